Background: an optimization exercise with open tools, aiming at small area, a short achievable clock period and few clock cycles per item. Do not read the settings as production practice. In this exercise RTL edits were held to simulation tests only and were not proved equivalent to the original. The runs stand in the order in which they began. Some may have run side by side, so a run need not build on the results above it, and the first need not be the original design. Not every run is shown, and edits may drop behaviour that the tests do not exercise. No activity file was given, so power comes from the tool's default toggle rates.

==> design/flow/design.v <==
`default_nettype none
package zopc_pkg;
	localparam int PHASE_POINTS_DEF = 30;
	localparam int SMP_W = 18;
	localparam int SUM_W = 24;
	localparam int ANG_W = 16;
	localparam int XY_W = 27;
	localparam int Z_W = 18;
	localparam int ITERS = 15;
	localparam int IT_W = 4;
	localparam int PROD_W = XY_W + 17;
	localparam logic [15:0] INV_GAIN = 16'd39797;
	typedef struct packed {
		logic take;
		logic vec_load;
		logic step;
		logic rd;
		logic rot_load;
		logic mul;
		logic emit;
	} zopc_cmd_t;
	typedef struct packed {
		logic phase_ready;
		logic go_vec;
		logic sum_zero;
		logic iter_last;
		logic out_free;
		logic more;
	} zopc_stat_t;
endpackage
`default_nettype wire
`default_nettype none
import zopc_pkg::*;
module zopc_ctrl (
	input wire logic clk,
	input wire logic arst_n,
	input wire logic sample_valid,
	output logic sample_ready,
	input zopc_pkg::zopc_stat_t stat,
	output zopc_pkg::zopc_cmd_t cmd
);
	typedef enum logic [7:0] {
		ST_IDLE = 8'b0000_0001,
		ST_VEC_LOAD = 8'b0000_0010,
		ST_VEC_RUN = 8'b0000_0100,
		ST_RD = 8'b0000_1000,
		ST_ROT_LOAD = 8'b0001_0000,
		ST_ROT_RUN = 8'b0010_0000,
		ST_MUL = 8'b0100_0000,
		ST_EMIT = 8'b1000_0000
	} state_t;
	state_t state_q, state_d;
	always_ff @(posedge clk or negedge arst_n) begin
		if (!arst_n) state_q <= ST_IDLE;
		else state_q <= state_d;
	end
	always_comb begin
		cmd = '0;
		state_d = state_q;
		sample_ready = 1'b0;
		case (state_q)
			ST_IDLE: begin
				sample_ready = 1'b1;
				if (sample_valid) begin
					cmd.take = 1'b1;
					if (stat.phase_ready) state_d = ST_ROT_LOAD;
					else if (stat.go_vec) state_d = ST_VEC_LOAD;
				end
			end
			ST_VEC_LOAD: begin
				cmd.vec_load = 1'b1;
				state_d = stat.sum_zero ? ST_RD : ST_VEC_RUN;
			end
			ST_VEC_RUN: begin
				cmd.step = 1'b1;
				if (stat.iter_last) state_d = ST_RD;
			end
			ST_RD: begin
				cmd.rd = 1'b1;
				state_d = ST_ROT_LOAD;
			end
			ST_ROT_LOAD: begin
				cmd.rot_load = 1'b1;
				state_d = ST_ROT_RUN;
			end
			ST_ROT_RUN: begin
				cmd.step = 1'b1;
				if (stat.iter_last) state_d = ST_MUL;
			end
			ST_MUL: begin
				cmd.mul = 1'b1;
				state_d = ST_EMIT;
			end
			ST_EMIT: begin
				if (stat.out_free) begin
					cmd.emit = 1'b1;
					state_d = stat.more ? ST_RD : ST_IDLE;
				end
			end
			default: state_d = ST_IDLE;
		endcase
	end
endmodule
`default_nettype wire
`default_nettype none
import zopc_pkg::*;
module zopc_dp #(
	parameter int PHASE_POINTS = PHASE_POINTS_DEF
) (
	input wire logic clk,
	input wire logic arst_n,
	input wire logic signed [SMP_W-1:0] sample_real,
	input wire logic signed [SMP_W-1:0] sample_imag,
	input wire logic last_sample,
	output logic signed [SMP_W-1:0] rotated_real,
	output logic signed [SMP_W-1:0] rotated_imag,
	output logic last_out,
	output logic result_valid,
	input wire logic result_ready,
	input zopc_pkg::zopc_cmd_t cmd,
	output zopc_pkg::zopc_stat_t stat
);
	localparam int CNT_W = $clog2(PHASE_POINTS + 1);
	localparam int AW = (PHASE_POINTS > 1) ? $clog2(PHASE_POINTS) : 1;
	localparam logic [CNT_W:0] PP = (CNT_W + 1)'(PHASE_POINTS);
	localparam logic signed [SUM_W-1:0] SUM_MAX = {1'b0, {(SUM_W-1){1'b1}}};
	localparam logic signed [SUM_W-1:0] SUM_MIN = {1'b1, {(SUM_W-1){1'b0}}};
	localparam logic signed [Z_W-1:0] QTR = 18'sd16384;
	localparam logic signed [Z_W-1:0] HALF = 18'sd32768;
	localparam logic signed [PROD_W-1:0] RND = 44'sd524288;
	localparam logic signed [SUM_W:0] SUM_HI_X = 25'sd8388607;
	localparam logic signed [SUM_W:0] SUM_LO_X = -25'sd8388608;
	localparam logic signed [PROD_W-1:0] OUT_HI = 44'sd131071;
	localparam logic signed [PROD_W-1:0] OUT_LO = -44'sd131072;
	logic signed [SMP_W-1:0] mem_re [PHASE_POINTS];
	logic signed [SMP_W-1:0] mem_im [PHASE_POINTS];
	logic signed [SMP_W-1:0] rd_re_q, rd_im_q, smp_re_q, smp_im_q;
	logic signed [SUM_W-1:0] real_sum_q, imag_sum_q;
	logic [CNT_W-1:0] cnt_q;
	logic [AW-1:0] rd_q;
	logic [ANG_W-1:0] phase_q;
	logic phase_ready_q, last_q, flush_q, vec_q;
	logic signed [XY_W-1:0] x_q, y_q;
	logic signed [Z_W-1:0] z_q;
	logic [IT_W-1:0] iter_q;
	logic signed [PROD_W-1:0] px_q, py_q;
	logic signed [SMP_W-1:0] out_re_q, out_im_q;
	logic out_last_q, out_valid_q;
	function automatic logic [Z_W-1:0] atan_lut(input logic [IT_W-1:0] i);
		case (i)
			4'd0: atan_lut = 18'd8192;
			4'd1: atan_lut = 18'd4836;
			4'd2: atan_lut = 18'd2555;
			4'd3: atan_lut = 18'd1297;
			4'd4: atan_lut = 18'd651;
			4'd5: atan_lut = 18'd326;
			4'd6: atan_lut = 18'd163;
			4'd7: atan_lut = 18'd81;
			4'd8: atan_lut = 18'd41;
			4'd9: atan_lut = 18'd20;
			4'd10: atan_lut = 18'd10;
			4'd11: atan_lut = 18'd5;
			4'd12: atan_lut = 18'd3;
			4'd13: atan_lut = 18'd1;
			4'd14: atan_lut = 18'd1;
			default: atan_lut = '0;
		endcase
	endfunction
	function automatic logic signed [SUM_W-1:0] sat_add(
		input logic signed [SUM_W-1:0] a, input logic signed [SMP_W-1:0] b);
		logic signed [SUM_W:0] s;
		s = {a[SUM_W-1], a} + {{(SUM_W+1-SMP_W){b[SMP_W-1]}}, b};
		if (s > SUM_HI_X) sat_add = SUM_MAX;
		else if (s < SUM_LO_X) sat_add = SUM_MIN;
		else sat_add = s[SUM_W-1:0];
	endfunction
	function automatic logic signed [SMP_W-1:0] finish(input logic signed [PROD_W-1:0] p);
		logic signed [PROD_W-1:0] r;
		r = (p + RND) >>> 20;
		if (r > OUT_HI) finish = 18'sh1FFFF;
		else if (r < OUT_LO) finish = 18'sh20000;
		else finish = r[SMP_W-1:0];
	endfunction
	logic cw, more;
	logic signed [XY_W-1:0] xs, ys, vx0, vy0, rx0, ry0;
	logic signed [Z_W-1:0] at, rz0;
	logic signed [SMP_W-1:0] src_re, src_im;
	logic [ANG_W-1:0] nph;
	assign cw = vec_q ? (y_q > 0) : z_q[Z_W-1];
	assign xs = x_q >>> iter_q;
	assign ys = y_q >>> iter_q;
	assign at = atan_lut(iter_q);
	assign more = flush_q && ({1'b0, rd_q} + (AW+1)'(1) < (AW+1)'(cnt_q));
	always_comb begin
		vx0 = {{(XY_W-SUM_W){real_sum_q[SUM_W-1]}}, real_sum_q};
		vy0 = {{(XY_W-SUM_W){imag_sum_q[SUM_W-1]}}, imag_sum_q};
		if (real_sum_q < 0) begin
			vx0 = -vx0;
			vy0 = -vy0;
		end
		src_re = flush_q ? rd_re_q : smp_re_q;
		src_im = flush_q ? rd_im_q : smp_im_q;
		rx0 = {{(XY_W-SMP_W-4){src_re[SMP_W-1]}}, src_re, 4'b0000};
		ry0 = {{(XY_W-SMP_W-4){src_im[SMP_W-1]}}, src_im, 4'b0000};
		nph = -phase_q;
		rz0 = {{(Z_W-ANG_W){nph[ANG_W-1]}}, nph};
		if (rz0 > QTR) begin
			rx0 = -rx0;
			ry0 = -ry0;
			rz0 = rz0 - HALF;
		end else if (rz0 < -QTR) begin
			rx0 = -rx0;
			ry0 = -ry0;
			rz0 = rz0 + HALF;
		end
	end
	always_ff @(posedge clk) begin
		if (cmd.take && !phase_ready_q) begin
			mem_re[cnt_q[AW-1:0]] <= sample_real;
			mem_im[cnt_q[AW-1:0]] <= sample_imag;
		end
		if (cmd.rd) begin
			rd_re_q <= mem_re[rd_q];
			rd_im_q <= mem_im[rd_q];
		end
		if (cmd.take) begin
			smp_re_q <= sample_real;
			smp_im_q <= sample_imag;
		end
		if (cmd.vec_load) begin
			x_q <= vx0;
			y_q <= vy0;
			z_q <= (real_sum_q < 0) ? HALF : '0;
		end else if (cmd.rot_load) begin
			x_q <= rx0;
			y_q <= ry0;
			z_q <= rz0;
		end else if (cmd.step) begin
			if (cw) begin
				x_q <= x_q + ys;
				y_q <= y_q - xs;
				z_q <= z_q + at;
			end else begin
				x_q <= x_q - ys;
				y_q <= y_q + xs;
				z_q <= z_q - at;
			end
		end
		if (cmd.mul) begin
			px_q <= x_q * $signed({1'b0, INV_GAIN});
			py_q <= y_q * $signed({1'b0, INV_GAIN});
		end
		if (cmd.emit) begin
			out_re_q <= finish(px_q);
			out_im_q <= finish(py_q);
			out_last_q <= last_q && !more;
		end
	end
	always_ff @(posedge clk or negedge arst_n) begin
		if (!arst_n) begin
			real_sum_q <= '0;
			imag_sum_q <= '0;
			cnt_q <= '0;
			rd_q <= '0;
			phase_q <= '0;
			phase_ready_q <= 1'b0;
			last_q <= 1'b0;
			flush_q <= 1'b0;
			vec_q <= 1'b0;
			iter_q <= '0;
			out_valid_q <= 1'b0;
		end else begin
			if (cmd.take) begin
				last_q <= last_sample;
				if (!phase_ready_q) begin
					cnt_q <= cnt_q + CNT_W'(1);
					real_sum_q <= sat_add(real_sum_q, sample_real);
					imag_sum_q <= sat_add(imag_sum_q, sample_imag);
				end
			end
			if (cmd.vec_load) begin
				vec_q <= 1'b1;
				flush_q <= 1'b1;
				rd_q <= '0;
				if (real_sum_q == 0 && imag_sum_q == 0) phase_q <= '0;
			end
			if (cmd.rot_load) vec_q <= 1'b0;
			if (cmd.vec_load || cmd.rot_load) iter_q <= '0;
			else if (cmd.step) begin
				iter_q <= iter_q + IT_W'(1);
				if (vec_q && iter_q == IT_W'(ITERS - 1))
					phase_q <= cw ? ANG_W'(z_q + at) : ANG_W'(z_q - at);
			end
			if (cmd.emit) begin
				out_valid_q <= 1'b1;
				if (more) rd_q <= rd_q + AW'(1);
				else begin
					flush_q <= 1'b0;
					if (flush_q) phase_ready_q <= 1'b1;
					if (last_q) begin
						real_sum_q <= '0;
						imag_sum_q <= '0;
						cnt_q <= '0;
						phase_ready_q <= 1'b0;
					end
				end
			end else if (result_ready) out_valid_q <= 1'b0;
		end
	end
	assign stat.phase_ready = phase_ready_q;
	assign stat.go_vec = ((CNT_W+1)'(cnt_q) + (CNT_W+1)'(1) >= PP) || last_sample;
	assign stat.sum_zero = (real_sum_q == 0) && (imag_sum_q == 0);
	assign stat.iter_last = (iter_q == IT_W'(ITERS - 1));
	assign stat.out_free = !out_valid_q || result_ready;
	assign stat.more = more;
	assign rotated_real = out_re_q;
	assign rotated_imag = out_im_q;
	assign last_out = out_last_q;
	assign result_valid = out_valid_q;
endmodule
`default_nettype wire
`default_nettype none
import zopc_pkg::*;
module zero_order_phase_correct #(
	parameter int PHASE_POINTS = PHASE_POINTS_DEF
) (
	input wire logic clk,
	input wire logic arst_n,
	input wire logic sample_valid,
	output logic sample_ready,
	input wire logic signed [SMP_W-1:0] sample_real,
	input wire logic signed [SMP_W-1:0] sample_imag,
	input wire logic last_sample,
	output logic result_valid,
	input wire logic result_ready,
	output logic signed [SMP_W-1:0] rotated_real,
	output logic signed [SMP_W-1:0] rotated_imag,
	output logic last_out
);
	zopc_pkg::zopc_cmd_t cmd;
	zopc_pkg::zopc_stat_t stat;
	zopc_ctrl u_ctrl (
		.clk(clk),
		.arst_n(arst_n),
		.sample_valid(sample_valid),
		.sample_ready(sample_ready),
		.stat(stat),
		.cmd(cmd)
	);
	zopc_dp #(.PHASE_POINTS(PHASE_POINTS)) u_dp (
		.clk(clk),
		.arst_n(arst_n),
		.sample_real(sample_real),
		.sample_imag(sample_imag),
		.last_sample(last_sample),
		.rotated_real(rotated_real),
		.rotated_imag(rotated_imag),
		.last_out(last_out),
		.result_valid(result_valid),
		.result_ready(result_ready),
		.cmd(cmd),
		.stat(stat)
	);
endmodule
`default_nettype wire
==> design/flow/run.sh <==
#!/bin/bash
# synth_recipe.tcl (not shown) runs the flow's synth.tcl, then flattens the netlist and writes it again
# the make line also repeats each setting of config.mk as NAME=value (left out here)
make -C /OpenROAD-flow-scripts/flow DESIGN_CONFIG=/design/flow/config.mk WORK_HOME=/design/flow/orfs CLKGATE_MAP_FILE= SYNTH_SCRIPT=/design/flow/synth_recipe.tcl finish
==> design/flow/config.mk <==
export PLATFORM = sky130hd
export DESIGN_NAME = zero_order_phase_correct
export DESIGN_NICKNAME = zero_order_phase_correct
export VERILOG_FILES = /design/flow/design.v
export SDC_FILE = /design/flow/constraint.sdc
export NUM_CORES = 4
export LEC_CHECK = 0
export CAP_MARGIN = 20
export CORE_MARGIN = 2
export CORE_UTILIZATION = 40
export SLEW_MARGIN = 20
==> design/flow/constraint.sdc <==
create_clock -name core_clock -period 10.0 [get_ports {clk}]
set_input_delay 2.0000 -clock core_clock [delete_from_list [all_inputs] [get_ports {clk}]]
set_output_delay 2.0000 -clock core_clock [all_outputs]
set_load 0.01 [all_outputs]
==> results of run 1 <==
## state kept, by name, indices dropped and copies added, names as in the netlist, 24 cells and up
signal           count
u_dp.mem_re        540
u_dp.real_sum_q     24
u_dp.x_q            27
u_dp.py_q           25
u_dp.imag_sum_q     24
u_dp.y_q            27
u_dp.px_q           25
u_dp.mem_im        540
## stage by stage
| step | instance area [um2] | worst slack (ns) | std cells |
|---|---|---|---|
| 6_report | 94550 | 2.907 | 9271 |
| 5_1_grt | 94550 | 2.065 | 9270 |
| 4_1_cts | 94560 | 2.681 | 9268 |
| 3_5_place_dp | 89670 | 2.601 | 8998 |
| 3_3_place_gp | 89650 | 2.787 | 8997 |
| 2_1_floorplan | 85120 | 3.931 | 6200 |
## routing by layer
| metal | global-route usage (%) | vias up |
|---|---|---|
| li1 | - | 23213 |
| met1 | 26.86 | 26205 |
| met2 | 34.09 | 1502 |
| met3 | 2.514 | 318 |
| met4 | 5.849 | 0 |
| met5 | 0 | - |
## area by class of cell
class / instances / area, um2 / area share (%)
clock inverter: 85 / 1025 / 1.084
timing repair buffer: 192 / 1657 / 1.752
clock buffer: 185 / 3864 / 4.086
inverter: 662 / 2485 / 2.628
multi-input combinational: 3921 / 40310 / 42.63
tap: 2821 / 3530 / 3.733
antenna: 3 / 7.507 / 0.007940
sequential: 1402 / 41680 / 44.08
## how the worst min path moves through the flow
stage,slack (ns),cells past startpoint,endpoint
6_report,0.57,1,u_dp.last_q
5_1_grt,0.58,1,u_dp.last_q
3_5_place_dp,0.55,1,u_dp.last_q
2_1_floorplan,0.51,1,u_dp.last_q
3_3_place_gp,0.55,1,u_dp.last_q
4_1_cts,0.56,1,u_dp.last_q
## critical path, delay by kind of cell, from the launching register on
kind	cells	cell delay, ns
and+or+nand+nor	1	0.13
xor gates and xnor gates	2	0.31
buffers and inverters	5	0.30
AOI/OAI and AO/OA	8	2.48
DFF	1	0.68
adders and majority gates	7	2.95
## cell usage in the layout (no fill, tap or decap), types with 90 or more instances in the layout
cell type / n
a21oi_1: 321
buf_4: 110
clkbuf_16: 149
edfxtp_1: 1311
fa_1: 367
ha_1: 598
inv_1: 658
mux2_2: 100
mux4_2: 368
nand2_1: 226
nand3_1: 90
nor2_1: 244
o21ai_0: 259
xnor2_1: 206
xor2_1: 191
## cells by family after synthesis
| group | Yosys count | share of synthesized area (%) |
|---|---|---|
| flops | 1402 | 48.93 |
| compound gates | 999 | 7.238 |
| fa+ha+maj | 995 | 17.77 |
| simple gates | 964 | 5.540 |
| mux | 565 | 12.37 |
| buf+inv | 877 | 4.055 |
| xor+xnor | 398 | 4.095 |
==> flow_summary.json, run 1 <==
{
  "outcome": "no timing/DRC/antenna violations",
  "max_freq_mhz": 141.0,
  "async_flop_share_pct": 6.491,
  "die_area_um2": 216500,
  "yosysTopAreaCell": "edfxtp_1",
  "post-route-util_pct": 44.63,
  "vias": 51238,
  "rsz0062_at_grt": "false",
  "cts_made_buffers": 148,
  "cts_hold_buf": 0,
  "cts_resized": 0,
  "min_from": "u_dp.last_q",
  "ys_top_cells_by_area": "edfxtp_1, mux4_2, ha_1, fa_1, inv_1",
  "cap_violations": 0,
  "route.met2.wl_um": 106300,
  "synth_nets": 7206,
  "core_um2": 211900,
  "timing.rr.end": "u_dp.py_q[41]",
  "drc": 0,
  "worstSetupPathType": "register to register",
  "startpoint_type": "register",
  "setup.worst_path.end_class": "register",
  "yosysMostFrequentCell": "edfxtp_1",
  "place.port_buffers": 79,
  "htreeDepth": 4,
  "routedWlPerCell_um": 23.42,
  "finalCriticalPeriod_ns": 7.093,
  "drt-met1-wl_um": 93210,
  "cts.path.max_buffers": 3,
  "yosysSeqAreaShare_pct": 48.93,
  "post_cts_buffers": 0,
  "cpMostUsedCell": "inv_1",
  "clk_pin_slew_ns": 0.06,
  "grt_overflow_total": 0,
  "drt_iter0_drc": 4508,
  "wl_um": 217200,
  "placementRows": 169,
  "ant_nets": 0,
  "slew_headroom_pct": 25.42,
  "syn2layout_area_growth_pct": 11.08,
  "grt_pass1_wl_um": 330200,
  "synthCells": 6200,
  "layout.nets": 7333,
  "hold_violations": 0,
  "synth_cell_types": 103,
  "cpPeakStageDelay_ns": 0.72,
  "ys.flop_type": "edfxtp_1",
  "cp_slowest_cell": "a311oi_1",
  "clkSinkCount": 1402,
  "worst_hold_slack_ns": 0.5666,
  "synth_seq_cells": 1402,
  "die_h_um": 465.3,
  "drive_gt1_share_pct": 13.99,
  "regToRegSetupSlack_ns": 2.91,
  "grt_pass1_vias": 52863,
  "top_layer": "met4",
  "skew_ns": 0.07397,
  "reg2reg_depth": 23,
  "cts_tree": "built",
  "cp.required_ns": 10.58,
  "yosysWarningCount": 2,
  "gp_congestion": 0.8950,
  "track_usage_pct": 20.03,
  "final.setup.tns_ns": 0,
  "synth_edf_count": 1311,
  "fill_cells": 19015,
  "min_period_over_period_pct": 70.93,
  "die_w_um": 465.3,
  "reg2reg_from": "u_dp.y_q[8]",
  "crit_start": "u_dp.y_q[8]",
  "synth_area_um2": 85120,
  "grt_max_degree": 119,
  "antenna_found_initial": 7,
  "io_pins": 80,
  "syn_area_per_cell_um2": 13.73,
  "hpwl_um": 139700,
  "first_pass_iters": 6,
  "hold_path.class": "register to register",
  "setup_violations": 0,
  "crit_path_end": "u_dp.py_q[41]",
  "critPathArrivalTime_ns": 7.67,
  "clk_latency_ns": 0.84,
  "synth_top_cell_area_share_pct": 46.25,
  "synth_common_cells": "edfxtp_1, inv_1, ha_1",
  "initial_core_util_pct": 40.18,
  "path_cells": "inv_1 > ha_1 > xor2_1 > ha_1 > inv_1 > fa_1 > inv_1 > fa_1 > fa_1 > inv_1 > fa_1 > inv_1 > ha_1 > nand4_1 > a2111oi_0 > o31ai_1 > a311oi_1 > o211ai_1 > a211oi_1 > a2111oi_0 > o21bai_1 > a21oi_1 > xnor2_1",
  "worstPathMaxFanout": 13,
  "slew_violations": 0,
  "cts_root_buf": "clkbuf_16",
  "viasPerCell": 5.527,
  "wl_met3_um": 11430,
  "worstMarginPinSlew_ns": 1.119
}
Testbench counts, summed over its fixed seeds: cycles 245,181, items 12,447.
Power of run 1 is left out: the tool's default activity adds up to more than one toggle a clock period on the data nets, which glitch-free logic cannot reach.
==> run 2: changes to the inputs <==
==> design/flow/design.v (replaced) <==
`default_nettype none
package zopc_pkg;
	localparam int PHASE_POINTS_DEF = 30;
	localparam int SMP_W = 18;
	localparam int SUM_W = 24;
	localparam int ANG_W = 16;
	localparam int XY_W = 27;
	localparam int Z_W = 18;
	localparam int ITERS = 15;
	localparam int IT_W = 4;
	localparam int PROD_W = XY_W + 17;
	localparam logic [15:0] INV_GAIN = 16'd39797;
	typedef struct packed {
		logic take;
		logic vec_load;
		logic step;
		logic rd;
		logic rot_load;
		logic mul;
		logic emit;
	} zopc_cmd_t;
	typedef struct packed {
		logic phase_ready;
		logic go_vec;
		logic sum_zero;
		logic iter_last;
		logic out_free;
		logic more;
	} zopc_stat_t;
endpackage
`default_nettype wire
`default_nettype none
module zero_order_phase_correct (
	input wire logic clk,
	input wire logic arst_n,
	input wire logic sample_valid,
	output logic sample_ready,
	input wire logic signed [17:0] sample_real,
	input wire logic signed [17:0] sample_imag,
	input wire logic last_sample,
	output logic result_valid,
	input wire logic result_ready,
	output logic signed [17:0] rotated_real,
	output logic signed [17:0] rotated_imag,
	output logic last_out
);
	localparam int N = 47;            
	localparam int CW = 6;            
	localparam int XW = 24;           
	localparam int VW = 26;           
	localparam int NS = 15;           
	function automatic logic [15:0] atan_v(input logic [3:0] i);
		case (i)
			4'd0: atan_v = 16'd8192;
			4'd1: atan_v = 16'd4836;
			4'd2: atan_v = 16'd2555;
			4'd3: atan_v = 16'd1297;
			4'd4: atan_v = 16'd651;
			4'd5: atan_v = 16'd326;
			4'd6: atan_v = 16'd163;
			4'd7: atan_v = 16'd81;
			4'd8: atan_v = 16'd41;
			4'd9: atan_v = 16'd20;
			4'd10: atan_v = 16'd10;
			4'd11: atan_v = 16'd5;
			4'd12: atan_v = 16'd3;
			4'd13: atan_v = 16'd1;
			4'd14: atan_v = 16'd1;
			default: atan_v = 16'd0;
		endcase
	endfunction
	function automatic logic signed [23:0] sat_add(input logic signed [23:0] a,
			input logic signed [17:0] b);
		logic signed [24:0] s;
		s = {a[23], a} + {{7{b[17]}}, b};
		if (s[24] != s[23]) sat_add = s[24] ? 24'sh800000 : 24'sh7FFFFF;
		else sat_add = s[23:0];
	endfunction
	logic [36:0] rg [N];      
	logic        rgv [N];
	logic [36:0] wd;          
	logic        wv;
	logic        ready_q;     
	logic        ins;         
	logic        issue;       
	logic [CW-1:0] cnt;       
	logic [CW-1:0] ahead;     
	logic        ins_q;       
	assign ins = sample_valid & ready_q;
	assign sample_ready = ready_q;
	always_ff @(posedge clk) begin
		rg[0] <= wv ? wd : {last_sample, sample_imag, sample_real};
		for (int k = 1; k < N; k++) rg[k] <= rg[k-1];
		wd <= rg[N-1];
	end
	always_ff @(posedge clk or negedge arst_n) begin
		if (!arst_n) begin
			for (int k = 0; k < N; k++) rgv[k] <= 1'b0;
			wv <= 1'b0;
			cnt <= '0;
			ahead <= '0;
			ins_q <= 1'b0;
		end else begin
			rgv[0] <= wv | ins;
			for (int k = 1; k < N; k++) rgv[k] <= rgv[k-1];
			wv <= rgv[N-1] & ~issue;
			cnt <= cnt + CW'(ins) - CW'(issue);
			ins_q <= ins;
			if (rgv[N-1] & ~issue) begin
				if (ahead == '0) ahead <= cnt + CW'(ins) - CW'(1);
				else ahead <= ahead - CW'(1);
			end
		end
	end
	logic [4:0] hcnt;             
	logic signed [23:0] sum_re, sum_im;
	logic signed [23:0] s_re, s_im;
	logic in_head, hd;
	logic [4:0] hcnt_nx;
	assign in_head = (hcnt != 5'd30);
	assign hd = ins_q & in_head & ((hcnt == 5'd29) | rg[0][36]);
	assign s_re = sat_add((hcnt == 5'd0) ? 24'sd0 : sum_re, rg[0][17:0]);
	assign s_im = sat_add((hcnt == 5'd0) ? 24'sd0 : sum_im, rg[0][35:18]);
	assign hcnt_nx = !ins_q ? hcnt : rg[0][36] ? 5'd0 : in_head ? hcnt + 5'd1 : hcnt;
	always_ff @(posedge clk) begin
		if (ins_q & in_head) begin
			sum_re <= s_re;
			sum_im <= s_im;
		end
	end
	logic [47:0] sq0, sq1;
	logic [1:0] sqc;
	logic vbusy, vabs, vzero, vwait;
	logic [3:0] vit;
	logic signed [VW-1:0] vx, vy, vxs, vys;
	logic [15:0] vz, vat, vz_nx;
	logic vcw, vload, vdone;
	logic [47:0] vsrc;
	logic [15:0] pf0, pf1;
	logic [1:0] pfc;
	logic pf_pop;
	logic sq_push, sq_pop;
	assign sq_push = hd & ((sqc != 2'd0) | vbusy);
	assign sq_pop = vload & (sqc != 2'd0);
	assign vload = ~vbusy & ((sqc != 2'd0) | hd);
	assign vsrc = (sqc != 2'd0) ? sq0 : {s_im, s_re};
	assign vcw = ~vy[VW-1] & (vy != '0);
	assign vxs = vx >>> vit;
	assign vys = vy >>> vit;
	assign vat = atan_v(vit);
	assign vz_nx = vcw ? vz + vat : vz - vat;
	assign vdone = vbusy & ~vabs & (vit == 4'd14) & (pfc != 2'd2);
	assign vwait = vbusy & ~vabs & (vit == 4'd14) & (pfc == 2'd2);
	always_ff @(posedge clk) begin
		if (vload) begin
			vx <= {{(VW-24){vsrc[23]}}, vsrc[23:0]};
			vy <= {{(VW-24){vsrc[47]}}, vsrc[47:24]};
		end else if (vbusy & vabs) begin
			if (vx[VW-1]) begin
				vx <= -vx;
				vy <= -vy;
				vz <= 16'd32768;
			end else vz <= 16'd0;
			vzero <= (vx == '0) & (vy == '0);
		end else if (vbusy & ~vwait) begin
			vx <= vx + (vys ^ {VW{~vcw}}) + {{(VW-1){1'b0}}, ~vcw};
			vy <= vy + (vxs ^ {VW{vcw}}) + {{(VW-1){1'b0}}, vcw};
			vz <= vz_nx;
		end
		if (sq_pop) begin
			if (sqc == 2'd2) begin
				sq0 <= sq1;
				if (sq_push) sq1 <= {s_im, s_re};
			end else if (sq_push) sq0 <= {s_im, s_re};
		end else if (sq_push) begin
			if (sqc == 2'd0) sq0 <= {s_im, s_re};
			else sq1 <= {s_im, s_re};
		end
		if (vdone) begin
			if ((pfc == 2'd0) | ((pfc == 2'd1) & pf_pop)) pf0 <= vzero ? 16'd0 : vz_nx;
			else pf1 <= vzero ? 16'd0 : vz_nx;
		end
		if (pf_pop & (pfc == 2'd2)) pf0 <= pf1;
	end
	always_ff @(posedge clk or negedge arst_n) begin
		if (!arst_n) begin
			hcnt <= 5'd0;
			sqc <= 2'd0;
			vbusy <= 1'b0;
			vabs <= 1'b0;
			vit <= 4'd0;
			pfc <= 2'd0;
		end else begin
			hcnt <= hcnt_nx;
			sqc <= sqc + 2'(sq_push) - 2'(sq_pop);
			if (vload) begin
				vbusy <= 1'b1;
				vabs <= 1'b1;
			end else if (vbusy & vabs) begin
				vabs <= 1'b0;
				vit <= 4'd0;
			end else if (vdone) begin
				vbusy <= 1'b0;
			end else if (vbusy & ~vwait) begin
				vit <= vit + 4'd1;
			end
			pfc <= pfc + 2'(vdone) - 2'(pf_pop);
		end
	end
	logic adv;                    
	logic prev_last;              
	logic wact;                   
	logic [3:0] wk;
	logic signed [16:0] zc;
	logic [NS-1:0] dir;
	logic flipreg;
	logic first_iss;
	logic p_flip, p_d0;
	logic signed [16:0] p_z0, p_z1;
	logic signed [15:0] p_n;
	logic issue_ok;
	always_comb begin
		p_n = -$signed(pf0);
		if (p_n > 16'sd16384) p_z0 = {p_n[15], p_n} - 17'sd32768;
		else if (p_n < -16'sd16384) p_z0 = {p_n[15], p_n} + 17'sd32768;
		else p_z0 = {p_n[15], p_n};
		p_flip = (p_n > 16'sd16384) | (p_n < -16'sd16384);
		p_d0 = ~p_z0[16];
		p_z1 = p_d0 ? p_z0 - 17'sd8192 : p_z0 + 17'sd8192;
	end
	assign first_iss = prev_last;
	assign issue_ok = ~first_iss | ((pfc != 2'd0) & ~wact);
	assign issue = rgv[N-1] & (ahead == '0) & adv & issue_ok;
	assign pf_pop = issue & first_iss;
	always_ff @(posedge clk) begin
		if (pf_pop) begin
			dir[0] <= p_d0;
			flipreg <= p_flip;
			zc <= p_z1;
		end else if (adv & wact) begin
			for (int k = 1; k < NS; k++)
				if (wk == 4'(k)) dir[k] <= ~zc[16];
			zc <= zc[16] ? zc + $signed({1'b0, atan_v(wk)}) : zc - $signed({1'b0, atan_v(wk)});
		end
	end
	always_ff @(posedge clk or negedge arst_n) begin
		if (!arst_n) begin
			prev_last <= 1'b1;
			wact <= 1'b0;
			wk <= 4'd0;
		end else begin
			if (issue) prev_last <= rg[N-1][36];
			if (pf_pop) begin
				wact <= 1'b1;
				wk <= 4'd1;
			end else if (adv & wact) begin
				wk <= wk + 4'd1;
				if (wk == 4'd14) wact <= 1'b0;
			end
		end
	end
	logic signed [XW-1:0] px [NS+1];
	logic signed [XW-1:0] py [NS+1];
	logic pv [NS+1];
	logic pl [NS+1];
	logic flip_use;
	logic signed [18:0] i_re, i_im;
	assign flip_use = first_iss ? p_flip : flipreg;
	assign i_re = flip_use ? -$signed({rg[N-1][17], rg[N-1][17:0]}) : $signed({rg[N-1][17], rg[N-1][17:0]});
	assign i_im = flip_use ? -$signed({rg[N-1][35], rg[N-1][35:18]}) : $signed({rg[N-1][35], rg[N-1][35:18]});
	always_ff @(posedge clk) begin
		if (adv) begin
			px[0] <= {i_re[18], i_re, 4'b0000};
			py[0] <= {i_im[18], i_im, 4'b0000};
			pl[0] <= rg[N-1][36];
		end
	end
	for (genvar k = 0; k < NS; k++) begin : g_stage
		logic signed [XW-1:0] xs, ys, xn, yn;
		assign xs = px[k] >>> k;
		assign ys = py[k] >>> k;
		assign xn = px[k] + (ys ^ {XW{dir[k]}}) + {{(XW-1){1'b0}}, dir[k]};
		assign yn = py[k] + (xs ^ {XW{~dir[k]}}) + {{(XW-1){1'b0}}, ~dir[k]};
		always_ff @(posedge clk) begin
			if (adv) begin
				px[k+1] <= xn;
				py[k+1] <= yn;
				pl[k+1] <= pl[k];
			end
		end
	end
	logic signed [39:0] ma_x, mb_x, ma_y, mb_y;
	logic mv, ml;
	logic signed [39:0] gx, gy;
	assign gx = {{16{px[NS][XW-1]}}, px[NS]};
	assign gy = {{16{py[NS][XW-1]}}, py[NS]};
	always_ff @(posedge clk) begin
		if (adv) begin
			ma_x <= (gx <<< 15) + (gx <<< 13) - (gx <<< 10) - (gx <<< 7);
			mb_x <= (gx <<< 2) + gx - (gx <<< 4) + 40'sd524288;
			ma_y <= (gy <<< 15) + (gy <<< 13) - (gy <<< 10) - (gy <<< 7);
			mb_y <= (gy <<< 2) + gy - (gy <<< 4) + 40'sd524288;
			ml <= pl[NS];
		end
	end
	always_ff @(posedge clk or negedge arst_n) begin
		if (!arst_n) begin
			for (int k = 0; k <= NS; k++) pv[k] <= 1'b0;
			mv <= 1'b0;
		end else if (adv) begin
			pv[0] <= issue;
			for (int k = 0; k < NS; k++) pv[k+1] <= pv[k];
			mv <= pv[NS];
		end
	end
	function automatic logic [17:0] clip20(input logic signed [39:0] p);
		logic [19:0] r;
		r = p[39:20];
		if (r[19:17] == 3'b000 || r[19:17] == 3'b111) clip20 = r[17:0];
		else clip20 = r[19] ? 18'h20000 : 18'h1FFFF;
	endfunction
	logic [36:0] ob0, ob1;
	logic wp, rp;
	logic [1:0] ocnt;
	logic push, pop, rv_q;
	logic [1:0] ocnt_nx;
	assign adv = (ocnt != 2'd2);
	assign push = adv & mv;
	assign pop = rv_q & result_ready;
	assign ocnt_nx = ocnt + 2'(push) - 2'(pop);
	always_ff @(posedge clk) begin
		if (push) begin
			if (wp) ob1 <= {ml, clip20(ma_y + mb_y), clip20(ma_x + mb_x)};
			else ob0 <= {ml, clip20(ma_y + mb_y), clip20(ma_x + mb_x)};
		end
	end
	always_ff @(posedge clk or negedge arst_n) begin
		if (!arst_n) begin
			wp <= 1'b0;
			rp <= 1'b0;
			ocnt <= 2'd0;
			rv_q <= 1'b0;
		end else begin
			if (push) wp <= ~wp;
			if (pop) rp <= ~rp;
			ocnt <= ocnt_nx;
			rv_q <= (ocnt_nx != 2'd0);
		end
	end
	assign result_valid = rv_q;
	assign rotated_real = rp ? ob1[17:0] : ob0[17:0];
	assign rotated_imag = rp ? ob1[35:18] : ob0[35:18];
	assign last_out = rp ? ob1[36] : ob0[36];
	logic liwl;                   
	logic [3:0] sf;               
	logic first_next, first_now;
	logic [3:0] sf_nx;
	logic [2:0] occ_nx;
	logic pot;
	logic ready_d;
	assign first_now = liwl;
	assign first_next = ins ? last_sample : liwl;
	assign sf_nx = (ins & first_now) ? 4'd1 : (sf == 4'd15) ? 4'd15 : sf + 4'd1;
	assign pot = ins & (hcnt_nx != 5'd30);
	assign occ_nx = {2'b00, vbusy & ~vdone} + 3'(sqc) + 3'(hd) + 3'(pot) + 3'd1;
	assign ready_d = ~(rgv[N-1] & ~issue) & (ahead == '0)
		& (occ_nx <= 3'd3)
		& ~(first_next & (sf_nx < 4'd15));
	always_ff @(posedge clk or negedge arst_n) begin
		if (!arst_n) begin
			liwl <= 1'b1;
			sf <= 4'd15;
			ready_q <= 1'b0;
		end else begin
			if (ins) liwl <= last_sample;
			sf <= sf_nx;
			ready_q <= ready_d;
		end
	end
endmodule
`default_nettype wire
==> flow_summary.json, run 2 <==
{
  "outcome": "no timing/DRC/antenna violations",
  "clkSinkCount": 3109,
  "cts_hold_buf": 0,
  "ant_nets": 0,
  "place.port_buffers": 79,
  "clk_latency_ns": 0.91,
  "cts_root_buf": "clkbuf_16",
  "synth_common_cells": "dfxtp_1, edfxtp_1, ha_1",
  "hold_violations": 0,
  "placementRows": 214,
  "skew_ns": 0.06311,
  "cap_violations": 0,
  "ys_top_cells_by_area": "edfxtp_1, dfxtp_1, ha_1, xnor2_1, xor2_1",
  "final_cell_mix": "dfxtp_1, edfxtp_1, ha_1",
  "async_flop_share_pct": 3.538,
  "synth_edf_count": 1223,
  "cp.required_ns": 10.76,
  "setup_violations": 0,
  "post_cts_buffers": 0,
  "yosysMostFrequentCell": "dfxtp_1",
  "core_um2": 340300,
  "cts_made_buffers": 322,
  "die_w_um": 589,
  "startpoint_type": "register",
  "worstMarginPinSlew_ns": 1.053,
  "syn2layout_area_growth_pct": 12.69,
  "drive_gt1_share_pct": 7.447,
  "die_area_um2": 346900,
  "antenna_found_initial": 8,
  "hold_path.class": "register to register",
  "viasPerCell": 5.069,
  "final_common_cell": "dfxtp_1",
  "slew_violations": 0,
  "drc": 0,
  "gp_congestion": 0.8910,
  "grt_overflow_total": 0,
  "clk_pin_slew_ns": 0.06,
  "syn_area_per_cell_um2": 11.80,
  "synth_nets": 12873,
  "critPathArrivalTime_ns": 7.71,
  "yosysTopAreaCell": "edfxtp_1",
  "synth_cell_types": 105,
  "hpwl_um": 220100,
  "cts_tree": "built",
  "grt_pass1_wl_um": 474300,
  "worstSetupPathType": "register to register",
  "slew_headroom_pct": 29.78,
  "synth_top_cell_area_share_pct": 26.83,
  "finalCriticalPeriod_ns": 6.959,
  "synthCells": 11596,
  "yosysSeqAreaShare_pct": 54.82,
  "ys.flop_type": "dfxtp_1",
  "rsz0062_at_grt": "false",
  "top_register": "rg",
  "drt_iter0_drc": 4901,
  "initial_core_util_pct": 40.22,
  "yosysWarningCount": 7,
  "min_period_over_period_pct": 69.59,
  "grt_max_degree": 172,
  "max_freq_mhz": 143.7,
  "track_usage_pct": 16.98,
  "cts_resized": 0,
  "wl_um": 300200,
  "routedWlPerCell_um": 18.00,
  "worstPathMaxFanout": 27,
  "largest_reg_flops": 1739,
  "io_pins": 80,
  "first_pass_iters": 7,
  "synth_seq_cells": 3109,
  "synth_area_um2": 136900,
  "layout.nets": 13144,
  "grt_pass1_vias": 85840,
  "final.setup.tns_ns": 0,
  "regToRegSetupSlack_ns": 3.04,
  "cts.path.max_buffers": 4,
  "vias": 84538,
  "htreeDepth": 5,
  "setup.worst_path.end_class": "register",
  "die_h_um": 589
}
==> run 2: metal layers <==
metal,global-route usage (%),part of all wire [%]
met1,21.65,45
met5,0,0.012
met4,5.373,3.0
met2,29.66,48
met3,2.370,3.8
==> run 2: final cells by class <==
type	count	area (um2)
clock inverters	165	1802
clock buffers	431	9168
well taps	4536	5675
multi-input cells	7808	59370
diodes	2	5.005
fillers	30713	186100
repair buffers	161	1436
inverters	465	1753
flip-flops and latches	3109	75040
==> run 2: cell families after synthesis <==
family	Yosys count	share of synthesized area, %
xor+xnor	1470	9.411
compound gates	2359	11.12
flops	3109	54.82
simple gates	2555	8.807
mux	183	1.765
fa+ha+maj	1241	12.19
buf+inv	679	1.888
==> run 2: worst max-delay path: stages, from the launching register on <==
cell and delay (ns):
dfrtp_1 0.44, inv_1 0.15, ha_1 0.16, nor4b_2 0.25
buf_4 0.43, nor2b_1 0.16, ha_1 0.30, a21o_1 0.16
a21o_1 0.25, a21oi_1 0.35, o311ai_0 0.21, a31oi_1 0.26
o211ai_1 0.15, a21oi_1 0.23, o21ai_0 0.21, nor3_1 0.19
o21bai_1 0.09, a21o_1 0.21, xor2_1 0.15, ha_1 0.96
o21ai_0 0.44, buf_4 0.33, o21ai_0 0.20, nor2_1 0.07
nor3_1 0.21, a311o_1 0.15
==> run 2: path summary, 6_finish.rpt <==
kind / cells past startpoint / endpoint / from
min in group asynchronous: 1 / wact / arst_n
min reg2reg: 0 / rg[45][0] / rg[44][0]
min: 0 / rg[45][0] / rg[44][0]
max in group asynchronous: 3 / wv / arst_n
max: 25 / vx[4] / hcnt[0]
max reg2reg: 25 / vx[4] / hcnt[0]
==> run 2: through the flow <==
step	hold slack, ns	utilization (%)	worst slack [ns]	instance area (um2)	instances
after floorplan	0.3096	-	2.096	136900	11596
after global placement	0.3095	42.09	2.969	143200	16077
after detailed placement	0.3121	42.09	3.157	143200	16077
after CTS	0.2952	45.31	3.053	154200	16673
after global routing	0.3017	45.33	2.484	154300	16676
final	0.2999	45.33	3.041	154300	16677
Testbench counts for the RTL of run 2, summed over its fixed seeds: cycles 13,214, items 12,447.
Power of run 2 is left out for the same reason.
==> run 3: changes to the inputs <==
--- a/design/flow/design.v
+++ b/design/flow/design.v
@@ -44,11 +44,12 @@
 	output logic signed [17:0] rotated_imag,
 	output logic last_out
 );
-	localparam int N = 47;            
+	localparam int N = 48;            
 	localparam int CW = 6;            
 	localparam int XW = 24;           
 	localparam int VW = 26;           
 	localparam int NS = 15;           
+	localparam int NG = 8;            
 	function automatic logic [15:0] atan_v(input logic [3:0] i);
 		case (i)
 			4'd0: atan_v = 16'd8192;
@@ -128,41 +129,63 @@
 			sum_im <= s_im;
 		end
 	end
+	logic hd_q;
 	logic [47:0] sq0, sq1;
 	logic [1:0] sqc;
-	logic vbusy, vabs, vzero, vwait;
+	logic vbusy, vder, vzero;
 	logic [3:0] vit;
 	logic signed [VW-1:0] vx, vy, vxs, vys;
 	logic [15:0] vz, vat, vz_nx;
 	logic vcw, vload, vdone;
 	logic [47:0] vsrc;
-	logic [15:0] pf0, pf1;
+	logic signed [23:0] l_re, l_im;
+	logic [19:0] pf0, pf1;        
 	logic [1:0] pfc;
 	logic pf_pop;
 	logic sq_push, sq_pop;
-	assign sq_push = hd & ((sqc != 2'd0) | vbusy);
+	logic [19:0] der;
+	assign sq_push = hd_q & ((sqc != 2'd0) | vbusy);
 	assign sq_pop = vload & (sqc != 2'd0);
-	assign vload = ~vbusy & ((sqc != 2'd0) | hd);
-	assign vsrc = (sqc != 2'd0) ? sq0 : {s_im, s_re};
+	assign vload = ~vbusy & ((sqc != 2'd0) | hd_q);
+	assign vsrc = (sqc != 2'd0) ? sq0 : {sum_im, sum_re};
+	assign l_re = vsrc[23:0];
+	assign l_im = vsrc[47:24];
 	assign vcw = ~vy[VW-1] & (vy != '0);
 	assign vxs = vx >>> vit;
 	assign vys = vy >>> vit;
 	assign vat = atan_v(vit);
 	assign vz_nx = vcw ? vz + vat : vz - vat;
-	assign vdone = vbusy & ~vabs & (vit == 4'd14) & (pfc != 2'd2);
-	assign vwait = vbusy & ~vabs & (vit == 4'd14) & (pfc == 2'd2);
+	assign vdone = vbusy & vder & (pfc != 2'd2);
+	always_comb begin
+		logic [15:0] p;
+		logic signed [15:0] n;
+		logic signed [16:0] z0, z1, z2;
+		logic fl, d0, d1;
+		p = vzero ? 16'd0 : vz;
+		n = -$signed(p);
+		fl = (n > 16'sd16384) | (n < -16'sd16384);
+		if (n > 16'sd16384) z0 = $signed({n[15], n}) - 17'sd32768;
+		else if (n < -16'sd16384) z0 = $signed({n[15], n}) + 17'sd32768;
+		else z0 = $signed({n[15], n});
+		d0 = ~z0[16];
+		z1 = d0 ? z0 - 17'sd8192 : z0 + 17'sd8192;
+		d1 = ~z1[16];
+		z2 = d1 ? z1 - 17'sd4836 : z1 + 17'sd4836;
+		der = {fl, d0, d1, z2};
+	end
 	always_ff @(posedge clk) begin
 		if (vload) begin
-			vx <= {{(VW-24){vsrc[23]}}, vsrc[23:0]};
-			vy <= {{(VW-24){vsrc[47]}}, vsrc[47:24]};
-		end else if (vbusy & vabs) begin
-			if (vx[VW-1]) begin
-				vx <= -vx;
-				vy <= -vy;
+			if (l_re[23]) begin
+				vx <= -$signed({{(VW-24){l_re[23]}}, l_re});
+				vy <= -$signed({{(VW-24){l_im[23]}}, l_im});
 				vz <= 16'd32768;
-			end else vz <= 16'd0;
-			vzero <= (vx == '0) & (vy == '0);
-		end else if (vbusy & ~vwait) begin
+			end else begin
+				vx <= {{(VW-24){l_re[23]}}, l_re};
+				vy <= {{(VW-24){l_im[23]}}, l_im};
+				vz <= 16'd0;
+			end
+			vzero <= (l_re == '0) & (l_im == '0);
+		end else if (vbusy & ~vder) begin
 			vx <= vx + (vys ^ {VW{~vcw}}) + {{(VW-1){1'b0}}, ~vcw};
 			vy <= vy + (vxs ^ {VW{vcw}}) + {{(VW-1){1'b0}}, vcw};
 			vz <= vz_nx;
@@ -170,39 +193,41 @@
 		if (sq_pop) begin
 			if (sqc == 2'd2) begin
 				sq0 <= sq1;
-				if (sq_push) sq1 <= {s_im, s_re};
-			end else if (sq_push) sq0 <= {s_im, s_re};
+				if (sq_push) sq1 <= {sum_im, sum_re};
+			end else if (sq_push) sq0 <= {sum_im, sum_re};
 		end else if (sq_push) begin
-			if (sqc == 2'd0) sq0 <= {s_im, s_re};
-			else sq1 <= {s_im, s_re};
+			if (sqc == 2'd0) sq0 <= {sum_im, sum_re};
+			else sq1 <= {sum_im, sum_re};
 		end
 		if (vdone) begin
-			if ((pfc == 2'd0) | ((pfc == 2'd1) & pf_pop)) pf0 <= vzero ? 16'd0 : vz_nx;
-			else pf1 <= vzero ? 16'd0 : vz_nx;
+			if ((pfc == 2'd0) | ((pfc == 2'd1) & pf_pop)) pf0 <= der;
+			else pf1 <= der;
 		end
 		if (pf_pop & (pfc == 2'd2)) pf0 <= pf1;
 	end
 	always_ff @(posedge clk or negedge arst_n) begin
 		if (!arst_n) begin
 			hcnt <= 5'd0;
+			hd_q <= 1'b0;
 			sqc <= 2'd0;
 			vbusy <= 1'b0;
-			vabs <= 1'b0;
+			vder <= 1'b0;
 			vit <= 4'd0;
 			pfc <= 2'd0;
 		end else begin
 			hcnt <= hcnt_nx;
+			hd_q <= hd;
 			sqc <= sqc + 2'(sq_push) - 2'(sq_pop);
 			if (vload) begin
 				vbusy <= 1'b1;
-				vabs <= 1'b1;
-			end else if (vbusy & vabs) begin
-				vabs <= 1'b0;
+				vder <= 1'b0;
 				vit <= 4'd0;
 			end else if (vdone) begin
 				vbusy <= 1'b0;
-			end else if (vbusy & ~vwait) begin
+				vder <= 1'b0;
+			end else if (vbusy & ~vder) begin
 				vit <= vit + 4'd1;
+				if (vit == 4'd14) vder <= 1'b1;
 			end
 			pfc <= pfc + 2'(vdone) - 2'(pf_pop);
 		end
@@ -210,62 +235,62 @@
 	logic adv;                    
 	logic prev_last;              
 	logic wact;                   
-	logic [3:0] wk;
+	logic [2:0] wk;
 	logic signed [16:0] zc;
-	logic [NS-1:0] dir;
+	logic [NS:0] dir;
 	logic flipreg;
 	logic first_iss;
-	logic p_flip, p_d0;
-	logic signed [16:0] p_z0, p_z1;
-	logic signed [15:0] p_n;
 	logic issue_ok;
-	always_comb begin
-		p_n = -$signed(pf0);
-		if (p_n > 16'sd16384) p_z0 = {p_n[15], p_n} - 17'sd32768;
-		else if (p_n < -16'sd16384) p_z0 = {p_n[15], p_n} + 17'sd32768;
-		else p_z0 = {p_n[15], p_n};
-		p_flip = (p_n > 16'sd16384) | (p_n < -16'sd16384);
-		p_d0 = ~p_z0[16];
-		p_z1 = p_d0 ? p_z0 - 17'sd8192 : p_z0 + 17'sd8192;
-	end
+	logic w_da, w_db;
+	logic signed [16:0] w_za, w_zb;
 	assign first_iss = prev_last;
 	assign issue_ok = ~first_iss | ((pfc != 2'd0) & ~wact);
 	assign issue = rgv[N-1] & (ahead == '0) & adv & issue_ok;
 	assign pf_pop = issue & first_iss;
+	always_comb begin
+		w_da = ~zc[16];
+		w_za = w_da ? zc - $signed({1'b0, atan_v({wk, 1'b0})}) : zc + $signed({1'b0, atan_v({wk, 1'b0})});
+		w_db = ~w_za[16];
+		w_zb = w_db ? w_za - $signed({1'b0, atan_v({wk, 1'b1})}) : w_za + $signed({1'b0, atan_v({wk, 1'b1})});
+	end
 	always_ff @(posedge clk) begin
 		if (pf_pop) begin
-			dir[0] <= p_d0;
-			flipreg <= p_flip;
-			zc <= p_z1;
+			flipreg <= pf0[19];
+			dir[0] <= pf0[18];
+			dir[1] <= pf0[17];
+			zc <= pf0[16:0];
 		end else if (adv & wact) begin
-			for (int k = 1; k < NS; k++)
-				if (wk == 4'(k)) dir[k] <= ~zc[16];
-			zc <= zc[16] ? zc + $signed({1'b0, atan_v(wk)}) : zc - $signed({1'b0, atan_v(wk)});
+			for (int k = 1; k < NG; k++)
+				if (wk == 3'(k)) begin
+					dir[2*k] <= w_da;
+					dir[2*k+1] <= w_db;
+				end
+			zc <= w_zb;
 		end
 	end
 	always_ff @(posedge clk or negedge arst_n) begin
 		if (!arst_n) begin
 			prev_last <= 1'b1;
 			wact <= 1'b0;
-			wk <= 4'd0;
+			wk <= 3'd0;
 		end else begin
 			if (issue) prev_last <= rg[N-1][36];
 			if (pf_pop) begin
 				wact <= 1'b1;
-				wk <= 4'd1;
+				wk <= 3'd1;
 			end else if (adv & wact) begin
-				wk <= wk + 4'd1;
-				if (wk == 4'd14) wact <= 1'b0;
+				wk <= wk + 3'd1;
+				if (wk == 3'd7) wact <= 1'b0;
 			end
 		end
 	end
-	logic signed [XW-1:0] px [NS+1];
-	logic signed [XW-1:0] py [NS+1];
-	logic pv [NS+1];
-	logic pl [NS+1];
+	logic signed [XW-1:0] px [NG+1];
+	logic signed [XW-1:0] py [NG+1];
+	logic pv [NG+1];
+	logic pl [NG+1];
 	logic flip_use;
 	logic signed [18:0] i_re, i_im;
-	assign flip_use = first_iss ? p_flip : flipreg;
+	assign flip_use = first_iss ? pf0[19] : flipreg;
 	assign i_re = flip_use ? -$signed({rg[N-1][17], rg[N-1][17:0]}) : $signed({rg[N-1][17], rg[N-1][17:0]});
 	assign i_im = flip_use ? -$signed({rg[N-1][35], rg[N-1][35:18]}) : $signed({rg[N-1][35], rg[N-1][35:18]});
 	always_ff @(posedge clk) begin
@@ -275,42 +300,55 @@
 			pl[0] <= rg[N-1][36];
 		end
 	end
-	for (genvar k = 0; k < NS; k++) begin : g_stage
-		logic signed [XW-1:0] xs, ys, xn, yn;
-		assign xs = px[k] >>> k;
-		assign ys = py[k] >>> k;
-		assign xn = px[k] + (ys ^ {XW{dir[k]}}) + {{(XW-1){1'b0}}, dir[k]};
-		assign yn = py[k] + (xs ^ {XW{~dir[k]}}) + {{(XW-1){1'b0}}, ~dir[k]};
+	for (genvar g = 0; g < NG; g++) begin : g_stage
+		localparam int IA = 2 * g;
+		localparam int IB = 2 * g + 1;
+		logic signed [XW-1:0] xs, ys, xa, ya, xs2, ys2, xb, yb;
+		assign xs = px[g] >>> IA;
+		assign ys = py[g] >>> IA;
+		assign xa = px[g] + (ys ^ {XW{dir[IA]}}) + {{(XW-1){1'b0}}, dir[IA]};
+		assign ya = py[g] + (xs ^ {XW{~dir[IA]}}) + {{(XW-1){1'b0}}, ~dir[IA]};
+		if (IB < NS) begin : g_b
+			assign xs2 = xa >>> IB;
+			assign ys2 = ya >>> IB;
+			assign xb = xa + (ys2 ^ {XW{dir[IB]}}) + {{(XW-1){1'b0}}, dir[IB]};
+			assign yb = ya + (xs2 ^ {XW{~dir[IB]}}) + {{(XW-1){1'b0}}, ~dir[IB]};
+		end else begin : g_nb
+			assign xs2 = '0;
+			assign ys2 = '0;
+			assign xb = xa;
+			assign yb = ya;
+		end
 		always_ff @(posedge clk) begin
 			if (adv) begin
-				px[k+1] <= xn;
-				py[k+1] <= yn;
-				pl[k+1] <= pl[k];
+				px[g+1] <= xb;
+				py[g+1] <= yb;
+				pl[g+1] <= pl[g];
 			end
 		end
 	end
 	logic signed [39:0] ma_x, mb_x, ma_y, mb_y;
 	logic mv, ml;
 	logic signed [39:0] gx, gy;
-	assign gx = {{16{px[NS][XW-1]}}, px[NS]};
-	assign gy = {{16{py[NS][XW-1]}}, py[NS]};
+	assign gx = {{16{px[NG][XW-1]}}, px[NG]};
+	assign gy = {{16{py[NG][XW-1]}}, py[NG]};
 	always_ff @(posedge clk) begin
 		if (adv) begin
 			ma_x <= (gx <<< 15) + (gx <<< 13) - (gx <<< 10) - (gx <<< 7);
 			mb_x <= (gx <<< 2) + gx - (gx <<< 4) + 40'sd524288;
 			ma_y <= (gy <<< 15) + (gy <<< 13) - (gy <<< 10) - (gy <<< 7);
 			mb_y <= (gy <<< 2) + gy - (gy <<< 4) + 40'sd524288;
-			ml <= pl[NS];
+			ml <= pl[NG];
 		end
 	end
 	always_ff @(posedge clk or negedge arst_n) begin
 		if (!arst_n) begin
-			for (int k = 0; k <= NS; k++) pv[k] <= 1'b0;
+			for (int k = 0; k <= NG; k++) pv[k] <= 1'b0;
 			mv <= 1'b0;
 		end else if (adv) begin
 			pv[0] <= issue;
-			for (int k = 0; k < NS; k++) pv[k+1] <= pv[k];
-			mv <= pv[NS];
+			for (int k = 0; k < NG; k++) pv[k+1] <= pv[k];
+			mv <= pv[NG];
 		end
 	end
 	function automatic logic [17:0] clip20(input logic signed [39:0] p);
@@ -356,16 +394,19 @@
 	logic first_next, first_now;
 	logic [3:0] sf_nx;
 	logic [2:0] occ_nx;
-	logic pot;
+	logic hd_pin, next_head;
+	logic [4:0] hcnt_pin;
 	logic ready_d;
 	assign first_now = liwl;
 	assign first_next = ins ? last_sample : liwl;
 	assign sf_nx = (ins & first_now) ? 4'd1 : (sf == 4'd15) ? 4'd15 : sf + 4'd1;
-	assign pot = ins & (hcnt_nx != 5'd30);
-	assign occ_nx = {2'b00, vbusy & ~vdone} + 3'(sqc) + 3'(hd) + 3'(pot) + 3'd1;
+	assign hd_pin = ins & (hcnt_nx != 5'd30) & (last_sample | (hcnt_nx == 5'd29));
+	assign hcnt_pin = !ins ? hcnt_nx : last_sample ? 5'd0 : (hcnt_nx != 5'd30) ? hcnt_nx + 5'd1 : hcnt_nx;
+	assign next_head = (hcnt_pin != 5'd30);
+	assign occ_nx = {2'b00, vbusy & ~vdone} + 3'(sqc) + 3'(hd_q) + 3'(hd) + 3'(hd_pin) + 3'(next_head);
 	assign ready_d = ~(rgv[N-1] & ~issue) & (ahead == '0)
 		& (occ_nx <= 3'd3)
-		& ~(first_next & (sf_nx < 4'd15));
+		& ~(first_next & (sf_nx < 4'd8));
 	always_ff @(posedge clk or negedge arst_n) begin
 		if (!arst_n) begin
 			liwl <= 1'b1;
--- a/design/flow/config.mk
+++ b/design/flow/config.mk
@@ -5,7 +5,9 @@
 export SDC_FILE = /design/flow/constraint.sdc
 export NUM_CORES = 4
 export LEC_CHECK = 0
+export ABC_CLOCK_PERIOD_IN_PS = 4500
 export CAP_MARGIN = 20
 export CORE_MARGIN = 2
 export CORE_UTILIZATION = 40
+export SETUP_SLACK_MARGIN = 5
 export SLEW_MARGIN = 20
==> flow_summary.json, run 3 <==
{
  "outcome": "no timing/DRC/antenna violations",
  "setup.worst_path.end_class": "register",
  "die_h_um": 574.1,
  "initial_core_util_pct": 40.16,
  "drc": 0,
  "cts_made_buffers": 292,
  "synth_cell_types": 111,
  "min_period_over_period_pct": 66.93,
  "cap_violations": 0,
  "first_pass_iters": 7,
  "wl_um": 319800,
  "placementRows": 209,
  "place_area_um2": 136700,
  "largest_reg_flops": 1776,
  "synth_edf_count": 898,
  "vias": 89083,
  "yosysTopAreaCell": "dfxtp_1",
  "worstPathMaxFanout": 3,
  "cts_tree": "built",
  "async_flop_share_pct": 3.694,
  "drt_iter0_drc": 4863,
  "wl_met3_um": 12260,
  "drt-met1-wl_um": 134800,
  "cp_slowest_cell": "dfrtp_2",
  "grt_pass1_wl_um": 493400,
  "critPathArrivalTime_ns": 7.29,
  "fill_cells": 28235,
  "skew_ns": 0.06034,
  "die_area_um2": 329600,
  "viasPerCell": 5.159,
  "grt_pass1_vias": 90103,
  "routedWlPerCell_um": 18.52,
  "grt_overflow_total": 0,
  "cpPeakStageDelay_ns": 0.42,
  "cts_hold_buf": 0,
  "final_common_cell": "dfxtp_1",
  "syn_area_per_cell_um2": 11.28,
  "hold_violations": 0,
  "gp_congestion": 0.8928,
  "yosysMostFrequentCell": "dfxtp_1",
  "fin_cells": 17268,
  "cpMostUsedCell": "o21ai_2",
  "yosysWarningCount": 7,
  "drive_gt1_share_pct": 23.32,
  "grt_max_degree": 142,
  "ys.flop_type": "dfxtp_1",
  "yosysSeqAreaShare_pct": 50.66,
  "synth_nets": 12842,
  "antenna_found_initial": 3,
  "finalCriticalPeriod_ns": 6.693,
  "final_cell_mix": "dfxtp_1, ha_1, edfxtp_1",
  "hpwl_um": 220700,
  "synth_seq_cells": 2815,
  "hold_path.class": "register to register",
  "post-route-util_pct": 50.31,
  "final.setup.tns_ns": 0,
  "layout.nets": 14015,
  "track_usage_pct": 18.50,
  "clk_latency_ns": 0.92,
  "io_pins": 80,
  "ant_nets": 0,
  "syn2layout_area_growth_pct": 25.28,
  "setup_violations": 0,
  "ys_top_cells_by_area": "dfxtp_1, edfxtp_1, ha_1, xnor2_1, xor2_1",
  "cts_root_buf": "clkbuf_16",
  "synth_common_cells": "dfxtp_1, ha_1, xnor2_1",
  "final_area_um2": 162900,
  "cp.required_ns": 10.59,
  "slew_violations": 0,
  "synth_area_um2": 130000,
  "top_layer": "met4",
  "startpoint_type": "register",
  "die_w_um": 574.1,
  "cts.path.max_buffers": 4,
  "core_um2": 323700,
  "synthCells": 11527,
  "worstMarginPinSlew_ns": 1.107,
  "htreeDepth": 5,
  "top_register": "rg",
  "slew_headroom_pct": 25.19,
  "synth_top_cell_area_share_pct": 27.92,
  "clk_pin_slew_ns": 0.06,
  "max_freq_mhz": 149.4,
  "route.met2.wl_um": 158100,
  "worstSetupPathType": "register to register",
  "rsz0062_at_grt": "true",
  "clkSinkCount": 2815,
  "place.port_buffers": 79,
  "dp_cells": 15782
}
[run 3: layout make-up]
class                      instances  area (um2)  area share, %
clock inverter                   135        1649          1.012
inverter                         511        1946          1.195
multi-input combinational       7994       70020          42.99
antenna                            5       12.51       0.007682
sequential                      2815       65890          40.45
timing repair buffer            1086        9712          5.963
tap                             4325        5411          3.322
clock buffer                     397        8239          5.059
[run 3: final timing paths]
kind                             end  slack (ns)  startpoint  depth (start not counted)
max in group asynchronous         wv        7.70      arst_n                          2
max                           zc[16]        3.31       wk[0]                         36
max reg2reg                   zc[16]        3.31       wk[0]                         36
min                        rg[8][18]        0.30   rg[7][18]                          0
min in group asynchronous         rp        1.11      arst_n                          1
min reg2reg                rg[8][18]        0.30   rg[7][18]                          0
[run 3: stage by stage]
stage	hold slack [ns]	setup slack [ns]
after detailed placement	0.3121	1.950
after floorplan	0.3096	3.472
final	0.2987	3.307
after global routing	0.3018	2.858
after CTS	0.2953	3.057
after global placement	0.3095	1.807
[run 3: logic make-up after synthesis]
logic type,Yosys count,synth area share (%)
flops,2815,50.66
compound gates,2500,12.33
simple gates,2481,9.176
xor+xnor,1457,9.911
fa+ha+maj,1277,13.21
buf+inv,723,2.109
mux,274,2.598
[run 3: metal layers]
layer  global-route usage (%)  vias up
met5                        0        -
met4                    8.079        0
met3                    2.548      657
li1                         -    43370
met2                    32.43     1747
met1                    22.61    43309
[run 3: what timing repair did]
| action | 4_1_cts | 5_1_grt |
|---|---|---|
| setup buffers | 552 | 374 |
| endpoints found under the setup margin | 336 | 298 |
| resized for setup | 1002 | 729 |
| cloned | 18 | 5 |
| pin swaps | 639 | 762 |
[run 3: worst max-delay path: cells and delay by family, from the launching register on]
family	cells	cell delay [ns]
AOI/OAI and AO/OA	21	2.95
buffers and inverters	2	0.18
xor gates and xnor gates	1	0.18
and+or+nand+nor	7	1.30
muxes	1	0.25
DFF	1	0.42
adders and majority gates	4	1.14
Testbench counts for the RTL of run 3, summed over its fixed seeds: cycles 12,967, items 12,447.
Power of run 3 is left out for the same reason.
==> run 4: changes to the inputs <==
--- a/design/flow/design.v
+++ b/design/flow/design.v
@@ -49,7 +49,9 @@
 	localparam int XW = 24;           
 	localparam int VW = 26;           
 	localparam int NS = 15;           
-	localparam int NG = 8;            
+	localparam int K = 1;             
+	localparam int NG = (NS + K - 1) / K;   
+	localparam int PW = 18 + K;       
 	function automatic logic [15:0] atan_v(input logic [3:0] i);
 		case (i)
 			4'd0: atan_v = 16'd8192;
@@ -139,11 +141,11 @@
 	logic vcw, vload, vdone;
 	logic [47:0] vsrc;
 	logic signed [23:0] l_re, l_im;
-	logic [19:0] pf0, pf1;        
+	logic [PW-1:0] pf0, pf1;      
 	logic [1:0] pfc;
 	logic pf_pop;
 	logic sq_push, sq_pop;
-	logic [19:0] der;
+	logic [PW-1:0] der;
 	assign sq_push = hd_q & ((sqc != 2'd0) | vbusy);
 	assign sq_pop = vload & (sqc != 2'd0);
 	assign vload = ~vbusy & ((sqc != 2'd0) | hd_q);
@@ -159,19 +161,20 @@
 	always_comb begin
 		logic [15:0] p;
 		logic signed [15:0] n;
-		logic signed [16:0] z0, z1, z2;
-		logic fl, d0, d1;
+		logic signed [16:0] z;
+		logic [K-1:0] dd;
+		logic fl;
 		p = vzero ? 16'd0 : vz;
 		n = -$signed(p);
 		fl = (n > 16'sd16384) | (n < -16'sd16384);
-		if (n > 16'sd16384) z0 = $signed({n[15], n}) - 17'sd32768;
-		else if (n < -16'sd16384) z0 = $signed({n[15], n}) + 17'sd32768;
-		else z0 = $signed({n[15], n});
-		d0 = ~z0[16];
-		z1 = d0 ? z0 - 17'sd8192 : z0 + 17'sd8192;
-		d1 = ~z1[16];
-		z2 = d1 ? z1 - 17'sd4836 : z1 + 17'sd4836;
-		der = {fl, d0, d1, z2};
+		if (n > 16'sd16384) z = $signed({n[15], n}) - 17'sd32768;
+		else if (n < -16'sd16384) z = $signed({n[15], n}) + 17'sd32768;
+		else z = $signed({n[15], n});
+		for (int j = 0; j < K; j++) begin
+			dd[j] = ~z[16];
+			z = dd[j] ? z - $signed({1'b0, atan_v(4'(j))}) : z + $signed({1'b0, atan_v(4'(j))});
+		end
+		der = {fl, dd, z};
 	end
 	always_ff @(posedge clk) begin
 		if (vload) begin
@@ -235,52 +238,51 @@
 	logic adv;                    
 	logic prev_last;              
 	logic wact;                   
-	logic [2:0] wk;
+	logic [3:0] wk;
 	logic signed [16:0] zc;
-	logic [NS:0] dir;
+	logic [K*NG-1:0] dir;
 	logic flipreg;
 	logic first_iss;
 	logic issue_ok;
-	logic w_da, w_db;
-	logic signed [16:0] w_za, w_zb;
+	logic [K-1:0] w_d;
+	logic signed [16:0] w_z;
 	assign first_iss = prev_last;
 	assign issue_ok = ~first_iss | ((pfc != 2'd0) & ~wact);
 	assign issue = rgv[N-1] & (ahead == '0) & adv & issue_ok;
 	assign pf_pop = issue & first_iss;
 	always_comb begin
-		w_da = ~zc[16];
-		w_za = w_da ? zc - $signed({1'b0, atan_v({wk, 1'b0})}) : zc + $signed({1'b0, atan_v({wk, 1'b0})});
-		w_db = ~w_za[16];
-		w_zb = w_db ? w_za - $signed({1'b0, atan_v({wk, 1'b1})}) : w_za + $signed({1'b0, atan_v({wk, 1'b1})});
+		w_z = zc;
+		for (int j = 0; j < K; j++) begin
+			w_d[j] = ~w_z[16];
+			w_z = w_d[j] ? w_z - $signed({1'b0, atan_v(4'(K) * wk + 4'(j))})
+				: w_z + $signed({1'b0, atan_v(4'(K) * wk + 4'(j))});
+		end
 	end
 	always_ff @(posedge clk) begin
 		if (pf_pop) begin
-			flipreg <= pf0[19];
-			dir[0] <= pf0[18];
-			dir[1] <= pf0[17];
+			flipreg <= pf0[PW-1];
+			for (int j = 0; j < K; j++) dir[j] <= pf0[17+j];
 			zc <= pf0[16:0];
 		end else if (adv & wact) begin
 			for (int k = 1; k < NG; k++)
-				if (wk == 3'(k)) begin
-					dir[2*k] <= w_da;
-					dir[2*k+1] <= w_db;
-				end
-			zc <= w_zb;
+				if (wk == 4'(k))
+					for (int j = 0; j < K; j++) dir[K*k+j] <= w_d[j];
+			zc <= w_z;
 		end
 	end
 	always_ff @(posedge clk or negedge arst_n) begin
 		if (!arst_n) begin
 			prev_last <= 1'b1;
 			wact <= 1'b0;
-			wk <= 3'd0;
+			wk <= 4'd0;
 		end else begin
 			if (issue) prev_last <= rg[N-1][36];
 			if (pf_pop) begin
 				wact <= 1'b1;
-				wk <= 3'd1;
+				wk <= 4'd1;
 			end else if (adv & wact) begin
-				wk <= wk + 3'd1;
-				if (wk == 3'd7) wact <= 1'b0;
+				wk <= wk + 4'd1;
+				if (wk == 4'(NG - 1)) wact <= 1'b0;
 			end
 		end
 	end
@@ -290,7 +292,7 @@
 	logic pl [NG+1];
 	logic flip_use;
 	logic signed [18:0] i_re, i_im;
-	assign flip_use = first_iss ? pf0[19] : flipreg;
+	assign flip_use = first_iss ? pf0[PW-1] : flipreg;
 	assign i_re = flip_use ? -$signed({rg[N-1][17], rg[N-1][17:0]}) : $signed({rg[N-1][17], rg[N-1][17:0]});
 	assign i_im = flip_use ? -$signed({rg[N-1][35], rg[N-1][35:18]}) : $signed({rg[N-1][35], rg[N-1][35:18]});
 	always_ff @(posedge clk) begin
@@ -301,28 +303,29 @@
 		end
 	end
 	for (genvar g = 0; g < NG; g++) begin : g_stage
-		localparam int IA = 2 * g;
-		localparam int IB = 2 * g + 1;
-		logic signed [XW-1:0] xs, ys, xa, ya, xs2, ys2, xb, yb;
-		assign xs = px[g] >>> IA;
-		assign ys = py[g] >>> IA;
-		assign xa = px[g] + (ys ^ {XW{dir[IA]}}) + {{(XW-1){1'b0}}, dir[IA]};
-		assign ya = py[g] + (xs ^ {XW{~dir[IA]}}) + {{(XW-1){1'b0}}, ~dir[IA]};
-		if (IB < NS) begin : g_b
-			assign xs2 = xa >>> IB;
-			assign ys2 = ya >>> IB;
-			assign xb = xa + (ys2 ^ {XW{dir[IB]}}) + {{(XW-1){1'b0}}, dir[IB]};
-			assign yb = ya + (xs2 ^ {XW{~dir[IB]}}) + {{(XW-1){1'b0}}, ~dir[IB]};
-		end else begin : g_nb
-			assign xs2 = '0;
-			assign ys2 = '0;
-			assign xb = xa;
-			assign yb = ya;
+		logic signed [XW-1:0] sx [K+1];
+		logic signed [XW-1:0] sy [K+1];
+		assign sx[0] = px[g];
+		assign sy[0] = py[g];
+		for (genvar j = 0; j < K; j++) begin : g_it
+			localparam int I = K * g + j;
+			if (I < NS) begin : g_do
+				logic signed [XW-1:0] xs, ys;
+				logic d;
+				assign d = dir[I];
+				assign xs = sx[j] >>> I;
+				assign ys = sy[j] >>> I;
+				assign sx[j+1] = sx[j] + (ys ^ {XW{d}}) + {{(XW-1){1'b0}}, d};
+				assign sy[j+1] = sy[j] + (xs ^ {XW{~d}}) + {{(XW-1){1'b0}}, ~d};
+			end else begin : g_pass
+				assign sx[j+1] = sx[j];
+				assign sy[j+1] = sy[j];
+			end
 		end
 		always_ff @(posedge clk) begin
 			if (adv) begin
-				px[g+1] <= xb;
-				py[g+1] <= yb;
+				px[g+1] <= sx[K];
+				py[g+1] <= sy[K];
 				pl[g+1] <= pl[g];
 			end
 		end
@@ -406,7 +409,7 @@
 	assign occ_nx = {2'b00, vbusy & ~vdone} + 3'(sqc) + 3'(hd_q) + 3'(hd) + 3'(hd_pin) + 3'(next_head);
 	assign ready_d = ~(rgv[N-1] & ~issue) & (ahead == '0)
 		& (occ_nx <= 3'd3)
-		& ~(first_next & (sf_nx < 4'd8));
+		& ~(first_next & (sf_nx < 4'(NG)));
 	always_ff @(posedge clk or negedge arst_n) begin
 		if (!arst_n) begin
 			liwl <= 1'b1;
==> flow_summary.json, run 4 <==
{
  "ys.flop_type": "dfxtp_1",
  "cts_hold_buf": 0,
  "placementRows": 214,
  "htreeDepth": 5,
  "grt_max_degree": 161,
  "cp_slowest_cell": "dfrtp_4",
  "die_w_um": 587.5,
  "synth_common_cells": "dfxtp_1, edfxtp_1, ha_1",
  "die_area_um2": 345100,
  "hold_violations": 0,
  "synth_top_cell_area_share_pct": 27.10,
  "synth_area_um2": 136200,
  "critPathArrivalTime_ns": 5.80,
  "clkSinkCount": 3154,
  "vias": 82200,
  "yosysTopAreaCell": "edfxtp_1",
  "place.port_buffers": 79,
  "final_cell_mix": "dfxtp_1, edfxtp_1, ha_1",
  "track_usage_pct": 16.43,
  "finalCriticalPeriod_ns": 5.185,
  "final.setup.tns_ns": 0,
  "top_register": "rg",
  "hold_path.class": "register to register",
  "slew_headroom_pct": 27.98,
  "cts.path.max_buffers": 4,
  "drc": 0,
  "outcome": "no timing/DRC/antenna violations",
  "io_pins": 80,
  "cp.required_ns": 10.62,
  "yosysWarningCount": 37,
  "grt_overflow_total": 0,
  "die_h_um": 587.5,
  "syn_area_per_cell_um2": 12.04,
  "worstMarginPinSlew_ns": 1.080,
  "synth_nets": 12581,
  "min_period_over_period_pct": 51.85,
  "worstPathMaxFanout": 10,
  "drive_gt1_share_pct": 9.931,
  "cpMostUsedCell": "o21ai_2",
  "grt_pass1_wl_um": 456000,
  "layout.nets": 12971,
  "cpPeakStageDelay_ns": 0.53,
  "cap_violations": 0,
  "ant_nets": 0,
  "setup.worst_path.end_class": "register",
  "cts_tree": "built",
  "synth_seq_cells": 3154,
  "final_common_cell": "dfxtp_1",
  "synth_edf_count": 1229,
  "synth_cell_types": 85,
  "cts_made_buffers": 320,
  "syn2layout_area_growth_pct": 14.41,
  "async_flop_share_pct": 3.551,
  "wl_um": 291000,
  "gp_congestion": 0.8592,
  "synthCells": 11307,
  "ys_top_cells_by_area": "edfxtp_1, dfxtp_1, ha_1, xnor2_1, xor2_1",
  "core_um2": 339200,
  "setup_violations": 0,
  "grt_pass1_vias": 83162,
  "worstSetupPathType": "register to register",
  "slew_violations": 0,
  "routedWlPerCell_um": 17.63,
  "yosysMostFrequentCell": "dfxtp_1",
  "max_freq_mhz": 192.8,
  "first_pass_iters": 6,
  "initial_core_util_pct": 40.14,
  "yosysSeqAreaShare_pct": 55.81,
  "clk_latency_ns": 0.93,
  "drt_iter0_drc": 4186,
  "startpoint_type": "register",
  "antenna_found_initial": 12,
  "hpwl_um": 215000,
  "largest_reg_flops": 1776,
  "rsz0062_at_grt": "true",
  "viasPerCell": 4.979,
  "path_cells": "buf_16 > mux2_2 > mux4_2 > nor2_1 > a21oi_1 > xnor2_2 > ha_4 > a21oi_4 > and3_4 > inv_1 > a211o_1 > a41o_1 > o311a_1 > o21ai_2 > o21ai_2 > o31a_1 > or4_1 > a31oi_1 > xor2_1 > o21ai_1",
  "clk_pin_slew_ns": 0.06,
  "cts_root_buf": "clkbuf_16",
  "skew_ns": 0.06602
}
[run 4: changes by cell type after synthesis, moves of 27 or more]
cell	previous run	this run
ha_1	1114	1075
a21oi_1	803	745
nand3_1	194	158
o21ai_0	421	476
xnor2_1	974	906
o21ai_1	78	3
a21o_1	290	242
xor2_1	474	564
nand2_1	573	484
clkbuf_1	153	122
mux2_2	143	170
o21a_1	153	118
edfxtp_1	898	1229
[run 4: worst max-delay path, delay by kind of cell, from the launching register on]
kind	cells	cell delay [ns]
flops	1	0.53
buf+inv	2	0.21
xor+xnor	2	0.44
mux	2	0.83
simple gates	3	0.72
compound gates	10	1.90
fa+ha+maj	1	0.27
[run 4: cell type report]
class | count | area [um2]
antenna | 10 | 25.02
clock buffer | 425 | 9094
clock inverter | 162 | 1764
fill | 30513 | 183400
inverter | 482 | 1821
multi-input combinational | 7481 | 58790
sequential | 3154 | 76030
tap | 4536 | 5675
timing repair buffer | 258 | 2611
[run 4: timing repair]
item,CTS,global route
gates cloned,7,5
setup endpoints to repair,123,280
pin swaps,20,58
gates resized for setup,123,183
setup buffers,26,76
[run 4: cells by family (layout without fill, tap and decap cells)]
family                   count (synthesis)  count (layout)  share of synthesized area, %
AO/OA/AOI/OAI                         2221            2221                         10.19
other                                    0              10                             0
AND/OR/NAND/NOR                       2245            2248                         7.844
buffers and inverters                  675            1327                         1.868
adder cells (fa/ha/maj)               1235            1235                         12.21
XOR/XNOR                              1470            1470                         9.454
multiplexers                           307             307                         2.615
flip-flops                            3154            3154                         55.81
[run 4: final timing paths]
path	startpoint	to	slack (ns)	cells after the start
max	vit[0]	vy[25]	4.81	20
min	rg[4][31]	rg[5][31]	0.29	0
max reg2reg	vit[0]	vy[25]	4.81	20
min reg2reg	rg[4][31]	rg[5][31]	0.29	0
max in group asynchronous	arst_n	hcnt[0]	7.37	3
min in group asynchronous	arst_n	rp	0.96	1
[run 4: per-stage QoR]
step           util, %  worst slack (ns)  hold slack (ns)  instance area, um2  instances
4_1_cts          45.49             4.702           0.2908              154300      16416
3_5_place_dp     42.02             3.386           0.3121              142600      15796
6_report         45.93             4.815           0.2939              155800      16508
2_1_floorplan        -             4.904           0.3096              136300      11307
3_3_place_gp     42.02             3.490           0.3097              142600      15796
5_1_grt          45.93             4.623           0.2963              155800      16506
[run 4: per-layer routing]
metal / part of all wire, % / up-vias / routed length [um] / global-route usage (%)
li1: - / 40910 / - / -
met1: 44 / 39448 / 127700 / 20.60
met2: 49 / 1355 / 142500 / 28.83
met3: 3.2 / 487 / 9311 / 1.794
met4: 3.9 / 0 / 11440 / 6.535
met5: 0 / - / 0 / 0
Testbench counts for the RTL of run 4, summed over its fixed seeds: cycles 13,124, items 12,447.
Power of run 4 is not shown: the default activity estimate is doubtful for this run.
==> run 5: changes to the inputs <==
--- a/design/flow/design.v
+++ b/design/flow/design.v
@@ -132,8 +132,8 @@
 		end
 	end
 	logic hd_q;
-	logic [47:0] sq0, sq1;
-	logic [1:0] sqc;
+	logic [47:0] sq0;             
+	logic sqv;
 	logic vbusy, vder, vzero;
 	logic [3:0] vit;
 	logic signed [VW-1:0] vx, vy, vxs, vys;
@@ -141,35 +141,31 @@
 	logic vcw, vload, vdone;
 	logic [47:0] vsrc;
 	logic signed [23:0] l_re, l_im;
-	logic [PW-1:0] pf0, pf1;      
-	logic [1:0] pfc;
+	logic [PW-1:0] pf0;           
+	logic pfv;
 	logic pf_pop;
 	logic sq_push, sq_pop;
 	logic [PW-1:0] der;
-	assign sq_push = hd_q & ((sqc != 2'd0) | vbusy);
-	assign sq_pop = vload & (sqc != 2'd0);
-	assign vload = ~vbusy & ((sqc != 2'd0) | hd_q);
-	assign vsrc = (sqc != 2'd0) ? sq0 : {sum_im, sum_re};
+	assign sq_push = hd_q & (sqv | vbusy);
+	assign sq_pop = vload & sqv;
+	assign vload = ~vbusy & (sqv | hd_q);
+	assign vsrc = sqv ? sq0 : {sum_im, sum_re};
 	assign l_re = vsrc[23:0];
 	assign l_im = vsrc[47:24];
 	assign vcw = ~vy[VW-1] & (vy != '0);
 	assign vxs = vx >>> vit;
 	assign vys = vy >>> vit;
 	assign vat = atan_v(vit);
-	assign vz_nx = vcw ? vz + vat : vz - vat;
-	assign vdone = vbusy & vder & (pfc != 2'd2);
+	assign vz_nx = vcw ? vz - vat : vz + vat;    
+	assign vdone = vbusy & vder & ~pfv;
 	always_comb begin
-		logic [15:0] p;
-		logic signed [15:0] n;
+		logic [15:0] n;
 		logic signed [16:0] z;
 		logic [K-1:0] dd;
 		logic fl;
-		p = vzero ? 16'd0 : vz;
-		n = -$signed(p);
-		fl = (n > 16'sd16384) | (n < -16'sd16384);
-		if (n > 16'sd16384) z = $signed({n[15], n}) - 17'sd32768;
-		else if (n < -16'sd16384) z = $signed({n[15], n}) + 17'sd32768;
-		else z = $signed({n[15], n});
+		n = vzero ? 16'd0 : vz;      
+		fl = (n[15] != n[14]) & (n != 16'h4000);
+		z = fl ? {n[14], n[14], n[14:0]} : {n[15], n};
 		for (int j = 0; j < K; j++) begin
 			dd[j] = ~z[16];
 			z = dd[j] ? z - $signed({1'b0, atan_v(4'(j))}) : z + $signed({1'b0, atan_v(4'(j))});
@@ -181,7 +177,7 @@
 			if (l_re[23]) begin
 				vx <= -$signed({{(VW-24){l_re[23]}}, l_re});
 				vy <= -$signed({{(VW-24){l_im[23]}}, l_im});
-				vz <= 16'd32768;
+				vz <= 16'd32768;    
 			end else begin
 				vx <= {{(VW-24){l_re[23]}}, l_re};
 				vy <= {{(VW-24){l_im[23]}}, l_im};
@@ -193,34 +189,23 @@
 			vy <= vy + (vxs ^ {VW{vcw}}) + {{(VW-1){1'b0}}, vcw};
 			vz <= vz_nx;
 		end
-		if (sq_pop) begin
-			if (sqc == 2'd2) begin
-				sq0 <= sq1;
-				if (sq_push) sq1 <= {sum_im, sum_re};
-			end else if (sq_push) sq0 <= {sum_im, sum_re};
-		end else if (sq_push) begin
-			if (sqc == 2'd0) sq0 <= {sum_im, sum_re};
-			else sq1 <= {sum_im, sum_re};
-		end
-		if (vdone) begin
-			if ((pfc == 2'd0) | ((pfc == 2'd1) & pf_pop)) pf0 <= der;
-			else pf1 <= der;
-		end
-		if (pf_pop & (pfc == 2'd2)) pf0 <= pf1;
+		if (sq_push) sq0 <= {sum_im, sum_re};
+		if (vdone) pf0 <= der;
 	end
 	always_ff @(posedge clk or negedge arst_n) begin
 		if (!arst_n) begin
 			hcnt <= 5'd0;
 			hd_q <= 1'b0;
-			sqc <= 2'd0;
+			sqv <= 1'b0;
 			vbusy <= 1'b0;
 			vder <= 1'b0;
 			vit <= 4'd0;
-			pfc <= 2'd0;
+			pfv <= 1'b0;
 		end else begin
 			hcnt <= hcnt_nx;
 			hd_q <= hd;
-			sqc <= sqc + 2'(sq_push) - 2'(sq_pop);
+			if (sq_push) sqv <= 1'b1;
+			else if (sq_pop) sqv <= 1'b0;
 			if (vload) begin
 				vbusy <= 1'b1;
 				vder <= 1'b0;
@@ -232,7 +217,8 @@
 				vit <= vit + 4'd1;
 				if (vit == 4'd14) vder <= 1'b1;
 			end
-			pfc <= pfc + 2'(vdone) - 2'(pf_pop);
+			if (vdone) pfv <= 1'b1;
+			else if (pf_pop) pfv <= 1'b0;
 		end
 	end
 	logic adv;                    
@@ -246,16 +232,16 @@
 	logic issue_ok;
 	logic [K-1:0] w_d;
 	logic signed [16:0] w_z;
+	logic [15:0] w_a [K];          
 	assign first_iss = prev_last;
-	assign issue_ok = ~first_iss | ((pfc != 2'd0) & ~wact);
+	assign issue_ok = ~first_iss | (pfv & ~wact);
 	assign issue = rgv[N-1] & (ahead == '0) & adv & issue_ok;
 	assign pf_pop = issue & first_iss;
 	always_comb begin
 		w_z = zc;
 		for (int j = 0; j < K; j++) begin
 			w_d[j] = ~w_z[16];
-			w_z = w_d[j] ? w_z - $signed({1'b0, atan_v(4'(K) * wk + 4'(j))})
-				: w_z + $signed({1'b0, atan_v(4'(K) * wk + 4'(j))});
+			w_z = w_d[j] ? w_z - $signed({1'b0, w_a[j]}) : w_z + $signed({1'b0, w_a[j]});
 		end
 	end
 	always_ff @(posedge clk) begin
@@ -263,7 +249,9 @@
 			flipreg <= pf0[PW-1];
 			for (int j = 0; j < K; j++) dir[j] <= pf0[17+j];
 			zc <= pf0[16:0];
+			for (int j = 0; j < K; j++) w_a[j] <= atan_v(4'(K + j));
 		end else if (adv & wact) begin
+			for (int j = 0; j < K; j++) w_a[j] <= atan_v(4'(K) * (wk + 4'd1) + 4'(j));
 			for (int k = 1; k < NG; k++)
 				if (wk == 4'(k))
 					for (int j = 0; j < K; j++) dir[K*k+j] <= w_d[j];
@@ -406,9 +394,9 @@
 	assign hd_pin = ins & (hcnt_nx != 5'd30) & (last_sample | (hcnt_nx == 5'd29));
 	assign hcnt_pin = !ins ? hcnt_nx : last_sample ? 5'd0 : (hcnt_nx != 5'd30) ? hcnt_nx + 5'd1 : hcnt_nx;
 	assign next_head = (hcnt_pin != 5'd30);
-	assign occ_nx = {2'b00, vbusy & ~vdone} + 3'(sqc) + 3'(hd_q) + 3'(hd) + 3'(hd_pin) + 3'(next_head);
+	assign occ_nx = {2'b00, vbusy & ~vdone} + {2'b00, sqv} + 3'(hd_q) + 3'(hd) + 3'(hd_pin) + 3'(next_head);
 	assign ready_d = ~(rgv[N-1] & ~issue) & (ahead == '0)
-		& (occ_nx <= 3'd3)
+		& (occ_nx <= 3'd2)
 		& ~(first_next & (sf_nx < 4'(NG)));
 	always_ff @(posedge clk or negedge arst_n) begin
 		if (!arst_n) begin
--- a/design/flow/config.mk
+++ b/design/flow/config.mk
@@ -5,7 +5,7 @@
 export SDC_FILE = /design/flow/constraint.sdc
 export NUM_CORES = 4
 export LEC_CHECK = 0
-export ABC_CLOCK_PERIOD_IN_PS = 4500
+export ABC_CLOCK_PERIOD_IN_PS = 3000
 export CAP_MARGIN = 20
 export CORE_MARGIN = 2
 export CORE_UTILIZATION = 40
==> flow_summary.json, run 5 <==
{
  "outcome": "no timing/DRC/antenna violations",
  "worstMarginPinSlew_ns": 1.103,
  "viasPerCell": 5.048,
  "yosysWarningCount": 38,
  "routedWlPerCell_um": 17.31,
  "grt_overflow_total": 0,
  "drc": 0,
  "reg2reg_depth": 19,
  "track_usage_pct": 16.33,
  "ys.flop_type": "dfxtp_1",
  "synth_seq_cells": 3098,
  "synth_common_cells": "dfxtp_1, edfxtp_1, ha_1",
  "placementRows": 213,
  "first_pass_iters": 6,
  "drt_iter0_drc": 4369,
  "layout.nets": 12973,
  "async_flop_share_pct": 3.551,
  "htreeDepth": 5,
  "ant_nets": 0,
  "antenna_found_initial": 9,
  "clk_latency_ns": 0.94,
  "place.port_buffers": 79,
  "startpoint_type": "register",
  "synthCells": 11375,
  "io_pins": 80,
  "vias": 83162,
  "clkSinkCount": 3098,
  "setup_violations": 0,
  "synth_edf_count": 1161,
  "grt_pass1_vias": 84496,
  "hpwl_um": 209400,
  "regToRegSetupSlack_ns": 5.18,
  "yosysMostFrequentCell": "dfxtp_1",
  "wl_um": 285100,
  "synth_area_um2": 135200,
  "reg2reg_from": "hcnt[0]",
  "initial_core_util_pct": 40.17,
  "drive_gt1_share_pct": 7.653,
  "hold_end": "rg[29][1]",
  "cts_hold_buf": 0,
  "clk_pin_slew_ns": 0.06,
  "timing.rr.end": "sum_re[0]",
  "syn2layout_area_growth_pct": 13.29,
  "die_h_um": 585.4,
  "largest_reg_flops": 1776,
  "gp_congestion": 0.8776,
  "core_um2": 336600,
  "setup.worst_path.end_class": "register",
  "synth_nets": 12649,
  "cp.required_ns": 10.62,
  "final_common_cell": "dfxtp_1",
  "worstSetupPathType": "register to register",
  "die_w_um": 585.4,
  "cap_violations": 0,
  "synth_top_cell_area_share_pct": 27.05,
  "grt_pass1_wl_um": 452300,
  "cts.path.max_buffers": 4,
  "grt_max_degree": 167,
  "min_period_over_period_pct": 48.16,
  "worstPathMaxFanout": 48,
  "top_register": "rg",
  "slew_violations": 0,
  "ys_top_cells_by_area": "dfxtp_1, edfxtp_1, ha_1, xnor2_1, xor2_1",
  "skew_ns": 0.09470,
  "die_area_um2": 342700,
  "whs_path_depth": 0,
  "yosysSeqAreaShare_pct": 54.87,
  "max_freq_mhz": 207.6,
  "min_from": "rg[28][1]",
  "finalCriticalPeriod_ns": 4.816,
  "cts_made_buffers": 317,
  "cts_tree": "built",
  "critPathArrivalTime_ns": 5.44,
  "slew_headroom_pct": 26.39,
  "final_cell_mix": "dfxtp_1, edfxtp_1, ha_1",
  "final.setup.tns_ns": 0,
  "syn_area_per_cell_um2": 11.89,
  "hold_violations": 0,
  "hold_path.class": "register to register",
  "synth_cell_types": 95,
  "yosysTopAreaCell": "dfxtp_1",
  "cts_root_buf": "clkbuf_16",
  "rsz0062_at_grt": "true"
}
==> run 5: cell types whose count changed after synthesis, sizes merged, moves of 19 or more <==
cell and delta:
mux2 -52, o21a +51, o21ai +67, edfxtp -68, xnor2 -29, a21o +85, nor2b -19, xor2 -21
mux2i -24, nor3 -88, and3 +31
==> run 5: layout make-up <==
class | instances | area (um2)
Inverter | 468 | 1765
Clock buffer | 427 | 9029
Antenna cell | 4 | 10.01
Tap cell | 4515 | 5649
Timing Repair Buffer | 185 | 1906
Multi-Input combinational cell | 7628 | 58950
Sequential cell | 3098 | 74210
Timing Repair inverter | 1 | 7.507
Fill cell | 30200 | 183400
Clock inverter | 149 | 1673
==> run 5: worst max path at each step <==
stage                     cells after the start  slack (ns)         end     from
after floorplan                              19        5.01      vx[24]   vit[1]
after detailed placement                     16        3.93      vy[24]   vy[25]
after CTS                                    18        5.01      vx[24]   vit[0]
final                                        19        5.18   sum_re[0]  hcnt[0]
after global routing                         18        4.88  sum_re[10]  hcnt[0]
after global placement                       16        4.07      vy[24]   vy[25]
==> run 5: what timing repair did <==
action,4_1_cts,5_1_grt
gates resized for setup,35,59
endpoints found under the setup margin,70,67
pin swaps,4,17
cloned,6,3
setup buffers,10,30
==> run 5: per-stage QoR <==
stage | hold WS [ns] | cells | utilization (%) | cell area, um2 | setup WS (ns)
final | 0.2658 | 16475 | 45.51 | 153200 | 5.184
after global routing | 0.2677 | 16472 | 45.51 | 153200 | 4.881
after CTS | 0.2565 | 16436 | 45.32 | 152600 | 5.006
after detailed placement | 0.3121 | 15844 | 42.04 | 141500 | 3.928
after global placement | 0.3096 | 15843 | 42.04 | 141500 | 4.065
after floorplan | 0.3096 | 11375 | - | 135300 | 5.015
==> run 5: metal layers <==
layer  part of all wire (%)  global-route usage [%]  vias up
met3                    3.8                   2.104      594
met4                    3.8                   6.232        2
met5                 0.0025                       0        -
met2                     49                   28.96     1565
li1                       -                       -    41293
met1                     43                   20.12    39708
==> run 5: worst max-delay path, cell delays in order, from the launching register on <==
cell	delay, ns
dfrtp_1	0.43
inv_1	0.11
ha_1	0.16
nor4b_2	0.31
buf_12	0.29
nor2b_1	0.08
ha_1	0.20
inv_1	0.07
fa_1	0.20
nor2b_1	0.07
o21a_1	0.17
o21ai_0	0.40
a211oi_1	0.20
or3_1	0.42
o31a_1	0.33
o21bai_1	0.16
a21oi_1	0.17
a2bb2oi_4	0.25
nor2_2	0.39
nor2_1	0.11
==> run 5: logic make-up (layout without fill, tap and decap cells) <==
kind of cell	count (synthesis)	in the layout	synth area share, %
buffers and inverters	651	1230	1.820
XOR/XNOR	1420	1420	9.197
flip-flops	3098	3098	54.87
AO/OA/AOI/OAI	2502	2502	11.73
adder cells (fa/ha/maj)	1240	1240	12.34
AND/OR/NAND/NOR	2224	2226	7.878
multiplexers	240	240	2.164
other	0	4	0
Testbench counts for the RTL of run 5, summed over its fixed seeds: cycles 13,132, items 12,447.
Power of run 5 is left out: the tool's default activity adds up to more than one toggle a clock period on the data nets, which glitch-free logic cannot reach.
==> run 6: changes to the inputs <==
--- a/design/flow/design.v
+++ b/design/flow/design.v
@@ -49,9 +49,7 @@
 	localparam int XW = 24;           
 	localparam int VW = 26;           
 	localparam int NS = 15;           
-	localparam int K = 1;             
-	localparam int NG = (NS + K - 1) / K;   
-	localparam int PW = 18 + K;       
+	localparam int PW = 20;           
 	function automatic logic [15:0] atan_v(input logic [3:0] i);
 		case (i)
 			4'd0: atan_v = 16'd8192;
@@ -160,17 +158,16 @@
 	assign vdone = vbusy & vder & ~pfv;
 	always_comb begin
 		logic [15:0] n;
-		logic signed [16:0] z;
-		logic [K-1:0] dd;
-		logic fl;
+		logic signed [16:0] z0, z1, z2;
+		logic fl, d0, d1;
 		n = vzero ? 16'd0 : vz;      
 		fl = (n[15] != n[14]) & (n != 16'h4000);
-		z = fl ? {n[14], n[14], n[14:0]} : {n[15], n};
-		for (int j = 0; j < K; j++) begin
-			dd[j] = ~z[16];
-			z = dd[j] ? z - $signed({1'b0, atan_v(4'(j))}) : z + $signed({1'b0, atan_v(4'(j))});
-		end
-		der = {fl, dd, z};
+		z0 = fl ? {n[14], n[14], n[14:0]} : {n[15], n};
+		d0 = ~z0[16];
+		z1 = d0 ? z0 - 17'sd8192 : z0 + 17'sd8192;
+		d1 = ~z1[16];
+		z2 = d1 ? z1 - 17'sd4836 : z1 + 17'sd4836;
+		der = {fl, d0, d1, z2};
 	end
 	always_ff @(posedge clk) begin
 		if (vload) begin
@@ -226,36 +223,27 @@
 	logic wact;                   
 	logic [3:0] wk;
 	logic signed [16:0] zc;
-	logic [K*NG-1:0] dir;
+	logic [NS-1:0] dir;
 	logic flipreg;
 	logic first_iss;
 	logic issue_ok;
-	logic [K-1:0] w_d;
-	logic signed [16:0] w_z;
-	logic [15:0] w_a [K];          
+	logic [15:0] w_a;             
 	assign first_iss = prev_last;
 	assign issue_ok = ~first_iss | (pfv & ~wact);
 	assign issue = rgv[N-1] & (ahead == '0) & adv & issue_ok;
 	assign pf_pop = issue & first_iss;
-	always_comb begin
-		w_z = zc;
-		for (int j = 0; j < K; j++) begin
-			w_d[j] = ~w_z[16];
-			w_z = w_d[j] ? w_z - $signed({1'b0, w_a[j]}) : w_z + $signed({1'b0, w_a[j]});
-		end
-	end
 	always_ff @(posedge clk) begin
 		if (pf_pop) begin
-			flipreg <= pf0[PW-1];
-			for (int j = 0; j < K; j++) dir[j] <= pf0[17+j];
+			flipreg <= pf0[19];
+			dir[0] <= pf0[18];
+			dir[1] <= pf0[17];
 			zc <= pf0[16:0];
-			for (int j = 0; j < K; j++) w_a[j] <= atan_v(4'(K + j));
+			w_a <= atan_v(4'd2);
 		end else if (adv & wact) begin
-			for (int j = 0; j < K; j++) w_a[j] <= atan_v(4'(K) * (wk + 4'd1) + 4'(j));
-			for (int k = 1; k < NG; k++)
-				if (wk == 4'(k))
-					for (int j = 0; j < K; j++) dir[K*k+j] <= w_d[j];
-			zc <= w_z;
+			for (int k = 2; k < NS; k++)
+				if (wk == 4'(k)) dir[k] <= ~zc[16];
+			zc <= zc[16] ? zc + $signed({1'b0, w_a}) : zc - $signed({1'b0, w_a});
+			w_a <= atan_v(wk + 4'd1);
 		end
 	end
 	always_ff @(posedge clk or negedge arst_n) begin
@@ -267,53 +255,49 @@
 			if (issue) prev_last <= rg[N-1][36];
 			if (pf_pop) begin
 				wact <= 1'b1;
-				wk <= 4'd1;
+				wk <= 4'd2;
 			end else if (adv & wact) begin
 				wk <= wk + 4'd1;
-				if (wk == 4'(NG - 1)) wact <= 1'b0;
+				if (wk == 4'(NS - 1)) wact <= 1'b0;
 			end
 		end
 	end
-	logic signed [XW-1:0] px [NG+1];
-	logic signed [XW-1:0] py [NG+1];
-	logic pv [NG+1];
-	logic pl [NG+1];
-	logic flip_use;
-	logic signed [18:0] i_re, i_im;
-	assign flip_use = first_iss ? pf0[PW-1] : flipreg;
-	assign i_re = flip_use ? -$signed({rg[N-1][17], rg[N-1][17:0]}) : $signed({rg[N-1][17], rg[N-1][17:0]});
-	assign i_im = flip_use ? -$signed({rg[N-1][35], rg[N-1][35:18]}) : $signed({rg[N-1][35], rg[N-1][35:18]});
+	logic signed [XW-1:0] px [1:NS];
+	logic signed [XW-1:0] py [1:NS];
+	logic pv [1:NS];
+	logic pl [1:NS];
+	logic f0, d0u;
+	logic signed [19:0] o_re, o_im, s0x, s0y;
+	logic ax, bx, ay, by;
+	assign f0 = first_iss ? pf0[19] : flipreg;
+	assign d0u = first_iss ? pf0[18] : dir[0];
+	assign o_re = {{2{rg[N-1][17]}}, rg[N-1][17:0]};
+	assign o_im = {{2{rg[N-1][35]}}, rg[N-1][35:18]};
+	assign ax = f0;                  
+	assign bx = f0 ^ d0u;
+	assign ay = f0;
+	assign by = f0 ^ ~d0u;
+	assign s0x = (o_re ^ {20{ax}}) + (o_im ^ {20{bx}}) + {18'd0, ax & bx, ax ^ bx};
+	assign s0y = (o_im ^ {20{ay}}) + (o_re ^ {20{by}}) + {18'd0, ay & by, ay ^ by};
 	always_ff @(posedge clk) begin
 		if (adv) begin
-			px[0] <= {i_re[18], i_re, 4'b0000};
-			py[0] <= {i_im[18], i_im, 4'b0000};
-			pl[0] <= rg[N-1][36];
+			px[1] <= {s0x, 4'b0000};
+			py[1] <= {s0y, 4'b0000};
+			pl[1] <= rg[N-1][36];
 		end
 	end
-	for (genvar g = 0; g < NG; g++) begin : g_stage
-		logic signed [XW-1:0] sx [K+1];
-		logic signed [XW-1:0] sy [K+1];
-		assign sx[0] = px[g];
-		assign sy[0] = py[g];
-		for (genvar j = 0; j < K; j++) begin : g_it
-			localparam int I = K * g + j;
-			if (I < NS) begin : g_do
-				logic signed [XW-1:0] xs, ys;
-				logic d;
-				assign d = dir[I];
-				assign xs = sx[j] >>> I;
-				assign ys = sy[j] >>> I;
-				assign sx[j+1] = sx[j] + (ys ^ {XW{d}}) + {{(XW-1){1'b0}}, d};
-				assign sy[j+1] = sy[j] + (xs ^ {XW{~d}}) + {{(XW-1){1'b0}}, ~d};
-			end else begin : g_pass
-				assign sx[j+1] = sx[j];
-				assign sy[j+1] = sy[j];
-			end
-		end
+	for (genvar g = 1; g < NS; g++) begin : g_stage
+		logic signed [XW-1:0] xs, ys, xn, yn;
+		logic d;
+		assign d = dir[g];
+		assign xs = px[g] >>> g;
+		assign ys = py[g] >>> g;
+		assign xn = px[g] + (ys ^ {XW{d}}) + {{(XW-1){1'b0}}, d};
+		assign yn = py[g] + (xs ^ {XW{~d}}) + {{(XW-1){1'b0}}, ~d};
 		always_ff @(posedge clk) begin
 			if (adv) begin
-				px[g+1] <= sx[K];
-				py[g+1] <= sy[K];
+				px[g+1] <= xn;
+				py[g+1] <= yn;
 				pl[g+1] <= pl[g];
 			end
 		end
@@ -321,25 +305,25 @@
 	logic signed [39:0] ma_x, mb_x, ma_y, mb_y;
 	logic mv, ml;
 	logic signed [39:0] gx, gy;
-	assign gx = {{16{px[NG][XW-1]}}, px[NG]};
-	assign gy = {{16{py[NG][XW-1]}}, py[NG]};
+	assign gx = {{16{px[NS][XW-1]}}, px[NS]};
+	assign gy = {{16{py[NS][XW-1]}}, py[NS]};
 	always_ff @(posedge clk) begin
 		if (adv) begin
 			ma_x <= (gx <<< 15) + (gx <<< 13) - (gx <<< 10) - (gx <<< 7);
 			mb_x <= (gx <<< 2) + gx - (gx <<< 4) + 40'sd524288;
 			ma_y <= (gy <<< 15) + (gy <<< 13) - (gy <<< 10) - (gy <<< 7);
 			mb_y <= (gy <<< 2) + gy - (gy <<< 4) + 40'sd524288;
-			ml <= pl[NG];
+			ml <= pl[NS];
 		end
 	end
 	always_ff @(posedge clk or negedge arst_n) begin
 		if (!arst_n) begin
-			for (int k = 0; k <= NG; k++) pv[k] <= 1'b0;
+			for (int k = 1; k <= NS; k++) pv[k] <= 1'b0;
 			mv <= 1'b0;
 		end else if (adv) begin
-			pv[0] <= issue;
-			for (int k = 0; k < NG; k++) pv[k+1] <= pv[k];
-			mv <= pv[NG];
+			pv[1] <= issue;
+			for (int k = 1; k < NS; k++) pv[k+1] <= pv[k];
+			mv <= pv[NS];
 		end
 	end
 	function automatic logic [17:0] clip20(input logic signed [39:0] p);
@@ -348,38 +332,20 @@
 		if (r[19:17] == 3'b000 || r[19:17] == 3'b111) clip20 = r[17:0];
 		else clip20 = r[19] ? 18'h20000 : 18'h1FFFF;
 	endfunction
-	logic [36:0] ob0, ob1;
-	logic wp, rp;
-	logic [1:0] ocnt;
-	logic push, pop, rv_q;
-	logic [1:0] ocnt_nx;
-	assign adv = (ocnt != 2'd2);
-	assign push = adv & mv;
-	assign pop = rv_q & result_ready;
-	assign ocnt_nx = ocnt + 2'(push) - 2'(pop);
+	logic [36:0] ob;
+	logic rv_q;
+	assign adv = ~rv_q | result_ready;
 	always_ff @(posedge clk) begin
-		if (push) begin
-			if (wp) ob1 <= {ml, clip20(ma_y + mb_y), clip20(ma_x + mb_x)};
-			else ob0 <= {ml, clip20(ma_y + mb_y), clip20(ma_x + mb_x)};
-		end
+		if (adv) ob <= {ml, clip20(ma_y + mb_y), clip20(ma_x + mb_x)};
 	end
 	always_ff @(posedge clk or negedge arst_n) begin
-		if (!arst_n) begin
-			wp <= 1'b0;
-			rp <= 1'b0;
-			ocnt <= 2'd0;
-			rv_q <= 1'b0;
-		end else begin
-			if (push) wp <= ~wp;
-			if (pop) rp <= ~rp;
-			ocnt <= ocnt_nx;
-			rv_q <= (ocnt_nx != 2'd0);
-		end
+		if (!arst_n) rv_q <= 1'b0;
+		else if (adv) rv_q <= mv;
 	end
 	assign result_valid = rv_q;
-	assign rotated_real = rp ? ob1[17:0] : ob0[17:0];
-	assign rotated_imag = rp ? ob1[35:18] : ob0[35:18];
-	assign last_out = rp ? ob1[36] : ob0[36];
+	assign rotated_real = ob[17:0];
+	assign rotated_imag = ob[35:18];
+	assign last_out = ob[36];
 	logic liwl;                   
 	logic [3:0] sf;               
 	logic first_next, first_now;
@@ -397,7 +363,7 @@
 	assign occ_nx = {2'b00, vbusy & ~vdone} + {2'b00, sqv} + 3'(hd_q) + 3'(hd) + 3'(hd_pin) + 3'(next_head);
 	assign ready_d = ~(rgv[N-1] & ~issue) & (ahead == '0)
 		& (occ_nx <= 3'd2)
-		& ~(first_next & (sf_nx < 4'(NG)));
+		& ~(first_next & (sf_nx < 4'(NS - 1)));
 	always_ff @(posedge clk or negedge arst_n) begin
 		if (!arst_n) begin
 			liwl <= 1'b1;
--- a/design/flow/config.mk
+++ b/design/flow/config.mk
@@ -5,9 +5,11 @@
 export SDC_FILE = /design/flow/constraint.sdc
 export NUM_CORES = 4
 export LEC_CHECK = 0
-export ABC_CLOCK_PERIOD_IN_PS = 3000
 export CAP_MARGIN = 20
 export CORE_MARGIN = 2
 export CORE_UTILIZATION = 40
+export CTS_BUF_LIST = sky130_fd_sc_hd__clkbuf_8
+export CTS_CLUSTER_DIAMETER = 50
+export CTS_CLUSTER_SIZE = 16
 export SETUP_SLACK_MARGIN = 5
 export SLEW_MARGIN = 20
==> flow_summary.json, run 6 <==
{
  "outcome": "no timing/DRC/antenna violations",
  "synth_seq_cells": 3018,
  "place.port_buffers": 79,
  "layout.nets": 12905,
  "cp_slowest_cell": "edfxtp_1",
  "wl_um": 282200,
  "synthCells": 11284,
  "timing.rr.end": "vy[22]",
  "cts_root_buf": "clkbuf_8",
  "die_h_um": 580.2,
  "io_pins": 80,
  "place_worst_setup_slack_ns": 3.288,
  "worstPathMaxFanout": 21,
  "gp_congestion": 0.8727,
  "synth_edf_count": 1086,
  "ant_nets": 0,
  "place_area_um2": 138800,
  "initial_core_util_pct": 40.21,
  "synth_nets": 12601,
  "power.density_nw_per_um2": 240.8,
  "grt_overflow_total": 0,
  "syn2layout_area_growth_pct": 10.01,
  "crit_buf_inv": 2,
  "crit_path_end": "vy[22]",
  "syn_area_per_cell_um2": 11.77,
  "fin_ws_ns": 5.123,
  "leakage_nw": 60.95,
  "power_switching_mw": 12.09,
  "ys.flop_type": "dfxtp_1",
  "reg2reg_depth": 19,
  "cts.path.max_buffers": 4,
  "drc": 0,
  "dp_cells": 15593,
  "synth_common_cells": "dfxtp_1, ha_1, edfxtp_1",
  "synth_area_um2": 132800,
  "power_frac_clock_pct": 22.9,
  "die_area_um2": 336600,
  "clkSinkCount": 3018,
  "critPathTopFamily": "compound AO/OA/AOI/OAI gates",
  "min_period_over_period_pct": 48.77,
  "final_common_cell": "dfxtp_1",
  "cp.required_ns": 10.80,
  "reg2reg_from": "vy[5]",
  "final_area_um2": 146100,
  "viasPerCell": 5.076,
  "setup.worst_path.end_class": "register",
  "top_register": "rg",
  "max_freq_mhz": 205.1,
  "cpPeakStageDelay_ns": 0.51,
  "synth_cell_types": 107,
  "yosysMostFrequentCell": "dfxtp_1",
  "hpwl_um": 207700,
  "fin_cells": 16149,
  "rsz0062_at_grt": "true",
  "startpoint_type": "register",
  "die_w_um": 580.2,
  "slew_violations": 0,
  "setup_violations": 0,
  "core_um2": 330300,
  "grt_pass1_vias": 82263,
  "largest_reg_flops": 1776,
  "skew_ns": 0.1029,
  "regToRegSetupSlack_ns": 5.12,
  "yosysTopAreaCell": "dfxtp_1",
  "critPathArrivalTime_ns": 5.67,
  "cap_violations": 0,
  "drive_gt1_share_pct": 7.259,
  "vdd_ir_drop_max_mv": 0.3186,
  "grt_pass1_wl_um": 444500,
  "routedWlPerCell_um": 17.47,
  "final_cell_mix": "dfxtp_1, ha_1, edfxtp_1",
  "hold_path.class": "register to register",
  "p_int_mw": 23.09,
  "yosysSeqAreaShare_pct": 54.08,
  "antenna_found_initial": 12,
  "worst_hold_slack_ns": 0.2968,
  "path_cells": "nor4_1 > nand4_1 > o21a_4 > buf_4 > o211ai_2 > nand2_1 > fa_1 > a21o_1 > a21oi_1 > o21ba_2 > o21ai_1 > a211oi_2 > o21ai_2 > a2111oi_2 > buf_4 > o21bai_1 > a21oi_1 > xor2_1 > o21ai_0",
  "worstSetupPathType": "register to register",
  "worstMarginPinSlew_ns": 1.060,
  "placementRows": 211,
  "grt_max_degree": 179,
  "ys_top_cells_by_area": "dfxtp_1, edfxtp_1, ha_1, xnor2_1, xor2_1",
  "cp_num_cells": 19,
  "pwr-share-comb_pct": 34.2,
  "cts_tree": "built",
  "finalCriticalPeriod_ns": 4.877,
  "crit_start": "vy[5]",
  "first_pass_iters": 6,
  "hold_violations": 0,
  "clk_pin_slew_ns": 0.09,
  "cts_hold_buf": 0,
  "htreeDepth": 5,
  "track_usage_pct": 16.27,
  "drt_iter0_drc": 4383,
  "async_flop_share_pct": 3.479,
  "slew_headroom_pct": 28.81,
  "swShare_pct": 34.37,
  "clk_latency_ns": 1.05,
  "final.setup.tns_ns": 0,
  "seq_power_share_pct": 42.9,
  "yosysWarningCount": 7,
  "vias": 81977,
  "cts_made_buffers": 313,
  "synth_top_cell_area_share_pct": 27.54
}
## run 6: changes by cell type in the layout (fill, tap and decap cells not counted), sizes merged, moves of 35 or more
cell,before,now
nor2,700,613
nand3,161,205
clkinv,95,44
nor3,181,216
edfxtp,1161,1086
ha,1075,1113
mux2,119,72
a21o,327,264
a21oi,761,724
clkbuf,430,325
inv,489,592
nand2,499,581
o21a,169,106
## run 6: cells by family (layout without fill, tap and decap cells)
group           after synthesis  count (layout)  share of synthesized area [%]
other cells                   0               4                              0
fa+ha+maj                  1282            1282                          12.99
xor+xnor                   1441            1441                          9.509
compound gates             2376            2376                          11.43
flops                      3018            3018                          54.08
mux                         182             182                          1.656
simple gates               2309            2311                          8.375
buf+inv                     676            1169                          1.962
## run 6: layout make-up
type | instances | area [um2]
fill | 30245 | 184200
sequential | 3018 | 71830
multi-input combinational | 7592 | 58770
tap | 4366 | 5463
clock buffer | 321 | 4418
clock inverter | 185 | 1918
inverter | 486 | 1847
timing repair buffer | 176 | 1837
antenna | 4 | 10.01
timing repair inverter | 1 | 5.005
## run 6: worst min path at each step
stage | start | to | depth (start not counted)
2_1_floorplan | rg[9][0] | rg[10][0] | 0
3_3_place_gp | rg[28][15] | rg[29][15] | 0
3_5_place_dp | rg[14][24] | rg[15][24] | 0
4_1_cts | rg[24][36] | rg[25][36] | 0
5_1_grt | rg[24][36] | rg[25][36] | 0
6_report | rg[24][36] | rg[25][36] | 0
## run 6: power by group through the flow
stage / sequential (mW) / clock [mW] / combinational [mW]
after global placement: 15.3 / 0 / 11.2
final: 15.1 / 8.06 / 12.0
after detailed placement: 15.4 / 0 / 11.4
after floorplan: 15.0 / 0 / 9.12
after global routing: 15.2 / 8.88 / 13.4
after CTS: 15.1 / 8.42 / 11.7
## run 6: stage by stage
step	utilization, %	total power, mW
finish	44.24	35.18
global route	44.24	37.44
CTS	44.07	35.19
detailed placement	42.02	26.76
global placement	42.02	26.51
floorplan	-	24.11
## run 6: layer usage
layer | global-route usage (%) | share of wire (%)
met3 | 2.084 | 3.6
met5 | 0 | 0.011
met2 | 28.06 | 48
met1 | 20.44 | 44
met4 | 6.881 | 4.2
## run 6: what timing repair did
item | in CTS | in global routing
setup buffers | 17 | 19
pin swaps | 5 | 11
gates cloned | 3 | 7
setup endpoints to repair | 200 | 437
resized for setup | 49 | 66
endpoints found under the hold margin | 0 | 0
Testbench counts for the RTL of run 6, summed over its fixed seeds: cycles 13,108, items 12,447.
==> run 7: changes to the inputs <==
--- a/design/flow/design.v
+++ b/design/flow/design.v
@@ -133,7 +133,7 @@
 	logic [47:0] sq0;             
 	logic sqv;
 	logic vbusy, vder, vzero;
-	logic [3:0] vit;
+	logic [NS-1:0] vsel;          
 	logic signed [VW-1:0] vx, vy, vxs, vys;
 	logic [15:0] vz, vat, vz_nx;
 	logic vcw, vload, vdone;
@@ -151,9 +151,19 @@
 	assign l_re = vsrc[23:0];
 	assign l_im = vsrc[47:24];
 	assign vcw = ~vy[VW-1] & (vy != '0);
-	assign vxs = vx >>> vit;
-	assign vys = vy >>> vit;
-	assign vat = atan_v(vit);
+	always_comb begin
+		logic signed [VW-1:0] tx, ty;
+		vxs = '0;
+		vys = '0;
+		vat = '0;
+		for (int k = 0; k < NS; k++) begin
+			tx = vx >>> k;
+			ty = vy >>> k;
+			vxs = vxs | (tx & {VW{vsel[k]}});
+			vys = vys | (ty & {VW{vsel[k]}});
+			vat = vat | (atan_v(4'(k)) & {16{vsel[k]}});
+		end
+	end
 	assign vz_nx = vcw ? vz - vat : vz + vat;    
 	assign vdone = vbusy & vder & ~pfv;
 	always_comb begin
@@ -196,7 +206,7 @@
 			sqv <= 1'b0;
 			vbusy <= 1'b0;
 			vder <= 1'b0;
-			vit <= 4'd0;
+			vsel <= '0;
 			pfv <= 1'b0;
 		end else begin
 			hcnt <= hcnt_nx;
@@ -206,13 +216,13 @@
 			if (vload) begin
 				vbusy <= 1'b1;
 				vder <= 1'b0;
-				vit <= 4'd0;
+				vsel <= {{(NS-1){1'b0}}, 1'b1};
 			end else if (vdone) begin
 				vbusy <= 1'b0;
 				vder <= 1'b0;
 			end else if (vbusy & ~vder) begin
-				vit <= vit + 4'd1;
-				if (vit == 4'd14) vder <= 1'b1;
+				vsel <= {vsel[NS-2:0], 1'b0};
+				if (vsel[NS-1]) vder <= 1'b1;
 			end
 			if (vdone) pfv <= 1'b1;
 			else if (pf_pop) pfv <= 1'b0;
==> design/flow/flow/run.sh (new file) <==
#!/bin/bash
set -uo pipefail
bash standard.sh SETUP_SLACK_MARGIN=6 finish > standard_flow.log 2>&1
==> design/flow/standard.sh (new file) <==
#!/bin/bash
# synth_recipe.tcl (not shown) runs the flow's synth.tcl, then flattens the netlist and writes it again
# the make line also repeats each setting of config.mk as NAME=value (left out here)
make -C /OpenROAD-flow-scripts/flow DESIGN_CONFIG=/design/flow/config.mk WORK_HOME=/design/flow/orfs CLKGATE_MAP_FILE= SYNTH_SCRIPT=/design/flow/synth_recipe.tcl "${@:-finish}"
--- a/design/flow/config.mk
+++ b/design/flow/config.mk
@@ -11,5 +11,4 @@
 export CTS_BUF_LIST = sky130_fd_sc_hd__clkbuf_8
 export CTS_CLUSTER_DIAMETER = 50
 export CTS_CLUSTER_SIZE = 16
-export SETUP_SLACK_MARGIN = 5
 export SLEW_MARGIN = 20
removed: design/flow/run.sh
==> flow_summary.json, run 7 <==
{
  "wl_um": 315000,
  "worstMarginPinSlew_ns": 1.035,
  "final_area_um2": 158700,
  "cpPeakStageDelay_ns": 0.62,
  "antenna_found_initial": 18,
  "clkSinkCount": 3029,
  "setup.worst_path.end_class": "register",
  "ys_top_cells_by_area": "dfxtp_1, edfxtp_1, ha_1, xnor2_1, xor2_1",
  "hold_path.class": "register to register",
  "final_common_cell": "dfxtp_1",
  "synth_top_cell_area_share_pct": 27.46,
  "yosysMostFrequentCell": "dfxtp_1",
  "routedWlPerCell_um": 18.60,
  "synth_cell_types": 100,
  "placementRows": 211,
  "gp_congestion": 0.8703,
  "leakage_nw": 66.08,
  "skew_ns": 0.1001,
  "cts_tree": "built",
  "synth_edf_count": 1086,
  "viasPerCell": 5.206,
  "vdd_ir_drop_max_mv": 0.3154,
  "yosysTopAreaCell": "dfxtp_1",
  "slew_violations": 0,
  "grt_pass1_vias": 89233,
  "slew_headroom_pct": 31.02,
  "place_area_um2": 139200,
  "die_h_um": 581.0,
  "grt_max_degree": 180,
  "hpwl_um": 207100,
  "cts_root_buf": "clkbuf_8",
  "synth_seq_cells": 3029,
  "grt_pass1_wl_um": 484500,
  "drive_gt1_share_pct": 18.30,
  "syn_area_per_cell_um2": 11.72,
  "final_cell_mix": "dfxtp_1, edfxtp_1, ha_1",
  "rsz0062_at_grt": "true",
  "synth_area_um2": 133200,
  "max_freq_mhz": 213.0,
  "min_period_over_period_pct": 46.95,
  "startpoint_type": "register",
  "hold_violations": 0,
  "place.port_buffers": 79,
  "final.setup.tns_ns": 0,
  "drc": 0,
  "initial_core_util_pct": 40.26,
  "die_area_um2": 337600,
  "drt_iter0_drc": 5760,
  "layout.nets": 13663,
  "grt_overflow_total": 0,
  "fill_cells": 29097,
  "power.density_nw_per_um2": 273.3,
  "clk_latency_ns": 1.10,
  "ys.flop_type": "dfxtp_1",
  "cts_made_buffers": 320,
  "io_pins": 80,
  "htreeDepth": 5,
  "cp_slowest_cell": "fa_1",
  "worstSetupPathType": "register to register",
  "cp.required_ns": 10.80,
  "synth_common_cells": "dfxtp_1, ha_1, edfxtp_1",
  "ant_nets": 0,
  "path_cells": "inv_2 > fa_1 > fa_1 > ha_4 > a21o_1 > a21o_1 > a21oi_2 > o21ai_1 > a31o_2 > o21a_1 > o31a_1 > o41ai_4 > o21ai_2 > or4_4 > a31o_1 > a21oi_2 > xnor2_1",
  "outcome": "no timing/DRC/antenna violations",
  "cts.path.max_buffers": 4,
  "syn2layout_area_growth_pct": 19.15,
  "top_register": "rg",
  "clk_pin_slew_ns": 0.09,
  "largest_reg_flops": 1776,
  "yosysSeqAreaShare_pct": 54.13,
  "die_w_um": 581.0,
  "track_usage_pct": 17.76,
  "core_um2": 330800,
  "critPathArrivalTime_ns": 5.49,
  "first_pass_iters": 13,
  "worstPathMaxFanout": 2,
  "vias": 88164,
  "finalCriticalPeriod_ns": 4.695,
  "cap_violations": 0,
  "yosysWarningCount": 7,
  "synthCells": 11364,
  "async_flop_share_pct": 3.830,
  "synth_nets": 12674,
  "setup_violations": 0
}
==> run 7: worst paths after layout <==
kind / cells past startpoint / endpoint / slack [ns] / from
max: 17 / ma_x[38] / 5.31 / px[15][9]
min: 0 / rg[45][36] / 0.29 / rg[44][36]
max reg2reg: 17 / ma_x[38] / 5.31 / px[15][9]
min reg2reg: 0 / rg[45][36] / 0.29 / rg[44][36]
max in group asynchronous: 2 / wv / 7.93 / arst_n
min in group asynchronous: 1 / rgv[0] / 0.84 / arst_n
==> run 7: repair_timing <==
item	in CTS	in global routing
hold buffers	0	0
pin swaps	375	516
gates cloned	26	21
resized for setup	727	550
setup buffers	484	262
setup endpoints to repair	708	547
==> run 7: final cells by class <==
cell class	count	area, um2	area share (%)
Clock inverter	199	2112	1.331
Clock buffer	330	4542	2.862
Multi-Input combinational cell	7568	63530	40.03
Timing Repair Buffer	927	8947	5.638
Inverter	507	1947	1.227
Antenna cell	10	25.02	0.01577
Sequential cell	3029	72120	45.45
Tap cell	4366	5463	3.443
==> run 7: layer usage <==
| metal | up-vias | GRT usage (%) | wire [um] | share of wire, % |
|---|---|---|---|---|
| li1 | 42637 | - | - | - |
| met1 | 42425 | 21.10 | 127000 | 40 |
| met2 | 2264 | 30.90 | 154800 | 49 |
| met3 | 834 | 2.816 | 15940 | 5.1 |
| met4 | 4 | 9.181 | 17190 | 5.5 |
| met5 | - | 0 | 28 | 0.0089 |
==> run 7: worst max-delay path, delay by kind of cell (launching register included) <==
kind | cells | cell delay (ns)
buffers and inverters | 1 | 0.10
AND/OR/NAND/NOR | 1 | 0.44
flip-flops | 1 | 0.44
AO/OA/AOI/OAI | 11 | 2.08
XOR/XNOR | 1 | 0.07
adder cells (fa/ha/maj) | 3 | 1.29
==> run 7: per-stage QoR <==
| stage | utilization [%] | std cells | total power, mW | hold WS, ns | setup WS, ns |
|---|---|---|---|---|---|
| after detailed placement | 42.08 | 15604 | 28.85 | 0.3121 | 4.052 |
| final | 47.97 | 16936 | 43.37 | 0.2944 | 5.305 |
| after global routing | 47.96 | 16928 | 45.80 | 0.3034 | 5.103 |
| after global placement | 42.07 | 15603 | 28.49 | 0.3098 | 4.125 |
| after CTS | 46.43 | 16643 | 40.61 | 0.2897 | 5.304 |
| after floorplan | - | 11364 | 25.66 | 0.3096 | 5.045 |
==> run 7: logic make-up after synthesis <==
family / Yosys count / share of synthesized area [%]
AO/OA/AOI/OAI: 2402 / 11.99
adder cells (fa/ha/maj): 1273 / 12.87
multiplexers: 102 / 0.8183
buffers and inverters: 773 / 2.193
AND/OR/NAND/NOR: 2350 / 8.560
XOR/XNOR: 1435 / 9.437
flip-flops: 3029 / 54.13
==> run 7: report_power, final <==
group | switching, mW | total (mW) | internal (mW)
Sequential | 0.752 | 15.3 | 14.5
Clock | 4.68 | 8.29 | 3.61
Combinational | 10.4 | 19.8 | 9.34
Total | 15.9 | 43.4 | 27.5
Testbench counts for the RTL of run 7, summed over its fixed seeds: cycles 13,108, items 12,447.
==> run 8: changes to the inputs <==
--- a/design/flow/design.v
+++ b/design/flow/design.v
@@ -358,22 +358,19 @@
 	assign last_out = ob[36];
 	logic liwl;                   
 	logic [3:0] sf;               
-	logic first_next, first_now;
-	logic [3:0] sf_nx;
-	logic [2:0] occ_nx;
-	logic hd_pin, next_head;
-	logic [4:0] hcnt_pin;
-	logic ready_d;
-	assign first_now = liwl;
-	assign first_next = ins ? last_sample : liwl;
-	assign sf_nx = (ins & first_now) ? 4'd1 : (sf == 4'd15) ? 4'd15 : sf + 4'd1;
-	assign hd_pin = ins & (hcnt_nx != 5'd30) & (last_sample | (hcnt_nx == 5'd29));
-	assign hcnt_pin = !ins ? hcnt_nx : last_sample ? 5'd0 : (hcnt_nx != 5'd30) ? hcnt_nx + 5'd1 : hcnt_nx;
-	assign next_head = (hcnt_pin != 5'd30);
-	assign occ_nx = {2'b00, vbusy & ~vdone} + {2'b00, sqv} + 3'(hd_q) + 3'(hd) + 3'(hd_pin) + 3'(next_head);
+	logic [3:0] sf_i, sf_l, sf_nx;
+	logic [2:0] obs;
+	logic ih, ok_n, ok_l, ok_c, ready_d;
+	assign sf_i = (sf == 4'd15) ? 4'd15 : sf + 4'd1;
+	assign sf_l = liwl ? 4'd1 : sf_i;
+	assign obs = {2'b00, vbusy & ~vdone} + {2'b00, sqv} + {2'b00, hd_q} + {2'b00, hd};
+	assign ih = (hcnt_nx != 5'd30);    
+	assign ok_n = (obs + {2'b00, ih} <= 3'd2) & ~(liwl & (sf_i < 4'(NS - 1)));
+	assign ok_l = (obs + {2'b00, ih} + 3'd1 <= 3'd2) & ~(sf_l < 4'(NS - 1));
+	assign ok_c = (obs + {2'b00, ih} <= 3'd2);
+	assign sf_nx = (ins & liwl) ? 4'd1 : sf_i;
 	assign ready_d = ~(rgv[N-1] & ~issue) & (ahead == '0)
-		& (occ_nx <= 3'd2)
-		& ~(first_next & (sf_nx < 4'(NS - 1)));
+		& (ins ? (last_sample ? ok_l : ok_c) : ok_n);
 	always_ff @(posedge clk or negedge arst_n) begin
 		if (!arst_n) begin
 			liwl <= 1'b1;
==> design/flow/run.sh (new file) <==
#!/bin/bash
# synth_recipe.tcl (not shown) runs the flow's synth.tcl, then flattens the netlist and writes it again
# the make line also repeats each setting of config.mk as NAME=value (left out here)
make -C /OpenROAD-flow-scripts/flow DESIGN_CONFIG=/design/flow/config.mk WORK_HOME=/design/flow/orfs CLKGATE_MAP_FILE= SYNTH_SCRIPT=/design/flow/synth_recipe.tcl finish
--- a/design/flow/config.mk
+++ b/design/flow/config.mk
@@ -7,8 +7,9 @@
 export LEC_CHECK = 0
 export CAP_MARGIN = 20
 export CORE_MARGIN = 2
-export CORE_UTILIZATION = 40
+export CORE_UTILIZATION = 55
 export CTS_BUF_LIST = sky130_fd_sc_hd__clkbuf_8
 export CTS_CLUSTER_DIAMETER = 50
 export CTS_CLUSTER_SIZE = 16
+export SETUP_SLACK_MARGIN = 5
 export SLEW_MARGIN = 20
removed: design/flow/flow/run.sh
removed: design/flow/standard.sh
==> flow_summary.json, run 8 <==
{
  "final_common_cell": "dfxtp_1",
  "synth_top_cell_area_share_pct": 27.35,
  "top_usage_layer": "met2",
  "clk_pin_slew_ns": 0.10,
  "hold_path.class": "register to register",
  "largest_reg_flops": 1776,
  "grtUsageMet2_pct": 37.62,
  "htreeDepth": 5,
  "setup.worst_path.end_class": "register",
  "final_area_um2": 145900,
  "vdd_ir_drop_max_mv": 0.3060,
  "skew_ns": 0.1107,
  "syn_area_per_cell_um2": 11.63,
  "cts_made_buffers": 323,
  "final_cell_mix": "dfxtp_1, ha_1, edfxtp_1",
  "first_pass_iters": 9,
  "synth_cell_types": 105,
  "use_met1_pct": 30.08,
  "synth_edf_count": 1086,
  "layout.nets": 13093,
  "track_usage_pct": 22.74,
  "place_area_um2": 138000,
  "cts.path.max_buffers": 4,
  "async_flop_share_pct": 3.830,
  "startpoint_type": "register",
  "critPathArrivalTime_ns": 5.67,
  "viasPerCell": 5.555,
  "worstMarginPinSlew_ns": 1.044,
  "slew_headroom_pct": 30.38,
  "cap_violations": 0,
  "leakage_nw": 60.96,
  "initial_core_util_pct": 55.14,
  "synth_seq_cells": 3029,
  "worstSetupPathType": "register to register",
  "hold_violations": 0,
  "antenna_found_initial": 4,
  "outcome": "no timing/DRC/antenna violations",
  "synth_common_cells": "dfxtp_1, ha_1, edfxtp_1",
  "drc": 0,
  "drt_iter0_drc": 5851,
  "gp_congestion": 0.8884,
  "yosysWarningCount": 7,
  "io_pins": 80,
  "cts_root_buf": "clkbuf_8",
  "placementRows": 181,
  "synthCells": 11498,
  "power.density_nw_per_um2": 257.5,
  "synth_area_um2": 133700,
  "routedWlPerCell_um": 18.74,
  "clk_latency_ns": 1.11,
  "yosysSeqAreaShare_pct": 53.91,
  "min_period_over_period_pct": 47.93,
  "synth_nets": 12808,
  "slew_violations": 0,
  "ant_nets": 0,
  "die_w_um": 497.1,
  "worst_hold_slack_ns": 0.2643,
  "drive_gt1_share_pct": 7.284,
  "worstPathMaxFanout": 4,
  "max_freq_mhz": 208.7,
  "syn2layout_area_growth_pct": 9.093,
  "clkSinkCount": 3029,
  "place.port_buffers": 79,
  "cts_tree": "built",
  "grt_overflow_total": 0,
  "cts_hold_buf": 0,
  "grt_pass1_wl_um": 453900,
  "cp_slowest_cell": "or4b_4",
  "die_area_um2": 247100,
  "cpMostUsedCell": "buf_4",
  "hpwl_um": 204800,
  "setup_violations": 0,
  "core_um2": 242500,
  "cp.required_ns": 10.87,
  "ys_top_cells_by_area": "dfxtp_1, edfxtp_1, ha_1, xnor2_1, xor2_1",
  "vias": 84307,
  "fill_cells": 19716,
  "grt_max_degree": 149,
  "met3_usage_pct": 3.369,
  "final.setup.tns_ns": 0,
  "yosysTopAreaCell": "dfxtp_1",
  "wl_um": 284500,
  "cpPeakStageDelay_ns": 0.51,
  "finalCriticalPeriod_ns": 4.793,
  "rsz0062_at_grt": "true",
  "die_h_um": 497.1,
  "yosysMostFrequentCell": "dfxtp_1",
  "top_register": "rg",
  "ys.flop_type": "dfxtp_1",
  "grt_pass1_vias": 83895
}
==> run 8: worst paths after layout <==
| check | start | to | slack [ns] | depth (start not counted) |
|---|---|---|---|---|
| worst max-delay path | vzero | pf0[15] | 5.21 | 25 |
| worst min-delay path | rg[44][24] | rg[45][24] | 0.26 | 0 |
| worst max register to register | vzero | pf0[15] | 5.21 | 25 |
| worst min register to register | rg[44][24] | rg[45][24] | 0.26 | 0 |
| max in group asynchronous | arst_n | vsel[2] | 7.60 | 2 |
| min in group asynchronous | arst_n | hcnt[2] | 1.00 | 1 |
==> run 8: kinds of logic (layout without fill, tap and decap cells) <==
| kind of cell | Yosys count | after routing | synth area share (%) |
|---|---|---|---|
| flip-flops | 3029 | 3029 | 53.91 |
| AND/OR/NAND/NOR | 2497 | 2497 | 9.047 |
| AO/OA/AOI/OAI | 2422 | 2422 | 11.92 |
| XOR/XNOR | 1427 | 1427 | 9.352 |
| adder cells (fa/ha/maj) | 1272 | 1272 | 12.81 |
| buffers and inverters | 747 | 1221 | 2.113 |
| multiplexers | 104 | 104 | 0.8421 |
| other | 0 | 2 | 0 |
==> run 8: metal layers <==
layer | wire (um) | up-vias
met3 | 12530 | 549
met4 | 11210 | 2
met2 | 133400 | 1839
met1 | 127300 | 40195
li1 | - | 41722
met5 | 13 | -
==> run 8: cell type report <==
type	instances	area, um2	area share, %
timing repair buffer	236	2181	1.495
clock inverter	182	1942	1.331
sequential	3029	72110	49.43
clock buffer	332	4569	3.132
tap	3202	4006	2.746
multi-input combinational	7722	59280	40.64
inverter	471	1792	1.228
antenna	2	5.005	0.003431
==> run 8: critical path, delay by kind of cell, from the launching register on <==
| kind | cells | cell delay, ns |
|---|---|---|
| compound gates | 11 | 1.89 |
| simple gates | 7 | 1.24 |
| fa+ha+maj | 2 | 0.59 |
| buf+inv | 5 | 0.47 |
| flops | 1 | 0.42 |
==> run 8: where the power goes <==
part / internal [mW] / switching, mW
Clock: 3.78 / 4.46
Combinational: 6.04 / 7.92
Sequential: 14.5 / 0.855
Total: 24.3 / 13.2
==> run 8: what timing repair did <==
item / 4_1_cts / 5_1_grt
resized for setup: 50 / 73
setup buffers: 30 / 55
setup endpoints to repair: 233 / 232
cloned: 3 / 2
pin swaps: 4 / 30
hold endpoints to repair: 0 / 0
==> run 8: stage by stage <==
stage,utilization [%],std cells,setup slack [ns],power (mW)
finish,60.15,15176,5.207,37.57
global placement,56.91,14570,3.470,28.30
detailed placement,56.91,14570,3.369,28.58
floorplan,-,11498,5.017,25.53
CTS,59.82,15117,5.004,37.31
global route,60.15,15175,4.975,40.02
Testbench counts for the RTL of run 8, summed over its fixed seeds: cycles 13,108, items 12,447.
==> run 9: changes to the inputs <==
--- a/design/flow/design.v
+++ b/design/flow/design.v
@@ -44,12 +44,12 @@
 	output logic signed [17:0] rotated_imag,
 	output logic last_out
 );
-	localparam int N = 48;            
+	localparam int N = 47;            
 	localparam int CW = 6;            
 	localparam int XW = 24;           
 	localparam int VW = 26;           
 	localparam int NS = 15;           
-	localparam int PW = 20;           
+	localparam int PW = 17;           
 	function automatic logic [15:0] atan_v(input logic [3:0] i);
 		case (i)
 			4'd0: atan_v = 16'd8192;
@@ -132,7 +132,7 @@
 	logic hd_q;
 	logic [47:0] sq0;             
 	logic sqv;
-	logic vbusy, vder, vzero;
+	logic vbusy, vzero, vhold;
 	logic [NS-1:0] vsel;          
 	logic signed [VW-1:0] vx, vy, vxs, vys;
 	logic [15:0] vz, vat, vz_nx;
@@ -165,19 +165,12 @@
 		end
 	end
 	assign vz_nx = vcw ? vz - vat : vz + vat;    
-	assign vdone = vbusy & vder & ~pfv;
+	assign vhold = vsel[NS-1] & pfv;      
+	assign vdone = vbusy & vsel[NS-1] & ~pfv;
 	always_comb begin
 		logic [15:0] n;
-		logic signed [16:0] z0, z1, z2;
-		logic fl, d0, d1;
-		n = vzero ? 16'd0 : vz;      
-		fl = (n[15] != n[14]) & (n != 16'h4000);
-		z0 = fl ? {n[14], n[14], n[14:0]} : {n[15], n};
-		d0 = ~z0[16];
-		z1 = d0 ? z0 - 17'sd8192 : z0 + 17'sd8192;
-		d1 = ~z1[16];
-		z2 = d1 ? z1 - 17'sd4836 : z1 + 17'sd4836;
-		der = {fl, d0, d1, z2};
+		n = vzero ? 16'd0 : vz_nx;   
+		der = {(n[15] != n[14]) & (n != 16'h4000), n};
 	end
 	always_ff @(posedge clk) begin
 		if (vload) begin
@@ -191,7 +184,7 @@
 				vz <= 16'd0;
 			end
 			vzero <= (l_re == '0) & (l_im == '0);
-		end else if (vbusy & ~vder) begin
+		end else if (vbusy & ~vhold) begin
 			vx <= vx + (vys ^ {VW{~vcw}}) + {{(VW-1){1'b0}}, ~vcw};
 			vy <= vy + (vxs ^ {VW{vcw}}) + {{(VW-1){1'b0}}, vcw};
 			vz <= vz_nx;
@@ -205,7 +198,6 @@
 			hd_q <= 1'b0;
 			sqv <= 1'b0;
 			vbusy <= 1'b0;
-			vder <= 1'b0;
 			vsel <= '0;
 			pfv <= 1'b0;
 		end else begin
@@ -215,14 +207,11 @@
 			else if (sq_pop) sqv <= 1'b0;
 			if (vload) begin
 				vbusy <= 1'b1;
-				vder <= 1'b0;
 				vsel <= {{(NS-1){1'b0}}, 1'b1};
 			end else if (vdone) begin
 				vbusy <= 1'b0;
-				vder <= 1'b0;
-			end else if (vbusy & ~vder) begin
+			end else if (vbusy & ~vhold) begin
 				vsel <= {vsel[NS-2:0], 1'b0};
-				if (vsel[NS-1]) vder <= 1'b1;
 			end
 			if (vdone) pfv <= 1'b1;
 			else if (pf_pop) pfv <= 1'b0;
@@ -238,16 +227,26 @@
 	logic first_iss;
 	logic issue_ok;
 	logic [15:0] w_a;             
+	logic p_fl, p_d0, p_d1;
+	logic signed [16:0] p_z0, p_z1, p_z2;
+	always_comb begin
+		p_fl = pf0[16];
+		p_z0 = p_fl ? {pf0[14], pf0[14], pf0[14:0]} : {pf0[15], pf0[15:0]};
+		p_d0 = ~p_z0[16];
+		p_z1 = p_d0 ? p_z0 - 17'sd8192 : p_z0 + 17'sd8192;
+		p_d1 = ~p_z1[16];
+		p_z2 = p_d1 ? p_z1 - 17'sd4836 : p_z1 + 17'sd4836;
+	end
 	assign first_iss = prev_last;
 	assign issue_ok = ~first_iss | (pfv & ~wact);
 	assign issue = rgv[N-1] & (ahead == '0) & adv & issue_ok;
 	assign pf_pop = issue & first_iss;
 	always_ff @(posedge clk) begin
 		if (pf_pop) begin
-			flipreg <= pf0[19];
-			dir[0] <= pf0[18];
-			dir[1] <= pf0[17];
-			zc <= pf0[16:0];
+			flipreg <= p_fl;
+			dir[0] <= p_d0;
+			dir[1] <= p_d1;
+			zc <= p_z2;
 			w_a <= atan_v(4'd2);
 		end else if (adv & wact) begin
 			for (int k = 2; k < NS; k++)
@@ -279,8 +278,8 @@
 	logic f0, d0u;
 	logic signed [19:0] o_re, o_im, s0x, s0y;
 	logic ax, bx, ay, by;
-	assign f0 = first_iss ? pf0[19] : flipreg;
-	assign d0u = first_iss ? pf0[18] : dir[0];
+	assign f0 = first_iss ? p_fl : flipreg;
+	assign d0u = first_iss ? p_d0 : dir[0];
 	assign o_re = {{2{rg[N-1][17]}}, rg[N-1][17:0]};
 	assign o_im = {{2{rg[N-1][35]}}, rg[N-1][35:18]};
 	assign ax = f0;                  
--- a/design/flow/config.mk
+++ b/design/flow/config.mk
@@ -7,7 +7,7 @@
 export LEC_CHECK = 0
 export CAP_MARGIN = 20
 export CORE_MARGIN = 2
-export CORE_UTILIZATION = 55
+export CORE_UTILIZATION = 40
 export CTS_BUF_LIST = sky130_fd_sc_hd__clkbuf_8
 export CTS_CLUSTER_DIAMETER = 50
 export CTS_CLUSTER_SIZE = 16
==> flow_summary.json, run 9 <==
{
  "outcome": "no timing/DRC/antenna violations",
  "grt_overflow_total": 0,
  "synth_seq_cells": 2987,
  "die_area_um2": 336000,
  "slew_violations": 0,
  "final-seq-area_um2": 71230,
  "yosysWarningCount": 7,
  "final_cell_mix": "dfxtp_1, ha_1, edfxtp_1",
  "multi_input_area_um2": 59360,
  "place_worst_setup_slack_ns": 3.678,
  "place.port_buffers": 79,
  "synth_cell_types": 100,
  "power.density_nw_per_um2": 280.9,
  "fill_cells": 30330,
  "synth_comb_area_leader": "adder cells",
  "critPathArrivalTime_ns": 6.13,
  "cp_slowest_cell": "edfxtp_1",
  "clk_latency_ns": 1.08,
  "grt_pass1_vias": 85472,
  "synth_common_cells": "dfxtp_1, ha_1, edfxtp_1",
  "wl_um": 291800,
  "synthSimpleGateAreaFrac_pct": 8.622,
  "setup.worst_path.end_class": "register",
  "gp_congestion": 0.8858,
  "htreeDepth": 5,
  "skew_ns": 0.1064,
  "synth_edf_count": 1083,
  "synthAdderAreaFrac_pct": 12.98,
  "cts.path.max_buffers": 4,
  "worstMarginPinSlew_ns": 1.110,
  "post-route-util_pct": 44.49,
  "core_um2": 330000,
  "viasPerCell": 5.183,
  "ys_top_cells_by_area": "dfxtp_1, edfxtp_1, ha_1, xnor2_1, xor2_1",
  "syn_area_per_cell_um2": 11.70,
  "synth_area_um2": 132600,
  "cts_root_buf": "clkbuf_8",
  "cap_violations": 0,
  "largest_reg_flops": 1739,
  "layout.nets": 12939,
  "top_register": "rg",
  "io_pins": 80,
  "yosysMostFrequentCell": "dfxtp_1",
  "hpwl_um": 210800,
  "synth_nets": 12639,
  "die_h_um": 579.7,
  "hold_violations": 0,
  "cpPeakStageDelay_ns": 0.51,
  "worst_hold_slack_ns": 0.2738,
  "synthCells": 11327,
  "drc": 0,
  "cp.required_ns": 10.76,
  "min_period_over_period_pct": 53.67,
  "worstPathMaxFanout": 5,
  "finalCriticalPeriod_ns": 5.367,
  "startpoint_type": "register",
  "synth_compound_area_share_pct": 12.12,
  "die_w_um": 579.7,
  "vdd_ir_drop_max_mv": 0.3095,
  "yosysSeqAreaShare_pct": 53.72,
  "drive_gt1_share_pct": 7.900,
  "setup_violations": 0,
  "routedWlPerCell_um": 18.01,
  "antenna_found_initial": 11,
  "final_common_cell": "dfxtp_1",
  "drt_iter0_drc": 5823,
  "slew_headroom_pct": 25.40,
  "final.setup.tns_ns": 0,
  "synth_top_cell_area_share_pct": 27.03,
  "hold_path.class": "register to register",
  "syn2layout_area_growth_pct": 10.75,
  "ant_nets": 0,
  "ys.flop_type": "dfxtp_1",
  "synth_xor_area_share_pct": 9.574,
  "yosysTopAreaCell": "dfxtp_1",
  "placementRows": 211,
  "clkSinkCount": 2987,
  "cts_made_buffers": 324,
  "grt_pass1_wl_um": 462700,
  "initial_core_util_pct": 40.17,
  "clk_pin_slew_ns": 0.10,
  "synthMuxAreaShare_pct": 0.9542,
  "async_flop_share_pct": 3.817,
  "worstSetupPathType": "register to register",
  "vias": 83992,
  "first_pass_iters": 11,
  "rsz0062_at_grt": "true",
  "leakage_nw": 60.96,
  "fin_ws_ns": 4.633,
  "max_freq_mhz": 186.3,
  "track_usage_pct": 16.96,
  "grt_max_degree": 167,
  "cts_tree": "built",
  "cts_hold_buf": 0
}
-- run 9: cell count changes after synthesis, moves of 19 or more --
| cell | delta |
|---|---|
| or3_1 | -22 |
| o21ai_0 | -80 |
| nand3_1 | -35 |
| o21bai_1 | -19 |
| a21boi_0 | -19 |
| dfxtp_1 | -37 |
| nor3_1 | -23 |
| a21o_1 | +74 |
| a21oi_1 | +24 |
| nor2b_1 | -20 |
| xor2_1 | +25 |
| nand2_1 | -65 |
| o21ai_1 | +38 |
| inv_1 | -39 |
-- run 9: critical path: cells and delay by family, from the launching register on --
family                   cells  cell delay (ns)
buffers and inverters        1             0.18
XOR/XNOR                     2             0.33
adder cells (fa/ha/maj)      2             0.47
flip-flops                   1             0.51
AND/OR/NAND/NOR             12             2.16
AO/OA/AOI/OAI                9             1.44
-- run 9: report_power, final --
group	switching (mW)	internal [mW]	leakage (nW)	total (mW)
sequential	0.887	14.7	27.8	15.6
combinational	9.91	7.45	29.7	17.4
clock	4.65	3.68	3.49	8.33
-- run 9: final cells by class --
type	instances	share of cell area [%]
flip-flops and latches	2987	48.51
multi-input cells	7632	40.43
well taps	4366	3.721
clock buffers	335	3.141
repair buffers	251	1.638
clock inverters	199	1.442
inverters	431	1.103
diodes	4	0.006818
-- run 9: through the flow --
step / power (mW) / cells / cell area [um2]
4_1_cts: 40.85 / 16170 / 146100
6_report: 41.25 / 16205 / 146800
3_3_place_gp: 31.21 / 15567 / 138500
3_5_place_dp: 31.46 / 15567 / 138500
5_1_grt: 43.91 / 16202 / 146800
2_1_floorplan: 27.48 / 11327 / 132700
-- run 9: kinds of logic after synthesis --
kind of cell / after synthesis
xor+xnor: 1449
flops: 2987
fa+ha+maj: 1279
mux: 116
buf+inv: 708
simple gates: 2353
compound gates: 2435
-- run 9: path summary, 6_finish.rpt --
kind                            start    endpoint  slack [ns]  cells after the start
hold / removal             rg[43][36]  rg[44][36]        0.27                      0
max in group asynchronous      arst_n         sqv        7.59                      2
hold reg to reg            rg[43][36]  rg[44][36]        0.27                      0
setup reg to reg                vy[2]     pf0[16]        4.63                     26
setup / recovery                vy[2]     pf0[16]        4.63                     26
min in group asynchronous      arst_n        rv_q        1.06                      1
-- run 9: per-layer routing --
layer / up-vias / part of all wire, % / global-route usage (%)
met5: - / 0.0093 / 0
met4: 4 / 3.8 / 6.588
met3: 631 / 4.4 / 2.296
met2: 1872 / 48 / 29.62
met1: 40278 / 43 / 21.15
li1: 41207 / - / -
-- run 9: repair_timing --
action / in CTS / in global routing
hold endpoints to repair: 0 / 0
setup endpoints to repair: 84 / 76
setup buffers: 66 / 28
pin swaps: 35 / 53
resized for setup: 64 / 90
cloned: 3 / 3
Testbench counts for the RTL of run 9, summed over its fixed seeds: cycles 13,096, items 12,447.
==> run 10: changes to the inputs <==
--- a/design/flow/config.mk
+++ b/design/flow/config.mk
@@ -7,9 +7,9 @@
 export LEC_CHECK = 0
 export CAP_MARGIN = 20
 export CORE_MARGIN = 2
-export CORE_UTILIZATION = 40
-export CTS_BUF_LIST = sky130_fd_sc_hd__clkbuf_8
-export CTS_CLUSTER_DIAMETER = 50
-export CTS_CLUSTER_SIZE = 16
+export CORE_UTILIZATION = 55
+export CTS_BUF_LIST = sky130_fd_sc_hd__clkbuf_16
+export CTS_CLUSTER_DIAMETER = 55
+export CTS_CLUSTER_SIZE = 28
 export SETUP_SLACK_MARGIN = 5
 export SLEW_MARGIN = 20
==> flow_summary.json, run 10 <==
{
  "vdd_ir_drop_max_mv": 0.2473,
  "viasPerCell": 5.583,
  "reg2reg_depth": 25,
  "final_common_cell": "dfxtp_1",
  "setup_violations": 0,
  "yosysSeqAreaShare_pct": 53.72,
  "fin_cells": 14882,
  "hpwl_um": 210100,
  "yosysTopAreaCell": "dfxtp_1",
  "cap_violations": 0,
  "skew_ns": 0.09738,
  "worstPathMaxFanout": 56,
  "first_pass_iters": 8,
  "antenna_found_initial": 4,
  "cp_slowest_cell": "or4_4",
  "clkSinkCount": 2987,
  "ys_top_cells_by_area": "dfxtp_1, edfxtp_1, ha_1, xnor2_1, xor2_1",
  "placementRows": 180,
  "dp_cells": 14390,
  "cts_root_buf": "clkbuf_16",
  "synth_edf_count": 1083,
  "met3_usage_pct": 2.902,
  "worstMarginPinSlew_ns": 1.049,
  "ant_nets": 0,
  "place.port_buffers": 79,
  "worstSetupPathType": "register to register",
  "yosysWarningCount": 7,
  "initial_core_util_pct": 55.22,
  "syn_area_per_cell_um2": 11.70,
  "hold_path.class": "register to register",
  "cts_hold_buf": 0,
  "grt_max_degree": 166,
  "worst_hold_slack_ns": 0.2715,
  "final_area_um2": 146500,
  "outcome": "no timing/DRC/antenna violations",
  "whs_path_depth": 0,
  "clk_pin_slew_ns": 0.09,
  "top_usage_layer": "met2",
  "post-route-util_pct": 61.01,
  "htreeDepth": 4,
  "syn2layout_area_growth_pct": 10.49,
  "critPathArrivalTime_ns": 6.16,
  "vias": 83090,
  "slew_headroom_pct": 29.57,
  "track_usage_pct": 23.41,
  "synthCells": 11327,
  "grt_overflow_total": 0,
  "ys.flop_type": "dfxtp_1",
  "hold_violations": 0,
  "io_pins": 80,
  "wl_um": 291400,
  "final_cell_mix": "dfxtp_1, ha_1, edfxtp_1",
  "cpPeakStageDelay_ns": 0.51,
  "async_flop_share_pct": 3.817,
  "drc": 0,
  "synth_common_cells": "dfxtp_1, ha_1, edfxtp_1",
  "die_w_um": 494.9,
  "setup.worst_path.end_class": "register",
  "grtUsageMet2_pct": 39.85,
  "cts.path.max_buffers": 3,
  "layout.nets": 12838,
  "final.setup.tns_ns": 0,
  "cp.required_ns": 10.58,
  "max_freq_mhz": 179.2,
  "largest_reg_flops": 1739,
  "gp_congestion": 0.9224,
  "yosysMostFrequentCell": "dfxtp_1",
  "rsz0062_at_grt": "true",
  "slew_violations": 0,
  "use_met1_pct": 31.16,
  "routedWlPerCell_um": 19.58,
  "synth_cell_types": 100,
  "leakage_nw": 61.27,
  "finalCriticalPeriod_ns": 5.579,
  "synth_nets": 12639,
  "synth_area_um2": 132600,
  "place_area_um2": 137000,
  "die_area_um2": 245000,
  "synth_top_cell_area_share_pct": 27.03,
  "grt_pass1_wl_um": 455400,
  "drt_iter0_drc": 5577,
  "cts_tree": "built",
  "grt_pass1_vias": 82555,
  "core_um2": 240100,
  "power.density_nw_per_um2": 285.7,
  "top_register": "rg",
  "cts_made_buffers": 212,
  "min_period_over_period_pct": 55.79,
  "clk_latency_ns": 0.91,
  "synth_seq_cells": 2987,
  "drive_gt1_share_pct": 6.910,
  "die_h_um": 494.9,
  "startpoint_type": "register"
}
==> run 10: cell types whose count changed in the layout (fill, tap and decap cells not counted), sizes merged, moves of 4 or more <==
cell,previous run,this run
clkinv,54,72
inv,547,513
buf,166,178
clkinvlp,17,6
clkbuf,338,216
bufinv,12,8
==> run 10: worst paths after layout <==
path                       startpoint          to  slack [ns]
min                        rg[42][26]  rg[43][26]        0.27
max in group asynchronous      arst_n       wk[3]        7.53
max                           vsel[2]     pf0[16]        4.42
min in group asynchronous      arst_n     rgv[17]        1.11
min reg2reg                rg[42][26]  rg[43][26]        0.27
max reg2reg                   vsel[2]     pf0[16]        4.42
==> run 10: logic make-up after synthesis <==
group           synth area share [%]
flops                          53.72
compound gates                 12.12
simple gates                   8.622
xor+xnor                       9.574
fa+ha+maj                      12.98
buf+inv                        2.027
mux                           0.9542
==> run 10: what timing repair did <==
action	4_1_cts	5_1_grt
pin swaps	31	51
setup buffers	58	42
resized for setup	65	89
cloned	3	3
setup endpoints to repair	105	68
==> run 10: metrics by stage <==
stage	setup WS [ns]	total power, mW
floorplan	4.948	27.48
global placement	3.131	31.03
detailed placement	3.144	31.30
CTS	4.475	41.29
global route	4.096	44.49
finish	4.421	41.85
==> run 10: cell type report <==
class / instances / area (um2)
multi-input cells: 7632 / 59350
clock buffers: 213 / 5330
diodes: 4 / 10.01
repair buffers: 262 / 2505
inverters: 431 / 1619
clock inverters: 168 / 2440
fillers: 19202 / 93610
well taps: 3185 / 3985
flip-flops and latches: 2987 / 71230
==> run 10: power breakdown <==
| group | internal, mW | switching [mW] | total, mW |
|---|---|---|---|
| clock network | 4.45 | 4.80 | 9.25 |
| registers | 14.7 | 0.791 | 15.5 |
| logic | 7.31 | 9.84 | 17.1 |
==> run 10: metal layers <==
metal / wire length [um] / share of wire [%]
met5: 0 / 0
met4: 8560 / 2.9
met3: 12110 / 4.2
met2: 140200 / 48
met1: 130600 / 45
==> run 10: worst max-delay path, delay by kind of cell, from the launching register on <==
kind / cells / cell delay, ns
fa+ha+maj: 3 / 0.72
buf+inv: 2 / 0.33
flops: 1 / 0.41
compound gates: 10 / 1.60
xor+xnor: 2 / 0.31
simple gates: 8 / 1.88
==> run 11: changes to the inputs <==
--- a/design/flow/design.v
+++ b/design/flow/design.v
@@ -164,14 +164,16 @@
 			vat = vat | (atan_v(4'(k)) & {16{vsel[k]}});
 		end
 	end
-	assign vz_nx = vcw ? vz - vat : vz + vat;    
+	logic [15:0] vz_p, vz_m;
+	logic fl_p, fl_m;
+	assign vz_p = vz + vat;
+	assign vz_m = vz - vat;
+	assign fl_p = (vz_p[15] != vz_p[14]) & (vz_p != 16'h4000);
+	assign fl_m = (vz_m[15] != vz_m[14]) & (vz_m != 16'h4000);
+	assign vz_nx = vcw ? vz_m : vz_p;
 	assign vhold = vsel[NS-1] & pfv;      
 	assign vdone = vbusy & vsel[NS-1] & ~pfv;
-	always_comb begin
-		logic [15:0] n;
-		n = vzero ? 16'd0 : vz_nx;   
-		der = {(n[15] != n[14]) & (n != 16'h4000), n};
-	end
+	assign der = vzero ? 17'd0 : vcw ? {fl_m, vz_m} : {fl_p, vz_p};
 	always_ff @(posedge clk) begin
 		if (vload) begin
 			if (l_re[23]) begin
--- a/design/flow/config.mk
+++ b/design/flow/config.mk
@@ -8,8 +8,8 @@
 export CAP_MARGIN = 20
 export CORE_MARGIN = 2
 export CORE_UTILIZATION = 55
-export CTS_BUF_LIST = sky130_fd_sc_hd__clkbuf_16
-export CTS_CLUSTER_DIAMETER = 55
-export CTS_CLUSTER_SIZE = 28
+export CTS_BUF_LIST = sky130_fd_sc_hd__clkbuf_8
+export CTS_CLUSTER_DIAMETER = 50
+export CTS_CLUSTER_SIZE = 16
 export SETUP_SLACK_MARGIN = 5
 export SLEW_MARGIN = 20
==> flow_summary.json, run 11 <==
{
  "min_period_over_period_pct": 49.32,
  "vdd_ir_drop_max_mv": 0.3159,
  "max_freq_mhz": 202.7,
  "synth_seq_cells": 2987,
  "clk_latency_ns": 1.14,
  "seq_power_share_pct": 38.0,
  "synth_edf_count": 1083,
  "slew_violations": 0,
  "total_power_mw": 41.14,
  "setup_violations": 0,
  "outcome": "no timing/DRC/antenna violations",
  "pwr-share-comb_pct": 42.5,
  "async_flop_share_pct": 3.817,
  "clk_pin_slew_ns": 0.09,
  "synth_common_cells": "dfxtp_1, ha_1, edfxtp_1",
  "cp_slowest_cell": "nor4_2",
  "power_switching_mw": 15.44,
  "io_pins": 80,
  "power.density_nw_per_um2": 281.1,
  "clkSinkCount": 2987,
  "synthCells": 11599,
  "grt_overflow_total": 0,
  "antenna_found_initial": 4,
  "placementRows": 181,
  "core_um2": 242800,
  "p_int_mw": 25.70,
  "path_cells": "buf_8 > nor2_4 > nand4_1 > buf_4 > ha_1 > inv_1 > fa_2 > nor2b_1 > o21a_1 > o21ai_1 > a21oi_1 > o21a_1 > or2_2 > a211o_1 > nand2_1 > o21bai_1 > a21oi_1 > xor2_1 > ha_2 > nand4b_1 > nor4_2 > nand4_1 > nor4_2 > o22ai_2",
  "post-route-util_pct": 60.29,
  "finalCriticalPeriod_ns": 4.932,
  "synth_nets": 12927,
  "worstSetupPathType": "register to register",
  "place_worst_setup_slack_ns": 3.436,
  "cts_root_buf": "clkbuf_8",
  "syn_area_per_cell_um2": 11.56,
  "hpwl_um": 213200,
  "cp.required_ns": 10.75,
  "place.port_buffers": 79,
  "ant_nets": 0,
  "power_frac_clock_pct": 19.5,
  "drive_gt1_share_pct": 7.330,
  "ys.flop_type": "dfxtp_1",
  "ys_top_cells_by_area": "dfxtp_1, edfxtp_1, ha_1, xnor2_1, xor2_1",
  "critPathArrivalTime_ns": 5.68,
  "htreeDepth": 5,
  "synth_top_cell_area_share_pct": 26.72,
  "die_w_um": 497.8,
  "first_pass_iters": 10,
  "cts.path.max_buffers": 4,
  "hold_path.class": "register to register",
  "slew_headroom_pct": 27.27,
  "whs_path_depth": 0,
  "final_cell_mix": "dfxtp_1, ha_1, edfxtp_1",
  "yosysMostFrequentCell": "dfxtp_1",
  "worstMarginPinSlew_ns": 1.091,
  "initial_core_util_pct": 55.24,
  "yosysTopAreaCell": "dfxtp_1",
  "yosysSeqAreaShare_pct": 53.10,
  "cpPeakStageDelay_ns": 0.39,
  "rsz0062_at_grt": "true",
  "cap_violations": 0,
  "die_area_um2": 247800,
  "cts_tree": "built",
  "grt_pass1_vias": 84790,
  "synth_cell_types": 101,
  "startpoint_type": "register",
  "layout.nets": 13215,
  "reg2reg_from": "vsel[11]",
  "worst_hold_slack_ns": 0.2552,
  "largest_reg_flops": 1739,
  "drt_iter0_drc": 6307,
  "cts_made_buffers": 314,
  "drc": 0,
  "grt_max_degree": 170,
  "synth_area_um2": 134100,
  "regToRegSetupSlack_ns": 5.07,
  "syn2layout_area_growth_pct": 9.128,
  "final_common_cell": "dfxtp_1",
  "viasPerCell": 5.631,
  "wl_um": 297100,
  "routedWlPerCell_um": 19.46,
  "gp_congestion": 0.9085,
  "worstPathMaxFanout": 34,
  "hold_end": "rg[46][0]",
  "top_register": "rg",
  "hold_violations": 0,
  "swShare_pct": 37.53,
  "vias": 85953,
  "timing.rr.end": "pf0[16]",
  "setup.worst_path.end_class": "register",
  "yosysWarningCount": 7,
  "reg2reg_depth": 24,
  "skew_ns": 0.1526,
  "leakage_nw": 61.19,
  "grt_pass1_wl_um": 465800,
  "fin_ws_ns": 5.068,
  "final.setup.tns_ns": 0,
  "die_h_um": 497.8,
  "min_from": "rg[45][0]",
  "track_usage_pct": 23.39
}
[run 11: changes by cell type in the layout (fill, tap and decap cells not counted), moves of 18 or more]
| cell | previous run | this run |
|---|---|---|
| o21ai_0 | 310 | 436 |
| o21ai_1 | 114 | 54 |
| nand3_1 | 220 | 202 |
| inv_1 | 437 | 474 |
| nor3_1 | 243 | 261 |
| or3_1 | 69 | 91 |
| a21o_1 | 259 | 239 |
| nor2_1 | 679 | 709 |
| buf_4 | 152 | 129 |
| clkinv_16 | 26 | 0 |
| nand2_1 | 446 | 495 |
| clkbuf_8 | 1 | 321 |
| clkbuf_16 | 215 | 11 |
[run 11: area by class of cell]
| class | instances | area, um2 |
|---|---|---|
| clock buffers | 321 | 4418 |
| fillers | 19618 | 96420 |
| clock inverters | 168 | 1824 |
| multi-input cells | 7886 | 60690 |
| well taps | 3202 | 4006 |
| diodes | 2 | 5.005 |
| repair buffers | 245 | 2472 |
| flip-flops and latches | 2987 | 71230 |
| inverters | 453 | 1709 |
[run 11: what timing repair did]
action,in CTS,in global routing
gates cloned,0,13
hold buffers,0,0
setup buffers,18,74
gates resized for setup,57,91
pin swaps,2,39
setup endpoints to repair,124,181
[run 11: through the flow]
| step | std cells | instance area [um2] |
|---|---|---|
| after floorplan | 11599 | 134200 |
| after global placement | 14668 | 138400 |
| after detailed placement | 14668 | 138500 |
| after CTS | 15175 | 145100 |
| after global routing | 15263 | 146400 |
| final | 15264 | 146400 |
[run 11: routing by layer]
metal,GRT usage [%],routed length (um),vias up
met3,3.392,14520,546
li1,-,-,42192
met2,39.35,141200,2025
met4,7.600,9461,0
met5,0,0,-
met1,31.07,131900,41190
[run 11: worst max-delay path by stage]
stage,start,end,slack (ns),cells past startpoint
finish,vsel[11],pf0[16],5.07,24
global route,vsel[13],pf0[16],4.76,22
CTS,hcnt[0],sum_re[14],5.01,19
detailed placement,result_ready,zc[4],3.44,10
global placement,result_ready,w_a[5],3.53,12
floorplan,prev_last,py[1][23],5.01,23
[run 11: worst max-delay path, delay by kind of cell (launching register included)]
kind / cells / cell delay [ns]
DFF: 1 / 0.36
adders and majority gates: 3 / 0.72
and+or+nand+nor: 9 / 1.56
AOI/OAI and AO/OA: 8 / 1.28
xor gates and xnor gates: 1 / 0.20
buffers and inverters: 3 / 0.48
[run 11: cell families (layout without fill, tap and decap cells)]
logic type	Yosys count	after routing	share of synthesized area [%]
compound gates	2541	2542	12.48
xor+xnor	1457	1457	9.521
fa+ha+maj	1296	1296	12.99
buf+inv	728	1187	2.044
flops	2987	2987	53.10
mux	110	110	0.8863
other cells	0	2	0
simple gates	2480	2481	8.975
[run 11: power groups by stage]
stage | clock network (mW) | registers [mW] | logic, mW
5_1_grt | 8.77 | 15.7 | 19.3
3_3_place_gp | 0 | 16.0 | 15.9
2_1_floorplan | 0 | 15.3 | 12.8
3_5_place_dp | 0 | 16.0 | 16.2
6_report | 8.00 | 15.6 | 17.5
4_1_cts | 8.30 | 15.6 | 16.6
Testbench counts for the RTL of run 11, summed over its fixed seeds: cycles 13,096, items 12,447.
==> run 12: changes to the inputs <==
==> design/flow/design.v: back to that of run 8 <==
--- a/design/flow/config.mk
+++ b/design/flow/config.mk
@@ -7,7 +7,7 @@
 export LEC_CHECK = 0
 export CAP_MARGIN = 20
 export CORE_MARGIN = 2
-export CORE_UTILIZATION = 55
+export CORE_UTILIZATION = 65
 export CTS_BUF_LIST = sky130_fd_sc_hd__clkbuf_8
 export CTS_CLUSTER_DIAMETER = 50
 export CTS_CLUSTER_SIZE = 16
==> flow_summary.json, run 12 <==
{
  "slew_violations": 0,
  "placementRows": 166,
  "clk_latency_ns": 1.09,
  "vias": 85615,
  "vdd_ir_drop_max_mv": 0.5267,
  "p_int_mw": 23.95,
  "leakage_nw": 60.67,
  "synth_common_cells": "dfxtp_1, ha_1, edfxtp_1",
  "power.density_nw_per_um2": 255.7,
  "core_um2": 204600,
  "startpoint_type": "register",
  "top_register": "rg",
  "layout.nets": 13071,
  "synth_compound_area_share_pct": 11.92,
  "place_worst_setup_slack_ns": 3.433,
  "drive_gt1_share_pct": 6.899,
  "final_common_cell": "dfxtp_1",
  "syn2layout_area_growth_pct": 8.111,
  "gp_congestion": 0.9176,
  "ant_nets": 0,
  "post-route-util_pct": 70.67,
  "pwr-share-comb_pct": 37.7,
  "rsz0062_at_grt": "true",
  "cap_violations": 0,
  "yosysSeqAreaShare_pct": 53.91,
  "cts_root_buf": "clkbuf_8",
  "routedWlPerCell_um": 19.57,
  "cts_hold_buf": 0,
  "power_frac_clock_pct": 20.7,
  "ys_top_cells_by_area": "dfxtp_1, edfxtp_1, ha_1, xnor2_1, xor2_1",
  "drt_iter0_drc": 6671,
  "fin_ws_ns": 5.089,
  "synthAdderAreaFrac_pct": 12.81,
  "grt_pass1_vias": 85980,
  "cts_tree": "built",
  "dp_cells": 14052,
  "worstPathMaxFanout": 5,
  "cp.required_ns": 10.83,
  "synth_top_cell_area_share_pct": 27.35,
  "clkSinkCount": 3029,
  "slew_headroom_pct": 31.03,
  "worstMarginPinSlew_ns": 1.027,
  "outcome": "no timing/DRC/antenna violations",
  "power_switching_mw": 13.02,
  "yosysWarningCount": 7,
  "first_pass_iters": 10,
  "die_area_um2": 209400,
  "worstSetupPathType": "register to register",
  "worst_hold_slack_ns": 0.2667,
  "min_period_over_period_pct": 49.11,
  "grt_pass1_wl_um": 455400,
  "synth_seq_cells": 3029,
  "yosysMostFrequentCell": "dfxtp_1",
  "fin_cells": 14624,
  "antenna_found_initial": 16,
  "hold_path.class": "register to register",
  "synth_area_um2": 133700,
  "initial_core_util_pct": 65.37,
  "synthSimpleGateAreaFrac_pct": 9.047,
  "hpwl_um": 204600,
  "swShare_pct": 35.22,
  "synthCells": 11498,
  "synth_xor_area_share_pct": 9.352,
  "syn_area_per_cell_um2": 11.63,
  "htreeDepth": 5,
  "grt_overflow_total": 0,
  "place.port_buffers": 79,
  "ys.flop_type": "dfxtp_1",
  "setup_violations": 0,
  "finalCriticalPeriod_ns": 4.911,
  "cts.path.max_buffers": 4,
  "final_cell_mix": "dfxtp_1, ha_1, edfxtp_1",
  "cts_made_buffers": 302,
  "die_h_um": 457.6,
  "synth_comb_area_leader": "adder cells",
  "final.setup.tns_ns": 0,
  "skew_ns": 0.09899,
  "drc": 0,
  "clk_pin_slew_ns": 0.10,
  "synth_edf_count": 1086,
  "hold_violations": 0,
  "yosysTopAreaCell": "dfxtp_1",
  "grt_max_degree": 168,
  "die_w_um": 457.6,
  "largest_reg_flops": 1776,
  "track_usage_pct": 27.09,
  "async_flop_share_pct": 3.830,
  "synth_cell_types": 105,
  "synth_nets": 12808,
  "seq_power_share_pct": 41.6,
  "critPathArrivalTime_ns": 5.74,
  "io_pins": 80,
  "max_freq_mhz": 203.6,
  "setup.worst_path.end_class": "register",
  "viasPerCell": 5.854,
  "wl_um": 286100,
  "synthMuxAreaShare_pct": 0.8421
}
## run 12: cell types whose count changed after synthesis, moves of 23 or more
cell,previous run,this run
nand3_1,202,257
a21o_1,239,185
o21ai_0,446,401
dfxtp_1,1790,1827
xor2_1,541,507
nor2_1,714,687
o21bai_1,87,110
## run 12: repair_timing
| item | 4_1_cts | 5_1_grt |
|---|---|---|
| setup buffers | 35 | 54 |
| endpoints found under the hold margin | 0 | 0 |
| resized for setup | 46 | 82 |
| setup endpoints to repair | 91 | 151 |
| cloned | 3 | 1 |
| pin swaps | 6 | 38 |
## run 12: stage by stage
step	total power, mW	instance area (um2)
floorplan	25.53	133800
global placement	27.99	137400
detailed placement	28.47	137400
CTS	36.51	143800
global route	39.23	144600
finish	36.97	144600
## run 12: cell type report
| type | count | area, um2 |
|---|---|---|
| multi-input combinational | 7722 | 59310 |
| antenna | 6 | 15.01 |
| inverter | 471 | 1784 |
| tap | 2688 | 3363 |
| clock buffer | 312 | 4294 |
| timing repair buffer | 235 | 2158 |
| fill | 14560 | 60010 |
| sequential | 3029 | 72110 |
| clock inverter | 161 | 1546 |
## run 12: final timing paths
kind	to	slack, ns	depth (start not counted)	start
worst min register to register	rg[38][3]	0.27	0	rg[37][3]
max in group asynchronous	sqv	7.87	2	arst_n
worst min-delay path	rg[38][3]	0.27	0	rg[37][3]
min in group asynchronous	wk[0]	0.93	1	arst_n
worst max-delay path	py[1][23]	5.09	23	prev_last
worst max register to register	py[1][23]	5.09	23	prev_last
## run 12: kinds of logic after synthesis
logic type,count (synthesis)
AOI/OAI and AO/OA,2422
buffers and inverters,747
DFF,3029
and+or+nand+nor,2497
muxes,104
xor gates and xnor gates,1427
adders and majority gates,1272
## run 12: metal layers
metal,wire [um],track usage [%],vias to the layer above
li1,-,-,41625
met1,117200,33.24,40810
met2,138300,46.13,2387
met3,14110,4.170,785
met4,16410,14.44,8
met5,52,0,-
## run 12: critical path, cell delays in order (launching register included)
cell and delay, ns:
dfstp_2 0.66, mux2i_4 0.31, buf_12 0.13, inv_4 0.03, ha_4 0.23, buf_6 0.12, xor2_1 0.16, ha_1 0.33
a21o_1 0.12, ha_2 0.18, inv_2 0.04, fa_2 0.39, nor2b_1 0.12, o21ai_1 0.10, a21boi_1 0.19, o21ai_1 0.12
a21boi_1 0.20, o21ai_1 0.11, a21boi_1 0.20, o21a_1 0.20, o21ai_2 0.11, a211oi_2 0.29, o31ai_2 0.13, a32o_1 0.21
## run 12: power by group through the flow
stage / sequential (mW) / clock (mW) / combinational [mW]
detailed placement: 15.8 / 0 / 12.7
global placement: 15.7 / 0 / 12.3
global route: 15.5 / 8.35 / 15.4
finish: 15.4 / 7.65 / 13.9
floorplan: 15.1 / 0 / 10.4
CTS: 15.4 / 7.88 / 13.2
Testbench counts for the RTL of run 12, summed over its fixed seeds: cycles 13,108, items 12,447.

==> separate check: timing with driven ports <==
How much do the figures lean on ideal ports? The routed layouts below were timed once more, with nothing changed but the port constraints.
Step 1 assumes that a clkbuf_16 drives the clock port and a buf_2 every other input.
Step 2, shift: input delay + t, output delay - t, t = (earliest + latest rising clock arrival at the registers) / 2. This alone moves slack from input paths to output paths.
Slacks: ideal ports / drivers / drivers and shift; pairs: ideal ports / drivers.
run	shift t [ns]	setup slack, ns	slew at the worst register clock pin (ns)	worst data-port slew with drivers (ns)
run 1	0.877	2.907 / 2.907 / 2.907	0.07 / 0.07	0.16
run 2	1.001	3.041 / 3.041 / 3.041	0.07 / 0.07	0.18
run 3	0.981	3.307 / 3.307 / 3.307	0.07 / 0.07	0.06
run 4	0.993	4.815 / 4.815 / 4.815	0.07 / 0.07	0.08
run 5	0.993	5.184 / 5.184 / 4.897	0.07 / 0.07	0.07
run 6	1.118	5.123 / 5.123 / 4.210	0.10 / 0.10	0.20
run 7	1.175	5.305 / 5.305 / 4.730	0.10 / 0.10	0.20
run 8	1.155	5.207 / 5.207 / 4.324	0.10 / 0.10	0.10
run 9	1.119	4.633 / 4.633 / 4.475	0.10 / 0.10	0.10
run 10	0.964	4.421 / 4.421 / 4.394	0.10 / 0.10	0.08
run 11	1.143	5.068 / 5.068 / 4.263	0.10 / 0.10	0.06
run 12	1.136	5.089 / 5.089 / 4.305	0.10 / 0.10	0.22
After both steps every run listed still meets setup and hold. For run 6, which loses most, drivers alone change the setup slack by 0.000 ns; drivers and shift together by -0.913 ns.
